Context: an optimization exercise on an open-source flow, tuned for small area, a short achievable clock period and few clock cycles per item. The choices shown serve that exercise and are no tape-out recipe.
RTL that was checked went through simulation tests only; none was proved equivalent to the original.
Order is by start time. A run may have started before the one above it ended, and the first run may already hold edits.
Some runs may be left out. An edit can pass the tests and still lose a function that they never use.
The RTL of run 2 was laid out without a check of its function.
Power figures rest on the tool's default switching activity, not on a simulated workload.

===== flow/run.sh =====
#!/bin/bash
# synth_recipe.tcl (not shown) runs the flow's synth.tcl, then flattens the netlist and writes it again
# the make line also repeats each setting of config.mk as NAME=value (left out here)
make -C /OpenROAD-flow-scripts/flow DESIGN_CONFIG=/design/flow/config.mk WORK_HOME=/design/flow/orfs CLKGATE_MAP_FILE= SYNTH_SCRIPT=/design/flow/synth_recipe.tcl finish

===== flow/config.mk =====
export PLATFORM = sky130hd
export DESIGN_NAME = muldiv_seq
export DESIGN_NICKNAME = muldiv_seq
export VERILOG_FILES = /design/flow/design.v
export SDC_FILE = /design/flow/constraint.sdc
export NUM_CORES = 4
export LEC_CHECK = 0
export CAP_MARGIN = 20
export CORE_MARGIN = 2
export CORE_UTILIZATION = 40
export SLEW_MARGIN = 20

===== flow/constraint.sdc =====
create_clock -name core_clock -period 10.0 [get_ports {clk}]
set_input_delay 2.0000 -clock core_clock [delete_from_list [all_inputs] [get_ports {clk}]]
set_output_delay 2.0000 -clock core_clock [all_outputs]
set_load 0.01 [all_outputs]

===== flow/design.v =====
module muldiv_seq #(
  parameter int W  = 64,
  parameter int CW = 7
) (
  input  logic         clk,
  input  logic         rst,
  input  logic         start,
  input  logic         op_div,
  input  logic         op_signed,
  input  logic         op_dword,
  input  logic [W-1:0] rs,
  input  logic [W-1:0] rt,
  input  logic         rd_hilo,
  input  logic         wr_hi,
  input  logic         wr_lo,
  input  logic [W-1:0] wdata,
  input  logic         kill,
  output logic         busy,
  output logic         done,
  output logic         stall,
  output logic [W-1:0] hi,
  output logic [W-1:0] lo
);
  typedef enum logic [1:0] {IDLE, PREP, ITER, FIX} state_t;
  state_t          state, nstate;
  logic [CW-1:0]   cnt, cnt_load;
  logic            div_r, sgn_r, dw_r;
  logic [W-1:0]    a_raw, b_raw, a_mag, b_mag;
  logic [W+2:0]    acc_hi, acc_hi_n;    
  logic [W-1:0]    acc_lo, acc_lo_n;    
  logic            neg_lo, neg_hi, div0;
  logic            sa, sb;
  logic [W-1:0]    mag_a, mag_b;
  logic [W:0]      rem_sh;
  logic            rem_ge;
  logic [W+2:0]    addend, sum;
  logic [2*W-1:0]  p_raw, p_fix;
  logic [W-1:0]    q_fix, r_fix, res_hi, res_lo;
  function automatic logic [W-1:0] sext32(input logic [31:0] v);
    sext32 = {{(W-32){v[31]}}, v};
  endfunction
  function automatic logic [W-1:0] magnitude(input logic [W-1:0] v, input logic dw,
                                             input logic neg);
    logic [31:0] t32;
    t32 = neg ? (~v[31:0] + 32'd1) : v[31:0];
    if (dw) magnitude = neg ? (~v + 1'b1) : v;
    else    magnitude = {{(W-32){1'b0}}, t32};
  endfunction
  always_ff @(posedge clk) begin
    if (rst) state <= IDLE;
    else     state <= nstate;
  end
  always_comb begin
    nstate = state;
    case (state)
      IDLE:    if (start) nstate = PREP;
      PREP:    nstate = ITER;
      ITER:    if (cnt == CW'(1)) nstate = FIX;
      FIX:     nstate = IDLE;
      default: nstate = IDLE;
    endcase
    if (kill) nstate = IDLE;
  end
  always_comb begin
    busy  = (state != IDLE);
    done  = (state == FIX) && !kill;
    stall = busy && (start || rd_hilo || wr_hi || wr_lo);
  end
  always_comb begin
    sa       = sgn_r && (dw_r ? a_raw[W-1] : a_raw[31]);
    sb       = sgn_r && (dw_r ? b_raw[W-1] : b_raw[31]);
    mag_a    = magnitude(a_raw, dw_r, sa);
    mag_b    = magnitude(b_raw, dw_r, sb);
    cnt_load = dw_r ? CW'(W) : CW'(W/2);
  end
  always_comb begin
    rem_sh   = {acc_hi[W-1:0], acc_lo[W-1]};
    rem_ge   = (rem_sh >= {1'b0, b_mag});
    addend   = '0;
    sum      = '0;
    acc_hi_n = acc_hi;
    acc_lo_n = acc_lo;
    if (div_r) begin
      acc_hi_n = {2'b0, (rem_ge ? (rem_sh - {1'b0, b_mag}) : rem_sh)};
      acc_lo_n = {acc_lo[W-2:0], rem_ge};
    end else begin
      addend   = acc_lo[0] ? {3'b0, a_mag} : '0;
      sum      = acc_hi + addend;
      acc_hi_n = {1'b0, sum[W+2:1]};
      acc_lo_n = {sum[0], acc_lo[W-1:1]};
    end
  end
  always_ff @(posedge clk) begin
    if (rst) begin
      cnt <= '0;
    end else begin
      case (state)
        IDLE: if (start) begin
          div_r <= op_div;
          sgn_r <= op_signed;
          dw_r  <= op_dword;
          a_raw <= rs;
          b_raw <= rt;
        end
        PREP: begin
          a_mag  <= mag_a;
          b_mag  <= mag_b;
          neg_lo <= sa ^ sb;
          neg_hi <= div_r ? sa : (sa ^ sb);
          div0   <= (mag_b == '0);
          acc_hi <= '0;
          acc_lo <= !div_r ? mag_b :
                    dw_r   ? mag_a : {mag_a[31:0], {(W-32){1'b0}}};
          cnt    <= cnt_load;
        end
        ITER: begin
          acc_hi <= acc_hi_n;
          acc_lo <= acc_lo_n;
          cnt    <= cnt - CW'(1);
        end
        default: ;
      endcase
    end
  end
  always_comb begin
    p_raw = dw_r ? {acc_hi[W-1:0], acc_lo}
                 : {{W{1'b0}}, acc_hi[31:0], acc_lo[W-1:32]};
    p_fix = neg_lo ? (~p_raw + 1'b1) : p_raw;
    q_fix = neg_lo ? (~acc_lo + 1'b1) : acc_lo;
    r_fix = neg_hi ? (~acc_hi[W-1:0] + 1'b1) : acc_hi[W-1:0];
    if (!div_r) begin
      res_lo = dw_r ? p_fix[W-1:0]   : sext32(p_fix[31:0]);
      res_hi = dw_r ? p_fix[2*W-1:W] : sext32(p_fix[63:32]);
    end else if (div0) begin
      res_lo = '1;
      res_hi = dw_r ? a_raw : sext32(a_raw[31:0]);
    end else begin
      res_lo = dw_r ? q_fix : sext32(q_fix[31:0]);
      res_hi = dw_r ? r_fix : sext32(r_fix[31:0]);
    end
  end
  always_ff @(posedge clk) begin
    if (rst) begin
      hi <= '0;
      lo <= '0;
    end else if (state == FIX && !kill) begin
      hi <= res_hi;
      lo <= res_lo;
    end else if (state == IDLE) begin
      if (wr_hi) hi <= wdata;
      if (wr_lo) lo <= wdata;
    end
  end
endmodule

==> impl_metrics.toml, run 1 <==
[worst_setup_path]
worst_path_max_delay_cell = "clkdlybuf4s50_1"
arrival_ns = 3.87
worstSetupEndpointType = "output pin"
crit_buf_inv = 3
cpMostUsedCell = "clkdlybuf4s50_1"
r2r_slack_ns = 4.29
critPathTopFamily = "buffers and inverters"
crit_fanout = 24
slowest_delay_ns = 0.62
crit_chain = "clkdlybuf4s50_1 > nand2b_4 > inv_2 > clkdlybuf4s50_1"
required_ns = 8.00
start_kind = "input pin"
path_class = "input pin to output pin"

[pwr]
p_clk_frac = 0.384
intPower_w = 0.004328
swShare = 0.3125
power_frac_seq = 0.414
p_sw_w = 0.001967
combPwrFrac = 0.202
p_leak_nw = 17.40
vdd_drop_max_v = 0.0002113
total_power_w = 0.006295
p_per_area_nw_per_um2 = 130.0

[synthesis]
ys.flop_type = "edfxtp_1"
ys_seq_area_frac = 0.3463
synthDistinctLibCells = 85
synth_warnings = 1
postSynthCellCount = 5035
ys_ff_latch = 529
synth_enable_flop_cells = 392
synth.cell_area_um2 = 41910
synth_fp_nets = 5378
async_reset_ff_frac = 0
avgSynthCellArea_um2 = 8.324

[cts]
htree_levels = 2
clk_pin_slew_worst_paths_ns = 0.06
clockBufferDepth = 3
cts.sinks = 529
cts_setup_buffers = 0
cts_tree = "done"
cts_resized = 0
insertion_delay_ns = 0.72
hold_buffers = 0
root_buffer = "clkbuf_16"
cts_inserted_buffers = 60

[place]
dp_hpwl_um = 157400
gp_congestion = 1.028
place_ws_ns = 4.155
io_buffers = 332

[route]
post_drt_wl_per_cell_um = 31.16
route.vias.total = 42960
final_antenna_net_count = 0
totalWireLength_um = 204700
drc = 0
avgViaCountPerCell = 6.538
firstDrtPassIters = 6
drt_iter0_markers = 6342

[global_routing]
grt_pass1_vias = 39480
antenna_found_initial = 10
grt_overflow = 0
grt_max_degree = 131
grt_pass1_wl_um = 287100
grt.total_usage = 0.3662

[timing]
fmaxAchievable_ghz = 0.1703
period_share = 0.5873
final-setup-viol-count = 0
fin_ws_ns = 4.127
report.final.slew_viol_count = 0
fin_crit_ns = 5.873
finalSetupTns_ns = 0
worst_pin_slew_ns = 1.213
slew_headroom = 0.1883
grt_setup_unrepaired = "false"
finalClockSkew_ns = 0.05801
hold_viol = 0

[die]
initial_utilization = 0.4038
die_area_um2 = 107400
ioPinCount = 333
fp.dieH_um = 327.7
core-area_um2 = 103800
die_w_um = 327.7
core.rowCount = 118

[outcome]
status = "finished clean"

[final_layout]
layout-drive-gt1-share = 0.06307
fin_nets = 5478
synthToLayoutAreaGrowth_pct = 15.54
num-fill-cells = 10230

[hold_path]
hold_class = "flip-flop to flip-flop"

[job]
maxCapViolCount = 0
## flip-flops by register name (all words and copies together), names as in the netlist, 2 cells and up
name,flops
acc_lo,64
b_mag,64
hi,64
acc_hi,66
b_raw,64
cnt,7
a_mag,64
a_raw,64
lo,64
state,2
## power by group through the flow
stage          sequential, W  combinational, W  clock, W
6_report             0.00260           0.00127   0.00242
5_1_grt              0.00261           0.00133   0.00251
4_1_cts              0.00260           0.00123   0.00242
3_5_place_dp         0.00264           0.00122         0
3_3_place_gp         0.00264           0.00122         0
2_1_floorplan        0.00260          0.000711         0
## layout make-up
type / instances / area (um^2) / area share
repair buffers: 435 / 4116 / 0.08500
multi-input cells: 3928 / 25270 / 0.5219
well taps: 1380 / 1727 / 0.03566
flip-flops and latches: 529 / 14510 / 0.2997
inverters: 181 / 681.9 / 0.01408
diodes: 5 / 12.51 / 0.0002584
clock inverters: 40 / 505.5 / 0.01044
clock buffers: 72 / 1597 / 0.03297
## layout by cell type, fill, tap and decap left out, drive strengths merged, types with 25 or more instances in the layout
| master | instances |
|---|---|
| a211oi | 68 |
| a21o | 95 |
| a21oi | 439 |
| a221oi | 45 |
| a311oi | 65 |
| a31oi | 56 |
| and2 | 86 |
| and3 | 55 |
| buf | 104 |
| clkbuf | 72 |
| clkdlybuf4s50 | 331 |
| dfxtp | 137 |
| edfxtp | 392 |
| ha | 139 |
| inv | 185 |
| mux2i | 116 |
| mux4 | 34 |
| nand2 | 608 |
| nand2b | 37 |
| nand3 | 84 |
| nand4 | 42 |
| nor2 | 402 |
| nor2b | 27 |
| nor3 | 140 |
| nor3b | 27 |
| nor4 | 70 |
| o211ai | 37 |
| o21a | 25 |
| o21ai | 295 |
| o21bai | 26 |
| o22ai | 83 |
| o31ai | 59 |
| o41ai | 36 |
| or2 | 30 |
| or3 | 63 |
| or4 | 48 |
| xnor2 | 249 |
| xor2 | 160 |
## cells in the mapped netlist (68+ instances only)
| cell | instances | area [um^2] |
|---|---|---|
| nand3_1 | 84 | 420.4 |
| a21oi_1 | 439 | 2197 |
| xnor2_1 | 249 | 2181 |
| clkbuf_1 | 344 | 1291 |
| a211oi_1 | 68 | 510.5 |
| xor2_1 | 160 | 1401 |
| mux2i_1 | 116 | 1161 |
| edfxtp_1 | 392 | 11770 |
| dfxtp_1 | 137 | 2743 |
| nor3_1 | 138 | 690.7 |
| inv_1 | 179 | 671.9 |
| o21ai_0 | 288 | 1441 |
| a21o_1 | 95 | 713.2 |
| nor2_1 | 402 | 1509 |
| nand2_1 | 608 | 2282 |
| and2_1 | 86 | 538.0 |
| o22ai_1 | 83 | 519.3 |
| ha_1 | 139 | 1739 |
## stage by stage
step                      utilization  area [um^2]  instances  hold WS [ns]
final                          0.4666        48430       6570        0.4846
after global routing           0.4665        48410       6565        0.5031
after CTS                      0.4664        48400       6564        0.4881
after detailed placement       0.4461        46300       6452        0.4748
after global placement         0.4460        46300       6452        0.4664
after floorplan                     -        41910       5035        0.4462
## cell families after synthesis
logic type,count (synthesis),share of synthesized area
AOI/OAI and AO/OA,1462,0.2230
xor gates and xnor gates,409,0.08547
adders and majority gates,141,0.04245
buffers and inverters,578,0.05251
DFF,529,0.3463
muxes,167,0.05054
and+or+nand+nor,1749,0.1997
## worst paths after layout
check	start	to	depth (start not counted)
setup / recovery	kill	done	4
hold / removal	cnt[4]	cnt[4]	2
setup reg to reg	dw_r	hi[51]	14
hold reg to reg	cnt[4]	cnt[4]	2
## worst min-delay path: stages, from the launching register on
cell,delay [ns]
dfxtp_1,0.32
a21oi_1,0.06
nor2_1,0.07
## metal layers
layer	track usage	up-vias	routed length [um]
li1	-	18730	-
met1	0.4989	20870	82830
met2	0.5300	2823	85550
met3	0.1110	529	25690
met4	0.1650	6	10500
met5	0.01065	-	161
Testbench counts, summed over its fixed seeds: cycles 162,208, ops 3,200.
==> run 2, diff against run 1 <==
==> flow/design.v (replaced) <==
module muldiv_seq #(
  parameter int W  = 64,
  parameter int CW = 7
) (
  input  logic         clk,
  input  logic         rst,
  input  logic         start,
  input  logic         op_div,
  input  logic         op_signed,
  input  logic         op_dword,
  input  logic [W-1:0] rs,
  input  logic [W-1:0] rt,
  input  logic         rd_hilo,
  input  logic         wr_hi,
  input  logic         wr_lo,
  input  logic [W-1:0] wdata,
  input  logic         kill,
  output logic         busy,
  output logic         done,
  output logic         stall,
  output logic [W-1:0] hi,
  output logic [W-1:0] lo
);
  typedef enum logic [2:0] {IDLE, MUL, NORM, DIV, FIX} state_t;
  state_t        state, nstate;
  logic [5:0]    cnt;
  logic          div_r, dw_r, neg_lo, neg_hi, div0;
  logic [63:0]   a_r;         
  logic [64:0]   b_r;         
  logic [63:0]   s_r, c_r;    
  logic          cin_r;       
  logic [63:0]   pl_r;        
  logic        acc_op;
  logic        sa_in, sb_in;
  logic [63:0] xa_in, xb_in, ma_in, mb_in;
  always_comb begin
    acc_op = (state == IDLE) && start && !kill;
    sa_in  = op_signed && (op_dword ? rs[63] : rs[31]);
    sb_in  = op_signed && (op_dword ? rt[63] : rt[31]);
    xa_in  = op_dword ? rs : {{32{sa_in}}, rs[31:0]};
    xb_in  = op_dword ? rt : {{32{sb_in}}, rt[31:0]};
    ma_in  = sa_in ? (~xa_in + 64'd1) : xa_in;
    mb_in  = sb_in ? (~xb_in + 64'd1) : xb_in;
  end
  logic [71:0] pp [8];
  logic [71:0] msum, mcar;
  logic [8:0]  mlow;
  function automatic logic [143:0] csa(input logic [71:0] x, input logic [71:0] y,
                                       input logic [71:0] z);
    logic [71:0] m;
    m   = (x & y) | (x & z) | (y & z);
    csa = {x ^ y ^ z, m[70:0], 1'b0};
  endfunction
  logic [71:0] l1s0, l1c0, l1s1, l1c1, l1s2, l1c2;
  logic [71:0] l2s0, l2c0, l2s1, l2c1;
  logic [71:0] l3s0, l3c0, l4s0, l4c0;
  always_comb begin
    for (int j = 0; j < 8; j++)
      pp[j] = b_r[j] ? ({8'd0, a_r} << j) : 72'd0;
    {l1s0, l1c0} = csa(pp[0], pp[1], pp[2]);
    {l1s1, l1c1} = csa(pp[3], pp[4], pp[5]);
    {l1s2, l1c2} = csa({8'd0, s_r}, {8'd0, c_r}, pp[6]);
    {l2s0, l2c0} = csa(l1s0, l1c0, l1s1);
    {l2s1, l2c1} = csa(l1c1, l1s2, l1c2);
    {l3s0, l3c0} = csa(l2s0, l2c0, l2s1);
    {l4s0, l4c0} = csa(l3s0, l3c0, l2c1);
    {msum, mcar} = csa(l4s0, l4c0, pp[7]);
    mlow = {1'b0, msum[7:0]} + {1'b0, mcar[7:0]} + {8'd0, cin_r};
  end
  logic [6:0]  lza, lzb;
  logic [6:0]  kdiff;
  logic        a_lt_b;
  logic [5:0]  sh;
  logic [64:0] b_al;
  logic [65:0] d1;
  logic [64:0] d2;
  logic        ge1, ge2;
  logic [63:0] rem1, rem2;
  logic [64:0] bsh1;
  function automatic logic [6:0] lzc64(input logic [63:0] v);
    lzc64 = 7'd64;
    for (int i = 0; i < 64; i++)
      if (v[i]) lzc64 = 7'(63 - i);
  endfunction
  always_comb begin
    lza    = lzc64(a_r);
    lzb    = lzc64(b_r[63:0]);
    kdiff  = lzb - lza;                     
    a_lt_b = (lzb < lza);
    sh     = kdiff[5:0] | 6'd1;
    b_al   = {1'b0, b_r[63:0]} << sh;
    d1   = {2'b0, s_r} - {1'b0, b_r};
    ge1  = !d1[65];
    rem1 = ge1 ? d1[63:0] : s_r;
    bsh1 = {1'b0, b_r[64:1]};
    d2   = {1'b0, rem1} - bsh1;
    ge2  = !d2[64];
    rem2 = ge2 ? d2[63:0] : rem1;
  end
  logic [63:0] phi, xlo, xhi, nlo, nhi, res_hi, res_lo;
  logic        clo;
  always_comb begin
    phi = s_r + c_r + {63'd0, cin_r};
    xlo = (div_r || dw_r) ? pl_r : {phi[31:0], pl_r[63:32]};
    xhi = (div_r || dw_r) ? phi : 64'd0;
    nlo = neg_lo ? (~xlo + 64'd1) : xlo;
    clo = (xlo == 64'd0);
    nhi = neg_hi ? (~xhi + {63'd0, (div_r || clo)}) : xhi;
    if (!div_r) begin
      res_lo = dw_r ? nlo : {{32{nlo[31]}}, nlo[31:0]};
      res_hi = dw_r ? nhi : {{32{nlo[63]}}, nlo[63:32]};
    end else begin
      res_lo = div0 ? 64'hFFFF_FFFF_FFFF_FFFF : dw_r ? nlo : {{32{nlo[31]}}, nlo[31:0]};
      res_hi = dw_r ? nhi : {{32{nhi[31]}}, nhi[31:0]};
    end
  end
  always_comb begin
    nstate = state;
    case (state)
      IDLE: if (start) begin if (op_div) nstate = NORM; else nstate = MUL; end
      MUL:  if (cnt == 6'd0) nstate = FIX;
      NORM: if ((b_r[63:0] == 64'd0) || a_lt_b) nstate = FIX; else nstate = DIV;
      DIV:  if (cnt == 6'd0) nstate = FIX;
      FIX:  nstate = IDLE;
      default: nstate = IDLE;
    endcase
    if (kill) nstate = IDLE;
  end
  always_comb begin
    busy  = (state != IDLE);
    done  = (state == FIX) && !kill;
    stall = busy && (start || rd_hilo || wr_hi || wr_lo);
  end
  always_ff @(posedge clk) begin
    if (rst) state <= IDLE;
    else     state <= nstate;
  end
  always_ff @(posedge clk) begin
    case (state)
      IDLE: if (acc_op) begin
        div_r  <= op_div;
        dw_r   <= op_dword;
        neg_lo <= sa_in ^ sb_in;
        neg_hi <= op_div ? sa_in : (sa_in ^ sb_in);
        a_r    <= ma_in;
        b_r    <= {1'b0, mb_in};
        s_r    <= 64'd0;
        c_r    <= 64'd0;
        cin_r  <= 1'b0;
        cnt    <= op_dword ? 6'd7 : 6'd3;
      end
      MUL: begin
        s_r   <= msum[71:8];
        c_r   <= mcar[71:8];
        cin_r <= mlow[8];
        pl_r  <= {mlow[7:0], pl_r[63:8]};
        b_r   <= {8'd0, b_r[64:8]};
        cnt   <= cnt - 6'd1;
      end
      NORM: begin
        div0 <= (b_r[63:0] == 64'd0);
        s_r  <= a_r;
        pl_r <= 64'd0;
        b_r  <= b_al;
        cnt  <= 6'(kdiff[5:1]);
      end
      DIV: begin
        s_r  <= rem2;
        pl_r <= {pl_r[61:0], ge1, ge2};
        b_r  <= {2'd0, b_r[64:2]};
        cnt  <= cnt - 6'd1;
      end
      default: ;
    endcase
  end
  always_ff @(posedge clk) begin
    if (rst) begin
      hi <= '0;
      lo <= '0;
    end else if (state == FIX && !kill) begin
      hi <= res_hi;
      lo <= res_lo;
    end else if (state == IDLE) begin
      if (wr_hi) hi <= wdata;
      if (wr_lo) lo <= wdata;
    end
  end
endmodule
==> impl_metrics.toml, run 2 <==
[global_routing]
grt.total_usage = 0.3442
grt_pass1_wl_um = 385500
grt_overflow = 0
grt_max_degree = 160
antenna_found_initial = 15
grt_pass1_vias = 54890

[pwr]
vdd_drop_max_v = 0.0001887
combPwrFrac = 0.667
p_leak_nw = 26.70
p_clk_frac = 0.162
power_frac_seq = 0.171
swShare = 0.5100
p_per_area_nw_per_um2 = 235.3
intPower_w = 0.007790
p_sw_w = 0.008107

[final_layout]
layout.cells.non_filler = 9147
layout-drive-gt1-share = 0.06519
synthToLayoutAreaGrowth_pct = 13.00
layout_common_cells = "701 x nand2_1, 654 x inv_1, 507 x fa_1"
fin_util = 0.4564
regMostFlops = "b_r"
largest_reg_flops = 65
layout_commonest_cell = "nand2_1"
fin_nets = 8106

[die]
die_area_um2 = 152600
die_w_um = 390.6
core.rowCount = 141
ioPinCount = 333
fp.dieH_um = 390.6
initial_utilization = 0.4039
core-area_um2 = 148000

[synthesis]
synth_commonest_cells = "702 x nand2_1, 654 x inv_1, 508 x fa_1"
synthDistinctLibCells = 119
avgSynthCellArea_um2 = 8.494
synth_enable_flop_cells = 333
async_reset_ff_frac = 0
synth_warnings = 2
synth_top_area_share = 0.1701
synth_fp_nets = 7985
ys_ff_latch = 464
synth.area.top_cells = "fa_1 17%, edfxtp_1 17%, and2_1 5.2%, ha_1 5.0%, nand2_1 4.4%"
ys.flop_type = "edfxtp_1"
synth_area_leader_cell = "fa_1"
ys_seq_area_frac = 0.2112
synth.cell_area_um2 = 59780
postSynthCellCount = 7038
yosysMostFrequentCell = "nand2_1"

[worst_setup_path]
start_kind = "flip-flop"
r2r-start = "b_r[18]"
arrival_ns = 9.76
worstSetupEndpointType = "flip-flop"
required_ns = 10.57
cpMostUsedCell = "a21oi_1"
slowest_delay_ns = 0.54
path_class = "flip-flop to flip-flop"
crit_fanout = 22
critPathLaunch = "b_r[18]"
worst_path_max_delay_cell = "a21oi_4"

[place]
dp.cells = 9019
gp_congestion = 1.065
dp_hpwl_um = 208300
io_buffers = 332
place_ws_ns = -0.01687

[route]
drc = 0
post_drt_wl_per_cell_um = 29.37
totalWireLength_um = 268700
drt_iter0_markers = 6572
firstDrtPassIters = 10
route.vias.total = 56870
avgViaCountPerCell = 6.217
final_antenna_net_count = 0

[cts]
cts_inserted_buffers = 66
insertion_delay_ns = 0.71
root_buffer = "clkbuf_16"
clk_pin_slew_worst_paths_ns = 0.06
clockBufferDepth = 3
cts.sinks = 464
hold_buffers = 0
htree_levels = 3
cts_tree = "done"

[timing]
grt_setup_unrepaired = "false"
slew_headroom = 0.1700
final-setup-viol-count = 0
report.final.slew_viol_count = 0
finalClockSkew_ns = 0.04719
hold_viol = 0
period_share = 0.9184
fin_ws_ns = 0.8156
worst_pin_slew_ns = 1.237
fin_crit_ns = 9.184
fmaxAchievable_ghz = 0.1089

[hold_path]
hold_class = "flip-flop to flip-flop"
min-delay-start = "lo[48]"

[outcome]
status = "finished clean"

[job]
maxCapViolCount = 0
==> run 2: cell count changes after synthesis, moves of 59 or more <==
| cell | delta |
|---|---|
| a22o_1 | +59 |
| and2_1 | +414 |
| ha_1 | +98 |
| nor2_1 | +94 |
| fa_1 | +506 |
| mux2i_1 | +69 |
| inv_1 | +475 |
| edfxtp_1 | -59 |
| a22oi_1 | +99 |
| nand2_1 | +94 |
==> run 2: what timing repair did <==
item | 4_1_cts | 5_1_grt
setup endpoints to repair | 1 | 65
setup buffers | 0 | 0
endpoints found under the hold margin | 0 | 0
cloned | 0 | 0
resized for setup | 1 | 6
pin swaps | 0 | 1
==> run 2: through the flow <==
| step | cell area [um^2] | hold WS (ns) | TNS (ns) | total power [W] |
|---|---|---|---|---|
| after floorplan | 59780 | 0.4999 | 0 | 0.009112 |
| after global placement | 65160 | 0.4726 | 0 | 0.01307 |
| after detailed placement | 65160 | 0.4782 | -0.01687 | 0.01310 |
| after CTS | 67470 | 0.4923 | 0 | 0.01572 |
| after global routing | 67530 | 0.4975 | 0 | 0.01684 |
| final | 67550 | 0.4868 | 0 | 0.01590 |
==> run 2: kinds of logic (layout without fill, tap and decap cells) <==
| group | count (synthesis) | count (layout) | share of synthesized area |
|---|---|---|---|
| flip-flops | 464 | 464 | 0.2112 |
| XOR/XNOR | 385 | 385 | 0.05641 |
| AO/OA/AOI/OAI | 1780 | 1780 | 0.2051 |
| multiplexers | 254 | 254 | 0.04525 |
| other | 0 | 7 | 0 |
| buffers and inverters | 1083 | 1255 | 0.06888 |
| AND/OR/NAND/NOR | 2327 | 2327 | 0.1935 |
| adder cells (fa/ha/maj) | 745 | 745 | 0.2197 |
==> run 2: metal layers <==
metal	vias up	global-route usage	share of wire
met5	-	0	0.00020
met4	8	0.2201	0.074
met3	697	0.06786	0.090
met2	3101	0.5454	0.45
met1	28080	0.4286	0.39
li1	24990	-	-
==> run 2: power by group through the flow <==
| stage | registers [W] | clock network [W] | logic, W |
|---|---|---|---|
| floorplan | 0.00258 | 0 | 0.00653 |
| global placement | 0.00274 | 0 | 0.0103 |
| detailed placement | 0.00274 | 0 | 0.0104 |
| CTS | 0.00270 | 0.00260 | 0.0104 |
| global route | 0.00272 | 0.00266 | 0.0115 |
| finish | 0.00272 | 0.00257 | 0.0106 |
==> run 2: worst paths after layout <==
| path | to | cells past startpoint | slack, ns |
|---|---|---|---|
| hold reg to reg | lo[48] | 2 | 0.49 |
| setup / recovery | s_r[61] | 28 | 0.82 |
| setup reg to reg | s_r[61] | 28 | 0.82 |
| hold / removal | lo[48] | 2 | 0.49 |
==> run 2: cell type report <==
cell class	instances	area, um^2
Inverter	660	2479
Clock buffer	85	1867
Fill cell	14510	80470
Clock inverter	34	432.9
Timing Repair Buffer	476	4449
Antenna cell	7	17.52
Tap cell	1930	2415
Sequential cell	464	12630
Multi-Input combinational cell	5491	43260
==> run 2: critical path, delay by kind of cell (launching register included) <==
kind / cells / cell delay [ns]
fa+ha+maj: 2 / 0.68
flops: 1 / 0.48
mux: 1 / 0.41
compound gates: 17 / 5.02
buf+inv: 2 / 0.69
simple gates: 6 / 1.76
==> run 3, diff against run 2 <==
==> flow/design.v (replaced) <==
module muldiv_seq #(
  parameter int W  = 64,
  parameter int CW = 7
) (
  input  logic         clk,
  input  logic         rst,
  input  logic         start,
  input  logic         op_div,
  input  logic         op_signed,
  input  logic         op_dword,
  input  logic [W-1:0] rs,
  input  logic [W-1:0] rt,
  input  logic         rd_hilo,
  input  logic         wr_hi,
  input  logic         wr_lo,
  input  logic [W-1:0] wdata,
  input  logic         kill,
  output logic         busy,
  output logic         done,
  output logic         stall,
  output logic [W-1:0] hi,
  output logic [W-1:0] lo
);
  typedef enum logic [2:0] {IDLE, MUL, NORM, DIV, FIX} state_t;
  state_t        state, nstate;
  logic [5:0]    cnt;
  logic          dw_r, neg_lo, neg_hi;
  logic [64:0]   a_r;         
  logic [64:0]   b_r;         
  logic [65:0]   acc_r;       
  logic [63:0]   pl_r;        
  logic        sa_in, sb_in, nga;
  logic [64:0] xa_in, na_in;
  logic [63:0] xb_in, mb_in;
  always_comb begin
    sa_in  = op_signed && (op_dword ? rs[63] : rs[31]);
    sb_in  = op_signed && (op_dword ? rt[63] : rt[31]);
    xa_in  = op_dword ? {sa_in, rs} : {{33{sa_in}}, rs[31:0]};
    xb_in  = op_dword ? rt : {{32{sb_in}}, rt[31:0]};
    nga    = op_div ? sa_in : sb_in;
    na_in  = nga ? (~xa_in + 65'd1) : xa_in;
    mb_in  = sb_in ? (~xb_in + 64'd1) : xb_in;
  end
  function automatic logic [147:0] csa(input logic [73:0] x, input logic [73:0] y,
                                       input logic [73:0] z);
    logic [73:0] m;
    m   = (x & y) | (x & z) | (y & z);
    csa = {x ^ y ^ z, m[72:0], 1'b0};
  endfunction
  logic [73:0] pp [8];
  logic [73:0] l1s0, l1c0, l1s1, l1c1, l1s2, l1c2;
  logic [73:0] l2s0, l2c0, l2s1, l2c1, l3s0, l3c0, l4s0, l4c0;
  logic [73:0] msum;
  logic [63:0] pl_m;
  always_comb begin
    for (int j = 0; j < 8; j++)
      pp[j] = b_r[j] ? ({{9{a_r[64]}}, a_r} << j) : 74'd0;
    {l1s0, l1c0} = csa(pp[0], pp[1], pp[2]);
    {l1s1, l1c1} = csa(pp[3], pp[4], pp[5]);
    {l1s2, l1c2} = csa({{8{acc_r[65]}}, acc_r}, pp[6], pp[7]);
    {l2s0, l2c0} = csa(l1s0, l1c0, l1s1);
    {l2s1, l2c1} = csa(l1c1, l1s2, l1c2);
    {l3s0, l3c0} = csa(l2s0, l2c0, l2s1);
    {l4s0, l4c0} = csa(l3s0, l3c0, l2c1);
    msum = l4s0 + l4c0;
    pl_m = {msum[7:0], pl_r[63:8]};
  end
  logic [6:0]  lza, lzb;
  logic [6:0]  kdiff;
  logic        a_lt_b, b_zero;
  logic [5:0]  sh;
  logic [64:0] b_al;
  logic [65:0] d1;
  logic [64:0] d2;
  logic        ge1, ge2;
  logic [63:0] rem1, rem2;
  logic [64:0] bsh1;
  function automatic logic [6:0] lzc64(input logic [63:0] v);
    lzc64 = 7'd64;
    for (int i = 0; i < 64; i++)
      if (v[i]) lzc64 = 7'(63 - i);
  endfunction
  always_comb begin
    lza    = lzc64(acc_r[63:0]);
    lzb    = lzc64(b_r[63:0]);
    kdiff  = lzb - lza;                     
    a_lt_b = (lzb < lza);
    b_zero = (b_r[63:0] == 64'd0);
    sh     = kdiff[5:0] | 6'd1;
    b_al   = {1'b0, b_r[63:0]} << sh;
    d1   = {2'b0, acc_r[63:0]} - {1'b0, b_r};
    ge1  = !d1[65];
    rem1 = ge1 ? d1[63:0] : acc_r[63:0];
    bsh1 = {1'b0, b_r[64:1]};
    d2   = {1'b0, rem1} - bsh1;
    ge2  = !d2[64];
    rem2 = ge2 ? d2[63:0] : rem1;
  end
  logic [63:0] m_hi, m_lo, q_n, r_n, d_hi, d_lo;
  always_comb begin
    m_lo = dw_r ? pl_m : {{32{pl_m[63]}}, pl_m[63:32]};
    m_hi = dw_r ? msum[71:8] : {{32{msum[39]}}, msum[39:8]};
    q_n  = neg_lo ? (~pl_r + 64'd1) : pl_r;
    r_n  = neg_hi ? (~acc_r[63:0] + 64'd1) : acc_r[63:0];
    d_lo = (state == NORM && b_zero) ? 64'hFFFF_FFFF_FFFF_FFFF :
           dw_r ? q_n : {{32{q_n[31]}}, q_n[31:0]};
    d_hi = dw_r ? r_n : {{32{r_n[31]}}, r_n[31:0]};
  end
  logic mul_last, div_end;
  always_comb begin
    mul_last = (state == MUL) && (cnt == 6'd0);
    div_end  = (state == FIX) || ((state == NORM) && (b_zero || a_lt_b));
    nstate = state;
    case (state)
      IDLE: if (start) begin if (op_div) nstate = NORM; else nstate = MUL; end
      MUL:  if (cnt == 6'd0) nstate = IDLE;
      NORM: if (b_zero || a_lt_b) nstate = IDLE; else nstate = DIV;
      DIV:  if (cnt == 6'd0) nstate = FIX;
      FIX:  nstate = IDLE;
      default: nstate = IDLE;
    endcase
    if (kill) nstate = IDLE;
    busy  = (state != IDLE);
    done  = (mul_last || div_end) && !kill;
    stall = busy && (start || rd_hilo || wr_hi || wr_lo);
  end
  always_ff @(posedge clk) begin
    if (rst) state <= IDLE;
    else     state <= nstate;
  end
  always_ff @(posedge clk) begin
    case (state)
      IDLE: begin
        dw_r   <= op_dword;
        neg_lo <= sa_in ^ sb_in;
        neg_hi <= sa_in;
        a_r    <= na_in;
        b_r    <= {1'b0, mb_in};
        acc_r  <= op_div ? {2'b0, na_in[63:0]} : 66'd0;
        pl_r   <= 64'd0;
        cnt    <= op_dword ? 6'd7 : 6'd3;
      end
      MUL: begin
        acc_r <= msum[73:8];
        pl_r  <= pl_m;
        b_r   <= {8'd0, b_r[64:8]};
        cnt   <= cnt - 6'd1;
      end
      NORM: begin
        b_r  <= b_al;
        cnt  <= 6'(kdiff[5:1]);
      end
      DIV: begin
        acc_r <= {2'b0, rem2};
        pl_r  <= {pl_r[61:0], ge1, ge2};
        b_r   <= {2'd0, b_r[64:2]};
        cnt   <= cnt - 6'd1;
      end
      default: ;
    endcase
  end
  always_ff @(posedge clk) begin
    if (rst) begin
      hi <= '0;
      lo <= '0;
    end else if (mul_last && !kill) begin
      hi <= m_hi;
      lo <= m_lo;
    end else if (div_end && !kill) begin
      hi <= d_hi;
      lo <= d_lo;
    end else if (state == IDLE) begin
      if (wr_hi) hi <= wdata;
      if (wr_lo) lo <= wdata;
    end
  end
endmodule
==> impl_metrics.toml, run 3 <==
[outcome]
status = "finished clean"

[cts]
cts_resized = 0
clk_pin_slew_worst_paths_ns = 0.07
clockBufferDepth = 3
cts_inserted_buffers = 55
hold_buffers = 0
cts.sinks = 400
cts_tree = "done"
root_buffer = "clkbuf_16"
insertion_delay_ns = 0.72
cts_setup_buffers = 0
htree_levels = 2

[timing]
grt_setup_unrepaired = "false"
slew_headroom = 0.1696
finalSetupTns_ns = 0
report.final.slew_viol_count = 0
finalClockSkew_ns = 0.05258
worst_pin_slew_ns = 1.237
final-setup-viol-count = 0
fin_crit_ns = 8.906
fmaxAchievable_ghz = 0.1123
hold_viol = 0
period_share = 0.8906

[synthesis]
synth_commonest_cells = "694 x a21oi_1, 685 x nand2_1, 573 x inv_1"
yosysMostFrequentCell = "a21oi_1"
synth_enable_flop_cells = 269
ys_seq_area_frac = 0.1918
postSynthCellCount = 6888
synth_fp_nets = 7787
synth.area.top_cells = "fa_1 17%, edfxtp_1 14%, a21oi_1 6.2%, ha_1 5.1%, dfxtp_1 4.7%"
ys_ff_latch = 400
async_reset_ff_frac = 0
avgSynthCellArea_um2 = 8.098
synth_warnings = 2
synth_area_leader_cell = "fa_1"
synth.cell_area_um2 = 55780
ys.flop_type = "edfxtp_1"
synthDistinctLibCells = 101
synth_top_area_share = 0.1683

[worst_setup_path]
crit_buf_inv = 4
slowest_delay_ns = 0.60
cp_num_cells = 22
reg2regPathDepth = 20
path_class = "flip-flop to output pin"
arrival_ns = 6.91
crit_fanout = 50
crit_chain = "inv_1 > ha_1 > inv_1 > ha_1 > nand2b_1 > a211oi_1 > o31ai_1 > a211oi_1 > o21ai_0 > a211o_1 > a211oi_1 > o31ai_1 > a21boi_0 > o21ai_0 > a21boi_0 > o31ai_1 > ha_1 > o2111a_1 > o21a_2 > buf_4 > nand2_1 > clkdlybuf4s50_1"
start_kind = "flip-flop"
required_ns = 8.00
r2r-start = "b_r[4]"
r2r_slack_ns = 1.69
worst_path_max_delay_cell = "clkdlybuf4s50_1"
r2r_end = "hi[40]"
critPathTopFamily = "compound AO/OA/AOI/OAI gates"
worstSetupEndpointType = "output pin"

[route]
avgViaCountPerCell = 6.241
drt_iter0_markers = 7173
totalWireLength_um = 255700
firstDrtPassIters = 8
drc = 0
route.vias.total = 55790
post_drt_wl_per_cell_um = 28.60
final_antenna_net_count = 0

[place]
gp_congestion = 1.036
io_buffers = 332
dp_hpwl_um = 202300

[job]
maxCapViolCount = 0

[global_routing]
grt_pass1_wl_um = 369600
grt.total_usage = 0.3505
grt_max_degree = 89
grt_overflow = 0
grt_pass1_vias = 53420
antenna_found_initial = 10

[hold_path]
min-delay-start = "hi[45]"
hold_class = "flip-flop to flip-flop"
hold_depth = 2
holdPathEnd = "hi[45]"

[die]
die_area_um2 = 142400
core-area_um2 = 139000
core.rowCount = 137
die_w_um = 377.4
ioPinCount = 333
initial_utilization = 0.4012
fp.dieH_um = 377.4

[final_layout]
synthToLayoutAreaGrowth_pct = 13.20
fin_nets = 7910
largest_reg_flops = 66
layout_commonest_cell = "a21oi_1"
layout_common_cells = "693 x a21oi_1, 684 x nand2_1, 572 x inv_1"
largestRegisters = "acc_r: 66 flops, a_r: 65 flops, b_r: 65 flops"
layout-drive-gt1-share = 0.04636
regMostFlops = "acc_r"
run 3: per-stage QoR:
stage	setup WS (ns)	hold WS (ns)	utilization	area [um^2]	std cells
final	1.094	0.4508	0.4542	63140	8940
after global routing	0.8759	0.4623	0.4540	63120	8932
after CTS	1.173	0.4526	0.4540	63110	8930
after detailed placement	1.825	0.4462	0.4401	61170	8830
after global placement	1.846	0.4436	0.4400	61170	8830
after floorplan	2.821	0.4716	-	55780	6888
run 3: worst max path at each step:
stage                   from   endpoint
global placement      b_r[6]     hi[32]
finish              acc_r[1]       done
detailed placement    b_r[4]     hi[32]
CTS                 acc_r[1]       done
floorplan             b_r[1]  acc_r[47]
global route        acc_r[0]       done
run 3: logic make-up (layout without fill, tap and decap cells):
kind of cell,after synthesis,count (layout),share of synthesized area
XOR/XNOR,397,397,0.06234
AO/OA/AOI/OAI,1970,1970,0.2248
multiplexers,247,247,0.04538
adder cells (fa/ha/maj),697,697,0.2195
flip-flops,400,400,0.1918
AND/OR/NAND/NOR,2186,2186,0.1888
other,0,10,0
buffers and inverters,991,1157,0.06739
run 3: final cells by class:
cell class	instances	area, um^2
Clock inverter	34	415.4
Inverter	586	2203
Sequential cell	400	10710
Antenna cell	10	25.02
Tap cell	1876	2347
Multi-Input combinational cell	5497	41490
Fill cell	13820	75880
Clock buffer	66	1524
Timing Repair Buffer	471	4424
run 3: worst reg2reg max path, cell delays in order, from the launching register on:
cell	delay, ns
edfxtp_1	0.34
buf_4	0.61
nand2_1	0.45
fa_1	0.53
fa_1	0.50
fa_1	0.50
inv_1	0.05
fa_1	0.44
ha_1	0.41
a21o_1	0.21
a21o_1	0.19
a2111oi_0	0.88
o21ai_1	0.19
a221o_1	0.55
a311oi_1	0.37
xnor2_1	0.19
buf_4	0.26
a21o_1	0.96
a21oi_1	0.16
a211o_1	0.33
a21oi_1	0.13
run 3: layer usage:
| layer | track usage | routed length, um |
|---|---|---|
| met1 | 0.4720 | 104700 |
| met2 | 0.5350 | 110900 |
| met3 | 0.07289 | 25500 |
| met4 | 0.1678 | 14490 |
| met5 | 0 | 63 |
Testbench counts for the RTL of run 3, summed over its fixed seeds: cycles 22,038, ops 3,200.
Power of run 3 is left out: the tool's default activity adds up to more than one toggle a clock period on the data nets, which glitch-free logic cannot reach.
==> run 4, diff against run 3 <==
--- a/flow/config.mk
+++ b/flow/config.mk
@@ -8,4 +8,5 @@
 export CAP_MARGIN = 20
 export CORE_MARGIN = 2
 export CORE_UTILIZATION = 40
+export SETUP_SLACK_MARGIN = 4
 export SLEW_MARGIN = 20
==> impl_metrics.toml, run 4 <==
[synthesis]
synth_compound_area_frac = 0.2248
ys_ff_latch = 400
synth_fp_nets = 7787
yosys-mux-area-fraction = 0.04538
synth_xor_xnor_area_share = 0.06234
synth_commonest_cells = "694 x a21oi_1, 685 x nand2_1, 573 x inv_1"
async_reset_ff_frac = 0
synth_enable_flop_cells = 269
avgSynthCellArea_um2 = 8.098
postSynthCellCount = 6888
synth.cell_area_um2 = 55780
yosys.area_share.simple = 0.1888
yosysMostFrequentCell = "a21oi_1"
synth.area.top_cells = "fa_1 17%, edfxtp_1 14%, a21oi_1 6.2%, ha_1 5.1%, dfxtp_1 4.7%"
synth_warnings = 2
synthDistinctLibCells = 101
ys_seq_area_frac = 0.1918
synth_fa_ha_area_frac = 0.2195
synth_comb_area_leader = "compound AO/OA/AOI/OAI gates"
synth_area_leader_cell = "fa_1"
synth_top_area_share = 0.1683
ys.flop_type = "edfxtp_1"

[timing]
fmaxAchievable_ghz = 0.1442
finalClockSkew_ns = 0.05398
finalSetupTns_ns = 0
final-setup-viol-count = 0
period_share = 0.6937
hold_viol = 0
slew_headroom = 0.1390
worst_pin_slew_ns = 1.287
fin_crit_ns = 6.937
grt_setup_unrepaired = "true"
whs_ns = 0.4502
report.final.slew_viol_count = 0

[cts]
clockBufferDepth = 3
cts.sinks = 400
htree_levels = 2
cts_tree = "done"
cts_inserted_buffers = 52
hold_buffers = 0
root_buffer = "clkbuf_16"
insertion_delay_ns = 0.71
clk_pin_slew_worst_paths_ns = 0.06

[outcome]
status = "finished clean"

[route]
route.vias.total = 59620
drc = 0
totalWireLength_um = 282500
drt_iter0_markers = 8312
avgViaCountPerCell = 6.413
final_antenna_net_count = 0
post_drt_wl_per_cell_um = 30.39
firstDrtPassIters = 7

[final_layout]
layout_commonest_cell = "nand2_1"
layout_common_cells = "663 x nand2_1, 610 x a21oi_1, 546 x inv_1"
layout-drive-gt1-share = 0.1701
largest_reg_flops = 66
synthToLayoutAreaGrowth_pct = 28.56
num-fill-cells = 13010
largestRegisters = "acc_r: 66 flops, a_r: 65 flops, b_r: 65 flops"
regMostFlops = "acc_r"
fin_nets = 8273

[place]
io_buffers = 332
gp_congestion = 1.039
dp_hpwl_um = 201800

[worst_setup_path]
slowest_delay_ns = 0.57
crit_buf_inv = 2
path_class = "flip-flop to output pin"
critPathTopFamily = "compound AO/OA/AOI/OAI gates"
cpMostUsedCell = "o311ai_2"
worstSetupEndpointType = "output pin"
worst_path_max_delay_cell = "edfxtp_1"
crit_fanout = 5
required_ns = 8.00
arrival_ns = 4.94
start_kind = "flip-flop"
crit_chain = "buf_4 > a311oi_4 > o311ai_2 > a311oi_2 > o311ai_2 > a311oi_2 > o311ai_2 > a311o_1 > a21oi_2 > o31ai_2 > a21o_1 > ha_4 > a31oi_4 > nand3_2 > o21a_4 > nand2_4 > buf_6"

[hold_path]
hold_class = "flip-flop to flip-flop"

[global_routing]
antenna_found_initial = 15
grt_pass1_wl_um = 395600
grt_max_degree = 149
grt.total_usage = 0.3790
grt_pass1_vias = 56180
grt_overflow = 0

[die]
core.rowCount = 137
die_area_um2 = 142400
die_w_um = 377.4
fp.dieH_um = 377.4
initial_utilization = 0.4012
core-area_um2 = 139000
ioPinCount = 333

[job]
maxCapViolCount = 0
==> run 4: cell counts after synthesis <==
Identical to the previous run, type by type.
==> run 4: layout make-up <==
cell class	instances	area [um^2]	share of cell area
Timing Repair Buffer	827	8907	0.1242
Inverter	586	2246	0.03132
Clock inverter	40	538.0	0.007503
Sequential cell	400	10710	0.1493
Multi-Input combinational cell	5507	45590	0.6357
Tap cell	1876	2347	0.03273
Clock buffer	58	1368	0.01907
Antenna cell	3	7.507	0.0001047
==> run 4: path summary, 6_finish.rpt <==
check,endpoint,cells after the start,slack [ns],from
worst min-delay path,lo[46],2,0.45,lo[46]
worst max-delay path,done,17,3.06,b_r[9]
worst min register to register,lo[46],2,0.45,lo[46]
worst max register to register,hi[55],26,3.19,b_r[1]
==> run 4: routing by layer <==
metal | wire length (um) | vias up | share of wire | GRT usage
li1 | - | 25250 | - | -
met1 | 109300 | 29410 | 0.39 | 0.5149
met2 | 116300 | 4058 | 0.41 | 0.5487
met3 | 35220 | 892 | 0.12 | 0.08723
met4 | 21690 | 8 | 0.077 | 0.2203
met5 | 53 | - | 0.00019 | 0
==> run 4: worst reg2reg max path, stage by stage, from the launching register on <==
cell	delay [ns]
edfxtp_1	0.47
buf_6	0.16
buf_6	0.11
buf_12	0.14
clkbuf_16	0.17
and2_1	0.15
fa_1	0.51
inv_1	0.06
fa_1	0.48
fa_1	0.50
inv_1	0.05
fa_1	0.49
ha_4	0.36
nand2_1	0.09
or3_4	0.39
a2111oi_4	0.35
a221o_2	0.38
nor4b_4	0.29
buf_6	0.18
o2111ai_4	0.12
nand2_4	0.14
buf_4	0.12
buf_4	0.10
a21oi_4	0.06
xnor2_4	0.39
a21oi_1	0.16
o31ai_1	0.28
==> run 4: timing repair <==
item,4_1_cts,5_1_grt
setup buffers,217,110
setup endpoints to repair,262,254
pin swaps,120,182
gates resized for setup,533,441
cloned,36,12
==> run 4: stage by stage <==
step	cells	area [um^2]	worst slack, ns	utilization
after detailed placement	8821	61290	1.681	0.4409
after global placement	8819	61280	1.768	0.4408
final	9297	71710	3.063	0.5158
after floorplan	6888	56180	3.757	-
after CTS	9172	68490	3.175	0.4927
after global routing	9295	71700	3.039	0.5158
==> run 4: cell families (layout without fill, tap and decap cells) <==
kind of cell    after synthesis  count (layout)
fa+ha+maj                   697             697
flops                       400             400
compound gates             1970            1978
other cells                   0               3
xor+xnor                    397             397
mux                         247             247
buf+inv                     991            1511
simple gates               2186            2188
Power of run 4 is left out for the same reason.
==> run 5, diff against run 4 <==
==> flow/design.v (replaced) <==
module muldiv_seq #(
  parameter int W  = 64,
  parameter int CW = 7
) (
  input  logic         clk,
  input  logic         rst,
  input  logic         start,
  input  logic         op_div,
  input  logic         op_signed,
  input  logic         op_dword,
  input  logic [W-1:0] rs,
  input  logic [W-1:0] rt,
  input  logic         rd_hilo,
  input  logic         wr_hi,
  input  logic         wr_lo,
  input  logic [W-1:0] wdata,
  input  logic         kill,
  output logic         busy,
  output logic         done,
  output logic         stall,
  output logic [W-1:0] hi,
  output logic [W-1:0] lo
);
  typedef enum logic [2:0] {IDLE, MUL, NORM, DIV, FIX} state_t;
  state_t        state, nstate;
  logic [4:0]    cnt;
  logic          div_r, dw_r, neg_lo, neg_hi;
  logic [64:0]   a_r;         
  logic [63:0]   b_r;         
  logic          bprev_r;     
  logic          corr_r;      
  logic [66:0]   s_r, c_r;    
  logic [1:0]    cin_r;       
  logic [63:0]   pl_r;        
  logic        sa_in, sb_in;
  logic [64:0] xa_in;
  logic [63:0] ma_in, xb_in, mb_in;
  always_comb begin
    sa_in  = op_signed && (op_dword ? rs[63] : rs[31]);
    sb_in  = op_signed && (op_dword ? rt[63] : rt[31]);
    xa_in  = op_dword ? {sa_in, rs} : {{33{sa_in}}, rs[31:0]};
    xb_in  = op_dword ? rt : {{32{sb_in}}, rt[31:0]};
    ma_in  = sa_in ? (~xa_in[63:0] + 64'd1) : xa_in[63:0];
    mb_in  = (sb_in && op_div) ? (~xb_in + 64'd1) : xb_in;
  end
  function automatic logic [149:0] csa(input logic [74:0] x, input logic [74:0] y,
                                       input logic [74:0] z);
    logic [74:0] m;
    m   = (x & y) | (x & z) | (y & z);
    csa = {x ^ y ^ z, m[73:0], 1'b0};
  endfunction
  logic [8:0]  bb;
  logic [3:0]  bneg, bone, btwo;
  logic [65:0] by [4];
  logic [74:0] rw [4];
  logic [74:0] t1s, t1c, t2s, t2c, t3s_m, t3c_m, ms, mc;
  logic [6:0]  nvec;
  logic [9:0]  mlow;
  always_comb begin
    bb = {b_r[7:0], bprev_r};
    for (int i = 0; i < 4; i++) begin
      bneg[i] = bb[2*i+2];
      bone[i] = bb[2*i+1] ^ bb[2*i];
      btwo[i] = (bb[2*i+2] & ~bb[2*i+1] & ~bb[2*i]) | (~bb[2*i+2] & bb[2*i+1] & bb[2*i]);
      by[i]   = ({66{bone[i]}} & {a_r[64], a_r}) | ({66{btwo[i]}} & {a_r, 1'b0});
      by[i]   = by[i] ^ {66{bneg[i]}};
      rw[i]   = {8'd0, ~by[i][65], by[i]} << (2 * i);
    end
    nvec = {bneg[3], 1'b0, bneg[2], 1'b0, bneg[1], 1'b0, bneg[0]};
    {t1s, t1c}     = csa({8'd0, s_r}, {8'd0, c_r}, rw[0]);
    {t2s, t2c}     = csa(rw[1], rw[2], rw[3]);
    {t3s_m, t3c_m} = csa(t1s, t1c, t2s);
    {ms, mc}       = csa(t3s_m, t3c_m, t2c);
    mlow = {2'b0, ms[7:0]} + {2'b0, mc[7:0]} + {3'b0, nvec} + {8'd0, cin_r};
  end
  logic [6:0]  lza, lzb, kdiff;
  logic [63:0] smear;
  logic        a_lt_b, b_zero;
  logic [63:0] d_al;
  logic [66:0] r1, r2, r3, t3s, t3c, x3, y3, z3, m3;
  logic [1:0]  qd;
  logic [63:0] rem_n;
  function automatic logic [6:0] lzc64(input logic [63:0] v);
    lzc64 = 7'd64;
    for (int i = 0; i < 64; i++)
      if (v[i]) lzc64 = 7'(63 - i);
  endfunction
  always_comb begin
    lza    = lzc64(s_r[63:0]);
    lzb    = lzc64(b_r);
    kdiff  = lzb - lza;                     
    for (int i = 63; i >= 0; i--)
      smear[i] = (i == 63) ? s_r[63] : (smear[i+1] | s_r[i]);
    a_lt_b = |(b_r & ~smear);               
    b_zero = (b_r == 64'd0);
    d_al   = b_r << {kdiff[5:1], 1'b0};
    r1 = {3'b0, s_r[63:0]} - {3'b0, b_r};
    r2 = {3'b0, s_r[63:0]} - {2'b0, b_r, 1'b0};
    x3 = {3'b0, s_r[63:0]};
    y3 = ~{2'b0, b_r, 1'b0};
    z3 = ~{3'b0, b_r};
    t3s = x3 ^ y3 ^ z3;
    m3  = (x3 & y3) | (x3 & z3) | (y3 & z3);
    t3c = {m3[65:0], 1'b1};
    r3 = t3s + t3c + 67'd1;
    if (!r3[66])      begin qd = 2'd3; rem_n = r3[63:0]; end
    else if (!r2[66]) begin qd = 2'd2; rem_n = r2[63:0]; end
    else if (!r1[66]) begin qd = 2'd1; rem_n = r1[63:0]; end
    else              begin qd = 2'd0; rem_n = s_r[63:0]; end
  end
  localparam logic [63:0] KBIAS = 64'hAAAA_AAAA_AAAA_AAAC;
  logic [63:0] f1, f2, f3, f4, g1s, g1c, g1m, g2s, g2c, g2m, fsum, q_n, res_hi, res_lo;
  always_comb begin
    f1  = div_r ? (s_r[63:0] ^ {64{neg_hi}}) : s_r[63:0];
    f2  = div_r ? 64'd0 : c_r[63:0];
    f3  = (!div_r && corr_r) ? a_r[63:0] : 64'd0;
    f4  = (!div_r && dw_r) ? KBIAS : 64'd0;
    g1s = f1 ^ f2 ^ f3;
    g1m = (f1 & f2) | (f1 & f3) | (f2 & f3);
    g1c = {g1m[62:0], div_r ? neg_hi : cin_r[1]};
    g2s = g1s ^ g1c ^ f4;
    g2m = (g1s & g1c) | (g1s & f4) | (g1c & f4);
    g2c = {g2m[62:0], !div_r && cin_r[0]};
    fsum = g2s + g2c;
    q_n  = neg_lo ? (~pl_r + 64'd1) : pl_r;
    if (!div_r) begin
      res_lo = dw_r ? pl_r : {{32{pl_r[63]}}, pl_r[63:32]};
      res_hi = dw_r ? fsum : {{32{fsum[31]}}, fsum[31:0]};
    end else begin
      res_lo = (state == NORM && b_zero) ? 64'hFFFF_FFFF_FFFF_FFFF :
               dw_r ? q_n : {{32{q_n[31]}}, q_n[31:0]};
      res_hi = dw_r ? fsum : {{32{fsum[31]}}, fsum[31:0]};
    end
  end
  logic fin;
  always_comb begin
    fin = (state == FIX) || ((state == NORM) && (b_zero || a_lt_b));
    nstate = state;
    case (state)
      IDLE: if (start) begin if (op_div) nstate = NORM; else nstate = MUL; end
      MUL:  if (cnt == 5'd0) nstate = FIX;
      NORM: if (b_zero || a_lt_b) nstate = IDLE; else nstate = DIV;
      DIV:  if (cnt == 5'd0) nstate = FIX;
      FIX:  nstate = IDLE;
      default: nstate = IDLE;
    endcase
    if (kill) nstate = IDLE;
    busy  = (state != IDLE);
    done  = fin && !kill;
    stall = busy && (start || rd_hilo || wr_hi || wr_lo);
  end
  always_ff @(posedge clk) begin
    if (rst) state <= IDLE;
    else     state <= nstate;
  end
  always_ff @(posedge clk) begin
    case (state)
      IDLE: begin
        div_r  <= op_div;
        dw_r   <= op_dword;
        neg_lo <= sa_in ^ sb_in;
        neg_hi <= sa_in;
        a_r    <= xa_in;
        b_r    <= mb_in;
        bprev_r <= 1'b0;
        corr_r <= !op_signed && (op_dword ? rt[63] : rt[31]);
        s_r    <= op_div ? {3'b0, ma_in} : 67'd0;
        c_r    <= 67'd0;
        cin_r  <= 2'd0;
        pl_r   <= 64'd0;
        cnt    <= op_dword ? 5'd7 : 5'd3;
      end
      MUL: begin
        s_r   <= ms[74:8];
        c_r   <= mc[74:8];
        cin_r <= mlow[9:8];
        pl_r  <= {mlow[7:0], pl_r[63:8]};
        b_r   <= {8'd0, b_r[63:8]};
        bprev_r <= b_r[7];
        cnt   <= cnt - 5'd1;
      end
      NORM: begin
        b_r  <= d_al;
        cnt  <= kdiff[5:1];
      end
      DIV: begin
        s_r  <= {3'b0, rem_n};
        pl_r <= {pl_r[61:0], qd};
        b_r  <= {2'b0, b_r[63:2]};
        cnt  <= cnt - 5'd1;
      end
      default: ;
    endcase
  end
  always_ff @(posedge clk) begin
    if (rst) begin
      hi <= '0;
      lo <= '0;
    end else if (fin && !kill) begin
      hi <= res_hi;
      lo <= res_lo;
    end else if (state == IDLE) begin
      if (wr_hi) hi <= wdata;
      if (wr_lo) lo <= wdata;
    end
  end
endmodule
--- a/flow/config.mk
+++ b/flow/config.mk
@@ -8,5 +8,5 @@
 export CAP_MARGIN = 20
 export CORE_MARGIN = 2
 export CORE_UTILIZATION = 40
-export SETUP_SLACK_MARGIN = 4
+export SETUP_SLACK_MARGIN = 5
 export SLEW_MARGIN = 20
==> impl_metrics.toml, run 5 <==
[cts]
clockBufferDepth = 3
htree_levels = 2
clk_pin_slew_worst_paths_ns = 0.06
cts_tree = "done"
root_buffer = "clkbuf_16"
cts.sinks = 466
insertion_delay_ns = 0.72
cts_inserted_buffers = 60

[global_routing]
grt_pass1_vias = 61360
grt_max_degree = 100
grt.total_usage = 0.3493
grt_pass1_wl_um = 412500
antenna_found_initial = 12
grt_overflow = 0

[outcome]
status = "finished clean"

[synthesis]
synth.area.top_cells = "edfxtp_1 16%, fa_1 14%, ha_1 6.6%, xnor2_1 6.5%, a21oi_1 5.0%"
synth_commonest_cells = "686 x nand2_1, 617 x a21oi_1, 592 x nor2_1"
synth_fp_nets = 8308
synthDistinctLibCells = 90
synth_warnings = 3
synth_top_area_share = 0.1638
synth_enable_flop_cells = 335
synth.cell_area_um2 = 61410
synth_area_leader_cell = "edfxtp_1"
yosysMostFrequentCell = "nand2_1"
ys_ff_latch = 466
ys_seq_area_frac = 0.2065
async_reset_ff_frac = 0
ys.flop_type = "edfxtp_1"
postSynthCellCount = 7360
avgSynthCellArea_um2 = 8.344

[route]
route.vias.total = 64860
firstDrtPassIters = 9
final_antenna_net_count = 0
post_drt_wl_per_cell_um = 29.08
drc = 0
totalWireLength_um = 293100
drt_iter0_markers = 8148
avgViaCountPerCell = 6.436

[die]
fp.dieH_um = 395.8
core-area_um2 = 152300
core.rowCount = 143
die_w_um = 395.8
die_area_um2 = 156700
ioPinCount = 333
initial_utilization = 0.4033

[timing]
report.final.slew_viol_count = 0
worst_pin_slew_ns = 1.286
hold_viol = 0
final-setup-viol-count = 0
fin_crit_ns = 5.683
fin_ws_ns = 4.317
slew_headroom = 0.1428
whs_ns = 0.4768
finalClockSkew_ns = 0.03548
period_share = 0.5683
grt_setup_unrepaired = "true"
finalSetupTns_ns = 0
fmaxAchievable_ghz = 0.1760

[place]
io_buffers = 332
dp_hpwl_um = 196100
place_ws_ns = 2.568
gp_congestion = 0.9832

[worst_setup_path]
arrival_ns = 6.14
crit_fanout = 7
required_ns = 10.46
start_kind = "flip-flop"
path_class = "flip-flop to flip-flop"
worstSetupEndpointType = "flip-flop"

[final_layout]
largestRegisters = "c_r: 65 flops, s_r: 65 flops"
layout_common_cells = "655 x nand2_1, 538 x buf_4, 534 x nor2_1"
layout_commonest_cell = "nand2_1"
synthToLayoutAreaGrowth_pct = 29.43
layout-drive-gt1-share = 0.1956
fin_nets = 8939
fin_util = 0.5220

[hold_path]
hold_class = "flip-flop to flip-flop"

[job]
maxCapViolCount = 0
## run 5: changes by cell type after synthesis, moves of 58 or more
cell      before  now
and2_1       363   92
xnor2_1      215  459
a22oi_1       36  239
o21ai_1      139    6
o21ai_0      264  386
clkbuf_1     324  437
inv_1        573  463
ha_1         228  325
a221oi_1      13  107
a21oi_1      694  617
nand2b_1      44  118
edfxtp_1     269  335
a211oi_1     123   65
## run 5: area by class of cell
type                    instances  area, um^2
clock buffers                  76        1697
diodes                          8       20.02
well taps                    2030        2540
clock inverters                36       280.3
multi-input cells            5918       49160
repair buffers               1079       11120
fillers                     14010       72780
repair inverters                3       23.77
inverters                     463        1956
flip-flops and latches        466       12680
## run 5: critical path, cell delays in order, from the launching register on
cell and delay, ns:
edfxtp_1 0.41, buf_6 0.16, o311ai_4 0.27, a311oi_1 0.15, o311ai_1 0.26, a311oi_1 0.14
o311ai_1 0.35, a311oi_2 0.18, o311ai_1 0.32, a311o_1 0.37, a31oi_4 0.14, nor4_4 0.20
o211ai_1 0.14, fa_4 0.51, xor2_4 0.18, buf_12 0.17, buf_12 0.14, clkbuf_16 0.16
nor2_4 0.04, a21oi_2 0.19, mux2i_2 0.17, mux2i_2 0.27, buf_4 0.16, nand2_2 0.04
a31oi_1 0.19, o21ai_1 0.10
## run 5: timing repair
| item | 4_1_cts | 5_1_grt |
|---|---|---|
| gates cloned | 43 | 23 |
| pin swaps | 180 | 235 |
| hold buffers | 0 | 0 |
| setup buffers | 415 | 179 |
| gates resized for setup | 689 | 489 |
| hold endpoints to repair | 0 | 0 |
| setup endpoints to repair | 369 | 292 |
## run 5: final timing paths
check | from | endpoint | slack, ns | depth (start not counted)
max | b_r[2] | b_r[44] | 4.32 | 25
min | hi[55] | hi[55] | 0.48 | 2
max reg2reg | b_r[2] | b_r[44] | 4.32 | 25
min reg2reg | hi[55] | hi[55] | 0.48 | 2
## run 5: cells by family after synthesis
group / count (synthesis) / synth area share
compound gates: 2297 / 0.2491
simple gates: 2012 / 0.1523
buf+inv: 988 / 0.06104
fa+ha+maj: 746 / 0.2035
xor+xnor: 643 / 0.09171
flops: 466 / 0.2065
mux: 208 / 0.03586
## run 5: stage by stage
step	area [um^2]	instances
6_report	79480	10080
3_3_place_gp	66480	9298
3_5_place_dp	66490	9298
5_1_grt	79460	10070
2_1_floorplan	61820	7360
4_1_cts	75570	9868
## run 5: metal layers
layer	global-route usage	vias to the layer above	part of all wire
li1	-	27850	-
met1	0.4479	31680	0.37
met2	0.5403	4371	0.44
met3	0.09268	958	0.12
met4	0.1778	4	0.067
met5	0	-	0.000089
Testbench counts for the RTL of run 5, summed over its fixed seeds: cycles 24,054, ops 3,200.
Power of run 5 is not shown: the default activity estimate is doubtful for this run.
==> run 6, diff against run 5 <==
--- a/flow/design.v
+++ b/flow/design.v
@@ -43,35 +43,41 @@
     ma_in  = sa_in ? (~xa_in[63:0] + 64'd1) : xa_in[63:0];
     mb_in  = (sb_in && op_div) ? (~xb_in + 64'd1) : xb_in;
   end
-  function automatic logic [149:0] csa(input logic [74:0] x, input logic [74:0] y,
-                                       input logic [74:0] z);
-    logic [74:0] m;
+  localparam int TW = 83;     
+  function automatic logic [2*TW-1:0] csa(input logic [TW-1:0] x, input logic [TW-1:0] y,
+                                          input logic [TW-1:0] z);
+    logic [TW-1:0] m;
     m   = (x & y) | (x & z) | (y & z);
-    csa = {x ^ y ^ z, m[73:0], 1'b0};
+    csa = {x ^ y ^ z, m[TW-2:0], 1'b0};
   endfunction
-  logic [8:0]  bb;
-  logic [3:0]  bneg, bone, btwo;
-  logic [65:0] by [4];
-  logic [74:0] rw [4];
-  logic [74:0] t1s, t1c, t2s, t2c, t3s_m, t3c_m, ms, mc;
-  logic [6:0]  nvec;
-  logic [9:0]  mlow;
-  always_comb begin
-    bb = {b_r[7:0], bprev_r};
-    for (int i = 0; i < 4; i++) begin
+  logic [16:0]   bb;
+  logic [7:0]    bneg, bone, btwo;
+  logic [65:0]   by [8];
+  logic [TW-1:0] rw [8];
+  logic [TW-1:0] u1s, u1c, u2s, u2c, u3s, u3c, v1s, v1c, v2s, v2c, w1s, w1c, x1s, x1c, ms, mc;
+  logic [14:0]   nvec;
+  logic [17:0]   mlow;
+  always_comb begin
+    bb = {b_r[15:0], bprev_r};
+    for (int i = 0; i < 8; i++) begin
       bneg[i] = bb[2*i+2];
       bone[i] = bb[2*i+1] ^ bb[2*i];
       btwo[i] = (bb[2*i+2] & ~bb[2*i+1] & ~bb[2*i]) | (~bb[2*i+2] & bb[2*i+1] & bb[2*i]);
       by[i]   = ({66{bone[i]}} & {a_r[64], a_r}) | ({66{btwo[i]}} & {a_r, 1'b0});
       by[i]   = by[i] ^ {66{bneg[i]}};
-      rw[i]   = {8'd0, ~by[i][65], by[i]} << (2 * i);
+      rw[i]   = {16'd0, ~by[i][65], by[i]} << (2 * i);
     end
-    nvec = {bneg[3], 1'b0, bneg[2], 1'b0, bneg[1], 1'b0, bneg[0]};
-    {t1s, t1c}     = csa({8'd0, s_r}, {8'd0, c_r}, rw[0]);
-    {t2s, t2c}     = csa(rw[1], rw[2], rw[3]);
-    {t3s_m, t3c_m} = csa(t1s, t1c, t2s);
-    {ms, mc}       = csa(t3s_m, t3c_m, t2c);
-    mlow = {2'b0, ms[7:0]} + {2'b0, mc[7:0]} + {3'b0, nvec} + {8'd0, cin_r};
+    for (int i = 0; i < 15; i++)
+      nvec[i] = (i % 2 == 0) ? bneg[i/2] : 1'b0;
+    {u1s, u1c} = csa({16'd0, s_r}, {16'd0, c_r}, rw[0]);
+    {u2s, u2c} = csa(rw[1], rw[2], rw[3]);
+    {u3s, u3c} = csa(rw[4], rw[5], rw[6]);
+    {v1s, v1c} = csa(u1s, u1c, u2s);
+    {v2s, v2c} = csa(u2c, u3s, u3c);
+    {w1s, w1c} = csa(v1s, v1c, v2s);
+    {x1s, x1c} = csa(w1s, w1c, v2c);
+    {ms, mc}   = csa(x1s, x1c, rw[7]);
+    mlow = {2'b0, ms[15:0]} + {2'b0, mc[15:0]} + {3'b0, nvec} + {16'd0, cin_r};
   end
   logic [6:0]  lza, lzb, kdiff;
   logic [63:0] smear;
@@ -168,15 +174,15 @@
         c_r    <= 67'd0;
         cin_r  <= 2'd0;
         pl_r   <= 64'd0;
-        cnt    <= op_dword ? 5'd7 : 5'd3;
+        cnt    <= op_dword ? 5'd3 : 5'd1;
       end
       MUL: begin
-        s_r   <= ms[74:8];
-        c_r   <= mc[74:8];
-        cin_r <= mlow[9:8];
-        pl_r  <= {mlow[7:0], pl_r[63:8]};
-        b_r   <= {8'd0, b_r[63:8]};
-        bprev_r <= b_r[7];
+        s_r   <= ms[82:16];
+        c_r   <= mc[82:16];
+        cin_r <= mlow[17:16];
+        pl_r  <= {mlow[15:0], pl_r[63:16]};
+        b_r   <= {16'd0, b_r[63:16]};
+        bprev_r <= b_r[15];
         cnt   <= cnt - 5'd1;
       end
       NORM: begin
==> impl_metrics.toml, run 6 <==
[synthesis]
avgSynthCellArea_um2 = 8.301
synth_area_leader_cell = "fa_1"
ys_ff_latch = 466
synth_compound_area_frac = 0.2366
synth.area.top_cells = "fa_1 18%, edfxtp_1 14%, xnor2_1 8.4%, ha_1 6.4%, a22oi_1 4.7%"
synth_commonest_cells = "800 x nand2_1, 798 x inv_1, 709 x xnor2_1"
synth_top_area_share = 0.1835
yosys.area_share.simple = 0.1349
synth_comb_area_leader = "adder cells"
ys.flop_type = "edfxtp_1"
synth_fa_ha_area_frac = 0.2471
yosysMostFrequentCell = "nand2_1"
ys_seq_area_frac = 0.1714
postSynthCellCount = 8912
yosys-mux-area-fraction = 0.02804
synth_fp_nets = 10170
synthDistinctLibCells = 101
synth_enable_flop_cells = 335
async_reset_ff_frac = 0
synth_xor_xnor_area_share = 0.1068
synth.cell_area_um2 = 73980
synth_warnings = 3

[job]
maxCapViolCount = 0

[route]
firstDrtPassIters = 10
highest_layer = "met5"
wl_met3_um = 59000
avgViaCountPerCell = 6.672
route.vias.total = 80880
totalWireLength_um = 408700
final_antenna_net_count = 0
drt_iter0_markers = 11690
drc = 0
met2_wirelength_um = 165500
wirelength_met1_um = 138400
post_drt_wl_per_cell_um = 33.71

[final_layout]
num-fill-cells = 16650
layout_common_cells = "761 x nand2_1, 710 x inv_1, 654 x xnor2_1"
multi_input_area_um2 = 61890
layout-drive-gt1-share = 0.2235
largestRegisters = "a_r: 65 flops, c_r: 65 flops, s_r: 65 flops"
design_area_um2 = 97270
register_area_um2 = 12690
layout_commonest_cell = "nand2_1"
synthToLayoutAreaGrowth_pct = 31.49
fin_nets = 10850

[worst_setup_path]
crit_chain = "buf_4 > buf_6 > buf_8 > buf_4 > buf_8 > a211oi_1 > nand3_1 > o21ai_0 > nor4_1 > o31ai_1 > nand3_1 > inv_1 > fa_2 > xor2_4 > buf_12 > buf_12 > buf_16 > nor2_1 > a21oi_2 > mux2i_4 > mux4_2 > a211oi_2 > a21oi_1"
required_ns = 10.44
crit_fanout = 6
worst_path_max_delay_cell = "o21ai_0"
start_kind = "flip-flop"
arrival_ns = 6.87
slowest_delay_ns = 0.98
path_class = "flip-flop to flip-flop"
worstSetupEndpointType = "flip-flop"

[timing]
fmaxAchievable_ghz = 0.1556
final-setup-viol-count = 0
period_share = 0.6426
fin_crit_ns = 6.426
finalSetupTns_ns = 0
grt_setup_unrepaired = "true"
slew_headroom = 0.1266
worst_pin_slew_ns = 1.306
hold_viol = 0
report.final.slew_viol_count = 0
finalClockSkew_ns = 0.07161

[cts]
hold_buffers = 0
cts_tree = "done"
root_buffer = "clkbuf_16"
insertion_delay_ns = 0.76
clockBufferDepth = 3
cts.sinks = 466
htree_levels = 3
clk_pin_slew_worst_paths_ns = 0.06
cts_inserted_buffers = 66

[global_routing]
grt_pass1_vias = 77480
grt.total_usage = 0.4152
antenna_found_initial = 30
grt_max_degree = 86
grt_overflow = 0
grt_pass1_wl_um = 564100

[die]
fp.dieH_um = 434.1
core.rowCount = 157
die_area_um2 = 188400
core-area_um2 = 183500
initial_utilization = 0.4032
ioPinCount = 333
die_w_um = 434.1

[hold_path]
hold_class = "flip-flop to flip-flop"

[outcome]
status = "finished clean"

[place]
gp_congestion = 1.029
io_buffers = 332
dp_hpwl_um = 265200
post_dp_cell_area_um2 = 80130
-- run 6: cell count changes after synthesis, sizes merged, moves of 113 or more --
cell    delta
inv      +339
xnor2    +250
a22oi    +222
fa       +257
nand2    +113
clkbuf   +141
-- run 6: layout make-up --
class / count / area share
timing repair buffer: 1272 / 0.1459
sequential: 466 / 0.1304
antenna: 18 / 0.0004631
multi-input combinational: 6980 / 0.6362
timing repair inverter: 3 / 0.0002701
clock buffer: 88 / 0.01861
clock inverter: 27 / 0.002753
tap: 2464 / 0.03169
inverter: 805 / 0.03365
-- run 6: cells by family after synthesis --
family | count (synthesis)
DFF | 466
and+or+nand+nor | 2200
buffers and inverters | 1473
adders and majority gates | 1054
xor gates and xnor gates | 902
AOI/OAI and AO/OA | 2626
muxes | 191
-- run 6: layer usage --
metal,GRT usage,vias up
li1,-,32940
met1,0.4793,38970
met2,0.6006,6732
met3,0.1644,2223
met4,0.3490,24
met5,0.005464,-
-- run 6: per-stage QoR --
stage / hold slack (ns) / instances / worst slack, ns / utilization
finish: 0.4802 / 12120 / 3.574 / 0.5302
global route: 0.5003 / 12110 / 3.580 / 0.5300
CTS: 0.4855 / 11960 / 4.080 / 0.5146
detailed placement: 0.4754 / 11260 / 2.660 / 0.4367
global placement: 0.4700 / 11260 / 2.521 / 0.4366
floorplan: 0.4999 / 8912 / 4.065 / -
-- run 6: timing repair --
action	CTS	global route
gates cloned	76	10
gates resized for setup	1335	335
setup buffers	517	130
setup endpoints to repair	359	290
pin swaps	619	327
-- run 6: worst paths after layout --
check,from,end,slack [ns],cells after the start
setup reg to reg,b_r[12],b_r[25],3.57,23
hold reg to reg,hi[43],hi[43],0.48,2
hold / removal,hi[43],hi[43],0.48,2
setup / recovery,b_r[12],b_r[25],3.57,23
-- run 6: worst max-delay path: cells and delay by family, from the launching register on --
kind / cells / cell delay [ns]
compound gates: 6 / 2.38
buf+inv: 9 / 1.28
simple gates: 4 / 0.76
mux: 2 / 0.71
flops: 1 / 0.43
fa+ha+maj: 1 / 0.30
xor+xnor: 1 / 0.23
Testbench counts for the RTL of run 6, summed over its fixed seeds: cycles 18,100, ops 3,200.
Power of run 6 is left out: the tool's default activity adds up to more than one toggle a clock period on the data nets, which glitch-free logic cannot reach.
==> run 7, diff against run 6 <==
--- a/flow/config.mk
+++ b/flow/config.mk
@@ -7,6 +7,6 @@
 export LEC_CHECK = 0
 export CAP_MARGIN = 20
 export CORE_MARGIN = 2
-export CORE_UTILIZATION = 40
-export SETUP_SLACK_MARGIN = 5
+export CORE_UTILIZATION = 60
+export SETUP_SLACK_MARGIN = 4
 export SLEW_MARGIN = 20
==> impl_metrics.toml, run 7 <==
[outcome]
status = "finished clean"

[timing]
fmaxAchievable_ghz = 0.1571
hold_viol = 0
slew_headroom = 0.1285
grt_setup_unrepaired = "true"
fin_crit_ns = 6.365
report.final.slew_viol_count = 0
finalSetupTns_ns = 0
period_share = 0.6365
final-setup-viol-count = 0
worst_pin_slew_ns = 1.298
finalClockSkew_ns = 0.06180

[place]
io_buffers = 332
dp.cells = 10410
post_dp_cell_area_um2 = 78830
gp_congestion = 1.139
dp_hpwl_um = 252800

[die]
fp.dieH_um = 355.1
die_area_um2 = 126100
initial_utilization = 0.6062
core-area_um2 = 122000
ioPinCount = 333
die_w_um = 355.1
core.rowCount = 128

[synthesis]
ys.flop_type = "edfxtp_1"
synth_compound_area_frac = 0.2366
synth_warnings = 3
synth_enable_flop_cells = 335
synth_commonest_cells = "800 x nand2_1, 798 x inv_1, 709 x xnor2_1"
avgSynthCellArea_um2 = 8.301
yosysMostFrequentCell = "nand2_1"
synth_fp_nets = 10170
yosys.area_share.simple = 0.1349
synth.area.top_cells = "fa_1 18%, edfxtp_1 14%, xnor2_1 8.4%, ha_1 6.4%, a22oi_1 4.7%"
ys_seq_area_frac = 0.1714
synthDistinctLibCells = 101
postSynthCellCount = 8912
synth_xor_xnor_area_share = 0.1068
async_reset_ff_frac = 0
synth_fa_ha_area_frac = 0.2471
synth_top_area_share = 0.1835
synth.cell_area_um2 = 73980
synth_area_leader_cell = "fa_1"
yosys-mux-area-fraction = 0.02804
ys_ff_latch = 466
synth_comb_area_leader = "adder cells"

[global_routing]
grt_pass1_vias = 74110
antenna_found_initial = 23
grt.total_usage = 0.5458
grt_pass1_wl_um = 505800
grt_overflow = 0
grt_max_degree = 103

[worst_setup_path]
crit_buf_inv = 8
reg2regPathDepth = 26
cp_num_cells = 26
arrival_ns = 6.82
slowest_delay_ns = 0.53
worst_path_max_delay_cell = "fa_1"
required_ns = 10.46
start_kind = "flip-flop"
crit_fanout = 13
critPathTopFamily = "adder cells"
path_class = "flip-flop to flip-flop"
cpMostUsedCell = "fa_1"
worstSetupEndpointType = "flip-flop"

[cts]
insertion_delay_ns = 0.77
root_buffer = "clkbuf_16"
cts.sinks = 466
cts_inserted_buffers = 61
cts_tree = "done"
clk_pin_slew_worst_paths_ns = 0.07
clockBufferDepth = 3
htree_levels = 2

[final_layout]
fin_nets = 10340
multi_input_area_um2 = 57130
layout_commonest_cell = "nand2_1"
num-fill-cells = 9757
synthToLayoutAreaGrowth_pct = 14.61
design_area_um2 = 84790
layout-drive-gt1-share = 0.09818
register_area_um2 = 12690
layout_common_cells = "786 x nand2_1, 765 x inv_1, 692 x xnor2_1"
fin_util = 0.6948
largestRegisters = "a_r: 65 flops, c_r: 65 flops, s_r: 65 flops"
layout.cells.non_filler = 10790

[route]
final_antenna_net_count = 0
wl_met3_um = 58470
drc = 0
route.vias.total = 78710
highest_layer = "met5"
firstDrtPassIters = 13
drt_iter0_markers = 14040
wirelength_met1_um = 113900
totalWireLength_um = 357400
post_drt_wl_per_cell_um = 33.14
met2_wirelength_um = 141600
avgViaCountPerCell = 7.297

[hold_path]
hold_depth = 2
hold_class = "flip-flop to flip-flop"

[job]
maxCapViolCount = 0
## run 7: cell counts after synthesis
Identical to the previous run, type by type.
## run 7: cells by family after synthesis
group	after synthesis
AOI/OAI and AO/OA	2626
xor gates and xnor gates	902
adders and majority gates	1054
buffers and inverters	1473
DFF	466
muxes	191
and+or+nand+nor	2200
## run 7: repair_timing
action                     CTS  global route
cloned                       6             8
setup endpoints to repair  224           218
pin swaps                   26            68
hold buffers                 0             0
setup buffers              139            80
gates resized for setup    122           233
## run 7: path summary, 6_finish.rpt
path / from / end / slack [ns]
worst max-delay path: b_r[9] / cin_r[0] / 3.64
worst min-delay path: hi[55] / hi[55] / 0.48
worst max register to register: b_r[9] / cin_r[0] / 3.64
worst min register to register: hi[55] / hi[55] / 0.48
## run 7: cell type report
class / count / area share
multi-input cells: 6977 / 0.6738
flip-flops and latches: 466 / 0.1496
repair buffers: 771 / 0.08863
inverters: 805 / 0.03769
well taps: 1625 / 0.02398
clock buffers: 73 / 0.01936
clock inverters: 43 / 0.006065
diodes: 25 / 0.0007378
repair inverters: 1 / 0.0001033
## run 7: worst register-to-register path, cell delays in order, from the launching register on
cell and delay [ns]:
edfxtp_1 0.35, buf_6 0.33, nand2_1 0.42, o21ai_4 0.29
buf_12 0.16, a22oi_1 0.09, xnor2_1 0.41, ha_1 0.23
inv_1 0.06, fa_1 0.53, inv_1 0.05, fa_1 0.53
inv_1 0.05, fa_1 0.50, inv_2 0.05, ha_4 0.26
inv_2 0.03, fa_1 0.49, inv_2 0.05, ha_4 0.15
or3_1 0.38, o21ai_2 0.09, a21oi_2 0.05, a21o_1 0.18
a21oi_2 0.13, xor2_1 0.15, nor2_1 0.06
## run 7: per-stage QoR
step | setup WS (ns) | hold WS (ns)
CTS | 3.939 | 0.4823
floorplan | 4.015 | 0.4999
detailed placement | 2.727 | 0.4687
global placement | 2.772 | 0.4678
finish | 3.635 | 0.4803
global route | 3.677 | 0.4973
## run 7: per-layer routing
layer,global-route usage,vias to the layer above
met2,0.7615,7456
met5,0.01434,-
met4,0.4831,24
li1,-,31840
met1,0.6338,36940
met3,0.2371,2445
Power of run 7 is left out for the same reason.
==> run 8, diff against run 7 <==
--- a/flow/design.v
+++ b/flow/design.v
@@ -26,15 +26,49 @@
   logic [4:0]    cnt;
   logic          div_r, dw_r, neg_lo, neg_hi;
   logic [64:0]   a_r;         
-  logic [63:0]   b_r;         
+  logic [65:0]   b_r;         
+  logic [6:0]    lza_r, lzb_r;  
+  logic          sa_r;        
   logic          bprev_r;     
   logic          corr_r;      
   logic [66:0]   s_r, c_r;    
-  logic [1:0]    cin_r;       
+  logic          cin_r;       
   logic [63:0]   pl_r;        
+  function automatic logic [6:0] lzc64(input logic [63:0] v);
+    logic [31:0] v1; logic [31:0] c1;
+    logic [15:0] v2; logic [1:0] c2 [16];
+    logic [7:0]  v3; logic [2:0] c3 [8];
+    logic [3:0]  v4; logic [3:0] c4 [4];
+    logic [1:0]  v5; logic [4:0] c5 [2];
+    logic        v6; logic [5:0] c6;
+    for (int i = 0; i < 32; i++) begin
+      v1[i] = v[2*i+1] | v[2*i];
+      c1[i] = ~v[2*i+1];
+    end
+    for (int i = 0; i < 16; i++) begin
+      v2[i] = v1[2*i+1] | v1[2*i];
+      c2[i] = v1[2*i+1] ? {1'b0, c1[2*i+1]} : {1'b1, c1[2*i]};
+    end
+    for (int i = 0; i < 8; i++) begin
+      v3[i] = v2[2*i+1] | v2[2*i];
+      c3[i] = v2[2*i+1] ? {1'b0, c2[2*i+1]} : {1'b1, c2[2*i]};
+    end
+    for (int i = 0; i < 4; i++) begin
+      v4[i] = v3[2*i+1] | v3[2*i];
+      c4[i] = v3[2*i+1] ? {1'b0, c3[2*i+1]} : {1'b1, c3[2*i]};
+    end
+    for (int i = 0; i < 2; i++) begin
+      v5[i] = v4[2*i+1] | v4[2*i];
+      c5[i] = v4[2*i+1] ? {1'b0, c4[2*i+1]} : {1'b1, c4[2*i]};
+    end
+    v6 = v5[1] | v5[0];
+    c6 = v5[1] ? {1'b0, c5[1]} : {1'b1, c5[0]};
+    lzc64 = v6 ? {1'b0, c6} : 7'd64;
+  endfunction
   logic        sa_in, sb_in;
   logic [64:0] xa_in;
   logic [63:0] ma_in, xb_in, mb_in;
+  logic [6:0]  lza_in, lzb_in;
   always_comb begin
     sa_in  = op_signed && (op_dword ? rs[63] : rs[31]);
     sb_in  = op_signed && (op_dword ? rt[63] : rt[31]);
@@ -42,8 +76,11 @@
     xb_in  = op_dword ? rt : {{32{sb_in}}, rt[31:0]};
     ma_in  = sa_in ? (~xa_in[63:0] + 64'd1) : xa_in[63:0];
     mb_in  = (sb_in && op_div) ? (~xb_in + 64'd1) : xb_in;
+    lza_in = lzc64(xa_in[63:0] ^ {64{sa_in}});
+    lzb_in = lzc64(xb_in ^ {64{sb_in}});
   end
   localparam int TW = 83;     
+  localparam logic [63:0] KBIAS = 64'hAAAA_AAAA_AAAA_AAAC;
   function automatic logic [2*TW-1:0] csa(input logic [TW-1:0] x, input logic [TW-1:0] y,
                                           input logic [TW-1:0] z);
     logic [TW-1:0] m;
@@ -54,9 +91,11 @@
   logic [7:0]    bneg, bone, btwo;
   logic [65:0]   by [8];
   logic [TW-1:0] rw [8];
+  logic          mlast;
+  logic [TW-1:0] xa, xk;
+  logic [TW-1:0] e1s, e1c, e2s, e2c;
   logic [TW-1:0] u1s, u1c, u2s, u2c, u3s, u3c, v1s, v1c, v2s, v2c, w1s, w1c, x1s, x1c, ms, mc;
-  logic [14:0]   nvec;
-  logic [17:0]   mlow;
+  logic [16:0]   mlow;
   always_comb begin
     bb = {b_r[15:0], bprev_r};
     for (int i = 0; i < 8; i++) begin
@@ -67,9 +106,15 @@
       by[i]   = by[i] ^ {66{bneg[i]}};
       rw[i]   = {16'd0, ~by[i][65], by[i]} << (2 * i);
     end
-    for (int i = 0; i < 15; i++)
-      nvec[i] = (i % 2 == 0) ? bneg[i/2] : 1'b0;
-    {u1s, u1c} = csa({16'd0, s_r}, {16'd0, c_r}, rw[0]);
+    for (int i = 0; i < 7; i++)
+      rw[7][2*i] = bneg[i];
+    mlast = (cnt == 5'd0);
+    xa = {3'd0, (mlast && corr_r) ? a_r[63:0] : 64'd0, 16'd0};
+    xa[14] = bneg[7];
+    xk = {3'd0, (mlast && dw_r) ? KBIAS : 64'd0, 16'd0};
+    {e1s, e1c} = csa({16'd0, s_r}, {16'd0, c_r}, xa);
+    {e2s, e2c} = csa(e1s, e1c, xk);
+    {u1s, u1c} = csa(e2s, e2c, rw[0]);
     {u2s, u2c} = csa(rw[1], rw[2], rw[3]);
     {u3s, u3c} = csa(rw[4], rw[5], rw[6]);
     {v1s, v1c} = csa(u1s, u1c, u2s);
@@ -77,57 +122,39 @@
     {w1s, w1c} = csa(v1s, v1c, v2s);
     {x1s, x1c} = csa(w1s, w1c, v2c);
     {ms, mc}   = csa(x1s, x1c, rw[7]);
-    mlow = {2'b0, ms[15:0]} + {2'b0, mc[15:0]} + {3'b0, nvec} + {16'd0, cin_r};
-  end
-  logic [6:0]  lza, lzb, kdiff;
-  logic [63:0] smear;
+    mlow = {1'b0, ms[15:0]} + {1'b0, mc[15:0]} + {16'd0, cin_r};
+  end
+  logic [7:0]  kest;
   logic        a_lt_b, b_zero;
-  logic [63:0] d_al;
-  logic [66:0] r1, r2, r3, t3s, t3c, x3, y3, z3, m3;
+  logic [65:0] d_al;
+  logic [68:0] r1, r2, r3, t3s, t3c, x3, y3, z3, m3;
   logic [1:0]  qd;
   logic [63:0] rem_n;
-  function automatic logic [6:0] lzc64(input logic [63:0] v);
-    lzc64 = 7'd64;
-    for (int i = 0; i < 64; i++)
-      if (v[i]) lzc64 = 7'(63 - i);
-  endfunction
-  always_comb begin
-    lza    = lzc64(s_r[63:0]);
-    lzb    = lzc64(b_r);
-    kdiff  = lzb - lza;                     
-    for (int i = 63; i >= 0; i--)
-      smear[i] = (i == 63) ? s_r[63] : (smear[i+1] | s_r[i]);
-    a_lt_b = |(b_r & ~smear);               
-    b_zero = (b_r == 64'd0);
-    d_al   = b_r << {kdiff[5:1], 1'b0};
-    r1 = {3'b0, s_r[63:0]} - {3'b0, b_r};
-    r2 = {3'b0, s_r[63:0]} - {2'b0, b_r, 1'b0};
-    x3 = {3'b0, s_r[63:0]};
+  always_comb begin
+    kest   = {1'b0, lzb_r} - {1'b0, lza_r} + {7'd0, sa_r};     
+    if (!kest[7] && kest[6]) kest = 8'd63;                      
+    a_lt_b = kest[7];
+    b_zero = (b_r[63:0] == 64'd0);
+    d_al   = b_r << {kest[5:1], 1'b0};
+    r1 = {5'b0, s_r[63:0]} - {3'b0, b_r};
+    r2 = {5'b0, s_r[63:0]} - {2'b0, b_r, 1'b0};
+    x3 = {5'b0, s_r[63:0]};
     y3 = ~{2'b0, b_r, 1'b0};
     z3 = ~{3'b0, b_r};
     t3s = x3 ^ y3 ^ z3;
     m3  = (x3 & y3) | (x3 & z3) | (y3 & z3);
-    t3c = {m3[65:0], 1'b1};
-    r3 = t3s + t3c + 67'd1;
-    if (!r3[66])      begin qd = 2'd3; rem_n = r3[63:0]; end
-    else if (!r2[66]) begin qd = 2'd2; rem_n = r2[63:0]; end
-    else if (!r1[66]) begin qd = 2'd1; rem_n = r1[63:0]; end
+    t3c = {m3[67:0], 1'b1};
+    r3 = t3s + t3c + 69'd1;
+    if (!r3[68])      begin qd = 2'd3; rem_n = r3[63:0]; end
+    else if (!r2[68]) begin qd = 2'd2; rem_n = r2[63:0]; end
+    else if (!r1[68]) begin qd = 2'd1; rem_n = r1[63:0]; end
     else              begin qd = 2'd0; rem_n = s_r[63:0]; end
   end
-  localparam logic [63:0] KBIAS = 64'hAAAA_AAAA_AAAA_AAAC;
-  logic [63:0] f1, f2, f3, f4, g1s, g1c, g1m, g2s, g2c, g2m, fsum, q_n, res_hi, res_lo;
-  always_comb begin
-    f1  = div_r ? (s_r[63:0] ^ {64{neg_hi}}) : s_r[63:0];
-    f2  = div_r ? 64'd0 : c_r[63:0];
-    f3  = (!div_r && corr_r) ? a_r[63:0] : 64'd0;
-    f4  = (!div_r && dw_r) ? KBIAS : 64'd0;
-    g1s = f1 ^ f2 ^ f3;
-    g1m = (f1 & f2) | (f1 & f3) | (f2 & f3);
-    g1c = {g1m[62:0], div_r ? neg_hi : cin_r[1]};
-    g2s = g1s ^ g1c ^ f4;
-    g2m = (g1s & g1c) | (g1s & f4) | (g1c & f4);
-    g2c = {g2m[62:0], !div_r && cin_r[0]};
-    fsum = g2s + g2c;
+  logic [63:0] f1, f2, fsum, q_n, res_hi, res_lo;
+  always_comb begin
+    f1   = div_r ? (s_r[63:0] ^ {64{neg_hi}}) : s_r[63:0];
+    f2   = div_r ? 64'd0 : c_r[63:0];
+    fsum = f1 + f2 + {63'd0, div_r ? neg_hi : cin_r};
     q_n  = neg_lo ? (~pl_r + 64'd1) : pl_r;
     if (!div_r) begin
       res_lo = dw_r ? pl_r : {{32{pl_r[63]}}, pl_r[63:32]};
@@ -167,32 +194,35 @@
         neg_lo <= sa_in ^ sb_in;
         neg_hi <= sa_in;
         a_r    <= xa_in;
-        b_r    <= mb_in;
+        b_r    <= {2'b0, mb_in};
+        lza_r  <= lza_in;
+        lzb_r  <= lzb_in;
+        sa_r   <= sa_in;
         bprev_r <= 1'b0;
         corr_r <= !op_signed && (op_dword ? rt[63] : rt[31]);
         s_r    <= op_div ? {3'b0, ma_in} : 67'd0;
         c_r    <= 67'd0;
-        cin_r  <= 2'd0;
+        cin_r  <= 1'b0;
         pl_r   <= 64'd0;
         cnt    <= op_dword ? 5'd3 : 5'd1;
       end
       MUL: begin
         s_r   <= ms[82:16];
         c_r   <= mc[82:16];
-        cin_r <= mlow[17:16];
+        cin_r <= mlow[16];
         pl_r  <= {mlow[15:0], pl_r[63:16]};
-        b_r   <= {16'd0, b_r[63:16]};
+        b_r   <= {18'd0, b_r[63:16]};
         bprev_r <= b_r[15];
         cnt   <= cnt - 5'd1;
       end
       NORM: begin
         b_r  <= d_al;
-        cnt  <= kdiff[5:1];
+        cnt  <= kest[5:1];
       end
       DIV: begin
         s_r  <= {3'b0, rem_n};
         pl_r <= {pl_r[61:0], qd};
-        b_r  <= {2'b0, b_r[63:2]};
+        b_r  <= {2'b0, b_r[65:2]};
         cnt  <= cnt - 5'd1;
       end
       default: ;
==> flow/flow/run.sh (new file) <==
#!/bin/bash
# The standard layout (standard.sh: standard synthesis, floorplan, place, CTS, route),
# with one change: ports are buffered with buf_1 cells (sized up later as needed) instead of
# the default clkdlybuf4s50_1.
set -euo pipefail
bash standard.sh 'BUFFER_PORTS_ARGS=-buffer_cell sky130_fd_sc_hd__buf_1' finish > standard_flow.log 2>&1
==> flow/standard.sh (new file) <==
#!/bin/bash
# synth_recipe.tcl (not shown) runs the flow's synth.tcl, then flattens the netlist and writes it again
# the make line also repeats each setting of config.mk as NAME=value (left out here)
make -C /OpenROAD-flow-scripts/flow DESIGN_CONFIG=/design/flow/config.mk WORK_HOME=/design/flow/orfs CLKGATE_MAP_FILE= SYNTH_SCRIPT=/design/flow/synth_recipe.tcl "${@:-finish}"
removed: flow/run.sh
==> impl_metrics.toml, run 8 <==
[synthesis]
synth_comb_area_leader = "compound AO/OA/AOI/OAI gates"
synth_compound_area_frac = 0.2506
ys.flop_type = "edfxtp_1"
async_reset_ff_frac = 0
avgSynthCellArea_um2 = 8.098
ys_ff_latch = 483
synth.cell_area_um2 = 77750
yosys.area_share.simple = 0.1522
synthDistinctLibCells = 90
ys_seq_area_frac = 0.1697
synth_fa_ha_area_frac = 0.2421
synth_enable_flop_cells = 352
synth_warnings = 11
synth_xor_xnor_area_share = 0.09913
postSynthCellCount = 9601
yosysMostFrequentCell = "nand2_1"
synth.area.top_cells = "fa_1 18%, edfxtp_1 14%, xnor2_1 8.2%, ha_1 6.6%, a22oi_1 5.2%"
synth_top_area_share = 0.1756
synth_commonest_cells = "1,004 x nand2_1, 754 x inv_1, 728 x xnor2_1"
synth_fp_nets = 10900
synth_area_leader_cell = "fa_1"
yosys-mux-area-fraction = 0.01064

[worst_setup_path]
arrival_ns = 6.57
worstSetupEndpointType = "flip-flop"
required_ns = 10.37
critPathLaunch = "b_r[44]"
start_kind = "flip-flop"
crit_fanout = 29
r2r-start = "b_r[44]"
path_class = "flip-flop to flip-flop"

[global_routing]
grt_pass1_vias = 77260
grt_max_degree = 129
grt_overflow = 0
antenna_found_initial = 43
grt_pass1_wl_um = 532100
grt.total_usage = 0.5478

[final_layout]
design_area_um2 = 84650
num-fill-cells = 10830
fin_nets = 10810
synthToLayoutAreaGrowth_pct = 8.880
layout-drive-gt1-share = 0.07193
layout_common_cells = "986 x nand2_1, 733 x inv_1, 726 x xnor2_1"
register_area_um2 = 13190
layout_commonest_cell = "nand2_1"
largestRegisters = "b_r: 66 flops, c_r: 66 flops, s_r: 66 flops"
multi_input_area_um2 = 59610

[route]
final_antenna_net_count = 0
route.vias.total = 83520
drt_iter0_markers = 15450
totalWireLength_um = 377200
drc = 0
avgViaCountPerCell = 7.358
firstDrtPassIters = 11
post_drt_wl_per_cell_um = 33.23

[die]
die_w_um = 364.0
die_area_um2 = 132500
core.rowCount = 132
core-area_um2 = 129000
fp.dieH_um = 364.0
ioPinCount = 333
initial_utilization = 0.6027

[timing]
finalSetupTns_ns = 0
period_share = 0.6191
final-setup-viol-count = 0
report.final.slew_viol_count = 0
slew_headroom = 0.1495
grt_setup_unrepaired = "true"
hold_viol = 0
fin_crit_ns = 6.191
worst_pin_slew_ns = 1.276
finalClockSkew_ns = 0.05377
fmaxAchievable_ghz = 0.1615

[hold_path]
hold_class = "flip-flop to flip-flop"
min-delay-start = "lo[34]"

[place]
gp_congestion = 1.126
dp_hpwl_um = 277600
io_buffers = 332
post_dp_cell_area_um2 = 79870

[cts]
root_buffer = "clkbuf_16"
cts_inserted_buffers = 59
htree_levels = 2
cts_tree = "done"
cts.sinks = 483
clockBufferDepth = 3
insertion_delay_ns = 0.75
clk_pin_slew_worst_paths_ns = 0.07
hold_buffers = 0

[job]
maxCapViolCount = 0

[outcome]
status = "finished clean"
==> run 8: cell count changes after synthesis, sizes merged, moves of 66 or more <==
cell	change
mux2i	-92
o21ai	+179
a311oi	-66
nand3	+76
nor2	-104
buf	+67
clkbuf	+67
a22oi	+76
nand2	+206
==> run 8: final timing paths <==
check / end / slack, ns / depth (start not counted)
setup / recovery: s_r[0] / 3.81 / 14
hold / removal: lo[34] / 0.46 / 2
setup reg to reg: s_r[0] / 3.81 / 14
hold reg to reg: lo[34] / 0.46 / 2
==> run 8: critical path: stages, from the launching register on <==
cell	delay, ns
edfxtp_1	0.71
inv_1	0.35
fa_1	0.63
ha_1	0.52
nand3_1	0.20
nor2_1	0.44
inv_1	0.26
o221ai_2	0.42
a2bb2oi_2	0.32
a21oi_1	0.10
o21ai_1	0.19
and2_1	0.34
buf_6	0.38
a21oi_2	0.24
o22ai_4	0.66
==> run 8: stage by stage <==
stage / setup WS, ns / hold WS (ns) / instances / util
finish: 3.809 / 0.4593 / 11350 / 0.6563
floorplan: 4.011 / 0.4761 / 9601 / -
CTS: 3.900 / 0.4583 / 11230 / 0.6448
global route: 3.849 / 0.4794 / 11320 / 0.6556
detailed placement: 2.914 / 0.4515 / 11060 / 0.6192
global placement: 2.948 / 0.4465 / 11060 / 0.6192
==> run 8: area by class of cell <==
type                       instances  share of cell area
multi-input combinational       7560              0.7042
sequential                       483              0.1559
timing repair buffer             650             0.05299
inverter                         760             0.03481
tap                             1742             0.02575
clock buffer                      72             0.01923
clock inverter                    40            0.005897
antenna                           44            0.001301
==> run 8: cell families (layout without fill, tap and decap cells) <==
kind of cell             after synthesis  after routing
AO/OA/AOI/OAI                       2937           2939
XOR/XNOR                             880            880
adder cells (fa/ha/maj)             1095           1095
buffers and inverters               1562           1522
flip-flops                           483            483
multiplexers                          82             82
other                                  0             44
AND/OR/NAND/NOR                     2562           2564
==> run 8: layer usage <==
metal | vias up | global-route usage | wire length [um]
li1 | 33970 | - | -
met1 | 39290 | 0.6472 | 122700
met2 | 7915 | 0.7512 | 144600
met3 | 2313 | 0.2809 | 69500
met4 | 38 | 0.4105 | 39760
met5 | - | 0.01997 | 581
==> run 8: what timing repair did <==
action / CTS / global route
setup buffers: 53 / 67
resized for setup: 125 / 158
endpoints found under the setup margin: 222 / 164
pin swaps: 13 / 52
cloned: 7 / 7
Testbench counts for the RTL of run 8, summed over its fixed seeds: cycles 18,205, ops 3,200.
Power of run 8 is left out for the same reason.
==> run 9, diff against run 8 <==
--- a/flow/design.v
+++ b/flow/design.v
@@ -27,12 +27,15 @@
   logic          div_r, dw_r, neg_lo, neg_hi;
   logic [64:0]   a_r;         
   logic [65:0]   b_r;         
-  logic [6:0]    lza_r, lzb_r;  
-  logic          sa_r;        
+  logic [4:0]    kq_r;        
+  logic          early_r;     
+  logic          bz_r;        
+  logic          ca_r, kb_r;  
   logic          bprev_r;     
   logic          corr_r;      
   logic [66:0]   s_r, c_r;    
   logic          cin_r;       
+  logic [15:0]   slo_r, clo_r;  
   logic [63:0]   pl_r;        
   function automatic logic [6:0] lzc64(input logic [63:0] v);
     logic [31:0] v1; logic [31:0] c1;
@@ -69,6 +72,7 @@
   logic [64:0] xa_in;
   logic [63:0] ma_in, xb_in, mb_in;
   logic [6:0]  lza_in, lzb_in;
+  logic [7:0]  kest;
   always_comb begin
     sa_in  = op_signed && (op_dword ? rs[63] : rs[31]);
     sb_in  = op_signed && (op_dword ? rt[63] : rt[31]);
@@ -78,6 +82,8 @@
     mb_in  = (sb_in && op_div) ? (~xb_in + 64'd1) : xb_in;
     lza_in = lzc64(xa_in[63:0] ^ {64{sa_in}});
     lzb_in = lzc64(xb_in ^ {64{sb_in}});
+    kest   = {1'b0, lzb_in} - {1'b0, lza_in} + {7'd0, sa_in};   
+    if (!kest[7] && kest[6]) kest = 8'd63;                       
   end
   localparam int TW = 83;     
   localparam logic [63:0] KBIAS = 64'hAAAA_AAAA_AAAA_AAAC;
@@ -91,7 +97,6 @@
   logic [7:0]    bneg, bone, btwo;
   logic [65:0]   by [8];
   logic [TW-1:0] rw [8];
-  logic          mlast;
   logic [TW-1:0] xa, xk;
   logic [TW-1:0] e1s, e1c, e2s, e2c;
   logic [TW-1:0] u1s, u1c, u2s, u2c, u3s, u3c, v1s, v1c, v2s, v2c, w1s, w1c, x1s, x1c, ms, mc;
@@ -108,10 +113,9 @@
     end
     for (int i = 0; i < 7; i++)
       rw[7][2*i] = bneg[i];
-    mlast = (cnt == 5'd0);
-    xa = {3'd0, (mlast && corr_r) ? a_r[63:0] : 64'd0, 16'd0};
+    xa = {3'd0, ca_r ? a_r[63:0] : 64'd0, 16'd0};
     xa[14] = bneg[7];
-    xk = {3'd0, (mlast && dw_r) ? KBIAS : 64'd0, 16'd0};
+    xk = {3'd0, kb_r ? KBIAS : 64'd0, 16'd0};
     {e1s, e1c} = csa({16'd0, s_r}, {16'd0, c_r}, xa);
     {e2s, e2c} = csa(e1s, e1c, xk);
     {u1s, u1c} = csa(e2s, e2c, rw[0]);
@@ -122,57 +126,57 @@
     {w1s, w1c} = csa(v1s, v1c, v2s);
     {x1s, x1c} = csa(w1s, w1c, v2c);
     {ms, mc}   = csa(x1s, x1c, rw[7]);
-    mlow = {1'b0, ms[15:0]} + {1'b0, mc[15:0]} + {16'd0, cin_r};
-  end
-  logic [7:0]  kest;
-  logic        a_lt_b, b_zero;
+    mlow = {1'b0, slo_r} + {1'b0, clo_r} + {16'd0, cin_r};
+  end
   logic [65:0] d_al;
-  logic [68:0] r1, r2, r3, t3s, t3c, x3, y3, z3, m3;
+  logic [64:0] r1, r2;
+  logic [65:0] r3, t3s, t3c, x3, y3, z3, m3;
+  logic        ok1, ok2, ok3;
   logic [1:0]  qd;
   logic [63:0] rem_n;
   always_comb begin
-    kest   = {1'b0, lzb_r} - {1'b0, lza_r} + {7'd0, sa_r};     
-    if (!kest[7] && kest[6]) kest = 8'd63;                      
-    a_lt_b = kest[7];
-    b_zero = (b_r[63:0] == 64'd0);
-    d_al   = b_r << {kest[5:1], 1'b0};
-    r1 = {5'b0, s_r[63:0]} - {3'b0, b_r};
-    r2 = {5'b0, s_r[63:0]} - {2'b0, b_r, 1'b0};
-    x3 = {5'b0, s_r[63:0]};
-    y3 = ~{2'b0, b_r, 1'b0};
-    z3 = ~{3'b0, b_r};
+    d_al   = b_r << {kq_r[4:0], 1'b0};
+    r1 = {1'b0, s_r[63:0]} - {1'b0, b_r[63:0]};
+    r2 = {1'b0, s_r[63:0]} - {1'b0, b_r[62:0], 1'b0};
+    x3 = {2'b0, s_r[63:0]};
+    y3 = ~{1'b0, b_r[63:0], 1'b0};
+    z3 = ~{2'b0, b_r[63:0]};
     t3s = x3 ^ y3 ^ z3;
     m3  = (x3 & y3) | (x3 & z3) | (y3 & z3);
-    t3c = {m3[67:0], 1'b1};
-    r3 = t3s + t3c + 69'd1;
-    if (!r3[68])      begin qd = 2'd3; rem_n = r3[63:0]; end
-    else if (!r2[68]) begin qd = 2'd2; rem_n = r2[63:0]; end
-    else if (!r1[68]) begin qd = 2'd1; rem_n = r1[63:0]; end
-    else              begin qd = 2'd0; rem_n = s_r[63:0]; end
-  end
-  logic [63:0] f1, f2, fsum, q_n, res_hi, res_lo;
-  always_comb begin
-    f1   = div_r ? (s_r[63:0] ^ {64{neg_hi}}) : s_r[63:0];
-    f2   = div_r ? 64'd0 : c_r[63:0];
-    fsum = f1 + f2 + {63'd0, div_r ? neg_hi : cin_r};
+    t3c = {m3[64:0], 1'b1};
+    r3 = t3s + t3c + 66'd1;
+    ok1 = !r1[64] && (b_r[65:64] == 2'd0);
+    ok2 = !r2[64] && (b_r[65:63] == 3'd0);
+    ok3 = !r3[65] && (b_r[65:63] == 3'd0);
+    if (ok3)      begin qd = 2'd3; rem_n = r3[63:0]; end
+    else if (ok2) begin qd = 2'd2; rem_n = r2[63:0]; end
+    else if (ok1) begin qd = 2'd1; rem_n = r1[63:0]; end
+    else          begin qd = 2'd0; rem_n = s_r[63:0]; end
+  end
+  logic [79:0] f1, f2, fsum;
+  logic [63:0] q_n, res_hi, res_lo;
+  always_comb begin
+    f1   = div_r ? {s_r[63:0] ^ {64{neg_hi}}, 16'hFFFF} : {s_r[63:0], slo_r};
+    f2   = div_r ? 80'd0 : {c_r[63:0], clo_r};
+    fsum = f1 + f2 + {79'd0, div_r ? neg_hi : cin_r};
     q_n  = neg_lo ? (~pl_r + 64'd1) : pl_r;
     if (!div_r) begin
-      res_lo = dw_r ? pl_r : {{32{pl_r[63]}}, pl_r[63:32]};
-      res_hi = dw_r ? fsum : {{32{fsum[31]}}, fsum[31:0]};
+      res_lo = dw_r ? {fsum[15:0], pl_r[63:16]} : {{32{fsum[15]}}, fsum[15:0], pl_r[63:48]};
+      res_hi = dw_r ? fsum[79:16] : {{32{fsum[47]}}, fsum[47:16]};
     end else begin
-      res_lo = (state == NORM && b_zero) ? 64'hFFFF_FFFF_FFFF_FFFF :
+      res_lo = bz_r ? 64'hFFFF_FFFF_FFFF_FFFF :
                dw_r ? q_n : {{32{q_n[31]}}, q_n[31:0]};
-      res_hi = dw_r ? fsum : {{32{fsum[31]}}, fsum[31:0]};
+      res_hi = dw_r ? fsum[79:16] : {{32{fsum[47]}}, fsum[47:16]};
     end
   end
   logic fin;
   always_comb begin
-    fin = (state == FIX) || ((state == NORM) && (b_zero || a_lt_b));
+    fin = (state == FIX) || ((state == NORM) && early_r);
     nstate = state;
     case (state)
       IDLE: if (start) begin if (op_div) nstate = NORM; else nstate = MUL; end
       MUL:  if (cnt == 5'd0) nstate = FIX;
-      NORM: if (b_zero || a_lt_b) nstate = IDLE; else nstate = DIV;
+      NORM: if (early_r) nstate = IDLE; else nstate = DIV;
       DIV:  if (cnt == 5'd0) nstate = FIX;
       FIX:  nstate = IDLE;
       default: nstate = IDLE;
@@ -195,14 +199,18 @@
         neg_hi <= sa_in;
         a_r    <= xa_in;
         b_r    <= {2'b0, mb_in};
-        lza_r  <= lza_in;
-        lzb_r  <= lzb_in;
-        sa_r   <= sa_in;
+        kq_r    <= kest[5:1];
+        bz_r    <= (xb_in == 64'd0);
+        early_r <= (xb_in == 64'd0) || kest[7];
+        ca_r    <= 1'b0;
+        kb_r    <= 1'b0;
         bprev_r <= 1'b0;
         corr_r <= !op_signed && (op_dword ? rt[63] : rt[31]);
         s_r    <= op_div ? {3'b0, ma_in} : 67'd0;
         c_r    <= 67'd0;
         cin_r  <= 1'b0;
+        slo_r  <= 16'd0;
+        clo_r  <= 16'd0;
         pl_r   <= 64'd0;
         cnt    <= op_dword ? 5'd3 : 5'd1;
       end
@@ -210,14 +218,18 @@
         s_r   <= ms[82:16];
         c_r   <= mc[82:16];
         cin_r <= mlow[16];
+        slo_r <= ms[15:0];
+        clo_r <= mc[15:0];
         pl_r  <= {mlow[15:0], pl_r[63:16]};
         b_r   <= {18'd0, b_r[63:16]};
         bprev_r <= b_r[15];
+        ca_r    <= corr_r && (cnt == 5'd1);
+        kb_r    <= dw_r && (cnt == 5'd1);
         cnt   <= cnt - 5'd1;
       end
       NORM: begin
         b_r  <= d_al;
-        cnt  <= kest[5:1];
+        cnt  <= kq_r[4:0];
       end
       DIV: begin
         s_r  <= {3'b0, rem_n};
==> impl_metrics.toml, run 9 <==
[synthesis]
synth_fp_nets = 11010
ys_seq_area_frac = 0.1739
async_reset_ff_frac = 0
synth.cell_area_um2 = 80030
synth_warnings = 11
ys.flop_type = "edfxtp_1"
postSynthCellCount = 9702
ys_ff_latch = 507
yosysMostFrequentCell = "nand2_1"
synth_area_leader_cell = "fa_1"
avgSynthCellArea_um2 = 8.249
synth.area.top_cells = "fa_1 17%, edfxtp_1 14%, xnor2_1 8.3%, ha_1 6.6%, a22oi_1 4.5%"
synth_commonest_cells = "833 x nand2_1, 787 x inv_1, 756 x xnor2_1"
synthDistinctLibCells = 99
synth_top_area_share = 0.1703
synth_enable_flop_cells = 376

[place]
dp_hpwl_um = 259700
post_dp_cell_area_um2 = 81930
gp_congestion = 1.054
dp.cells = 11120
io_buffers = 332

[global_routing]
grt_pass1_wl_um = 509100
grt.total_usage = 0.5018
grt_overflow = 0
grt_pass1_vias = 77010
grt_max_degree = 103
antenna_found_initial = 18

[timing]
finalSetupTns_ns = 0
fin_crit_ns = 6.111
finalClockSkew_ns = 0.07978
worst_pin_slew_ns = 1.148
final-setup-viol-count = 0
period_share = 0.6111
report.final.slew_viol_count = 0
fmaxAchievable_ghz = 0.1637
grt_setup_unrepaired = "true"
hold_viol = 0
slew_headroom = 0.2346

[worst_setup_path]
r2r_slack_ns = 3.89
start_kind = "flip-flop"
path_class = "flip-flop to flip-flop"
worstSetupEndpointType = "flip-flop"
critPathLaunch = "b_r[14]"
required_ns = 10.37
reg2regPathDepth = 16
arrival_ns = 6.48
r2r-start = "b_r[14]"
r2r_end = "s_r[52]"
crit_end = "s_r[52]"
crit_fanout = 15

[cts]
cts_tree = "done"
insertion_delay_ns = 0.75
clk_pin_slew_worst_paths_ns = 0.06
root_buffer = "clkbuf_16"
cts.sinks = 507
htree_levels = 3
clockBufferDepth = 3
cts_inserted_buffers = 67

[route]
highest_layer = "met5"
wl_met3_um = 49130
firstDrtPassIters = 9
totalWireLength_um = 353600
drt_iter0_markers = 12610
drc = 0
post_drt_wl_per_cell_um = 31.21
route.vias.total = 80870
final_antenna_net_count = 0
met2_wirelength_um = 149200
wirelength_met1_um = 116300
avgViaCountPerCell = 7.139

[final_layout]
fin_nets = 10800
synthToLayoutAreaGrowth_pct = 7.564
layout.cells.non_filler = 11330
largestRegisters = "b_r: 66 flops, c_r: 66 flops, s_r: 66 flops"
layout_commonest_cell = "nand2_1"
layout_common_cells = "823 x nand2_1, 768 x inv_1, 754 x xnor2_1"
design_area_um2 = 86080
layout-drive-gt1-share = 0.06486

[hold_path]
hold_class = "flip-flop to flip-flop"

[die]
core-area_um2 = 133000
die_w_um = 369.2
fp.dieH_um = 369.2
ioPinCount = 333
initial_utilization = 0.6019
die_area_um2 = 136300
core.rowCount = 134

[job]
maxCapViolCount = 0

[outcome]
status = "finished clean"
[run 9: cell count changes in the layout (fill, tap and decap cells not counted), sizes merged, moves of 43 or more]
cell	before	now
xor2	152	197
buf	638	556
a21o	122	180
maj3	0	60
nor2	587	672
a22oi	537	483
o221ai	59	105
nand2	1007	834
nor4	92	32
o211a	51	8
or3	44	108
[run 9: cell type report]
type / instances / area [um^2]
repair buffers: 577 / 3638
well taps: 1768 / 2212
multi-input cells: 7539 / 60730
inverters: 799 / 3069
diodes: 16 / 40.04
flip-flops and latches: 507 / 13910
fillers: 11370 / 46870
repair inverters: 1 / 8.758
clock buffers: 86 / 1892
clock inverters: 35 / 576.8
[run 9: layer usage]
| metal | track usage | vias up |
|---|---|---|
| met4 | 0.4276 | 20 |
| li1 | - | 33890 |
| met1 | 0.5859 | 38440 |
| met2 | 0.7455 | 6611 |
| met3 | 0.1619 | 1909 |
| met5 | 0.01353 | - |
[run 9: how the worst min path moves through the flow]
stage | cells past startpoint | slack [ns] | start | endpoint
2_1_floorplan | 2 | 0.50 | hi[44] | hi[44]
3_3_place_gp | 2 | 0.47 | lo[12] | lo[12]
3_5_place_dp | 2 | 0.47 | hi[18] | hi[18]
4_1_cts | 2 | 0.49 | lo[8] | lo[8]
5_1_grt | 2 | 0.50 | hi[17] | hi[17]
6_report | 2 | 0.48 | lo[8] | lo[8]
[run 9: cells by family (layout without fill, tap and decap cells)]
logic type,count (synthesis),after routing,synth area share
XOR/XNOR,953,953,0.1043
flip-flops,507,507,0.1739
AND/OR/NAND/NOR,2386,2388,0.1367
other,0,16,0
buffers and inverters,1659,1498,0.07828
AO/OA/AOI/OAI,2908,2909,0.2420
adder cells (fa/ha/maj),1166,1166,0.2443
multiplexers,123,123,0.02065
[run 9: critical path, cell delays in order (launching register included)]
cell and delay, ns:
edfxtp_1 0.64, inv_1 0.40, fa_1 0.54, ha_1 0.42, nand2_1 0.31, nor2_1 0.09, or4b_2 0.65, a21oi_2 0.29
nor3_2 0.13, o21ai_2 0.26, o311ai_4 0.21, o21ai_4 0.46, and2_1 0.41, buf_4 0.33, a221oi_1 0.11, o21ai_0 0.24
o221ai_1 0.25
[run 9: per-stage QoR]
step | hold WS (ns) | utilization | setup WS [ns]
CTS | 0.4858 | 0.6407 | 3.912
floorplan | 0.4989 | - | 1.571
global route | 0.4998 | 0.6473 | 3.904
finish | 0.4840 | 0.6475 | 3.889
global placement | 0.4689 | 0.6162 | 1.850
detailed placement | 0.4732 | 0.6162 | 1.939
[run 9: what timing repair did]
item | in CTS | in global routing
setup buffers | 24 | 36
resized for setup | 91 | 117
setup endpoints to repair | 246 | 119
pin swaps | 10 | 36
endpoints found under the hold margin | 0 | 0
hold buffers | 0 | 0
gates cloned | 7 | 5
Testbench counts for the RTL of run 9, summed over its fixed seeds: cycles 18,205, ops 3,200.
Power of run 9 is not shown: the default activity estimate is doubtful for this run.
==> run 10, diff against run 9 <==
--- a/flow/design.v
+++ b/flow/design.v
@@ -31,7 +31,8 @@
   logic          early_r;     
   logic          bz_r;        
   logic          ca_r, kb_r;  
-  logic          bprev_r;     
+  logic          xneg_r;      
+  logic [7:0]    bneg_r, bone_r, btwo_r;  
   logic          corr_r;      
   logic [66:0]   s_r, c_r;    
   logic          cin_r;       
@@ -70,7 +71,7 @@
   endfunction
   logic        sa_in, sb_in;
   logic [64:0] xa_in;
-  logic [63:0] ma_in, xb_in, mb_in;
+  logic [63:0] xb_in;
   logic [6:0]  lza_in, lzb_in;
   logic [7:0]  kest;
   always_comb begin
@@ -78,12 +79,21 @@
     sb_in  = op_signed && (op_dword ? rt[63] : rt[31]);
     xa_in  = op_dword ? {sa_in, rs} : {{33{sa_in}}, rs[31:0]};
     xb_in  = op_dword ? rt : {{32{sb_in}}, rt[31:0]};
-    ma_in  = sa_in ? (~xa_in[63:0] + 64'd1) : xa_in[63:0];
-    mb_in  = (sb_in && op_div) ? (~xb_in + 64'd1) : xb_in;
     lza_in = lzc64(xa_in[63:0] ^ {64{sa_in}});
     lzb_in = lzc64(xb_in ^ {64{sb_in}});
     kest   = {1'b0, lzb_in} - {1'b0, lza_in} + {7'd0, sa_in};   
     if (!kest[7] && kest[6]) kest = 8'd63;                       
+  end
+  logic [16:0] benc;
+  logic [7:0]  bneg_n, bone_n, btwo_n;
+  always_comb begin
+    benc = (state == IDLE) ? {xb_in[15:0], 1'b0} : b_r[31:15];
+    for (int i = 0; i < 8; i++) begin
+      bneg_n[i] = benc[2*i+2];
+      bone_n[i] = benc[2*i+1] ^ benc[2*i];
+      btwo_n[i] = (benc[2*i+2] & ~benc[2*i+1] & ~benc[2*i]) |
+                  (~benc[2*i+2] & benc[2*i+1] & benc[2*i]);
+    end
   end
   localparam int TW = 83;     
   localparam logic [63:0] KBIAS = 64'hAAAA_AAAA_AAAA_AAAC;
@@ -93,8 +103,6 @@
     m   = (x & y) | (x & z) | (y & z);
     csa = {x ^ y ^ z, m[TW-2:0], 1'b0};
   endfunction
-  logic [16:0]   bb;
-  logic [7:0]    bneg, bone, btwo;
   logic [65:0]   by [8];
   logic [TW-1:0] rw [8];
   logic [TW-1:0] xa, xk;
@@ -102,19 +110,15 @@
   logic [TW-1:0] u1s, u1c, u2s, u2c, u3s, u3c, v1s, v1c, v2s, v2c, w1s, w1c, x1s, x1c, ms, mc;
   logic [16:0]   mlow;
   always_comb begin
-    bb = {b_r[15:0], bprev_r};
     for (int i = 0; i < 8; i++) begin
-      bneg[i] = bb[2*i+2];
-      bone[i] = bb[2*i+1] ^ bb[2*i];
-      btwo[i] = (bb[2*i+2] & ~bb[2*i+1] & ~bb[2*i]) | (~bb[2*i+2] & bb[2*i+1] & bb[2*i]);
-      by[i]   = ({66{bone[i]}} & {a_r[64], a_r}) | ({66{btwo[i]}} & {a_r, 1'b0});
-      by[i]   = by[i] ^ {66{bneg[i]}};
+      by[i]   = ({66{bone_r[i]}} & {a_r[64], a_r}) | ({66{btwo_r[i]}} & {a_r, 1'b0});
+      by[i]   = by[i] ^ {66{bneg_r[i]}};
       rw[i]   = {16'd0, ~by[i][65], by[i]} << (2 * i);
     end
     for (int i = 0; i < 7; i++)
-      rw[7][2*i] = bneg[i];
+      rw[7][2*i] = bneg_r[i];
     xa = {3'd0, ca_r ? a_r[63:0] : 64'd0, 16'd0};
-    xa[14] = bneg[7];
+    xa[14] = bneg_r[7];
     xk = {3'd0, kb_r ? KBIAS : 64'd0, 16'd0};
     {e1s, e1c} = csa({16'd0, s_r}, {16'd0, c_r}, xa);
     {e2s, e2c} = csa(e1s, e1c, xk);
@@ -128,6 +132,7 @@
     {ms, mc}   = csa(x1s, x1c, rw[7]);
     mlow = {1'b0, slo_r} + {1'b0, clo_r} + {16'd0, cin_r};
   end
+  logic [63:0] ma_n, mb_n;
   logic [65:0] d_al;
   logic [64:0] r1, r2;
   logic [65:0] r3, t3s, t3c, x3, y3, z3, m3;
@@ -135,7 +140,9 @@
   logic [1:0]  qd;
   logic [63:0] rem_n;
   always_comb begin
-    d_al   = b_r << {kq_r[4:0], 1'b0};
+    ma_n   = neg_hi ? (~s_r[63:0] + 64'd1) : s_r[63:0];
+    mb_n   = (neg_lo ^ neg_hi) ? (~b_r[63:0] + 64'd1) : b_r[63:0];
+    d_al   = {2'b0, mb_n} << {kq_r[4:0], 1'b0};
     r1 = {1'b0, s_r[63:0]} - {1'b0, b_r[63:0]};
     r2 = {1'b0, s_r[63:0]} - {1'b0, b_r[62:0], 1'b0};
     x3 = {2'b0, s_r[63:0]};
@@ -156,9 +163,9 @@
   logic [79:0] f1, f2, fsum;
   logic [63:0] q_n, res_hi, res_lo;
   always_comb begin
-    f1   = div_r ? {s_r[63:0] ^ {64{neg_hi}}, 16'hFFFF} : {s_r[63:0], slo_r};
-    f2   = div_r ? 80'd0 : {c_r[63:0], clo_r};
-    fsum = f1 + f2 + {79'd0, div_r ? neg_hi : cin_r};
+    f1   = {s_r[63:0] ^ {64{xneg_r}}, slo_r};
+    f2   = {c_r[63:0], clo_r};
+    fsum = f1 + f2 + {79'd0, cin_r};
     q_n  = neg_lo ? (~pl_r + 64'd1) : pl_r;
     if (!div_r) begin
       res_lo = dw_r ? {fsum[15:0], pl_r[63:16]} : {{32{fsum[15]}}, fsum[15:0], pl_r[63:48]};
@@ -198,19 +205,20 @@
         neg_lo <= sa_in ^ sb_in;
         neg_hi <= sa_in;
         a_r    <= xa_in;
-        b_r    <= {2'b0, mb_in};
+        b_r    <= {2'b0, xb_in};
         kq_r    <= kest[5:1];
         bz_r    <= (xb_in == 64'd0);
         early_r <= (xb_in == 64'd0) || kest[7];
         ca_r    <= 1'b0;
         kb_r    <= 1'b0;
-        bprev_r <= 1'b0;
+        {bneg_r, bone_r, btwo_r} <= {bneg_n, bone_n, btwo_n};
         corr_r <= !op_signed && (op_dword ? rt[63] : rt[31]);
-        s_r    <= op_div ? {3'b0, ma_in} : 67'd0;
+        s_r    <= op_div ? {3'b0, xa_in[63:0]} : 67'd0;
         c_r    <= 67'd0;
         cin_r  <= 1'b0;
-        slo_r  <= 16'd0;
+        slo_r  <= op_div ? 16'hFFFF : 16'd0;
         clo_r  <= 16'd0;
+        xneg_r <= 1'b0;
         pl_r   <= 64'd0;
         cnt    <= op_dword ? 5'd3 : 5'd1;
       end
@@ -222,13 +230,16 @@
         clo_r <= mc[15:0];
         pl_r  <= {mlow[15:0], pl_r[63:16]};
         b_r   <= {18'd0, b_r[63:16]};
-        bprev_r <= b_r[15];
+        {bneg_r, bone_r, btwo_r} <= {bneg_n, bone_n, btwo_n};
         ca_r    <= corr_r && (cnt == 5'd1);
         kb_r    <= dw_r && (cnt == 5'd1);
         cnt   <= cnt - 5'd1;
       end
       NORM: begin
         b_r  <= d_al;
+        s_r  <= {3'b0, ma_n};
+        cin_r  <= neg_hi;
+        xneg_r <= neg_hi;
         cnt  <= kq_r[4:0];
       end
       DIV: begin
==> impl_metrics.toml, run 10 <==
[synthesis]
avgSynthCellArea_um2 = 8.409
ys.flop_type = "edfxtp_1"
synthDistinctLibCells = 110
yosysMostFrequentCell = "nand2_1"
synth_top_area_share = 0.1720
synth_area_leader_cell = "fa_1"
postSynthCellCount = 9411
synth.area.top_cells = "fa_1 17%, edfxtp_1 15%, ha_1 6.4%, xnor2_1 6.2%, xor2_1 5.3%"
synth_warnings = 11
synth_enable_flop_cells = 400
ys_ff_latch = 531
async_reset_ff_frac = 0
synth.cell_area_um2 = 79130
synth_fp_nets = 10700
ys_seq_area_frac = 0.1849
synth_commonest_cells = "815 x nand2_1, 749 x inv_1, 680 x fa_1"

[worst_setup_path]
required_ns = 10.47
arrival_ns = 6.57
start_kind = "input pin"
path_class = "input pin to flip-flop"
crit_fanout = 7
worstSetupEndpointType = "flip-flop"
r2r_slack_ns = 4.11

[route]
avgViaCountPerCell = 7.018
drt_iter0_markers = 11850
final_antenna_net_count = 0
totalWireLength_um = 334200
firstDrtPassIters = 9
route.vias.total = 77780
post_drt_wl_per_cell_um = 30.15
drc = 0

[global_routing]
grt_pass1_vias = 74570
grt_pass1_wl_um = 487900
antenna_found_initial = 18
grt_overflow = 0
grt.total_usage = 0.4808
grt_max_degree = 82

[hold_path]
hold_class = "flip-flop to flip-flop"

[die]
core.rowCount = 133
core-area_um2 = 131100
die_area_um2 = 134800
ioPinCount = 333
fp.dieH_um = 367.2
initial_utilization = 0.6035
die_w_um = 367.2

[timing]
grt_setup_unrepaired = "true"
slew_headroom = 0.1905
fmaxAchievable_ghz = 0.1637
finalClockSkew_ns = 0.05170
final-setup-viol-count = 0
period_share = 0.6108
report.final.slew_viol_count = 0
worst_pin_slew_ns = 1.206
finalSetupTns_ns = 0
hold_viol = 0
fin_crit_ns = 6.108
whs_ns = 0.4788

[final_layout]
layout.cells.non_filler = 11080
layout-drive-gt1-share = 0.05691
largestRegisters = "b_r: 66 flops, c_r: 66 flops, s_r: 66 flops"
synthToLayoutAreaGrowth_pct = 6.580
layout_commonest_cell = "nand2_1"
layout_common_cells = "805 x nand2_1, 737 x inv_1, 680 x fa_1"
fin_nets = 10540
design_area_um2 = 84340

[cts]
cts.sinks = 531
insertion_delay_ns = 0.73
hold_buffers = 0
root_buffer = "clkbuf_16"
clockBufferDepth = 3
cts_inserted_buffers = 69
cts_tree = "done"
htree_levels = 3
clk_pin_slew_worst_paths_ns = 0.06

[place]
dp_hpwl_um = 251400
post_dp_cell_area_um2 = 80950
dp.cells = 10880
io_buffers = 332
gp_congestion = 1.040

[job]
maxCapViolCount = 0

[outcome]
status = "finished clean"
[run 10: cell count changes after synthesis, sizes merged, moves of 47 or more]
| cell | delta |
|---|---|
| mux2i | +72 |
| nand3 | -51 |
| maj3 | -60 |
| o211ai | -57 |
| clkbuf | -113 |
| a22oi | +47 |
| xor2 | +283 |
| o21ai | -130 |
| or3 | -62 |
| xnor2 | -199 |
[run 10: path summary, 6_finish.rpt]
path             from      end  cells after the start
max          op_dword  kq_r[4]                     24
min            lo[25]   lo[25]                      2
max reg2reg   b_r[24]  s_r[43]                     18
min reg2reg    lo[25]   lo[25]                      2
[run 10: what timing repair did]
| action | CTS | global route |
|---|---|---|
| cloned | 1 | 2 |
| gates resized for setup | 69 | 42 |
| pin swaps | 15 | 7 |
| setup buffers | 14 | 45 |
| endpoints found under the setup margin | 108 | 109 |
[run 10: layout make-up]
type	instances	area, um^2
Sequential cell	531	14640
Clock inverter	36	452.9
Antenna cell	16	40.04
Fill cell	11470	46790
Timing Repair Buffer	538	2897
Multi-Input combinational cell	7360	59260
Tap cell	1755	2196
Clock buffer	91	1959
Inverter	757	2895
[run 10: worst max-delay path: stages]
cell	delay, ns
clkbuf_8	0.15
mux2_4	0.34
nand2_8	0.11
clkinv_8	0.10
or3_4	0.37
nor3_4	0.22
a31oi_4	0.06
a221oi_2	0.22
o31ai_2	0.11
a21oi_1	0.19
nor3_2	0.07
a21oi_4	0.37
a21oi_2	0.11
a22o_4	0.27
ha_4	0.25
nand2b_1	0.17
fa_1	0.46
nor2b_1	0.19
o21ai_0	0.10
nand2b_1	0.11
a21o_1	0.12
a21oi_1	0.07
xnor2_1	0.16
a22o_1	0.24
[run 10: per-stage QoR]
stage | setup WS, ns | util
after CTS | 4.005 | 0.6388
after floorplan | 3.983 | -
after detailed placement | 2.123 | 0.6173
after global routing | 3.778 | 0.6430
after global placement | 2.150 | 0.6173
final | 3.892 | 0.6432
[run 10: cells by family after synthesis]
logic type / Yosys count / synth area share
fa+ha+maj: 1084 / 0.2359
flops: 531 / 0.1849
mux: 186 / 0.02421
compound gates: 2748 / 0.2324
buf+inv: 1523 / 0.07327
simple gates: 2302 / 0.1345
xor+xnor: 1037 / 0.1148
[run 10: layer usage]
metal / up-vias / track usage / wire length [um] / part of all wire
li1: 32900 / - / - / -
met1: 37180 / 0.5840 / 115200 / 0.34
met2: 6150 / 0.7247 / 143200 / 0.43
met3: 1548 / 0.1384 / 43620 / 0.13
met4: 8 / 0.3600 / 32160 / 0.096
met5: - / 0 / 56 / 0.00017
Testbench counts for the RTL of run 10, summed over its fixed seeds: cycles 18,205, ops 3,200.
Power of run 10 is not shown: the default activity estimate is doubtful for this run.
==> run 11, diff against run 10 <==
--- a/flow/config.mk
+++ b/flow/config.mk
@@ -8,5 +8,5 @@
 export CAP_MARGIN = 20
 export CORE_MARGIN = 2
 export CORE_UTILIZATION = 60
-export SETUP_SLACK_MARGIN = 4
+export SETUP_SLACK_MARGIN = 5
 export SLEW_MARGIN = 20
==> impl_metrics.toml, run 11 <==
[worst_setup_path]
r2r-start = "ca_r"
reg2regPathDepth = 20
crit_fanout = 13
arrival_ns = 6.63
required_ns = 10.45
critPathTopFamily = "compound AO/OA/AOI/OAI gates"
worst_path_max_delay_cell = "nor3_2"
crit_buf_inv = 6
slowest_delay_ns = 0.31
cpMostUsedCell = "o21a_1"
r2r_slack_ns = 4.26
start_kind = "input pin"
path_class = "input pin to flip-flop"
r2r_end = "s_r[37]"
worstSetupEndpointType = "flip-flop"

[synthesis]
async_reset_ff_frac = 0
synthDistinctLibCells = 110
synth_fp_nets = 10700
synth_commonest_cells = "815 x nand2_1, 749 x inv_1, 680 x fa_1"
synth_warnings = 11
ys_ff_latch = 531
synth_area_leader_cell = "fa_1"
postSynthCellCount = 9411
synth.area.top_cells = "fa_1 17%, edfxtp_1 15%, ha_1 6.4%, xnor2_1 6.2%, xor2_1 5.3%"
synth_top_area_share = 0.1720
ys_seq_area_frac = 0.1849
avgSynthCellArea_um2 = 8.409
yosysMostFrequentCell = "nand2_1"
synth.cell_area_um2 = 79130
ys.flop_type = "edfxtp_1"
synth_enable_flop_cells = 400

[die]
ioPinCount = 333
core.rowCount = 133
initial_utilization = 0.6035
core-area_um2 = 131100
fp.dieH_um = 367.2
die_w_um = 367.2
die_area_um2 = 134800

[hold_path]
hold_depth = 2
hold_class = "flip-flop to flip-flop"
min-delay-start = "hi[22]"
holdPathEnd = "hi[22]"

[cts]
clockBufferDepth = 3
htree_levels = 3
insertion_delay_ns = 0.72
root_buffer = "clkbuf_16"
clk_pin_slew_worst_paths_ns = 0.06
cts_inserted_buffers = 71
cts_tree = "done"
hold_buffers = 0
cts.sinks = 531

[final_layout]
largestRegisters = "b_r: 66 flops, c_r: 66 flops, s_r: 66 flops"
layout-drive-gt1-share = 0.1158
layout_common_cells = "786 x nand2_1, 690 x inv_1, 643 x nor2_1"
layout_commonest_cell = "nand2_1"
synthToLayoutAreaGrowth_pct = 11.72
fin_nets = 10770

[global_routing]
grt_max_degree = 94
antenna_found_initial = 32
grt_overflow = 0
grt.total_usage = 0.5146
grt_pass1_wl_um = 516700
grt_pass1_vias = 76870

[timing]
fin_crit_ns = 6.179
fmaxAchievable_ghz = 0.1618
slew_headroom = 0.05295
finalSetupTns_ns = 0
finalClockSkew_ns = 0.05459
grt_setup_unrepaired = "true"
report.final.slew_viol_count = 0
period_share = 0.6179
worst_pin_slew_ns = 1.381
final-setup-viol-count = 0
whs_ns = 0.4826
hold_viol = 0

[route]
firstDrtPassIters = 12
post_drt_wl_per_cell_um = 31.93
final_antenna_net_count = 0
drc = 0
route.vias.total = 81540
drt_iter0_markers = 13810
totalWireLength_um = 361100
avgViaCountPerCell = 7.209

[job]
maxCapViolCount = 0

[outcome]
status = "finished clean"

[place]
gp_congestion = 1.063
io_buffers = 332
dp_hpwl_um = 258500
run 11: changes by cell type in the layout (fill, tap and decap cells not counted), sizes merged:
cell	before	now
clkinv	26	30
a21oi	655	656
buf	535	761
or4	23	25
diode	16	13
inv	751	746
clkbuf	94	89
clkinvlp	12	18
run 11: cells by family after synthesis:
kind of cell | after synthesis | synth area share
AOI/OAI and AO/OA | 2748 | 0.2324
xor gates and xnor gates | 1037 | 0.1148
adders and majority gates | 1084 | 0.2359
buffers and inverters | 1523 | 0.07327
DFF | 531 | 0.1849
muxes | 186 | 0.02421
and+or+nand+nor | 2302 | 0.1345
run 11: metal layers:
| layer | wire length (um) | track usage | part of all wire | up-vias |
|---|---|---|---|---|
| li1 | - | - | - | 33390 |
| met1 | 122200 | 0.6259 | 0.34 | 38490 |
| met2 | 147300 | 0.7345 | 0.41 | 7366 |
| met3 | 52890 | 0.1806 | 0.15 | 2259 |
| met4 | 38300 | 0.4191 | 0.11 | 30 |
| met5 | 346 | 0 | 0.00096 | - |
run 11: worst max-delay path by stage:
stage	start	end	slack [ns]	cells after the start
6_report	op_signed	kq_r[4]	3.82	26
5_1_grt	op_dword	kq_r[1]	3.74	27
4_1_cts	op_dword	kq_r[4]	4.04	26
3_5_place_dp	rs[31]	kq_r[2]	1.76	24
3_3_place_gp	rs[31]	kq_r[2]	1.84	24
2_1_floorplan	rt[31]	kq_r[4]	4.01	22
run 11: worst register-to-register path, delay by kind of cell, from the launching register on:
kind | cells | cell delay [ns]
AO/OA/AOI/OAI | 2 | 0.45
buffers and inverters | 9 | 1.07
flip-flops | 1 | 0.42
adder cells (fa/ha/maj) | 7 | 3.33
AND/OR/NAND/NOR | 2 | 0.16
run 11: final cells by class:
class / count / area (um^2)
Multi-Input combinational cell: 7363 / 60870
Fill cell: 10640 / 42720
Sequential cell: 531 / 14640
Timing Repair Buffer: 764 / 5390
Inverter: 757 / 2938
Tap cell: 1755 / 2196
Clock buffer: 86 / 1948
Clock inverter: 41 / 387.9
Antenna cell: 13 / 32.53
run 11: timing repair:
action | CTS | global route
setup buffers | 203 | 89
gates cloned | 13 | 0
pin swaps | 118 | 148
gates resized for setup | 389 | 264
endpoints found under the setup margin | 199 | 182
run 11: stage by stage:
stage,std cells,area [um^2],setup slack (ns),util
after floorplan,9411,79300,4.012,-
after global placement,10870,80840,1.843,0.6165
after detailed placement,10870,80840,1.762,0.6165
after CTS,11210,86620,4.042,0.6606
after global routing,11300,88380,3.744,0.6740
final,11310,88410,3.821,0.6742
Power of run 11 is not shown: the default activity estimate is doubtful for this run.
==> run 12, diff against run 11 <==
--- a/flow/design.v
+++ b/flow/design.v
@@ -27,8 +27,7 @@
   logic          div_r, dw_r, neg_lo, neg_hi;
   logic [64:0]   a_r;         
   logic [65:0]   b_r;         
-  logic [4:0]    kq_r;        
-  logic          early_r;     
+  logic [6:0]    lza_r, lzb_r;  
   logic          bz_r;        
   logic          ca_r, kb_r;  
   logic          xneg_r;      
@@ -73,16 +72,13 @@
   logic [64:0] xa_in;
   logic [63:0] xb_in;
   logic [6:0]  lza_in, lzb_in;
-  logic [7:0]  kest;
   always_comb begin
     sa_in  = op_signed && (op_dword ? rs[63] : rs[31]);
     sb_in  = op_signed && (op_dword ? rt[63] : rt[31]);
     xa_in  = op_dword ? {sa_in, rs} : {{33{sa_in}}, rs[31:0]};
     xb_in  = op_dword ? rt : {{32{sb_in}}, rt[31:0]};
-    lza_in = lzc64(xa_in[63:0] ^ {64{sa_in}});
+    lza_in = lzc64(sa_in ? {~xa_in[62:0], 1'b1} : xa_in[63:0]);
     lzb_in = lzc64(xb_in ^ {64{sb_in}});
-    kest   = {1'b0, lzb_in} - {1'b0, lza_in} + {7'd0, sa_in};   
-    if (!kest[7] && kest[6]) kest = 8'd63;                       
   end
   logic [16:0] benc;
   logic [7:0]  bneg_n, bone_n, btwo_n;
@@ -132,6 +128,8 @@
     {ms, mc}   = csa(x1s, x1c, rw[7]);
     mlow = {1'b0, slo_r} + {1'b0, clo_r} + {16'd0, cin_r};
   end
+  logic [7:0]  kest;
+  logic        early;
   logic [63:0] ma_n, mb_n;
   logic [65:0] d_al;
   logic [64:0] r1, r2;
@@ -140,9 +138,12 @@
   logic [1:0]  qd;
   logic [63:0] rem_n;
   always_comb begin
+    kest   = {1'b0, lzb_r} - {1'b0, lza_r};                     
+    if (!kest[7] && kest[6]) kest = 8'd63;                      
+    early  = bz_r || kest[7];                                   
     ma_n   = neg_hi ? (~s_r[63:0] + 64'd1) : s_r[63:0];
     mb_n   = (neg_lo ^ neg_hi) ? (~b_r[63:0] + 64'd1) : b_r[63:0];
-    d_al   = {2'b0, mb_n} << {kq_r[4:0], 1'b0};
+    d_al   = {2'b0, mb_n} << {kest[5:1], 1'b0};
     r1 = {1'b0, s_r[63:0]} - {1'b0, b_r[63:0]};
     r2 = {1'b0, s_r[63:0]} - {1'b0, b_r[62:0], 1'b0};
     x3 = {2'b0, s_r[63:0]};
@@ -178,12 +179,12 @@
   end
   logic fin;
   always_comb begin
-    fin = (state == FIX) || ((state == NORM) && early_r);
+    fin = (state == FIX) || ((state == NORM) && early);
     nstate = state;
     case (state)
       IDLE: if (start) begin if (op_div) nstate = NORM; else nstate = MUL; end
       MUL:  if (cnt == 5'd0) nstate = FIX;
-      NORM: if (early_r) nstate = IDLE; else nstate = DIV;
+      NORM: if (early) nstate = IDLE; else nstate = DIV;
       DIV:  if (cnt == 5'd0) nstate = FIX;
       FIX:  nstate = IDLE;
       default: nstate = IDLE;
@@ -206,9 +207,9 @@
         neg_hi <= sa_in;
         a_r    <= xa_in;
         b_r    <= {2'b0, xb_in};
-        kq_r    <= kest[5:1];
+        lza_r   <= lza_in;
+        lzb_r   <= lzb_in;
         bz_r    <= (xb_in == 64'd0);
-        early_r <= (xb_in == 64'd0) || kest[7];
         ca_r    <= 1'b0;
         kb_r    <= 1'b0;
         {bneg_r, bone_r, btwo_r} <= {bneg_n, bone_n, btwo_n};
@@ -240,7 +241,7 @@
         s_r  <= {3'b0, ma_n};
         cin_r  <= neg_hi;
         xneg_r <= neg_hi;
-        cnt  <= kq_r[4:0];
+        cnt  <= kest[5:1];
       end
       DIV: begin
         s_r  <= {3'b0, rem_n};
==> impl_metrics.toml, run 12 <==
[outcome]
status = "finished clean"

[place]
post_dp_cell_area_um2 = 81130
dp_hpwl_um = 255700
io_buffers = 332
gp_congestion = 1.117

[die]
core.rowCount = 133
die_area_um2 = 134900
initial_utilization = 0.6033
die_w_um = 367.3
ioPinCount = 333
core-area_um2 = 131300
fp.dieH_um = 367.3

[route]
firstDrtPassIters = 13
drc = 0
post_drt_wl_per_cell_um = 30.67
totalWireLength_um = 347600
drt_iter0_markers = 13050
route.vias.total = 80450
avgViaCountPerCell = 7.097
final_antenna_net_count = 0

[cts]
insertion_delay_ns = 0.74
htree_levels = 3
cts_inserted_buffers = 68
cts_tree = "done"
hold_buffers = 0
clockBufferDepth = 3
clk_pin_slew_worst_paths_ns = 0.06
root_buffer = "clkbuf_16"
cts.sinks = 539

[global_routing]
grt.total_usage = 0.4953
grt_pass1_vias = 75340
antenna_found_initial = 21
grt_overflow = 0
grt_max_degree = 209
grt_pass1_wl_um = 499500

[timing]
grt_setup_unrepaired = "true"
report.final.slew_viol_count = 0
final-setup-viol-count = 0
hold_viol = 0
period_share = 0.5370
finalSetupTns_ns = 0
worst_pin_slew_ns = 1.302
fmaxAchievable_ghz = 0.1862
slew_headroom = 0.1097
fin_crit_ns = 5.370
finalClockSkew_ns = 0.05914

[final_layout]
largestRegisters = "b_r: 66 flops, c_r: 66 flops, s_r: 66 flops"
register_area_um2 = 14880
num-fill-cells = 11040
design_area_um2 = 87130
multi_input_area_um2 = 59660
fin_nets = 10790
layout_common_cells = "962 x nand2_1, 718 x inv_1, 649 x nor2_1"
synthToLayoutAreaGrowth_pct = 10.01
layout-drive-gt1-share = 0.09417
fin_util = 0.6636
layout_commonest_cell = "nand2_1"

[synthesis]
ys_ff_latch = 539
synth_area_leader_cell = "fa_1"
synth_warnings = 11
synth_commonest_cells = "981 x nand2_1, 764 x inv_1, 680 x fa_1"
synth.area.top_cells = "fa_1 17%, edfxtp_1 15%, xnor2_1 6.3%, ha_1 6.3%, xor2_1 5.2%"
postSynthCellCount = 9464
async_reset_ff_frac = 0
ys.flop_type = "edfxtp_1"
synth_fp_nets = 10740
synthDistinctLibCells = 104
synth.cell_area_um2 = 79210
synth_enable_flop_cells = 408
avgSynthCellArea_um2 = 8.369
yosysMostFrequentCell = "nand2_1"
synth_top_area_share = 0.1719
ys_seq_area_frac = 0.1878

[worst_setup_path]
start_kind = "flip-flop"
arrival_ns = 5.83
path_class = "flip-flop to flip-flop"
worstSetupEndpointType = "flip-flop"
crit_fanout = 4
required_ns = 10.46

[hold_path]
hold_class = "flip-flop to flip-flop"

[job]
maxCapViolCount = 0
## run 12: changes by cell type in the layout (fill, tap and decap cells not counted), sizes merged, moves of 28 or more
cell | previous run | this run
a21o | 219 | 185
buf | 761 | 732
o21ai | 456 | 383
a311oi | 84 | 112
nand2 | 819 | 981
nor2b | 82 | 50
## run 12: path summary, 6_finish.rpt
path	start	endpoint	slack [ns]	cells after the start
setup / recovery	ca_r	s_r[49]	4.63	16
hold / removal	lo[12]	lo[12]	0.48	2
setup reg to reg	ca_r	s_r[49]	4.63	16
hold reg to reg	lo[12]	lo[12]	0.48	2
## run 12: layout make-up
cell class	count	share of cell area
Clock inverter	33	0.004854
Multi-Input combinational cell	7389	0.6847
Clock buffer	90	0.02201
Inverter	772	0.03412
Tap cell	1755	0.02520
Sequential cell	539	0.1708
Antenna cell	13	0.0003733
Timing Repair Buffer	745	0.05798
## run 12: worst max-delay path, stage by stage (launching register included)
cell      delay (ns)
edfxtp_1        0.40
buf_12          0.14
buf_16          0.13
nand2_4         0.05
fa_1            0.49
inv_2           0.04
fa_1            0.55
inv_2           0.04
fa_1            0.51
fa_1            0.43
fa_1            0.51
fa_1            0.43
fa_1            0.55
nor2_1          0.07
a221oi_2        0.32
o21ai_1         0.14
a221o_1         0.28
## run 12: per-layer routing
layer | track usage | vias up | wire, um
met1 | 0.6286 | 38430 | 121000
li1 | - | 33560 | -
met2 | 0.7096 | 6824 | 142500
met4 | 0.3610 | 24 | 32880
met5 | 0.006410 | - | 321
met3 | 0.1552 | 1610 | 50930
## run 12: logic make-up after synthesis
family | after synthesis | share of synthesized area
mux | 155 | 0.01979
compound gates | 2683 | 0.2292
buf+inv | 1537 | 0.07364
flops | 539 | 0.1878
fa+ha+maj | 1077 | 0.2346
xor+xnor | 1042 | 0.1155
simple gates | 2431 | 0.1395
## run 12: what timing repair did
action / 4_1_cts / 5_1_grt
pin swaps: 53 / 95
setup buffers: 154 / 102
endpoints found under the hold margin: 0 / 0
gates resized for setup: 174 / 218
endpoints found under the setup margin: 192 / 203
gates cloned: 6 / 6
## run 12: through the flow
stage                     worst slack, ns  hold WS [ns]  std cells
after global routing                4.525        0.5074      11320
after floorplan                     4.822        0.5000       9464
final                               4.630        0.4834      11340
after detailed placement            3.632        0.4733      10930
after CTS                           4.668        0.4833      11210
after global placement              3.794        0.4675      10930
Testbench counts for the RTL of run 12, summed over its fixed seeds: cycles 18,205, ops 3,200.
Power of run 12 is not shown: the default activity estimate is doubtful for this run.
==> run 13, diff against run 12 <==
--- a/flow/config.mk
+++ b/flow/config.mk
@@ -8,5 +8,5 @@
 export CAP_MARGIN = 20
 export CORE_MARGIN = 2
 export CORE_UTILIZATION = 60
-export SETUP_SLACK_MARGIN = 5
+export SETUP_SLACK_MARGIN = 4
 export SLEW_MARGIN = 20
==> impl_metrics.toml, run 13 <==
[place]
io_buffers = 332
dp_hpwl_um = 259800
gp_congestion = 1.080

[route]
post_drt_wl_per_cell_um = 30.88
drc = 0
firstDrtPassIters = 9
drt_iter0_markers = 14000
route.vias.total = 78880
totalWireLength_um = 342200
final_antenna_net_count = 0
avgViaCountPerCell = 7.118

[cts]
cts.sinks = 539
clk_pin_slew_worst_paths_ns = 0.06
insertion_delay_ns = 0.74
clockBufferDepth = 3
cts_inserted_buffers = 69
root_buffer = "clkbuf_16"
htree_levels = 3
hold_buffers = 0
cts_tree = "done"

[timing]
report.final.slew_viol_count = 0
finalClockSkew_ns = 0.06135
worst_pin_slew_ns = 1.278
fmaxAchievable_ghz = 0.1692
fin_crit_ns = 5.910
slew_headroom = 0.1418
finalSetupTns_ns = 0
period_share = 0.5910
hold_viol = 0
grt_setup_unrepaired = "false"
final-setup-viol-count = 0

[final_layout]
register_area_um2 = 14880
num-fill-cells = 11350
layout_commonest_cell = "nand2_1"
largestRegisters = "b_r: 66 flops, c_r: 66 flops, s_r: 66 flops"
layout_common_cells = "977 x nand2_1, 763 x inv_1, 680 x fa_1"
layout-drive-gt1-share = 0.04424
multi_input_area_um2 = 58760
fin_nets = 10540
synthToLayoutAreaGrowth_pct = 5.537

[worst_setup_path]
worstSetupEndpointType = "flip-flop"
required_ns = 10.45
r2r-start = "bneg_r[4]"
worst_path_max_delay_cell = "buf_4"
crit_fanout = 40
critPathTopFamily = "adder cells"
cp_num_cells = 14
r2r_slack_ns = 4.09
crit_chain = "inv_4 > buf_4 > xnor2_1 > fa_1 > inv_1 > fa_1 > inv_1 > fa_1 > fa_1 > fa_1 > nor2_1 > a221oi_1 > o21ai_0 > a221o_1"
r2r_end = "s_r[49]"
slowest_delay_ns = 0.69
cpMostUsedCell = "fa_1"
crit_buf_inv = 4
arrival_ns = 6.36
reg2regPathDepth = 14
start_kind = "flip-flop"
path_class = "flip-flop to flip-flop"

[global_routing]
grt_pass1_vias = 74530
antenna_found_initial = 20
grt.total_usage = 0.4928
grt_overflow = 0
grt_pass1_wl_um = 497400
grt_max_degree = 100

[die]
core.rowCount = 133
die_w_um = 367.3
core-area_um2 = 131300
initial_utilization = 0.6033
fp.dieH_um = 367.3
ioPinCount = 333
die_area_um2 = 134900

[synthesis]
synth.area.top_cells = "fa_1 17%, edfxtp_1 15%, xnor2_1 6.3%, ha_1 6.3%, xor2_1 5.2%"
synth.cell_area_um2 = 79210
synth_commonest_cells = "981 x nand2_1, 764 x inv_1, 680 x fa_1"
synth_top_area_share = 0.1719
synthDistinctLibCells = 104
synth_warnings = 11
synth_fp_nets = 10740
yosysMostFrequentCell = "nand2_1"
synth_area_leader_cell = "fa_1"
avgSynthCellArea_um2 = 8.369
ys_ff_latch = 539
async_reset_ff_frac = 0
postSynthCellCount = 9464
ys.flop_type = "edfxtp_1"
synth_enable_flop_cells = 408
ys_seq_area_frac = 0.1878

[hold_path]
min-delay-start = "lo[13]"
holdPathEnd = "lo[13]"
hold_depth = 2
hold_class = "flip-flop to flip-flop"

[job]
maxCapViolCount = 0

[outcome]
status = "finished clean"
==> run 13: cell counts after synthesis <==
No cell type changed its count.
==> run 13: repair_timing <==
item | in CTS | in global routing
setup buffers | 0 | 6
cloned | 1 | 0
resized for setup | 7 | 9
setup endpoints to repair | 70 | 106
pin swaps | 1 | 2
==> run 13: layout make-up <==
| type | count | area share |
|---|---|---|
| multi-input cells | 7389 | 0.7030 |
| flip-flops and latches | 539 | 0.1780 |
| inverters | 772 | 0.03476 |
| repair buffers | 489 | 0.02932 |
| well taps | 1755 | 0.02627 |
| clock buffers | 87 | 0.02269 |
| clock inverters | 37 | 0.005583 |
| diodes | 13 | 0.0003892 |
==> run 13: worst register-to-register path: cells and delay by family (launching register included) <==
family	cells	cell delay, ns
AO/OA/AOI/OAI	3	0.98
XOR/XNOR	1	0.28
adder cells (fa/ha/maj)	5	2.55
buffers and inverters	4	1.26
flip-flops	1	0.52
AND/OR/NAND/NOR	1	0.06
==> run 13: how the worst max path moves through the flow <==
| stage | from | to | slack (ns) |
|---|---|---|---|
| floorplan | state[2] | stall | 4.13 |
| global placement | s_r[1] | s_r[1] | 3.35 |
| detailed placement | s_r[1] | s_r[2] | 3.23 |
| CTS | s_r[1] | s_r[31] | 4.04 |
| global route | s_r[1] | s_r[31] | 3.97 |
| finish | bneg_r[4] | s_r[49] | 4.09 |
==> run 13: logic make-up (layout without fill, tap and decap cells) <==
logic type	after synthesis	in the layout	synth area share
DFF	539	539	0.1878
xor gates and xnor gates	1042	1042	0.1155
AOI/OAI and AO/OA	2683	2684	0.2292
and+or+nand+nor	2431	2431	0.1395
muxes	155	155	0.01979
other	0	13	0
buffers and inverters	1537	1385	0.07364
adders and majority gates	1077	1077	0.2346
==> run 13: per-stage QoR <==
stage | util | worst slack, ns | cell area (um^2) | hold WS [ns] | std cells
2_1_floorplan | - | 4.129 | 79220 | 0.5000 | 9464
3_3_place_gp | 0.6173 | 3.347 | 81050 | 0.4676 | 10940
3_5_place_dp | 0.6174 | 3.230 | 81060 | 0.4720 | 10940
4_1_cts | 0.6356 | 4.039 | 83460 | 0.4823 | 11060
5_1_grt | 0.6364 | 3.975 | 83560 | 0.5036 | 11070
6_report | 0.6367 | 4.090 | 83590 | 0.4795 | 11080
==> run 13: routing by layer <==
metal  vias up  routed length, um  global-route usage
met5         -                 92                   0
li1      33040                  -                   -
met3      1542              48650              0.1450
met1     37640             121300              0.6373
met4        12              31340              0.3385
met2      6651             140800              0.7092
Power of run 13 is not shown: the default activity estimate is doubtful for this run.
==> run 14, diff against run 13 <==
--- a/flow/config.mk
+++ b/flow/config.mk
@@ -7,6 +7,6 @@
 export LEC_CHECK = 0
 export CAP_MARGIN = 20
 export CORE_MARGIN = 2
-export CORE_UTILIZATION = 60
-export SETUP_SLACK_MARGIN = 4
+export CORE_UTILIZATION = 65
+export SETUP_SLACK_MARGIN = 5
 export SLEW_MARGIN = 20
==> impl_metrics.toml, run 14 <==
[die]
die_w_um = 353.1
ioPinCount = 333
core.rowCount = 128
initial_utilization = 0.6525
fp.dieH_um = 353.1

[cts]
clockBufferDepth = 3
cts_inserted_buffers = 68
root_buffer = "clkbuf_16"
cts.sinks = 539
htree_levels = 3

[synthesis]
yosys-mux-area-fraction = 0.01979
yosysMostFrequentCell = "nand2_1"
synth_comb_area_leader = "adder cells"
synthDistinctLibCells = 104
synth.cell_area_um2 = 79210
synth_warnings = 11
synth.area.top_cells = "fa_1 17%, edfxtp_1 15%, xnor2_1 6.3%, ha_1 6.3%, xor2_1 5.2%"
synth_fa_ha_area_frac = 0.2346
yosys.area_share.simple = 0.1395
synth_xor_xnor_area_share = 0.1155
ys.flop_type = "edfxtp_1"
ys_ff_latch = 539
synth_top_area_share = 0.1719
avgSynthCellArea_um2 = 8.369
synth_commonest_cells = "981 x nand2_1, 764 x inv_1, 680 x fa_1"
synth_enable_flop_cells = 408
ys_seq_area_frac = 0.1878
synth_area_leader_cell = "fa_1"
synth_fp_nets = 10740
synth_compound_area_frac = 0.2292
postSynthCellCount = 9464
async_reset_ff_frac = 0

[place]
gp_congestion = 1.118
io_buffers = 332
dp_hpwl_um = 261200
post_dp_cell_area_um2 = 80910

[global_routing]
grt_max_degree = 94
grt_overflow = 1
grt.total_usage = 0.6167

[outcome]
stop_error = "[ERROR GRT-0232] Routing congestion too high. Check the congestion heatmap in the GUI."
status = "aborted with a tool error"
stop_stage = "5_1_grt"
## run 14: logic make-up after synthesis
family	Yosys count
compound gates	2683
simple gates	2431
buf+inv	1537
fa+ha+maj	1077
xor+xnor	1042
flops	539
mux	155
## run 14: repair_timing
item | in CTS
setup buffers | 163
cloned | 6
resized for setup | 264
hold buffers | 0
pin swaps | 81
endpoints found under the hold margin | 0
endpoints found under the setup margin | 220
## run 14: worst max path at each step
stage	to	slack [ns]
global placement	lza_r[0]	4.00
floorplan	s_r[49]	4.82
CTS	s_r[20]	4.56
detailed placement	lza_r[1]	3.81
## run 14: routing by layer
metal	GRT usage	overflow
met5	0.1536	0
met1	0.7000	0
met4	0.5346	1
met2	0.7944	0
met3	0.3691	0
## run 14: metrics by stage
stage	instances	hold WS [ns]	util	setup slack, ns
4_1_cts	11090	0.4819	0.7056	4.565
3_5_place_dp	10800	0.4681	0.6665	3.811
2_1_floorplan	9464	0.5000	-	4.822
3_3_place_gp	10800	0.4680	0.6665	4.002
==> run 15, diff against run 14 <==
--- a/flow/config.mk
+++ b/flow/config.mk
@@ -5,8 +5,9 @@
 export SDC_FILE = /design/flow/constraint.sdc
 export NUM_CORES = 4
 export LEC_CHECK = 0
+export ABC_CLOCK_PERIOD_IN_PS = 5500
 export CAP_MARGIN = 20
 export CORE_MARGIN = 2
-export CORE_UTILIZATION = 65
+export CORE_UTILIZATION = 60
 export SETUP_SLACK_MARGIN = 5
 export SLEW_MARGIN = 20
==> impl_metrics.toml, run 15 <==
[hold_path]
hold_class = "flip-flop to flip-flop"
holdPathEnd = "lo[12]"
hold_depth = 2
min-delay-start = "lo[12]"

[worst_setup_path]
path_class = "flip-flop to flip-flop"
arrival_ns = 5.83
crit_fanout = 4
reg2regPathDepth = 16
worstSetupEndpointType = "flip-flop"
required_ns = 10.46
start_kind = "flip-flop"
r2r_slack_ns = 4.63
r2r-start = "ca_r"
r2r_end = "s_r[49]"

[route]
avgViaCountPerCell = 7.097
firstDrtPassIters = 13
route.vias.total = 80450
post_drt_wl_per_cell_um = 30.67
drt_iter0_markers = 13050
drc = 0
totalWireLength_um = 347600
final_antenna_net_count = 0

[job]
maxCapViolCount = 0

[synthesis]
ys_ff_latch = 539
yosys.area_share.simple = 0.1395
synthDistinctLibCells = 104
synth_fp_nets = 10740
yosysMostFrequentCell = "nand2_1"
async_reset_ff_frac = 0
synth.cell_area_um2 = 79210
avgSynthCellArea_um2 = 8.369
synth.area.top_cells = "fa_1 17%, edfxtp_1 15%, xnor2_1 6.3%, ha_1 6.3%, xor2_1 5.2%"
synth_xor_xnor_area_share = 0.1155
ys.flop_type = "edfxtp_1"
synth_compound_area_frac = 0.2292
synth_warnings = 11
synth_area_leader_cell = "fa_1"
postSynthCellCount = 9464
synth_commonest_cells = "981 x nand2_1, 764 x inv_1, 680 x fa_1"
synth_fa_ha_area_frac = 0.2346
synth_top_area_share = 0.1719
ys_seq_area_frac = 0.1878
yosys-mux-area-fraction = 0.01979
synth_comb_area_leader = "adder cells"
synth_enable_flop_cells = 408

[timing]
fmaxAchievable_ghz = 0.1862
worst_pin_slew_ns = 1.302
fin_crit_ns = 5.370
final-setup-viol-count = 0
hold_viol = 0
slew_headroom = 0.1097
finalSetupTns_ns = 0
finalClockSkew_ns = 0.05914
grt_setup_unrepaired = "true"
period_share = 0.5370
report.final.slew_viol_count = 0

[global_routing]
antenna_found_initial = 21
grt_max_degree = 209
grt_pass1_vias = 75340
grt_overflow = 0
grt.total_usage = 0.4953
grt_pass1_wl_um = 499500

[cts]
htree_levels = 3
root_buffer = "clkbuf_16"
cts_tree = "done"
cts_inserted_buffers = 68
insertion_delay_ns = 0.74
cts.sinks = 539
clk_pin_slew_worst_paths_ns = 0.06
clockBufferDepth = 3

[final_layout]
fin_nets = 10790
layout_common_cells = "962 x nand2_1, 718 x inv_1, 649 x nor2_1"
largestRegisters = "b_r: 66 flops, c_r: 66 flops, s_r: 66 flops"
layout_commonest_cell = "nand2_1"
design_area_um2 = 87130
layout-drive-gt1-share = 0.09417
synthToLayoutAreaGrowth_pct = 10.01

[place]
post_dp_cell_area_um2 = 81130
io_buffers = 332
dp_hpwl_um = 255700
gp_congestion = 1.117

[die]
initial_utilization = 0.6033
ioPinCount = 333
core.rowCount = 133
core-area_um2 = 131300
die_area_um2 = 134900
fp.dieH_um = 367.3
die_w_um = 367.3

[outcome]
status = "finished clean"
run 15: cell counts after synthesis:
No cell type changed its count.
run 15: cell families after synthesis:
kind of cell / count (synthesis)
AOI/OAI and AO/OA: 2683
xor gates and xnor gates: 1042
adders and majority gates: 1077
buffers and inverters: 1537
DFF: 539
muxes: 155
and+or+nand+nor: 2431
run 15: through the flow:
step           instances  hold slack, ns  worst slack (ns)    util
2_1_floorplan       9464          0.5000             4.822       -
3_3_place_gp       10930          0.4675             3.794  0.6178
3_5_place_dp       10930          0.4733             3.632  0.6179
4_1_cts            11210          0.4833             4.668  0.6509
5_1_grt            11320          0.5074             4.525  0.6634
6_report           11340          0.4834             4.630  0.6636
run 15: timing repair:
| item | in CTS | in global routing |
|---|---|---|
| setup endpoints to repair | 192 | 203 |
| pin swaps | 53 | 95 |
| resized for setup | 174 | 218 |
| cloned | 6 | 6 |
| hold buffers | 0 | 0 |
| setup buffers | 154 | 102 |
run 15: cell type report:
| class | count | area [um^2] |
|---|---|---|
| antenna | 13 | 32.53 |
| clock buffer | 90 | 1918 |
| fill | 11040 | 44160 |
| multi-input combinational | 7389 | 59660 |
| tap | 1755 | 2196 |
| clock inverter | 33 | 422.9 |
| inverter | 772 | 2973 |
| timing repair buffer | 745 | 5052 |
| sequential | 539 | 14880 |
run 15: metal layers:
metal	wire [um]	part of all wire	global-route usage
met4	32880	0.095	0.3610
met3	50930	0.15	0.1552
met2	142500	0.41	0.7096
met1	121000	0.35	0.6286
met5	321	0.00092	0.006410
run 15: worst max-delay path by stage:
stage | startpoint | endpoint | slack [ns] | depth (start not counted)
CTS | ca_r | s_r[49] | 4.67 | 16
finish | ca_r | s_r[49] | 4.63 | 16
global route | ca_r | s_r[5] | 4.52 | 17
global placement | op_dword | lza_r[1] | 3.79 | 16
detailed placement | op_dword | lza_r[1] | 3.63 | 16
floorplan | kb_r | s_r[49] | 4.82 | 11
run 15: critical path: stages (launching register included):
cell and delay [ns]:
edfxtp_1 0.40, buf_12 0.14, buf_16 0.13, nand2_4 0.05
fa_1 0.49, inv_2 0.04, fa_1 0.55, inv_2 0.04
fa_1 0.51, fa_1 0.43, fa_1 0.51, fa_1 0.43
fa_1 0.55, nor2_1 0.07, a221oi_2 0.32, o21ai_1 0.14
a221o_1 0.28
Power of run 15 is not shown: the default activity estimate is doubtful for this run.
==> run 16, diff against run 15 <==
--- a/flow/config.mk
+++ b/flow/config.mk
@@ -5,9 +5,8 @@
 export SDC_FILE = /design/flow/constraint.sdc
 export NUM_CORES = 4
 export LEC_CHECK = 0
-export ABC_CLOCK_PERIOD_IN_PS = 5500
 export CAP_MARGIN = 20
 export CORE_MARGIN = 2
-export CORE_UTILIZATION = 60
+export CORE_UTILIZATION = 55
 export SETUP_SLACK_MARGIN = 5
 export SLEW_MARGIN = 20
==> impl_metrics.toml, run 16 <==
[cts]
htree_levels = 3
cts_tree = "done"
cts_inserted_buffers = 73
clockBufferDepth = 3
cts.sinks = 539
hold_buffers = 0
root_buffer = "clkbuf_16"
clk_pin_slew_worst_paths_ns = 0.06
insertion_delay_ns = 0.73

[synthesis]
ys_ff_latch = 539
synth_compound_area_frac = 0.2292
ys_seq_area_frac = 0.1878
synth_area_leader_cell = "fa_1"
synth_comb_area_leader = "adder cells"
synthDistinctLibCells = 104
yosys-mux-area-fraction = 0.01979
synth_fp_nets = 10740
synth_commonest_cells = "981 x nand2_1, 764 x inv_1, 680 x fa_1"
synth.area.top_cells = "fa_1 17%, edfxtp_1 15%, xnor2_1 6.3%, ha_1 6.3%, xor2_1 5.2%"
async_reset_ff_frac = 0
ys.flop_type = "edfxtp_1"
postSynthCellCount = 9464
synth_enable_flop_cells = 408
avgSynthCellArea_um2 = 8.369
yosysMostFrequentCell = "nand2_1"
synth_warnings = 11
synth_fa_ha_area_frac = 0.2346
synth_top_area_share = 0.1719
synth_xor_xnor_area_share = 0.1155
yosys.area_share.simple = 0.1395
synth.cell_area_um2 = 79210

[global_routing]
grt_max_degree = 82
grt_pass1_vias = 75630
grt_overflow = 0
grt_pass1_wl_um = 517400
grt.total_usage = 0.4761
antenna_found_initial = 22

[worst_setup_path]
critPathLaunch = "s_r[35]"
reg2regPathDepth = 13
path_class = "flip-flop to flip-flop"
required_ns = 10.42
r2r_slack_ns = 4.53
worstSetupEndpointType = "flip-flop"
arrival_ns = 5.89
crit_fanout = 2
start_kind = "flip-flop"
crit_end = "s_r[20]"
r2r-start = "s_r[35]"
r2r_end = "s_r[20]"

[final_layout]
layout_commonest_cell = "nand2_1"
synthToLayoutAreaGrowth_pct = 11.27
largestRegisters = "b_r: 66 flops, c_r: 66 flops, s_r: 66 flops"
fin_util = 0.6150
layout-drive-gt1-share = 0.1046
fin_nets = 10820
layout_common_cells = "956 x nand2_1, 725 x inv_1, 642 x nor2_1"

[place]
gp_congestion = 1.060
io_buffers = 332
place_ws_ns = 3.474
dp_hpwl_um = 270500

[timing]
report.final.slew_viol_count = 0
worst_pin_slew_ns = 1.405
finalSetupTns_ns = 0
fmaxAchievable_ghz = 0.1829
grt_setup_unrepaired = "true"
whs_ns = 0.4838
fin_crit_ns = 5.468
slew_headroom = 0.05330
period_share = 0.5468
finalClockSkew_ns = 0.03938
fin_ws_ns = 4.532
hold_viol = 0
final-setup-viol-count = 0

[route]
drc = 0
post_drt_wl_per_cell_um = 31.68
avgViaCountPerCell = 6.981
route.vias.total = 80420
drt_iter0_markers = 12300
totalWireLength_um = 364900
final_antenna_net_count = 0
firstDrtPassIters = 15

[die]
core.rowCount = 139
fp.dieH_um = 383.5
ioPinCount = 333
initial_utilization = 0.5527
core-area_um2 = 143300
die_w_um = 383.5
die_area_um2 = 147100

[outcome]
status = "finished clean"

[hold_path]
hold_class = "flip-flop to flip-flop"
hold_depth = 2

[job]
maxCapViolCount = 0
==> run 16: changes by cell type in the layout (fill, tap and decap cells not counted), moves of 11 or more <==
cell / before / now
a221oi_2: 13 / 30
buf_12: 20 / 31
fa_1: 608 / 570
fa_2: 72 / 110
a221oi_1: 51 / 34
==> run 16: area by class of cell <==
| type | count | area (um^2) |
|---|---|---|
| diodes | 13 | 32.53 |
| clock buffers | 92 | 1986 |
| clock inverters | 42 | 390.4 |
| fillers | 12540 | 55170 |
| inverters | 772 | 2965 |
| multi-input cells | 7389 | 59970 |
| flip-flops and latches | 539 | 14880 |
| well taps | 1903 | 2381 |
| repair buffers | 769 | 5527 |
==> run 16: metal layers <==
| layer | part of all wire | global-route usage | vias to the layer above |
|---|---|---|---|
| li1 | - | - | 33630 |
| met1 | 0.36 | 0.6061 | 38850 |
| met2 | 0.42 | 0.7033 | 6373 |
| met3 | 0.13 | 0.1337 | 1552 |
| met4 | 0.089 | 0.3210 | 20 |
| met5 | 0.00039 | 0 | - |
==> run 16: worst max-delay path, stage by stage, from the launching register on <==
cell	delay, ns
edfxtp_1	0.47
inv_2	0.09
fa_1	0.56
inv_2	0.04
fa_2	0.56
inv_2	0.04
fa_2	0.52
fa_2	0.44
fa_2	0.36
fa_1	0.52
fa_2	0.61
o21ai_2	0.08
a221o_2	0.44
a221o_1	0.42
==> run 16: worst min path at each step <==
stage | start | to | slack, ns
after floorplan | hi[32] | hi[32] | 0.50
after global placement | hi[9] | hi[9] | 0.47
after detailed placement | hi[3] | hi[3] | 0.47
after CTS | hi[3] | hi[3] | 0.48
after global routing | lo[14] | lo[14] | 0.50
final | hi[3] | hi[3] | 0.48
==> run 16: kinds of logic after synthesis <==
| family | after synthesis |
|---|---|
| and+or+nand+nor | 2431 |
| buffers and inverters | 1537 |
| DFF | 539 |
| xor gates and xnor gates | 1042 |
| muxes | 155 |
| adders and majority gates | 1077 |
| AOI/OAI and AO/OA | 2683 |
==> run 16: what timing repair did <==
item,in CTS,in global routing
endpoints found under the hold margin,0,0
gates resized for setup,291,216
cloned,10,8
pin swaps,111,121
setup buffers,187,79
setup endpoints to repair,214,234
==> run 16: per-stage QoR <==
step | cell area (um^2) | cells
floorplan | 79330 | 9464
global placement | 81370 | 11090
detailed placement | 81380 | 11090
CTS | 86540 | 11420
global route | 88100 | 11510
finish | 88130 | 11520
Power of run 16 is not shown: the default activity estimate is doubtful for this run.

-- afterwards: timing with drivers on the ports --
In the flow no input, the clock included, has a driving cell. The finished layouts below were timed again as built, in two steps.
Step 1 sets driving cells, clkbuf_16 on the clock port and buf_2 on the other inputs (assumed; they add their load-dependent delay and slew).
Step 2 moves the port delays by t, midway between the first and last clock arrival at a register: inputs arrive t later, outputs are due t later. That takes back most of the time a late clock gives input paths.
a / b / c = no drivers / after step 1 / after step 2; a / b = the first two.
run	shift t [ns]	setup WS [ns]	worst setup path at the end	clock arrival spread, ns	worst data-port slew with drivers (ns)
run 1	0.760	4.127 / 4.103 / 4.103	input to output	0.060 / 0.059	0.07
run 2	0.767	0.816 / 0.816 / 0.816	register to register	0.048 / 0.048	0.17
run 3	0.780	1.094 / 1.010 / 1.687	register to register	0.056 / 0.057	0.18
run 4	0.778	3.063 / 2.970 / 3.069	input to register	0.054 / 0.054	0.19
run 5	0.788	4.317 / 4.317 / 3.668	input to register	0.037 / 0.037	0.20
run 6	0.815	3.574 / 3.574 / 3.574	register to register	0.072 / 0.072	0.08
run 7	0.827	3.635 / 3.635 / 3.360	input to register	0.064 / 0.064	0.11
run 8	0.814	3.809 / 3.809 / 3.306	input to register	0.055 / 0.055	0.35
run 9	0.790	3.889 / 3.889 / 3.190	input to register	0.080 / 0.080	0.17
run 10	0.786	3.892 / 3.935 / 3.149	input to register	0.058 / 0.058	0.22
run 11	0.783	3.821 / 3.887 / 3.104	input to register	0.055 / 0.054	0.16
run 12	0.789	4.630 / 4.630 / 4.343	input to register	0.060 / 0.060	0.22
run 13	0.780	4.090 / 4.038 / 3.420	input to register	0.064 / 0.064	0.20
run 15	0.789	4.630 / 4.630 / 4.343	input to register	0.060 / 0.060	0.22
run 16	0.790	4.532 / 4.532 / 4.344	input to register	0.039 / 0.039	0.19
After both steps every run listed still meets setup and hold. The setup slack of run 10, which loses most, moves by +0.043 ns with the drivers and by -0.743 ns with both steps.
